Source: an optimization exercise on an open RTL-to-GDS flow (aim: small area). Production flows keep margins and buffers that such runs may drop. Function was checked by simulation only, so behaviour that the tests miss may differ from the original. The runs stand in the order in which they began. Some may have run side by side, so a run need not build on the results above it, and the first need not be the original design. Some runs may be left out. An edit can pass the tests and still lose a function that they never use.

[config.mk]
export PLATFORM = sky130hd
export DESIGN_NAME = radial_height_stamp_top
export DESIGN_NICKNAME = radial_height_stamp_top
export VERILOG_FILES = /design/flow/design.v
export SDC_FILE = /design/flow/constraint.sdc
export NUM_CORES = 4
export LEC_CHECK = 0
export CAP_MARGIN = 20
export CORE_MARGIN = 2
export CORE_UTILIZATION = 40
export SLEW_MARGIN = 20
[constraint.sdc]
create_clock -name core_clock -period 10.0 [get_ports {clk}]
set_input_delay 2.0000 -clock core_clock [delete_from_list [all_inputs] [get_ports {clk}]]
set_output_delay 2.0000 -clock core_clock [all_outputs]
set_load 0.01 [all_outputs]
[design.v]
package rhs_pkg;
  localparam int unsigned COL_W    = 10;
  localparam int unsigned SIDE_W   = 11;
  localparam int unsigned POS_FRAC = 8;
  localparam int unsigned POS_W    = COL_W + POS_FRAC;
  localparam int unsigned RAD_W    = 16;
  localparam int unsigned STR_W    = 23;
  localparam int unsigned HGT_W    = 24;
  localparam int unsigned MODE_W   = 2;
  localparam int unsigned IDX_W    = 3;
  localparam int unsigned CFG_W    = 24;
  localparam int unsigned OPND_W = HGT_W + 1;
  localparam int unsigned R2_W   = 2 * RAD_W;
  localparam int unsigned QUO_W  = R2_W + 1;
  localparam int unsigned ROOT_W = R2_W / 2 + 1;
  localparam int unsigned HALF_W = ROOT_W - 1;
  localparam int unsigned F_W    = HALF_W + 1;
  localparam int unsigned W_W    = HALF_W + 2;
  localparam int unsigned ITEM_W = 1 + HGT_W + OPND_W;
  localparam int unsigned FRONT_STAGES = 3;
  localparam int unsigned DIV_STAGES   = QUO_W;
  localparam int unsigned SQRT_STAGES  = ROOT_W;
  localparam int unsigned FALL_STAGES  = 3;
  localparam int unsigned APPLY_STAGES = 3;
  localparam int unsigned PIPE_DEPTH   = FRONT_STAGES + DIV_STAGES + SQRT_STAGES
                                         + FALL_STAGES + APPLY_STAGES;
  localparam logic [RAD_W-1:0]  RADIUS_RESET = RAD_W'(256);
  localparam logic [SIDE_W-1:0] SIDE_RESET   = SIDE_W'(1024);
  localparam logic [F_W-1:0]    ONE_Q16      = F_W'(65536);
  localparam logic [W_W-1:0]    SMOOTH_K     = W_W'(3 * 65536);
  typedef enum logic [MODE_W-1:0] {
    MODE_FLATTEN = 2'd0,
    MODE_CRATER  = 2'd1,
    MODE_HILL    = 2'd2,
    MODE_HOLD    = 2'd3
  } mode_t;
  typedef enum logic [IDX_W-1:0] {
    REG_MODE     = 3'd0,
    REG_CCOL     = 3'd1,
    REG_CROW     = 3'd2,
    REG_RADIUS   = 3'd3,
    REG_STRENGTH = 3'd4,
    REG_CHEIGHT  = 3'd5,
    REG_SIDE     = 3'd6
  } reg_idx_t;
  typedef struct packed {
    logic                     hit;
    logic signed [HGT_W-1:0]  cur;
    logic signed [OPND_W-1:0] opnd;
  } item_t;
  typedef struct packed {
    mode_t                   mode;
    logic [POS_W-1:0]        ccol;
    logic [POS_W-1:0]        crow;
    logic [STR_W-1:0]        strength;
    logic signed [HGT_W-1:0] cheight;
    logic [SIDE_W-1:0]       side;
    logic [R2_W-1:0]         r2;
  } cfg_t;
endpackage
module rhs_front (
  input  logic                              clk,
  input  logic                              rst,
  input  logic                              in_vld,
  input  logic [rhs_pkg::COL_W-1:0]         col,
  input  logic [rhs_pkg::COL_W-1:0]         row,
  input  logic signed [rhs_pkg::HGT_W-1:0]  cur,
  input  rhs_pkg::cfg_t                     cfg,
  output logic                              out_vld,
  output rhs_pkg::item_t                    item,
  output logic [rhs_pkg::R2_W-1:0]          rem
);
  localparam int unsigned SQ_W = 2 * rhs_pkg::POS_W;
  logic                              vld1, vld2;
  logic signed [rhs_pkg::POS_W:0]    dx, dy;
  logic                              grid1, grid2;
  logic signed [rhs_pkg::HGT_W-1:0]  cur1, cur2;
  logic signed [rhs_pkg::OPND_W-1:0] opnd1, opnd2;
  logic [SQ_W-1:0]                   sqx, sqy;
  logic signed [SQ_W+1:0]            px_c, py_c;
  logic [SQ_W:0]                     d2_c;
  logic                              hit_c;
  always_ff @(posedge clk) begin
    if (rst) begin
      vld1    <= 1'b0;
      vld2    <= 1'b0;
      out_vld <= 1'b0;
    end else begin
      vld1    <= in_vld;
      vld2    <= vld1;
      out_vld <= vld2;
    end
  end
  always_ff @(posedge clk) begin
    dx    <= $signed({1'b0, col, {rhs_pkg::POS_FRAC{1'b0}}}) - $signed({1'b0, cfg.ccol});
    dy    <= $signed({1'b0, row, {rhs_pkg::POS_FRAC{1'b0}}}) - $signed({1'b0, cfg.crow});
    grid1 <= (rhs_pkg::SIDE_W'(col) < cfg.side) && (rhs_pkg::SIDE_W'(row) < cfg.side);
    cur1  <= cur;
    if (cfg.mode == rhs_pkg::MODE_FLATTEN) begin
      opnd1 <= {cfg.cheight[rhs_pkg::HGT_W-1], cfg.cheight} - {cur[rhs_pkg::HGT_W-1], cur};
    end else begin
      opnd1 <= {2'b00, cfg.strength};
    end
  end
  assign px_c = dx * dx;
  assign py_c = dy * dy;
  always_ff @(posedge clk) begin
    sqx   <= px_c[SQ_W-1:0];
    sqy   <= py_c[SQ_W-1:0];
    grid2 <= grid1;
    cur2  <= cur1;
    opnd2 <= opnd1;
  end
  assign d2_c  = {1'b0, sqx} + {1'b0, sqy};
  assign hit_c = grid2 && (d2_c <= (SQ_W + 1)'(cfg.r2));
  always_ff @(posedge clk) begin
    item.hit  <= hit_c;
    item.cur  <= cur2;
    item.opnd <= opnd2;
    rem       <= hit_c ? d2_c[rhs_pkg::R2_W-1:0] : '0;
  end
endmodule
module rhs_divider (
  input  logic                         clk,
  input  logic                         rst,
  input  logic                         in_vld,
  input  rhs_pkg::item_t               item_in,
  input  logic [rhs_pkg::R2_W-1:0]     rem_in,
  input  logic [rhs_pkg::R2_W-1:0]     r2,
  output logic                         out_vld,
  output rhs_pkg::item_t               item_out,
  output logic [rhs_pkg::QUO_W-1:0]    quo
);
  localparam int unsigned N = rhs_pkg::DIV_STAGES;
  logic                        vld_q  [N];
  logic [rhs_pkg::R2_W-1:0]    rem_q  [N];
  logic [rhs_pkg::QUO_W-1:0]   quo_q  [N];
  logic [rhs_pkg::ITEM_W-1:0]  item_q [N];
  for (genvar k = 0; k < N; k++) begin : g_step
    logic                       vld_prev;
    logic [rhs_pkg::R2_W-1:0]   rem_prev;
    logic [rhs_pkg::QUO_W-1:0]  quo_prev;
    rhs_pkg::item_t             item_prev;
    logic [rhs_pkg::R2_W:0]     part;
    logic [rhs_pkg::R2_W:0]     diff;
    logic                       take;
    if (k == 0) begin : g_first
      assign vld_prev  = in_vld;
      assign rem_prev  = rem_in;
      assign quo_prev  = '0;
      assign item_prev = item_in;
      assign part      = {1'b0, rem_prev};
    end else begin : g_rest
      assign vld_prev  = vld_q[k-1];
      assign rem_prev  = rem_q[k-1];
      assign quo_prev  = quo_q[k-1];
      assign item_prev = item_q[k-1];
      assign part      = {rem_prev, 1'b0};
    end
    assign diff = part - {1'b0, r2};
    assign take = part >= {1'b0, r2};
    always_ff @(posedge clk) begin
      if (rst) begin
        vld_q[k] <= 1'b0;
      end else begin
        vld_q[k] <= vld_prev;
      end
    end
    always_ff @(posedge clk) begin
      rem_q[k]  <= take ? diff[rhs_pkg::R2_W-1:0] : part[rhs_pkg::R2_W-1:0];
      quo_q[k]  <= {quo_prev[rhs_pkg::QUO_W-2:0], take};
      item_q[k] <= item_prev;
    end
  end
  assign out_vld  = vld_q[N-1];
  assign item_out = item_q[N-1];
  assign quo      = quo_q[N-1];
endmodule
module rhs_sqrt (
  input  logic                         clk,
  input  logic                         rst,
  input  logic                         in_vld,
  input  rhs_pkg::item_t               item_in,
  input  logic [rhs_pkg::QUO_W-1:0]    quo_in,
  output logic                         out_vld,
  output rhs_pkg::item_t               item_out,
  output logic [rhs_pkg::ROOT_W-1:0]   root
);
  localparam int unsigned N    = rhs_pkg::SQRT_STAGES;
  localparam int unsigned RS_W = rhs_pkg::QUO_W + 1;
  logic                         vld_q  [N];
  logic [RS_W-1:0]              rem_q  [N];
  logic [rhs_pkg::ROOT_W-1:0]   root_q [N];
  logic [rhs_pkg::ITEM_W-1:0]   item_q [N];
  for (genvar k = 0; k < N; k++) begin : g_step
    localparam int unsigned I = rhs_pkg::ROOT_W - 1 - k;
    logic                        vld_prev;
    logic [RS_W-1:0]             rem_prev;
    logic [rhs_pkg::ROOT_W-1:0]  root_prev;
    rhs_pkg::item_t              item_prev;
    logic [RS_W-1:0]             trial;
    logic                        take;
    if (k == 0) begin : g_first
      assign vld_prev  = in_vld;
      assign rem_prev  = RS_W'(quo_in);
      assign root_prev = '0;
      assign item_prev = item_in;
    end else begin : g_rest
      assign vld_prev  = vld_q[k-1];
      assign rem_prev  = rem_q[k-1];
      assign root_prev = root_q[k-1];
      assign item_prev = item_q[k-1];
    end
    assign trial = (RS_W'(root_prev) << (I + 1)) + (RS_W'(1) << (2 * I));
    assign take  = rem_prev >= trial;
    always_ff @(posedge clk) begin
      if (rst) begin
        vld_q[k] <= 1'b0;
      end else begin
        vld_q[k] <= vld_prev;
      end
    end
    always_ff @(posedge clk) begin
      rem_q[k]  <= take ? rem_prev - trial : rem_prev;
      root_q[k] <= take ? (root_prev | (rhs_pkg::ROOT_W'(1) << I)) : root_prev;
      item_q[k] <= item_prev;
    end
  end
  assign out_vld  = vld_q[N-1];
  assign item_out = item_q[N-1];
  assign root     = root_q[N-1];
endmodule
module rhs_falloff (
  input  logic                         clk,
  input  logic                         rst,
  input  logic                         in_vld,
  input  rhs_pkg::item_t               item_in,
  input  logic [rhs_pkg::ROOT_W-1:0]   root,
  output logic                         out_vld,
  output rhs_pkg::item_t               item_out,
  output logic [rhs_pkg::F_W-1:0]      f
);
  localparam int unsigned TSQ_W = 2 * rhs_pkg::HALF_W;
  localparam int unsigned S_W   = TSQ_W + rhs_pkg::W_W;
  logic                          vld1, vld2;
  rhs_pkg::item_t                item1, item2;
  logic [TSQ_W-1:0]              tsq;
  logic [rhs_pkg::W_W-1:0]       wgt;
  logic                          full1, full2;
  logic [S_W-1:0]                s_c;
  logic [rhs_pkg::HALF_W-1:0]    s_hi;
  always_ff @(posedge clk) begin
    if (rst) begin
      vld1    <= 1'b0;
      vld2    <= 1'b0;
      out_vld <= 1'b0;
    end else begin
      vld1    <= in_vld;
      vld2    <= vld1;
      out_vld <= vld2;
    end
  end
  always_ff @(posedge clk) begin
    tsq   <= root[rhs_pkg::HALF_W-1:0] * root[rhs_pkg::HALF_W-1:0];
    wgt   <= rhs_pkg::SMOOTH_K - {1'b0, root[rhs_pkg::HALF_W-1:0], 1'b0};
    full1 <= root[rhs_pkg::HALF_W];
    item1 <= item_in;
  end
  assign s_c = tsq * wgt;
  always_ff @(posedge clk) begin
    s_hi  <= s_c[TSQ_W +: rhs_pkg::HALF_W];
    full2 <= full1;
    item2 <= item1;
  end
  always_ff @(posedge clk) begin
    f        <= full2 ? '0 : rhs_pkg::ONE_Q16 - {1'b0, s_hi};
    item_out <= item2;
  end
endmodule
module rhs_apply (
  input  logic                              clk,
  input  logic                              rst,
  input  logic                              in_vld,
  input  rhs_pkg::item_t                    item_in,
  input  logic [rhs_pkg::F_W-1:0]           f,
  input  logic [rhs_pkg::MODE_W-1:0]        mode,
  output logic                              done,
  output logic signed [rhs_pkg::HGT_W-1:0]  new_height,
  output logic                              changed
);
  localparam int unsigned P_W   = rhs_pkg::OPND_W + rhs_pkg::F_W + 1;
  localparam int unsigned FB    = rhs_pkg::HALF_W;
  localparam int unsigned RND_W = P_W - FB;
  localparam int unsigned NV_W  = RND_W + 1;
  localparam logic signed [P_W-1:0]  ROUND_HALF = P_W'(1) << (FB - 1);
  localparam logic signed [NV_W-1:0] HGT_MAX    = NV_W'((1 << (rhs_pkg::HGT_W - 1)) - 1);
  localparam logic signed [NV_W-1:0] HGT_MIN    = ~HGT_MAX;
  logic                       vld1, vld2;
  rhs_pkg::item_t             item1, item2;
  logic signed [P_W-1:0]      p_c, p;
  logic signed [P_W-1:0]      psum_c;
  logic signed [RND_W-1:0]    rnd;
  logic signed [NV_W-1:0]     cur_ext, rnd_ext, nv_c;
  logic signed [rhs_pkg::HGT_W-1:0] sat_c;
  always_ff @(posedge clk) begin
    if (rst) begin
      vld1    <= 1'b0;
      vld2    <= 1'b0;
      done    <= 1'b0;
      changed <= 1'b0;
    end else begin
      vld1    <= in_vld;
      vld2    <= vld1;
      done    <= vld2;
      changed <= vld2 && item2.hit;
    end
  end
  assign p_c = item_in.opnd * $signed({1'b0, f});
  always_ff @(posedge clk) begin
    p     <= p_c;
    item1 <= item_in;
  end
  assign psum_c = p + ROUND_HALF;
  always_ff @(posedge clk) begin
    rnd   <= psum_c[P_W-1:FB];
    item2 <= item1;
  end
  assign cur_ext = NV_W'(item2.cur);
  assign rnd_ext = NV_W'(rnd);
  always_comb begin
    case (mode)
      rhs_pkg::MODE_FLATTEN, rhs_pkg::MODE_HILL: nv_c = cur_ext + rnd_ext;
      rhs_pkg::MODE_CRATER:                      nv_c = cur_ext - rnd_ext;
      default:                                   nv_c = cur_ext;
    endcase
  end
  always_comb begin
    if (nv_c > HGT_MAX) begin
      sat_c = HGT_MAX[rhs_pkg::HGT_W-1:0];
    end else if (nv_c < HGT_MIN) begin
      sat_c = HGT_MIN[rhs_pkg::HGT_W-1:0];
    end else begin
      sat_c = nv_c[rhs_pkg::HGT_W-1:0];
    end
  end
  always_ff @(posedge clk) begin
    new_height <= item2.hit ? sat_c : item2.cur;
  end
endmodule
module radial_height_stamp_top (
  input  logic                              clk,
  input  logic                              rst,
  input  logic                              start,
  output logic                              busy,
  input  logic [rhs_pkg::COL_W-1:0]         vertex_column,
  input  logic [rhs_pkg::COL_W-1:0]         vertex_row,
  input  logic signed [rhs_pkg::HGT_W-1:0]  current_height,
  output logic                              done,
  output logic signed [rhs_pkg::HGT_W-1:0]  new_height,
  output logic                              changed,
  input  logic                              wr_en,
  input  logic [rhs_pkg::IDX_W-1:0]         wr_index,
  input  logic [rhs_pkg::CFG_W-1:0]         wr_data
);
  localparam int unsigned LAT = rhs_pkg::PIPE_DEPTH;
  logic [rhs_pkg::MODE_W-1:0]       cfg_mode;
  logic [rhs_pkg::POS_W-1:0]        cfg_ccol;
  logic [rhs_pkg::POS_W-1:0]        cfg_crow;
  logic [rhs_pkg::RAD_W-1:0]        cfg_radius;
  logic [rhs_pkg::STR_W-1:0]        cfg_strength;
  logic signed [rhs_pkg::HGT_W-1:0] cfg_cheight;
  logic [rhs_pkg::SIDE_W-1:0]       cfg_side;
  logic [rhs_pkg::R2_W-1:0]         r2;
  logic [rhs_pkg::RAD_W-1:0]        r_eff;
  rhs_pkg::cfg_t                    cfg;
  logic                             accept;
  logic                             front_vld, div_vld, sqrt_vld, fall_vld;
  rhs_pkg::item_t                   front_item, div_item, sqrt_item, fall_item;
  logic [rhs_pkg::R2_W-1:0]         front_rem;
  logic [rhs_pkg::QUO_W-1:0]        div_quo;
  logic [rhs_pkg::ROOT_W-1:0]       sqrt_root;
  logic [rhs_pkg::F_W-1:0]          fall_f;
  always_ff @(posedge clk) begin
    if (rst) begin
      busy <= 1'b1;
    end else begin
      busy <= 1'b0;
    end
  end
  assign accept = start && !busy;
  always_ff @(posedge clk) begin
    if (rst) begin
      cfg_mode     <= rhs_pkg::MODE_FLATTEN;
      cfg_ccol     <= '0;
      cfg_crow     <= '0;
      cfg_radius   <= rhs_pkg::RADIUS_RESET;
      cfg_strength <= '0;
      cfg_cheight  <= '0;
      cfg_side     <= rhs_pkg::SIDE_RESET;
    end else if (wr_en) begin
      case (wr_index)
        rhs_pkg::REG_MODE:     cfg_mode     <= wr_data[rhs_pkg::MODE_W-1:0];
        rhs_pkg::REG_CCOL:     cfg_ccol     <= wr_data[rhs_pkg::POS_W-1:0];
        rhs_pkg::REG_CROW:     cfg_crow     <= wr_data[rhs_pkg::POS_W-1:0];
        rhs_pkg::REG_RADIUS:   cfg_radius   <= wr_data[rhs_pkg::RAD_W-1:0];
        rhs_pkg::REG_STRENGTH: cfg_strength <= wr_data[rhs_pkg::STR_W-1:0];
        rhs_pkg::REG_CHEIGHT:  cfg_cheight  <= wr_data[rhs_pkg::HGT_W-1:0];
        rhs_pkg::REG_SIDE:     cfg_side     <= wr_data[rhs_pkg::SIDE_W-1:0];
        default: ;
      endcase
    end
  end
  assign r_eff = (cfg_radius == '0) ? rhs_pkg::RAD_W'(1) : cfg_radius;
  always_ff @(posedge clk) begin
    r2 <= r_eff * r_eff;
  end
  assign cfg = {cfg_mode, cfg_ccol, cfg_crow, cfg_strength, cfg_cheight, cfg_side, r2};
  rhs_front u_front (
    .clk     (clk),
    .rst     (rst),
    .in_vld  (accept),
    .col     (vertex_column),
    .row     (vertex_row),
    .cur     (current_height),
    .cfg     (cfg),
    .out_vld (front_vld),
    .item    (front_item),
    .rem     (front_rem)
  );
  rhs_divider u_divider (
    .clk      (clk),
    .rst      (rst),
    .in_vld   (front_vld),
    .item_in  (front_item),
    .rem_in   (front_rem),
    .r2       (r2),
    .out_vld  (div_vld),
    .item_out (div_item),
    .quo      (div_quo)
  );
  rhs_sqrt u_sqrt (
    .clk      (clk),
    .rst      (rst),
    .in_vld   (div_vld),
    .item_in  (div_item),
    .quo_in   (div_quo),
    .out_vld  (sqrt_vld),
    .item_out (sqrt_item),
    .root     (sqrt_root)
  );
  rhs_falloff u_falloff (
    .clk      (clk),
    .rst      (rst),
    .in_vld   (sqrt_vld),
    .item_in  (sqrt_item),
    .root     (sqrt_root),
    .out_vld  (fall_vld),
    .item_out (fall_item),
    .f        (fall_f)
  );
  rhs_apply u_apply (
    .clk        (clk),
    .rst        (rst),
    .in_vld     (fall_vld),
    .item_in    (fall_item),
    .f          (fall_f),
    .mode       (cfg_mode),
    .done       (done),
    .new_height (new_height),
    .changed    (changed)
  );
endmodule
[run.sh]
#!/bin/bash
# synth_recipe.tcl (not shown) runs the flow's synth.tcl, then flattens the netlist and writes it again
# the make line also repeats each setting of config.mk as NAME=value (left out here)
make -C /OpenROAD-flow-scripts/flow DESIGN_CONFIG=/design/flow/config.mk WORK_HOME=/design/flow/orfs CLKGATE_MAP_FILE= SYNTH_SCRIPT=/design/flow/synth_recipe.tcl finish
==> results.py, run 1 <==
metrics = {
    "status": {
        "outcome": "no timing/DRC/antenna violations",
    },
    "synth": {
        "synthArstFlopShare_pct": 0,
        "synth_edf_count": 0,
        "netlist_area_sq_mm": 0.258,
        "yosys-top-cells-area": "dfxtp_1 (44%), fa_1 (14%), ha_1 (9.9%), inv_1 (4.1%), nand2_1 (3.1%)",
        "netlist.area_leader.share_pct": 43.7,
        "synth.distinct_cells": 87,
        "seq_area_frac_synth_pct": 43.7,
        "syn_inst": 24600,
        "synth.avg_cell_area_sq_um": 10.5,
        "synth.largest_area_cell": "dfxtp_1",
        "synth_ff_type": "dfxtp_1",
        "synth_warnings": 14,
        "ys_ff_latch": 5637,
    },
    "clock_network": {
        "cts_resized": 0,
        "post_cts_buffers": 0,
        "cts_buffer_depth": 4,
        "clkLatencyLatePin_ps": 1100,
        "clockRootBuffer": "clkbuf_16",
        "holdBufCountCts": 0,
        "cts_tree": "done",
        "h-tree-depth": 6,
        "cts.sinks": 5637,
        "cts_buffers": 576,
        "cts.clk_slew.worst_paths_ps": 70,
    },
    "critical_path": {
        "critPathKind": "flip-flop to flip-flop",
        "cp-start-kind": "flip-flop",
        "arrival_ps": 9280,
        "end_kind": "flip-flop",
        "crit_top_cell": "fa_1",
        "slowest_delay_ps": 980,
        "crit_fanout": 15,
        "cp.required_ps": 10900,
        "crit_slowest_cell": "dfxtp_1",
    },
    "routing": {
        "drt-total-wl_um": 581000,
        "drtPass1Iterations": 6,
        "via_count": 164000,
        "viasPerCell": 4.83,
        "wl_per_cell_um": 17.1,
        "drt_iter0_markers": 8887,
        "drc_errors": 0,
        "postRouteAntennaNets": 0,
    },
    "sta": {
        "slew_headroom_pct": 24.8,
        "max_freq_mhz": 119,
        "skew_ps": 121,
        "slew_viol_final": 0,
        "setup_tns_ps": 0,
        "tightestPinTransition_ps": 1130,
        "rsz0062_at_grt": "false",
        "finalCritPeriodShare_pct": 83.8,
        "setup_ws_ps": 1620,
        "min_period_ps": 8380,
        "hold_viol_final": 0,
        "setup_violations": 0,
    },
    "placement": {
        "hpwl_um": 430000,
        "place_area_sq_mm": 0.269,
        "finalWeightedCongestion": 0.889,
        "port_buffers": 101,
        "dp_cells": 32900,
        "pre_cts_slack_ps": 1680,
    },
    "floorplanning": {
        "core-area_sq_mm": 0.644,
        "io_pins": 102,
        "initial_core_util_pct": 40.1,
        "rows": 295,
        "chipWidth_um": 807,
        "die_height_um": 807,
        "dieArea_sq_mm": 0.652,
    },
    "layout": {
        "final_nets": 28900,
        "drive_gt1_share_pct": 6.79,
        "fin_area_sq_mm": 0.290,
        "area_growth_pct": 12.3,
        "fin_cells": 34000,
    },
    "min_path": {
        "hold_path_class": "flip-flop to flip-flop",
    },
    "grt": {
        "grt_use_total_pct": 17.5,
        "grt_max_degree": 98,
        "grt.overflow.total": 0,
        "grt_pass1_wl_um": 921000,
        "grt_pass1_vias": 167000,
        "antenna_found_initial": 23,
    },
    "flow_run": {
        "maxCapViolations": 0,
    },
}
-- registers in the layout, indices dropped and copies added (netlist names), 153 cells and up --
signal,cells
u_sqrt.root_q,153
u_divider.item_q,1650
u_sqrt.rem_q,544
u_divider.quo_q,561
u_sqrt.item_q,850
u_divider.rem_q,1024
-- layer usage --
| metal | global-route usage [%] | wire [um] | vias to the layer above |
|---|---|---|---|
| li1 | - | - | 81300 |
| met3 | 2.03 | 22900 | 952 |
| met5 | 0 | 13 | - |
| met1 | 23.4 | 268000 | 78900 |
| met4 | 5.63 | 20000 | 2 |
| met2 | 29.4 | 270000 | 3055 |
-- logic make-up after synthesis --
logic type               count (synthesis)  synth area share [%]
adder cells (fa/ha/maj)               3877                  24.1
XOR/XNOR                              1453                  4.93
AND/OR/NAND/NOR                       5606                  10.4
buffers and inverters                 3396                  4.96
other                                    2               0.00291
AO/OA/AOI/OAI                         4155                  9.90
multiplexers                           462                  2.00
flip-flops                            5637                  43.7
-- critical path, delay by kind of cell, from the launching register on --
kind / cells / cell delay [ps]
fa+ha+maj: 8 / 3610
simple gates: 6 / 1530
compound gates: 6 / 1520
flops: 1 / 980
buf+inv: 4 / 460
xor+xnor: 1 / 80
-- stage by stage --
stage	utilization (%)	hold slack (ps)
floorplan	-	310
global route	45.0	257
CTS	45.0	255
finish	45.0	271
global placement	41.8	310
detailed placement	41.8	312
-- Yosys cell counts, types with 81 or more instances --
| library cell | number |
|---|---|
| nand3_1 | 215 |
| and2_1 | 669 |
| and3_1 | 119 |
| o21a_1 | 220 |
| nor3_1 | 278 |
| xnor2_1 | 918 |
| a31oi_1 | 121 |
| o31ai_1 | 111 |
| nor2b_1 | 296 |
| a211oi_1 | 91 |
| o21bai_1 | 168 |
| nand2b_1 | 260 |
| or3_1 | 81 |
| mux2_2 | 429 |
| xor2_1 | 535 |
| clkbuf_1 | 506 |
| a21oi_1 | 1395 |
| a21o_1 | 638 |
| ha_1 | 2049 |
| nand2_1 | 2158 |
| fa_1 | 1828 |
| nor2_1 | 1020 |
| nand4_1 | 151 |
| inv_1 | 2837 |
| o21ai_0 | 963 |
| dfxtp_1 | 5637 |
| nor4_1 | 129 |
-- cell usage in the layout (no fill, tap or decap), drive strengths merged, types with 216 or more instances in the layout --
cell and instances:
and2 669, fa 1828, ha 2049, xnor2 918, mux2 429, inv 2863
o21ai 1007, nor2 1021, a21oi 1396, dfxtp 5637, nand2 2158, clkbuf 780
nor3 278, nand2b 260, o21a 220, nor2b 296, nand3 216, a21o 638
xor2 535
-- layout make-up --
| class | count | area, sq um |
|---|---|---|
| fill | 60000 | 354000 |
| multi-input combinational | 15600 | 133000 |
| sequential | 5637 | 113000 |
| clock buffer | 780 | 16300 |
| tap | 8613 | 10800 |
| inverter | 2843 | 10700 |
| clock inverter | 255 | 3940 |
| timing repair buffer | 293 | 2480 |
| antenna | 16 | 40.0 |
-- final timing paths --
check	start	end	slack, ps	cells past startpoint
setup / recovery	u_front.dx[11]	u_front.sqx[35]	1620	25
hold / removal	u_divider.quo_q[8][1]	u_divider.quo_q[9][2]	270	0
setup reg to reg	u_front.dx[11]	u_front.sqx[35]	1620	25
hold reg to reg	u_divider.quo_q[8][1]	u_divider.quo_q[9][2]	270	0
Power of run 1 is not shown: the default activity estimate is doubtful for this run.
==> run 2, diff against run 1 <==
==> design.v (replaced) <==
package rhs_pkg;
  localparam int unsigned COL_W    = 10;
  localparam int unsigned SIDE_W   = 11;
  localparam int unsigned POS_W    = 18;
  localparam int unsigned RAD_W    = 16;
  localparam int unsigned STR_W    = 23;
  localparam int unsigned HGT_W    = 24;
  localparam int unsigned MODE_W   = 2;
  localparam int unsigned IDX_W    = 3;
  localparam int unsigned CFG_W    = 24;
  localparam int unsigned PL_W     = 1 + HGT_W;
  localparam logic [1:0]  FRONT_CUT = 2'b11;
  localparam logic [31:0] SQRT_CUT  = 32'b11010101010010010010010010001000;
  localparam logic [16:0] DIV_CUT   = 17'b10101010101010100;
  localparam logic [1:0]  FALL_CUT  = 2'b11;
  localparam logic [1:0]  APPLY_CUT = 2'b11;
  localparam logic [RAD_W-1:0]  RADIUS_RESET = RAD_W'(256);
  localparam logic [SIDE_W-1:0] SIDE_RESET   = SIDE_W'(1024);
endpackage
module rhs_front (
  input  logic                              clk,
  input  logic                              rst,
  input  logic                              in_vld,
  input  logic [rhs_pkg::COL_W-1:0]         col,
  input  logic [rhs_pkg::COL_W-1:0]         row,
  input  logic signed [rhs_pkg::HGT_W-1:0]  cur,
  input  logic [rhs_pkg::POS_W-1:0]         ccol,
  input  logic [rhs_pkg::POS_W-1:0]         crow,
  input  logic [rhs_pkg::SIDE_W-1:0]        side,
  output logic                              out_vld,
  output logic [rhs_pkg::PL_W-1:0]          out_pl,
  output logic [31:0]                       d2
);
  localparam logic [1:0] CUT = rhs_pkg::FRONT_CUT;
  logic signed [18:0]       dx, dy;
  logic [18:0]              ax, ay;
  logic                     pre_c;
  logic [15:0]              ax1, ay1;
  logic                     pre1, vld1;
  logic [rhs_pkg::HGT_W-1:0] cur1;
  logic [32:0]              sum_c;
  logic [rhs_pkg::PL_W-1:0] pl_c;
  assign dx = $signed({1'b0, col, 8'b0}) - $signed({1'b0, ccol});
  assign dy = $signed({1'b0, row, 8'b0}) - $signed({1'b0, crow});
  assign ax = dx[18] ? 19'(-dx) : 19'(dx);
  assign ay = dy[18] ? 19'(-dy) : 19'(dy);
  assign pre_c = ({1'b0, col} < side) && ({1'b0, row} < side)
                 && (ax[18:16] == 3'b000) && (ay[18:16] == 3'b000);
  if (CUT[0]) begin : g_cut0
    always_ff @(posedge clk) begin
      if (rst) vld1 <= 1'b0;
      else     vld1 <= in_vld;
    end
    always_ff @(posedge clk) begin
      ax1  <= ax[15:0];
      ay1  <= ay[15:0];
      pre1 <= pre_c;
      cur1 <= cur;
    end
  end else begin : g_pass0
    assign vld1 = in_vld;
    assign ax1  = ax[15:0];
    assign ay1  = ay[15:0];
    assign pre1 = pre_c;
    assign cur1 = cur;
  end
  assign sum_c = 33'(ax1 * ax1) + 33'(ay1 * ay1);
  assign pl_c  = {pre1 && !sum_c[32], cur1};
  if (CUT[1]) begin : g_cut1
    always_ff @(posedge clk) begin
      if (rst) out_vld <= 1'b0;
      else     out_vld <= vld1;
    end
    always_ff @(posedge clk) begin
      out_pl <= pl_c;
      d2     <= sum_c[31:0];
    end
  end else begin : g_pass1
    assign out_vld = vld1;
    assign out_pl  = pl_c;
    assign d2      = sum_c[31:0];
  end
endmodule
module rhs_divider (
  input  logic                         clk,
  input  logic                         rst,
  input  logic                         in_vld,
  input  logic [rhs_pkg::PL_W-1:0]     pl_in,
  input  logic [31:0]                  s,
  input  logic                         remz,
  input  logic [15:0]                  r,
  output logic                         out_vld,
  output logic [rhs_pkg::PL_W-1:0]     pl_out,
  output logic [15:0]                  t,
  output logic                         fz
);
  localparam int unsigned N = 17;
  localparam logic [N-1:0] CUT = rhs_pkg::DIV_CUT;
  logic                     vld_s [N+1];
  logic [rhs_pkg::PL_W-1:0] pl_s  [N+1];
  logic [15:0]              lo_s  [N+1];
  logic [15:0]              rem_s [N+1];
  logic [15:0]              q_s   [N+1];
  logic                     fz_s  [N+1];
  logic [16:0] diff0;
  logic        lt0, inside0;
  assign diff0   = {1'b0, s[31:16]} - {1'b0, r};
  assign lt0     = diff0[16];
  assign inside0 = pl_in[rhs_pkg::PL_W-1]
                   && (lt0 || (diff0[15:0] == '0 && s[15:0] == '0 && remz));
  assign vld_s[0] = in_vld;
  assign pl_s[0]  = {inside0, pl_in[rhs_pkg::PL_W-2:0]};
  assign lo_s[0]  = s[15:0];
  assign rem_s[0] = s[31:16];
  assign q_s[0]   = '0;
  assign fz_s[0]  = !lt0;
  for (genvar k = 0; k < N; k++) begin : g_step
    logic [15:0] rem_n;
    logic [15:0] q_n;
    if (k == 0) begin : g_first
      assign rem_n = rem_s[k];
      assign q_n   = q_s[k];
    end else begin : g_bit
      logic [16:0] part;
      logic [17:0] diff;
      logic        take;
      assign part  = {rem_s[k], lo_s[k][16-k]};
      assign diff  = {1'b0, part} - {2'b00, r};
      assign take  = !diff[17];
      assign rem_n = take ? diff[15:0] : part[15:0];
      assign q_n   = {q_s[k][14:0], take};
    end
    if (CUT[k]) begin : g_reg
      always_ff @(posedge clk) begin
        if (rst) vld_s[k+1] <= 1'b0;
        else     vld_s[k+1] <= vld_s[k];
      end
      always_ff @(posedge clk) begin
        pl_s[k+1]  <= pl_s[k];
        lo_s[k+1]  <= lo_s[k];
        rem_s[k+1] <= rem_n;
        q_s[k+1]   <= q_n;
        fz_s[k+1]  <= fz_s[k];
      end
    end else begin : g_wire
      assign vld_s[k+1] = vld_s[k];
      assign pl_s[k+1]  = pl_s[k];
      assign lo_s[k+1]  = lo_s[k];
      assign rem_s[k+1] = rem_n;
      assign q_s[k+1]   = q_n;
      assign fz_s[k+1]  = fz_s[k];
    end
  end
  assign out_vld = vld_s[N];
  assign pl_out  = pl_s[N];
  assign t       = q_s[N];
  assign fz      = fz_s[N];
endmodule
module rhs_sqrt (
  input  logic                         clk,
  input  logic                         rst,
  input  logic                         in_vld,
  input  logic [rhs_pkg::PL_W-1:0]     pl_in,
  input  logic [31:0]                  rad,
  output logic                         out_vld,
  output logic [rhs_pkg::PL_W-1:0]     pl_out,
  output logic [31:0]                  root,
  output logic                         remz
);
  localparam int unsigned N = 32;
  localparam logic [N-1:0] CUT = rhs_pkg::SQRT_CUT;
  logic                     vld_s [N+1];
  logic [rhs_pkg::PL_W-1:0] pl_s  [N+1];
  logic [31:0]              rad_s [N+1];
  logic [33:0]              rem_s [N+1];
  logic [31:0]              rt_s  [N+1];
  assign vld_s[0] = in_vld;
  assign pl_s[0]  = pl_in;
  assign rad_s[0] = rad;
  assign rem_s[0] = '0;
  assign rt_s[0]  = '0;
  for (genvar k = 0; k < N; k++) begin : g_step
    localparam int unsigned RW = k + 3;
    logic [1:0]    pair;
    logic [RW-1:0] part;
    logic [RW-1:0] trial;
    logic [RW:0]   diff;
    logic          take;
    logic [33:0]   rem_n;
    logic [31:0]   rt_n;
    if (k < 16) begin : g_in
      assign pair = rad_s[k][31-2*k -: 2];
    end else begin : g_zero
      assign pair = 2'b00;
    end
    assign part  = {rem_s[k][k:0], pair};
    assign trial = {rt_s[k][k:0], 2'b01};
    assign diff  = {1'b0, part} - {1'b0, trial};
    assign take  = !diff[RW];
    assign rem_n = 34'(take ? diff[k+1:0] : part[k+1:0]);
    assign rt_n  = {rt_s[k][30:0], take};
    if (CUT[k]) begin : g_reg
      always_ff @(posedge clk) begin
        if (rst) vld_s[k+1] <= 1'b0;
        else     vld_s[k+1] <= vld_s[k];
      end
      always_ff @(posedge clk) begin
        pl_s[k+1]  <= pl_s[k];
        rad_s[k+1] <= rad_s[k];
        rem_s[k+1] <= rem_n;
        rt_s[k+1]  <= rt_n;
      end
    end else begin : g_wire
      assign vld_s[k+1] = vld_s[k];
      assign pl_s[k+1]  = pl_s[k];
      assign rad_s[k+1] = rad_s[k];
      assign rem_s[k+1] = rem_n;
      assign rt_s[k+1]  = rt_n;
    end
  end
  assign out_vld = vld_s[N];
  assign pl_out  = pl_s[N];
  assign root    = rt_s[N];
  assign remz    = (rem_s[N] == '0);
endmodule
module rhs_falloff (
  input  logic                         clk,
  input  logic                         rst,
  input  logic                         in_vld,
  input  logic [rhs_pkg::PL_W-1:0]     pl_in,
  input  logic [15:0]                  t,
  input  logic                         fz,
  output logic                         out_vld,
  output logic [rhs_pkg::PL_W-1:0]     pl_out,
  input  logic [rhs_pkg::MODE_W-1:0]   mode,
  input  logic [rhs_pkg::STR_W-1:0]    strength,
  input  logic [rhs_pkg::HGT_W-1:0]    cheight,
  output logic [16:0]                  f,
  output logic [rhs_pkg::HGT_W:0]      opnd
);
  localparam logic [1:0] CUT = rhs_pkg::FALL_CUT;
  logic [31:0]              tsq_c, tsq;
  logic [17:0]              wgt_c, wgt;
  logic                     fz1, vld1;
  logic [rhs_pkg::PL_W-1:0] pl1;
  logic [49:0]              s_c;
  logic [16:0]              f_c;
  logic [rhs_pkg::HGT_W:0]  opnd_c;
  assign tsq_c = t * t;
  assign wgt_c = 18'd196608 - {1'b0, t, 1'b0};
  if (CUT[0]) begin : g_cut0
    always_ff @(posedge clk) begin
      if (rst) vld1 <= 1'b0;
      else     vld1 <= in_vld;
    end
    always_ff @(posedge clk) begin
      tsq <= tsq_c;
      wgt <= wgt_c;
      fz1 <= fz;
      pl1 <= pl_in;
    end
  end else begin : g_pass0
    assign vld1 = in_vld;
    assign tsq  = tsq_c;
    assign wgt  = wgt_c;
    assign fz1  = fz;
    assign pl1  = pl_in;
  end
  assign s_c = tsq * wgt;
  assign f_c = fz1 ? 17'd0 : 17'h10000 - {1'b0, s_c[47:32]};
  assign opnd_c = (mode == 2'd0)
                  ? {cheight[rhs_pkg::HGT_W-1], cheight} - {pl1[rhs_pkg::HGT_W-1], pl1[rhs_pkg::HGT_W-1:0]}
                  : (rhs_pkg::HGT_W+1)'(strength);
  if (CUT[1]) begin : g_cut1
    always_ff @(posedge clk) begin
      if (rst) out_vld <= 1'b0;
      else     out_vld <= vld1;
    end
    always_ff @(posedge clk) begin
      f      <= f_c;
      opnd   <= opnd_c;
      pl_out <= pl1;
    end
  end else begin : g_pass1
    assign out_vld = vld1;
    assign f       = f_c;
    assign opnd    = opnd_c;
    assign pl_out  = pl1;
  end
endmodule
module rhs_apply (
  input  logic                              clk,
  input  logic                              rst,
  input  logic                              in_vld,
  input  logic [rhs_pkg::PL_W-1:0]          pl_in,
  input  logic [16:0]                       f,
  input  logic signed [rhs_pkg::HGT_W:0]    opnd,
  input  logic [rhs_pkg::MODE_W-1:0]        mode,
  output logic                              done,
  output logic signed [rhs_pkg::HGT_W-1:0]  new_height,
  output logic                              changed
);
  localparam logic [1:0] CUT = rhs_pkg::APPLY_CUT;
  localparam int unsigned HW = rhs_pkg::HGT_W;
  logic signed [HW-1:0]   cur0, cur1;
  logic                   hit0, hit1, vld1;
  logic signed [42:0]     p_c, p;
  logic signed [26:0]     rnd;
  logic signed [26:0]     nv;
  logic signed [HW-1:0]   sat;
  assign cur0 = pl_in[HW-1:0];
  assign hit0 = pl_in[HW];
  assign p_c  = 43'(opnd * $signed({1'b0, f}));
  if (CUT[0]) begin : g_cut0
    always_ff @(posedge clk) begin
      if (rst) vld1 <= 1'b0;
      else     vld1 <= in_vld;
    end
    always_ff @(posedge clk) begin
      p    <= p_c;
      cur1 <= cur0;
      hit1 <= hit0;
    end
  end else begin : g_pass0
    assign vld1 = in_vld;
    assign p    = p_c;
    assign cur1 = cur0;
    assign hit1 = hit0;
  end
  assign rnd = 27'((p + 43'sd32768) >>> 16);
  always_comb begin
    case (mode)
      2'd0, 2'd2: nv = 27'(cur1) + rnd;
      2'd1:       nv = 27'(cur1) - rnd;
      default:    nv = 27'(cur1);
    endcase
    if (nv > 27'sd8388607)       sat = 24'sh7fffff;
    else if (nv < -27'sd8388608) sat = 24'sh800000;
    else                         sat = nv[HW-1:0];
  end
  always_ff @(posedge clk) begin
    if (rst) begin
      done    <= 1'b0;
      changed <= 1'b0;
    end else begin
      done    <= vld1;
      changed <= vld1 && hit1;
    end
  end
  always_ff @(posedge clk) begin
    new_height <= hit1 ? sat : cur1;
  end
endmodule
module radial_height_stamp_top (
  input  logic                              clk,
  input  logic                              rst,
  input  logic                              start,
  output logic                              busy,
  input  logic [rhs_pkg::COL_W-1:0]         vertex_column,
  input  logic [rhs_pkg::COL_W-1:0]         vertex_row,
  input  logic signed [rhs_pkg::HGT_W-1:0]  current_height,
  output logic                              done,
  output logic signed [rhs_pkg::HGT_W-1:0]  new_height,
  output logic                              changed,
  input  logic                              wr_en,
  input  logic [rhs_pkg::IDX_W-1:0]         wr_index,
  input  logic [rhs_pkg::CFG_W-1:0]         wr_data
);
  logic [rhs_pkg::MODE_W-1:0]       cfg_mode;
  logic [rhs_pkg::POS_W-1:0]        cfg_ccol;
  logic [rhs_pkg::POS_W-1:0]        cfg_crow;
  logic [rhs_pkg::RAD_W-1:0]        cfg_radius;
  logic [rhs_pkg::STR_W-1:0]        cfg_strength;
  logic signed [rhs_pkg::HGT_W-1:0] cfg_cheight;
  logic [rhs_pkg::SIDE_W-1:0]       cfg_side;
  logic [rhs_pkg::RAD_W-1:0]        r_eff;
  logic                      accept;
  logic                      f_vld, s_vld, d_vld, l_vld;
  logic [rhs_pkg::PL_W-1:0]  f_pl, s_pl, d_pl, l_pl;
  logic [31:0]               f_d2;
  logic [31:0]               s_root;
  logic                      s_remz;
  logic [15:0]               d_t;
  logic                      d_fz;
  logic [16:0]               l_f;
  logic [rhs_pkg::HGT_W:0]   l_opnd;
  always_ff @(posedge clk) begin
    if (rst) begin
      busy <= 1'b1;
    end else begin
      busy <= 1'b0;
    end
  end
  assign accept = start && !busy;
  always_ff @(posedge clk) begin
    if (rst) begin
      cfg_mode     <= '0;
      cfg_ccol     <= '0;
      cfg_crow     <= '0;
      cfg_radius   <= rhs_pkg::RADIUS_RESET;
      cfg_strength <= '0;
      cfg_cheight  <= '0;
      cfg_side     <= rhs_pkg::SIDE_RESET;
    end else if (wr_en) begin
      case (wr_index)
        3'd0: cfg_mode     <= wr_data[rhs_pkg::MODE_W-1:0];
        3'd1: cfg_ccol     <= wr_data[rhs_pkg::POS_W-1:0];
        3'd2: cfg_crow     <= wr_data[rhs_pkg::POS_W-1:0];
        3'd3: cfg_radius   <= wr_data[rhs_pkg::RAD_W-1:0];
        3'd4: cfg_strength <= wr_data[rhs_pkg::STR_W-1:0];
        3'd5: cfg_cheight  <= wr_data[rhs_pkg::HGT_W-1:0];
        3'd6: cfg_side     <= wr_data[rhs_pkg::SIDE_W-1:0];
        default: ;
      endcase
    end
  end
  assign r_eff = {cfg_radius[rhs_pkg::RAD_W-1:1], cfg_radius[0] | (cfg_radius == '0)};
  rhs_front u_front (
    .clk     (clk),
    .rst     (rst),
    .in_vld  (accept),
    .col     (vertex_column),
    .row     (vertex_row),
    .cur     (current_height),
    .ccol    (cfg_ccol),
    .crow    (cfg_crow),
    .side    (cfg_side),
    .out_vld (f_vld),
    .out_pl  (f_pl),
    .d2      (f_d2)
  );
  rhs_sqrt u_sqrt (
    .clk     (clk),
    .rst     (rst),
    .in_vld  (f_vld),
    .pl_in   (f_pl),
    .rad     (f_d2),
    .out_vld (s_vld),
    .pl_out  (s_pl),
    .root    (s_root),
    .remz    (s_remz)
  );
  rhs_divider u_divider (
    .clk     (clk),
    .rst     (rst),
    .in_vld  (s_vld),
    .pl_in   (s_pl),
    .s       (s_root),
    .remz    (s_remz),
    .r       (r_eff),
    .out_vld (d_vld),
    .pl_out  (d_pl),
    .t       (d_t),
    .fz      (d_fz)
  );
  rhs_falloff u_falloff (
    .clk     (clk),
    .rst     (rst),
    .in_vld  (d_vld),
    .pl_in   (d_pl),
    .t       (d_t),
    .fz      (d_fz),
    .mode    (cfg_mode),
    .strength(cfg_strength),
    .cheight (cfg_cheight),
    .out_vld (l_vld),
    .pl_out  (l_pl),
    .f       (l_f),
    .opnd    (l_opnd)
  );
  rhs_apply u_apply (
    .clk        (clk),
    .rst        (rst),
    .in_vld     (l_vld),
    .pl_in      (l_pl),
    .f          (l_f),
    .opnd       (l_opnd),
    .mode       (cfg_mode),
    .done       (done),
    .new_height (new_height),
    .changed    (changed)
  );
endmodule
==> run 2 against run 1 <==
Compared with the run above:
- still clean on timing, DRC and antenna
- synthesized cell count fell by 38%
- wire length fell by 42%
- core utilization down 1.1 points
- non-clock buffer count fell by 51
- sequential cell count shrank 3878
- worst hold slack gained 29 ps
- global-route usage increased by 1.5 points
- via count is 39% lower
- largest cell class unchanged
==> results.py, run 2 <==
metrics = {
    "status": {
        "outcome": "no timing/DRC/antenna violations",
    },
    "layout": {
        "area_growth_pct": 9.17,
        "n_fill_cell": 33900,
        "fin_cells": 20100,
        "final_cell_mix": "inv_1 (2386), dfxtp_1 (1757), nand2_1 (1662)",
        "final_nets": 18300,
        "largest_reg_flops": 300,
        "drive_gt1_share_pct": 6.62,
        "final_common_cell": "inv_1",
        "max_flop_register": "u_sqrt.pl_s",
        "reg_top3": "u_sqrt.pl_s x300, u_sqrt.rem_s x245, u_sqrt.rt_s x241",
    },
    "critical_path": {
        "critPathKind": "flip-flop to flip-flop",
        "reg2reg_depth": 30,
        "critPathBufInv": 6,
        "cp.required_ps": 10790,
        "arrival_ps": 9990,
        "cp-start-kind": "flip-flop",
        "r2r_setup_slack_ps": 800,
        "crit_top_cell": "fa_1",
        "crit_slowest_cell": "dfxtp_1",
        "worstReg2RegEnd": "u_falloff.f[12]",
        "crit_fanout": 19,
        "rr_startpoint": "u_falloff.wgt[3]",
        "crit_family": "adder cells",
        "slowest_delay_ps": 880,
        "end_kind": "flip-flop",
    },
    "synth": {
        "synth_compound_area_share_pct": 11.8,
        "netlist.area_leader.share_pct": 25.2,
        "synth_xor_area_share_pct": 5.69,
        "synth_warnings": 144,
        "synth_adder_area_share_pct": 32.6,
        "synth.distinct_cells": 124,
        "synth_common_cells": "inv_1 (2386), dfxtp_1 (1759), nand2_1 (1662)",
        "synth_ff_type": "dfxtp_1",
        "yosys-top-cells-area": "dfxtp_1 (25%), fa_1 (20%), ha_1 (13%), inv_1 (6.4%), nand2_1 (4.5%)",
        "synth.avg_cell_area_sq_um": 9.11,
        "yosys.area_share.simple_pct": 13.5,
        "syn_inst": 15300,
        "synth_comb_area_leader": "adder cells",
        "synthMuxAreaShare_pct": 3.50,
        "synth_edf_count": 0,
        "synthArstFlopShare_pct": 0,
        "ys_ff_latch": 1759,
        "synth_most_common_cell": "inv_1",
        "netlist_area_sq_mm": 0.139,
        "seq_area_frac_synth_pct": 25.2,
        "synth.largest_area_cell": "dfxtp_1",
    },
    "grt": {
        "grt_pass1_vias": 101000,
        "grt_max_degree": 85,
        "grt_use_total_pct": 18.9,
        "antenna_found_initial": 32,
        "grt.overflow.total": 0,
        "grt_pass1_wl_um": 544000,
    },
    "floorplanning": {
        "rows": 216,
        "chipWidth_um": 595,
        "die_height_um": 595,
        "initial_core_util_pct": 40.2,
        "dieArea_sq_mm": 0.353,
        "core-area_sq_mm": 0.347,
        "io_pins": 102,
    },
    "routing": {
        "wl_met1_um": 154000,
        "postRouteAntennaNets": 0,
        "drc_errors": 0,
        "drtPass1Iterations": 6,
        "met3_length_um": 13200,
        "met2_length_um": 159000,
        "viasPerCell": 4.99,
        "via_count": 100000,
        "drt-total-wl_um": 335000,
        "maxUsedRoutingLayer": "met4",
        "wl_per_cell_um": 16.7,
        "drt_iter0_markers": 5304,
    },
    "clock_network": {
        "clockRootBuffer": "clkbuf_16",
        "h-tree-depth": 4,
        "cts_buffers": 192,
        "cts.sinks": 1759,
        "clkLatencyLatePin_ps": 890,
        "cts.clk_slew.worst_paths_ps": 60,
        "cts_resized": 0,
        "cts_tree": "done",
        "cts_buffer_depth": 4,
        "holdBufCountCts": 0,
        "post_cts_buffers": 0,
    },
    "placement": {
        "port_buffers": 101,
        "finalWeightedCongestion": 0.882,
        "hpwl_um": 270000,
        "dp_cells": 19700,
    },
    "min_path": {
        "min_to": "u_divider.lo_s[9][0]",
        "hold_start": "u_divider.lo_s[7][0]",
        "hold_depth": 0,
        "hold_path_class": "flip-flop to flip-flop",
    },
    "sta": {
        "slew_viol_final": 0,
        "finalCritPeriodShare_pct": 92.0,
        "rsz0062_at_grt": "false",
        "setup_violations": 0,
        "min_period_ps": 9200,
        "fin_worst_hold_slack_ps": 300,
        "skew_ps": 52.0,
        "slew_headroom_pct": 24.3,
        "tightestPinTransition_ps": 1130,
        "hold_viol_final": 0,
        "max_freq_mhz": 109,
        "setup_tns_ps": 0,
    },
    "flow_run": {
        "maxCapViolations": 0,
    },
}
run 2: changes by cell type after synthesis, moves of 150 or more:
cell	previous run	this run
xor2_1	535	284
o21ai_0	963	538
nor2_1	1020	785
a21oi_1	1395	803
fa_1	1828	1366
inv_1	2837	2386
nand2_1	2158	1662
nand2b_1	260	110
ha_1	2049	1450
xnor2_1	918	618
clkbuf_1	506	325
a21o_1	638	264
dfxtp_1	5637	1759
run 2: cells by family (layout without fill, tap and decap cells):
kind of cell    count (synthesis)  in the layout
compound gates               2571           2571
xor+xnor                      904            904
fa+ha+maj                    2816           2816
buf+inv                      2794           2998
flops                        1759           1759
mux                           440            440
other cells                     2             12
simple gates                 4025           4025
run 2: layout make-up:
class	instances	area, sq um	area share (%)
Timing Repair Buffer	242	2110	1.39
Multi-Input combinational cell	10800	93700	61.5
Sequential cell	1759	35200	23.1
Clock buffer	245	5370	3.53
Inverter	2403	9020	5.92
Antenna cell	4	10.0	0.00657
Tap cell	4578	5730	3.76
Clock inverter	108	1100	0.725
run 2: how the worst max path moves through the flow:
stage                           start              end  slack, ps  cells after the start
finish               u_falloff.wgt[3]  u_falloff.f[12]        800                     30
global route         u_falloff.wgt[3]  u_falloff.f[12]        170                     30
CTS                  u_falloff.wgt[3]  u_falloff.f[12]        810                     30
detailed placement   u_falloff.wgt[3]  u_falloff.f[12]        850                     30
global placement     u_falloff.wgt[3]  u_falloff.f[12]       1010                     30
floorplan           u_falloff.tsq[13]   u_falloff.f[8]       2130                     31
run 2: layer usage:
| metal | vias to the layer above | track usage, % |
|---|---|---|
| met5 | - | 0 |
| met2 | 1777 | 32.7 |
| met1 | 48200 | 25.3 |
| met3 | 413 | 1.81 |
| li1 | 50000 | - |
| met4 | 0 | 4.79 |
run 2: through the flow:
stage	worst slack, ps	util (%)	area [sq um]
after CTS	808	43.9	152000
after detailed placement	854	42.0	146000
after global routing	172	43.9	152000
final	799	43.9	152000
after floorplan	2130	-	140000
after global placement	1010	42.0	146000
Power of run 2 is not shown: default switching activity piles up to over one toggle a cycle in this logic, so the estimate is an artifact.
## Run 3: large edit since run 2, in outline
design.v: 483 -> 2201 lines; modules unchanged: 2
  rhs_front: edited, 64 -> 68 lines
  rhs_sqsum: new, 462 lines, not shown
  rhs_falloff: edited, 65 -> 94 lines
  rhs_sq16: new, 191 lines
  rhs_smul: new, 556 lines, shown in part
  rhs_apply: edited, 63 -> 44 lines
  rhs_amul: new, 494 lines, not shown
  radial_height_stamp_top: edited, 130 -> 132 lines
  code outside the modules changed too, not shown
==> module rhs_front, changes in run 3 <==
@@ -45,7 +45,11 @@
     assign pre1 = pre_c;
     assign cur1 = cur;
   end
-  assign sum_c = 33'(ax1 * ax1) + 33'(ay1 * ay1);
+  rhs_sqsum u_sqsum (
+    .a (ax1),
+    .b (ay1),
+    .y (sum_c)
+  );
   assign pl_c  = {pre1 && !sum_c[32], cur1};
   if (CUT[1]) begin : g_cut1
     always_ff @(posedge clk) begin
==> module rhs_falloff as of run 3 <==
module rhs_falloff (
  input  logic                         clk,
  input  logic                         rst,
  input  logic                         in_vld,
  input  logic [rhs_pkg::PL_W-1:0]     pl_in,
  input  logic [15:0]                  t,
  input  logic                         fz,
  input  logic [rhs_pkg::MODE_W-1:0]   mode,
  input  logic [rhs_pkg::STR_W-1:0]    strength,
  input  logic [rhs_pkg::HGT_W-1:0]    cheight,
  output logic                         out_vld,
  output logic [rhs_pkg::PL_W-1:0]     pl_out,
  output logic [16:0]                  f,
  output logic [rhs_pkg::HGT_W:0]      opnd,
  output logic                         kb
);
  localparam logic [1:0] CUT = rhs_pkg::FALL_CUT;
  localparam int unsigned HW = rhs_pkg::HGT_W;
  logic [31:0]              tsq_c, tsq;
  logic [16:0]              wh_c, wh;
  logic                     fz1, vld1;
  logic [rhs_pkg::PL_W-1:0] pl1;
  logic [15:0]              s_c;
  logic [16:0]              f_c;
  logic [HW:0]              opa, opb, opnd_c;
  rhs_sq16 u_sq (
    .a (t),
    .y (tsq_c)
  );
  assign wh_c = 17'd98304 - {1'b0, t};
  if (CUT[0]) begin : g_cut0
    always_ff @(posedge clk) begin
      if (rst) vld1 <= 1'b0;
      else     vld1 <= in_vld;
    end
    always_ff @(posedge clk) begin
      tsq <= tsq_c;
      wh  <= wh_c;
      fz1 <= fz;
      pl1 <= pl_in;
    end
  end else begin : g_pass0
    assign vld1 = in_vld;
    assign tsq  = tsq_c;
    assign wh   = wh_c;
    assign fz1  = fz;
    assign pl1  = pl_in;
  end
  rhs_smul u_smul (
    .a (tsq),
    .b (wh),
    .y (s_c)
  );
  assign f_c = fz1 ? 17'd0 : 17'h10000 - {1'b0, s_c};
  always_comb begin
    case (mode)
      2'd0: begin
        opa = {cheight[HW-1], cheight};
        opb = {pl1[HW-1], pl1[HW-1:0]};
      end
      2'd1: begin
        opa = '0;
        opb = (HW+1)'(strength);
      end
      2'd2: begin
        opa = (HW+1)'(strength);
        opb = '0;
      end
      default: begin
        opa = '0;
        opb = '0;
      end
    endcase
  end
  assign opnd_c = opa - opb;
  if (CUT[1]) begin : g_cut1
    always_ff @(posedge clk) begin
      if (rst) out_vld <= 1'b0;
      else     out_vld <= vld1;
    end
    always_ff @(posedge clk) begin
      f      <= f_c;
      opnd   <= opnd_c;
      kb     <= (mode != 2'd1);
      pl_out <= pl1;
    end
  end else begin : g_pass1
    assign out_vld = vld1;
    assign f       = f_c;
    assign opnd    = opnd_c;
    assign kb      = (mode != 2'd1);
    assign pl_out  = pl1;
  end
endmodule
==> module rhs_sq16 as of run 3 <==
module rhs_sq16 (
  input  logic [15:0] a,
  output logic [31:0] y
);
  wire sq_w0 = (a[0] & a[11]) ^ (a[1] & a[10]);
  wire sq_w1 = (a[0] & a[11]) & (a[1] & a[10]);
  wire sq_w2 = (a[0] & a[12]) ^ (a[1] & a[11]);
  wire sq_w3 = (a[0] & a[12]) & (a[1] & a[11]);
  wire sq_w4 = (a[0] & a[13]) ^ (a[1] & a[12]) ^ (a[2] & a[11]);
  wire sq_w5 = ((a[0] & a[13]) & (a[1] & a[12])) | ((a[0] & a[13]) & (a[2] & a[11])) | ((a[1] & a[12]) & (a[2] & a[11]));
  wire sq_w6 = (a[3] & a[10]) ^ (a[4] & a[9]);
  wire sq_w7 = (a[3] & a[10]) & (a[4] & a[9]);
  wire sq_w8 = (a[0] & a[14]) ^ (a[1] & a[13]) ^ (a[2] & a[12]);
  wire sq_w9 = ((a[0] & a[14]) & (a[1] & a[13])) | ((a[0] & a[14]) & (a[2] & a[12])) | ((a[1] & a[13]) & (a[2] & a[12]));
  wire sq_w10 = (a[3] & a[11]) ^ (a[4] & a[10]);
  wire sq_w11 = (a[3] & a[11]) & (a[4] & a[10]);
  wire sq_w12 = (a[0] & a[15]) ^ (a[1] & a[14]) ^ (a[2] & a[13]);
  wire sq_w13 = ((a[0] & a[15]) & (a[1] & a[14])) | ((a[0] & a[15]) & (a[2] & a[13])) | ((a[1] & a[14]) & (a[2] & a[13]));
  wire sq_w14 = (a[3] & a[12]) ^ (a[4] & a[11]) ^ (a[5] & a[10]);
  wire sq_w15 = ((a[3] & a[12]) & (a[4] & a[11])) | ((a[3] & a[12]) & (a[5] & a[10])) | ((a[4] & a[11]) & (a[5] & a[10]));
  wire sq_w16 = (a[6] & a[9]) ^ (a[7] & a[8]);
  wire sq_w17 = (a[6] & a[9]) & (a[7] & a[8]);
  wire sq_w18 = (a[1] & a[15]) ^ (a[2] & a[14]) ^ (a[3] & a[13]);
  wire sq_w19 = ((a[1] & a[15]) & (a[2] & a[14])) | ((a[1] & a[15]) & (a[3] & a[13])) | ((a[2] & a[14]) & (a[3] & a[13]));
  wire sq_w20 = (a[4] & a[12]) ^ (a[5] & a[11]) ^ (a[6] & a[10]);
  wire sq_w21 = ((a[4] & a[12]) & (a[5] & a[11])) | ((a[4] & a[12]) & (a[6] & a[10])) | ((a[5] & a[11]) & (a[6] & a[10]));
  wire sq_w22 = (a[2] & a[15]) ^ (a[3] & a[14]) ^ (a[4] & a[13]);
  wire sq_w23 = ((a[2] & a[15]) & (a[3] & a[14])) | ((a[2] & a[15]) & (a[4] & a[13])) | ((a[3] & a[14]) & (a[4] & a[13]));
  wire sq_w24 = (a[5] & a[12]) ^ (a[6] & a[11]) ^ (a[7] & a[10]);
  wire sq_w25 = ((a[5] & a[12]) & (a[6] & a[11])) | ((a[5] & a[12]) & (a[7] & a[10])) | ((a[6] & a[11]) & (a[7] & a[10]));
  wire sq_w26 = (a[3] & a[15]) ^ (a[4] & a[14]) ^ (a[5] & a[13]);
  wire sq_w27 = ((a[3] & a[15]) & (a[4] & a[14])) | ((a[3] & a[15]) & (a[5] & a[13])) | ((a[4] & a[14]) & (a[5] & a[13]));
  wire sq_w28 = (a[4] & a[15]) ^ (a[5] & a[14]) ^ (a[6] & a[13]);
  wire sq_w29 = ((a[4] & a[15]) & (a[5] & a[14])) | ((a[4] & a[15]) & (a[6] & a[13])) | ((a[5] & a[14]) & (a[6] & a[13]));
  wire sq_w30 = (a[0] & a[7]) ^ (a[1] & a[6]);
  wire sq_w31 = (a[0] & a[7]) & (a[1] & a[6]);
  wire sq_w32 = (a[0] & a[8]) ^ (a[1] & a[7]);
  wire sq_w33 = (a[0] & a[8]) & (a[1] & a[7]);
  wire sq_w34 = (a[0] & a[9]) ^ (a[1] & a[8]) ^ (a[2] & a[7]);
  wire sq_w35 = ((a[0] & a[9]) & (a[1] & a[8])) | ((a[0] & a[9]) & (a[2] & a[7])) | ((a[1] & a[8]) & (a[2] & a[7]));
  wire sq_w36 = (a[3] & a[6]) ^ (a[4] & a[5]);
  wire sq_w37 = (a[3] & a[6]) & (a[4] & a[5]);
  wire sq_w38 = (a[0] & a[10]) ^ (a[1] & a[9]) ^ (a[2] & a[8]);
  wire sq_w39 = ((a[0] & a[10]) & (a[1] & a[9])) | ((a[0] & a[10]) & (a[2] & a[8])) | ((a[1] & a[9]) & (a[2] & a[8]));
  wire sq_w40 = (a[3] & a[7]) ^ (a[4] & a[6]);
  wire sq_w41 = (a[3] & a[7]) & (a[4] & a[6]);
  wire sq_w42 = sq_w0 ^ (a[2] & a[9]) ^ (a[3] & a[8]);
  wire sq_w43 = (sq_w0 & (a[2] & a[9])) | (sq_w0 & (a[3] & a[8])) | ((a[2] & a[9]) & (a[3] & a[8]));
  wire sq_w44 = (a[4] & a[7]) ^ (a[5] & a[6]) ^ a[6];
  wire sq_w45 = ((a[4] & a[7]) & (a[5] & a[6])) | ((a[4] & a[7]) & a[6]) | ((a[5] & a[6]) & a[6]);
  wire sq_w46 = sq_w1 ^ sq_w2 ^ (a[2] & a[10]);
  wire sq_w47 = (sq_w1 & sq_w2) | (sq_w1 & (a[2] & a[10])) | (sq_w2 & (a[2] & a[10]));
  wire sq_w48 = (a[3] & a[9]) ^ (a[4] & a[8]) ^ (a[5] & a[7]);
  wire sq_w49 = ((a[3] & a[9]) & (a[4] & a[8])) | ((a[3] & a[9]) & (a[5] & a[7])) | ((a[4] & a[8]) & (a[5] & a[7]));
  wire sq_w50 = sq_w3 ^ sq_w4 ^ sq_w6;
  wire sq_w51 = (sq_w3 & sq_w4) | (sq_w3 & sq_w6) | (sq_w4 & sq_w6);
  wire sq_w52 = (a[5] & a[8]) ^ (a[6] & a[7]) ^ a[7];
  wire sq_w53 = ((a[5] & a[8]) & (a[6] & a[7])) | ((a[5] & a[8]) & a[7]) | ((a[6] & a[7]) & a[7]);
  wire sq_w54 = sq_w5 ^ sq_w7 ^ sq_w8;
  wire sq_w55 = (sq_w5 & sq_w7) | (sq_w5 & sq_w8) | (sq_w7 & sq_w8);
  wire sq_w56 = sq_w10 ^ (a[5] & a[9]) ^ (a[6] & a[8]);
  wire sq_w57 = (sq_w10 & (a[5] & a[9])) | (sq_w10 & (a[6] & a[8])) | ((a[5] & a[9]) & (a[6] & a[8]));
  wire sq_w58 = sq_w9 ^ sq_w11 ^ sq_w12;
  wire sq_w59 = (sq_w9 & sq_w11) | (sq_w9 & sq_w12) | (sq_w11 & sq_w12);
  wire sq_w60 = sq_w14 ^ sq_w16 ^ a[8];
  wire sq_w61 = (sq_w14 & sq_w16) | (sq_w14 & a[8]) | (sq_w16 & a[8]);
  wire sq_w62 = sq_w13 ^ sq_w15 ^ sq_w17;
  wire sq_w63 = (sq_w13 & sq_w15) | (sq_w13 & sq_w17) | (sq_w15 & sq_w17);
  wire sq_w64 = sq_w18 ^ sq_w20 ^ (a[7] & a[9]);
  wire sq_w65 = (sq_w18 & sq_w20) | (sq_w18 & (a[7] & a[9])) | (sq_w20 & (a[7] & a[9]));
  wire sq_w66 = sq_w19 ^ sq_w21 ^ sq_w22;
  wire sq_w67 = (sq_w19 & sq_w21) | (sq_w19 & sq_w22) | (sq_w21 & sq_w22);
  wire sq_w68 = sq_w24 ^ (a[8] & a[9]) ^ a[9];
  wire sq_w69 = (sq_w24 & (a[8] & a[9])) | (sq_w24 & a[9]) | ((a[8] & a[9]) & a[9]);
  wire sq_w70 = sq_w23 ^ sq_w25 ^ sq_w26;
  wire sq_w71 = (sq_w23 & sq_w25) | (sq_w23 & sq_w26) | (sq_w25 & sq_w26);
  wire sq_w72 = (a[6] & a[12]) ^ (a[7] & a[11]) ^ (a[8] & a[10]);
  wire sq_w73 = ((a[6] & a[12]) & (a[7] & a[11])) | ((a[6] & a[12]) & (a[8] & a[10])) | ((a[7] & a[11]) & (a[8] & a[10]));
  wire sq_w74 = sq_w27 ^ sq_w28 ^ (a[7] & a[12]);
  wire sq_w75 = (sq_w27 & sq_w28) | (sq_w27 & (a[7] & a[12])) | (sq_w28 & (a[7] & a[12]));
  wire sq_w76 = (a[8] & a[11]) ^ (a[9] & a[10]) ^ a[10];
  wire sq_w77 = ((a[8] & a[11]) & (a[9] & a[10])) | ((a[8] & a[11]) & a[10]) | ((a[9] & a[10]) & a[10]);
  wire sq_w78 = sq_w29 ^ (a[5] & a[15]) ^ (a[6] & a[14]);
  wire sq_w79 = (sq_w29 & (a[5] & a[15])) | (sq_w29 & (a[6] & a[14])) | ((a[5] & a[15]) & (a[6] & a[14]));
  wire sq_w80 = (a[7] & a[13]) ^ (a[8] & a[12]) ^ (a[9] & a[11]);
  wire sq_w81 = ((a[7] & a[13]) & (a[8] & a[12])) | ((a[7] & a[13]) & (a[9] & a[11])) | ((a[8] & a[12]) & (a[9] & a[11]));
  wire sq_w82 = (a[6] & a[15]) ^ (a[7] & a[14]) ^ (a[8] & a[13]);
  wire sq_w83 = ((a[6] & a[15]) & (a[7] & a[14])) | ((a[6] & a[15]) & (a[8] & a[13])) | ((a[7] & a[14]) & (a[8] & a[13]));
  wire sq_w84 = (a[9] & a[12]) ^ (a[10] & a[11]) ^ a[11];
  wire sq_w85 = ((a[9] & a[12]) & (a[10] & a[11])) | ((a[9] & a[12]) & a[11]) | ((a[10] & a[11]) & a[11]);
  wire sq_w86 = (a[7] & a[15]) ^ (a[8] & a[14]) ^ (a[9] & a[13]);
  wire sq_w87 = ((a[7] & a[15]) & (a[8] & a[14])) | ((a[7] & a[15]) & (a[9] & a[13])) | ((a[8] & a[14]) & (a[9] & a[13]));
  wire sq_w88 = (a[8] & a[15]) ^ (a[9] & a[14]) ^ (a[10] & a[13]);
  wire sq_w89 = ((a[8] & a[15]) & (a[9] & a[14])) | ((a[8] & a[15]) & (a[10] & a[13])) | ((a[9] & a[14]) & (a[10] & a[13]));
  wire sq_w90 = (a[0] & a[5]) ^ (a[1] & a[4]);
  wire sq_w91 = (a[0] & a[5]) & (a[1] & a[4]);
  wire sq_w92 = (a[0] & a[6]) ^ (a[1] & a[5]);
  wire sq_w93 = (a[0] & a[6]) & (a[1] & a[5]);
  wire sq_w94 = sq_w30 ^ (a[2] & a[5]) ^ (a[3] & a[4]);
  wire sq_w95 = (sq_w30 & (a[2] & a[5])) | (sq_w30 & (a[3] & a[4])) | ((a[2] & a[5]) & (a[3] & a[4]));
  wire sq_w96 = sq_w31 ^ sq_w32 ^ (a[2] & a[6]);
  wire sq_w97 = (sq_w31 & sq_w32) | (sq_w31 & (a[2] & a[6])) | (sq_w32 & (a[2] & a[6]));
  wire sq_w98 = sq_w33 ^ sq_w34 ^ sq_w36;
  wire sq_w99 = (sq_w33 & sq_w34) | (sq_w33 & sq_w36) | (sq_w34 & sq_w36);
  wire sq_w100 = sq_w35 ^ sq_w37 ^ sq_w38;
  wire sq_w101 = (sq_w35 & sq_w37) | (sq_w35 & sq_w38) | (sq_w37 & sq_w38);
  wire sq_w102 = sq_w39 ^ sq_w41 ^ sq_w42;
  wire sq_w103 = (sq_w39 & sq_w41) | (sq_w39 & sq_w42) | (sq_w41 & sq_w42);
  wire sq_w104 = sq_w43 ^ sq_w45 ^ sq_w46;
  wire sq_w105 = (sq_w43 & sq_w45) | (sq_w43 & sq_w46) | (sq_w45 & sq_w46);
  wire sq_w106 = sq_w47 ^ sq_w49 ^ sq_w50;
  wire sq_w107 = (sq_w47 & sq_w49) | (sq_w47 & sq_w50) | (sq_w49 & sq_w50);
  wire sq_w108 = sq_w51 ^ sq_w53 ^ sq_w54;
  wire sq_w109 = (sq_w51 & sq_w53) | (sq_w51 & sq_w54) | (sq_w53 & sq_w54);
  wire sq_w110 = sq_w55 ^ sq_w57 ^ sq_w58;
  wire sq_w111 = (sq_w55 & sq_w57) | (sq_w55 & sq_w58) | (sq_w57 & sq_w58);
  wire sq_w112 = sq_w59 ^ sq_w61 ^ sq_w62;
  wire sq_w113 = (sq_w59 & sq_w61) | (sq_w59 & sq_w62) | (sq_w61 & sq_w62);
  wire sq_w114 = sq_w63 ^ sq_w65 ^ sq_w66;
  wire sq_w115 = (sq_w63 & sq_w65) | (sq_w63 & sq_w66) | (sq_w65 & sq_w66);
  wire sq_w116 = sq_w67 ^ sq_w69 ^ sq_w70;
  wire sq_w117 = (sq_w67 & sq_w69) | (sq_w67 & sq_w70) | (sq_w69 & sq_w70);
  wire sq_w118 = sq_w71 ^ sq_w73 ^ sq_w74;
  wire sq_w119 = (sq_w71 & sq_w73) | (sq_w71 & sq_w74) | (sq_w73 & sq_w74);
  wire sq_w120 = sq_w75 ^ sq_w77 ^ sq_w78;
  wire sq_w121 = (sq_w75 & sq_w77) | (sq_w75 & sq_w78) | (sq_w77 & sq_w78);
  wire sq_w122 = sq_w79 ^ sq_w81 ^ sq_w82;
  wire sq_w123 = (sq_w79 & sq_w81) | (sq_w79 & sq_w82) | (sq_w81 & sq_w82);
  wire sq_w124 = sq_w83 ^ sq_w85 ^ sq_w86;
  wire sq_w125 = (sq_w83 & sq_w85) | (sq_w83 & sq_w86) | (sq_w85 & sq_w86);
  wire sq_w126 = sq_w87 ^ sq_w88 ^ (a[11] & a[12]);
  wire sq_w127 = (sq_w87 & sq_w88) | (sq_w87 & (a[11] & a[12])) | (sq_w88 & (a[11] & a[12]));
  wire sq_w128 = sq_w89 ^ (a[9] & a[15]) ^ (a[10] & a[14]);
  wire sq_w129 = (sq_w89 & (a[9] & a[15])) | (sq_w89 & (a[10] & a[14])) | ((a[9] & a[15]) & (a[10] & a[14]));
  wire sq_w130 = (a[10] & a[15]) ^ (a[11] & a[14]) ^ (a[12] & a[13]);
  wire sq_w131 = ((a[10] & a[15]) & (a[11] & a[14])) | ((a[10] & a[15]) & (a[12] & a[13])) | ((a[11] & a[14]) & (a[12] & a[13]));
  wire sq_w132 = (a[0] & a[3]) ^ (a[1] & a[2]);
  wire sq_w133 = (a[0] & a[3]) & (a[1] & a[2]);
  wire sq_w134 = (a[0] & a[4]) ^ (a[1] & a[3]);
  wire sq_w135 = (a[0] & a[4]) & (a[1] & a[3]);
  wire sq_w136 = sq_w90 ^ (a[2] & a[3]) ^ a[3];
  wire sq_w137 = (sq_w90 & (a[2] & a[3])) | (sq_w90 & a[3]) | ((a[2] & a[3]) & a[3]);
  wire sq_w138 = sq_w91 ^ sq_w92 ^ (a[2] & a[4]);
  wire sq_w139 = (sq_w91 & sq_w92) | (sq_w91 & (a[2] & a[4])) | (sq_w92 & (a[2] & a[4]));
  wire sq_w140 = sq_w93 ^ sq_w94 ^ a[4];
  wire sq_w141 = (sq_w93 & sq_w94) | (sq_w93 & a[4]) | (sq_w94 & a[4]);
  wire sq_w142 = sq_w95 ^ sq_w96 ^ (a[3] & a[5]);
  wire sq_w143 = (sq_w95 & sq_w96) | (sq_w95 & (a[3] & a[5])) | (sq_w96 & (a[3] & a[5]));
  wire sq_w144 = sq_w97 ^ sq_w98 ^ a[5];
  wire sq_w145 = (sq_w97 & sq_w98) | (sq_w97 & a[5]) | (sq_w98 & a[5]);
  wire sq_w146 = sq_w99 ^ sq_w100 ^ sq_w40;
  wire sq_w147 = (sq_w99 & sq_w100) | (sq_w99 & sq_w40) | (sq_w100 & sq_w40);
  wire sq_w148 = sq_w101 ^ sq_w102 ^ sq_w44;
  wire sq_w149 = (sq_w101 & sq_w102) | (sq_w101 & sq_w44) | (sq_w102 & sq_w44);
  wire sq_w150 = sq_w103 ^ sq_w104 ^ sq_w48;
  wire sq_w151 = (sq_w103 & sq_w104) | (sq_w103 & sq_w48) | (sq_w104 & sq_w48);
  wire sq_w152 = sq_w105 ^ sq_w106 ^ sq_w52;
  wire sq_w153 = (sq_w105 & sq_w106) | (sq_w105 & sq_w52) | (sq_w106 & sq_w52);
  wire sq_w154 = sq_w107 ^ sq_w108 ^ sq_w56;
  wire sq_w155 = (sq_w107 & sq_w108) | (sq_w107 & sq_w56) | (sq_w108 & sq_w56);
  wire sq_w156 = sq_w109 ^ sq_w110 ^ sq_w60;
  wire sq_w157 = (sq_w109 & sq_w110) | (sq_w109 & sq_w60) | (sq_w110 & sq_w60);
  wire sq_w158 = sq_w111 ^ sq_w112 ^ sq_w64;
  wire sq_w159 = (sq_w111 & sq_w112) | (sq_w111 & sq_w64) | (sq_w112 & sq_w64);
  wire sq_w160 = sq_w113 ^ sq_w114 ^ sq_w68;
  wire sq_w161 = (sq_w113 & sq_w114) | (sq_w113 & sq_w68) | (sq_w114 & sq_w68);
  wire sq_w162 = sq_w115 ^ sq_w116 ^ sq_w72;
  wire sq_w163 = (sq_w115 & sq_w116) | (sq_w115 & sq_w72) | (sq_w116 & sq_w72);
  wire sq_w164 = sq_w117 ^ sq_w118 ^ sq_w76;
  wire sq_w165 = (sq_w117 & sq_w118) | (sq_w117 & sq_w76) | (sq_w118 & sq_w76);
  wire sq_w166 = sq_w119 ^ sq_w120 ^ sq_w80;
  wire sq_w167 = (sq_w119 & sq_w120) | (sq_w119 & sq_w80) | (sq_w120 & sq_w80);
  wire sq_w168 = sq_w121 ^ sq_w122 ^ sq_w84;
  wire sq_w169 = (sq_w121 & sq_w122) | (sq_w121 & sq_w84) | (sq_w122 & sq_w84);
  wire sq_w170 = sq_w123 ^ sq_w124 ^ (a[10] & a[12]);
  wire sq_w171 = (sq_w123 & sq_w124) | (sq_w123 & (a[10] & a[12])) | (sq_w124 & (a[10] & a[12]));
  wire sq_w172 = sq_w125 ^ sq_w126 ^ a[12];
  wire sq_w173 = (sq_w125 & sq_w126) | (sq_w125 & a[12]) | (sq_w126 & a[12]);
  wire sq_w174 = sq_w127 ^ sq_w128 ^ (a[11] & a[13]);
  wire sq_w175 = (sq_w127 & sq_w128) | (sq_w127 & (a[11] & a[13])) | (sq_w128 & (a[11] & a[13]));
  wire sq_w176 = sq_w129 ^ sq_w130 ^ a[13];
  wire sq_w177 = (sq_w129 & sq_w130) | (sq_w129 & a[13]) | (sq_w130 & a[13]);
  wire sq_w178 = sq_w131 ^ (a[11] & a[15]) ^ (a[12] & a[14]);
  wire sq_w179 = (sq_w131 & (a[11] & a[15])) | (sq_w131 & (a[12] & a[14])) | ((a[11] & a[15]) & (a[12] & a[14]));
  wire sq_w180 = (a[12] & a[15]) ^ (a[13] & a[14]) ^ a[14];
  wire sq_w181 = ((a[12] & a[15]) & (a[13] & a[14])) | ((a[12] & a[15]) & a[14]) | ((a[13] & a[14]) & a[14]);
  wire [31:0] sq_r0 = {1'b0, (a[14] & a[15]), sq_w181, sq_w179, sq_w177, sq_w175, sq_w173, sq_w171, sq_w169, sq_w167, sq_w165, sq_w163, sq_w161, sq_w159, sq_w157, sq_w155, sq_w153, sq_w151, sq_w149, sq_w147, sq_w145, sq_w143, sq_w141, sq_w139, sq_w137, sq_w135, sq_w133, sq_w132, (a[0] & a[2]), (a[0] & a[1]), 1'b0, a[0]};
  wire [31:0] sq_r1 = {1'b0, a[15], (a[13] & a[15]), sq_w180, sq_w178, sq_w176, sq_w174, sq_w172, sq_w170, sq_w168, sq_w166, sq_w164, sq_w162, sq_w160, sq_w158, sq_w156, sq_w154, sq_w152, sq_w150, sq_w148, sq_w146, sq_w144, sq_w142, sq_w140, sq_w138, sq_w136, sq_w134, a[2], 1'b0, a[1], 1'b0, 1'b0};
  wire [31:0] sq_sum = sq_r0 + sq_r1;
  assign y = sq_sum[31:0];
endmodule
==> module rhs_smul as of run 3, first 30 of 556 lines <==
module rhs_smul (
  input  logic [31:0] a,
  input  logic [16:0] b,
  output logic [15:0] y
);
  wire sm_w0 = b[0] ^ 1'b0;
  wire sm_w1 = (b[1] & ~b[0] & ~1'b0) | (~b[1] & b[0] & 1'b0);
  wire sm_w2 = b[2] ^ b[1];
  wire sm_w3 = (b[3] & ~b[2] & ~b[1]) | (~b[3] & b[2] & b[1]);
  wire sm_w4 = b[4] ^ b[3];
  wire sm_w5 = (b[5] & ~b[4] & ~b[3]) | (~b[5] & b[4] & b[3]);
  wire sm_w6 = b[6] ^ b[5];
  wire sm_w7 = (b[7] & ~b[6] & ~b[5]) | (~b[7] & b[6] & b[5]);
  wire sm_w8 = b[8] ^ b[7];
  wire sm_w9 = (b[9] & ~b[8] & ~b[7]) | (~b[9] & b[8] & b[7]);
  wire sm_w10 = b[10] ^ b[9];
  wire sm_w11 = (b[11] & ~b[10] & ~b[9]) | (~b[11] & b[10] & b[9]);
  wire sm_w12 = b[12] ^ b[11];
  wire sm_w13 = (b[13] & ~b[12] & ~b[11]) | (~b[13] & b[12] & b[11]);
  wire sm_w14 = b[14] ^ b[13];
  wire sm_w15 = (b[15] & ~b[14] & ~b[13]) | (~b[15] & b[14] & b[13]);
  wire sm_w16 = b[16] ^ b[15];
  wire sm_w17 = (1'b0 & ~b[16] & ~b[15]) | (~1'b0 & b[16] & b[15]);
  wire sm_w18 = (((sm_w0 & a[16]) | (sm_w1 & a[15])) ^ b[1]) ^ (((sm_w2 & a[14]) | (sm_w3 & a[13])) ^ b[3]);
  wire sm_w19 = (((sm_w0 & a[16]) | (sm_w1 & a[15])) ^ b[1]) & (((sm_w2 & a[14]) | (sm_w3 & a[13])) ^ b[3]);
  wire sm_w20 = (((sm_w0 & a[17]) | (sm_w1 & a[16])) ^ b[1]) ^ (((sm_w2 & a[15]) | (sm_w3 & a[14])) ^ b[3]);
  wire sm_w21 = (((sm_w0 & a[17]) | (sm_w1 & a[16])) ^ b[1]) & (((sm_w2 & a[15]) | (sm_w3 & a[14])) ^ b[3]);
  wire sm_w22 = (((sm_w0 & a[18]) | (sm_w1 & a[17])) ^ b[1]) ^ (((sm_w2 & a[16]) | (sm_w3 & a[15])) ^ b[3]);
  wire sm_w23 = (((sm_w0 & a[18]) | (sm_w1 & a[17])) ^ b[1]) & (((sm_w2 & a[16]) | (sm_w3 & a[15])) ^ b[3]);
  wire sm_w24 = (((sm_w0 & a[19]) | (sm_w1 & a[18])) ^ b[1]) ^ (((sm_w2 & a[17]) | (sm_w3 & a[16])) ^ b[3]);
==> module rhs_apply as of run 3 <==
module rhs_apply (
  input  logic                              clk,
  input  logic                              rst,
  input  logic                              in_vld,
  input  logic [rhs_pkg::PL_W-1:0]          pl_in,
  input  logic [16:0]                       f,
  input  logic [rhs_pkg::HGT_W:0]           opnd,
  input  logic                              kb,
  output logic                              done,
  output logic signed [rhs_pkg::HGT_W-1:0]  new_height,
  output logic                              changed
);
  localparam int unsigned HW = rhs_pkg::HGT_W;
  logic [HW-1:0]          cur;
  logic                   hit;
  logic signed [26:0]     nv;
  logic signed [HW-1:0]   sat;
  assign cur = pl_in[HW-1:0];
  assign hit = pl_in[HW];
  rhs_amul u_amul (
    .x  (opnd),
    .f  (f),
    .h  (cur),
    .kb (kb),
    .y  (nv)
  );
  always_comb begin
    if (nv > 27'sd8388607)       sat = 24'sh7fffff;
    else if (nv < -27'sd8388608) sat = 24'sh800000;
    else                         sat = nv[HW-1:0];
  end
  always_ff @(posedge clk) begin
    if (rst) begin
      done    <= 1'b0;
      changed <= 1'b0;
    end else begin
      done    <= in_vld;
      changed <= in_vld && hit;
    end
  end
  always_ff @(posedge clk) begin
    new_height <= hit ? sat : cur;
  end
endmodule
==> module radial_height_stamp_top, changes in run 3 <==
@@ -31,6 +31,7 @@
   logic                      d_fz;
   logic [16:0]               l_f;
   logic [rhs_pkg::HGT_W:0]   l_opnd;
+  logic                      l_kb;
   always_ff @(posedge clk) begin
     if (rst) begin
       busy <= 1'b1;
@@ -113,7 +114,8 @@
     .out_vld (l_vld),
     .pl_out  (l_pl),
     .f       (l_f),
-    .opnd    (l_opnd)
+    .opnd    (l_opnd),
+    .kb      (l_kb)
   );
   rhs_apply u_apply (
     .clk        (clk),
@@ -122,7 +124,7 @@
     .pl_in      (l_pl),
     .f          (l_f),
     .opnd       (l_opnd),
-    .mode       (cfg_mode),
+    .kb         (l_kb),
     .done       (done),
     .new_height (new_height),
     .changed    (changed)
--- a/config.mk
+++ b/config.mk
@@ -5,6 +5,7 @@
 export SDC_FILE = /design/flow/constraint.sdc
 export NUM_CORES = 4
 export LEC_CHECK = 0
+export ABC_AREA = 1
 export CAP_MARGIN = 20
 export CORE_MARGIN = 2
 export CORE_UTILIZATION = 40
==> run 3 against run 2 <==
Compared with the run above:
- still clean
- count of clock-buffer cells in the layout grew 6
- wire length rose by 2.6%
- area after synthesis is 13% lower
- fmax grew 13%
- global-route usage up 3.1 points
==> results.py, run 3 <==
metrics = {
    "synth": {
        "netlist_area_sq_mm": 0.121,
        "synth_edf_count": 0,
        "netlist.area_leader.share_pct": 28.3,
        "syn_inst": 15400,
        "synth_most_common_cell": "nand2_1",
        "synth.avg_cell_area_sq_um": 7.83,
        "synthArstFlopShare_pct": 0,
        "synth.distinct_cells": 84,
        "synth_ff_type": "dfxtp_1",
        "synth_common_cells": "nand2_1 (2993), inv_1 (2275), dfxtp_1 (1706)",
        "synth.largest_area_cell": "dfxtp_1",
        "seq_area_frac_synth_pct": 28.3,
        "yosys-top-cells-area": "dfxtp_1 (28%), ha_1 (12%), fa_1 (12%), nand2_1 (9.3%), inv_1 (7.1%)",
        "synth_warnings": 144,
        "ys_ff_latch": 1706,
    },
    "sta": {
        "tightestPinTransition_ps": 1280,
        "slew_headroom_pct": 13.9,
        "min_period_ps": 8110,
        "slew_viol_final": 0,
        "max_freq_mhz": 123,
        "skew_ps": 62.8,
        "rsz0062_at_grt": "false",
        "finalCritPeriodShare_pct": 81.1,
        "setup_violations": 0,
        "setup_tns_ps": 0,
        "hold_viol_final": 0,
    },
    "routing": {
        "viasPerCell": 5.09,
        "drtPass1Iterations": 7,
        "drc_errors": 0,
        "wl_per_cell_um": 17.6,
        "via_count": 99200,
        "drt-total-wl_um": 344000,
        "drt_iter0_markers": 6872,
        "postRouteAntennaNets": 0,
    },
    "layout": {
        "final_cell_mix": "nand2_1 (2993), inv_1 (2274), dfxtp_1 (1705)",
        "largest_reg_flops": 300,
        "final_common_cell": "nand2_1",
        "reg_top3": "u_sqrt.pl_s x300, u_sqrt.rem_s x245, u_sqrt.rt_s x241",
        "utilization_pct": 44.0,
        "area_growth_pct": 9.41,
        "drive_gt1_share_pct": 4.31,
        "max_flop_register": "u_sqrt.pl_s",
        "final_nets": 17200,
    },
    "critical_path": {
        "cp-startpoint": "u_sqrt.rt_s[17][13]",
        "cp.required_ps": 10710,
        "crit_top_cell": "nand2_1",
        "crit_fanout": 26,
        "cp-start-kind": "flip-flop",
        "arrival_ps": 8820,
        "rr_startpoint": "u_sqrt.rt_s[17][13]",
        "slowest_delay_ps": 490,
        "crit_slowest_cell": "inv_2",
        "worstReg2RegEnd": "u_sqrt.rem_s[20][3]",
        "end_kind": "flip-flop",
        "reg2reg_depth": 35,
        "r2r_setup_slack_ps": 1890,
        "critPathKind": "flip-flop to flip-flop",
    },
    "floorplanning": {
        "core-area_sq_mm": 0.300,
        "rows": 201,
        "io_pins": 102,
        "die_height_um": 553,
        "dieArea_sq_mm": 0.306,
        "initial_core_util_pct": 40.3,
        "chipWidth_um": 553,
    },
    "placement": {
        "port_buffers": 101,
        "finalWeightedCongestion": 0.947,
        "hpwl_um": 266000,
    },
    "clock_network": {
        "cts_buffer_depth": 4,
        "clkLatencyLatePin_ps": 860,
        "clockRootBuffer": "clkbuf_16",
        "holdBufCountCts": 0,
        "post_cts_buffers": 0,
        "cts_tree": "done",
        "h-tree-depth": 4,
        "cts_resized": 0,
        "cts_buffers": 189,
        "cts.sinks": 1706,
        "cts.clk_slew.worst_paths_ps": 70,
    },
    "status": {
        "outcome": "no timing/DRC/antenna violations",
    },
    "min_path": {
        "hold_path_class": "flip-flop to flip-flop",
        "min_to": "u_divider.q_s[7][4]",
        "hold_depth": 0,
        "hold_start": "u_divider.q_s[5][2]",
    },
    "grt": {
        "grt.overflow.total": 0,
        "grt_max_degree": 97,
        "grt_pass1_wl_um": 539000,
        "grt_use_total_pct": 22.0,
        "antenna_found_initial": 21,
        "grt_pass1_vias": 96200,
    },
    "flow_run": {
        "maxCapViolations": 0,
    },
}
-- run 3: cell count changes in the layout (fill, tap and decap cells not counted), moves of 164 or more --
| cell | change |
|---|---|
| xor2_1 | +619 |
| mux2_2 | -370 |
| ha_1 | -331 |
| o21ai_0 | +486 |
| fa_1 | -672 |
| nand3_1 | +281 |
| nand2_1 | +1331 |
| and2_1 | -513 |
| xnor2_1 | -312 |
| a21oi_1 | +271 |
| nor2b_1 | -164 |
| o22ai_1 | +463 |
-- run 3: final cells by class --
type / instances / area, sq um
multi-input cells: 10900 / 75800
inverters: 2376 / 8930
diodes: 13 / 32.5
well taps: 3958 / 4950
repair buffers: 208 / 1810
fillers: 30100 / 168000
flip-flops and latches: 1706 / 34200
clock buffers: 251 / 5330
clock inverters: 93 / 1100
-- run 3: how the worst max path moves through the flow --
stage / cells after the start / to / slack [ps]
after global placement: 37 / u_sqrt.rem_s[20][3] / 1890
after global routing: 35 / u_sqrt.rem_s[20][3] / 960
after detailed placement: 35 / u_sqrt.rem_s[20][3] / 1940
after floorplan: 28 / u_divider.rem_s[13][2] / 3050
after CTS: 37 / u_sqrt.rem_s[20][3] / 1900
final: 35 / u_sqrt.rem_s[20][3] / 1890
-- run 3: through the flow --
step                instances  hold WS (ps)  cell area, sq um  setup slack (ps)
floorplan               15400           310            121000              3050
global placement        19100           310            126000              1890
detailed placement      19100           312            126000              1940
CTS                     19500           278            132000              1900
global route            19500           288            132000               959
finish                  19500           288            132000              1890
-- run 3: logic make-up (layout without fill, tap and decap cells) --
family,after synthesis,in the layout,share of synthesized area [%]
compound gates,3182,3182,14.8
xor+xnor,1212,1212,8.81
fa+ha+maj,1815,1815,23.1
buf+inv,2833,2928,8.96
flops,1706,1706,28.3
mux,4,4,0.0352
other cells,0,13,0
simple gates,4667,4667,16.0
-- run 3: worst max-delay path, delay by kind of cell (launching register included) --
family,cells,cell delay [ps]
simple gates,17,2820
flops,1,330
compound gates,10,2090
buf+inv,5,1520
fa+ha+maj,3,1230
-- run 3: routing by layer --
layer	track usage [%]	routed length [um]
met1	28.4	151000
met2	37.3	161000
met3	3.06	19500
met4	7.74	12200
met5	0	13
Power of run 3 is left out for the same reason.
==> run 4, diff against run 3 <==
--- a/design.v
+++ b/design.v
@@ -9,9 +9,8 @@
   localparam int unsigned IDX_W    = 3;
   localparam int unsigned CFG_W    = 24;
   localparam int unsigned PL_W     = 1 + HGT_W;
-  localparam logic [1:0]  FRONT_CUT = 2'b11;
-  localparam logic [31:0] SQRT_CUT  = 32'b11010101010010010010010010001000;
-  localparam logic [16:0] DIV_CUT   = 17'b10101010101010100;
+  localparam logic [1:0]  FRONT_CUT = 2'b01;
+  localparam logic [32:0] ROOT_CUT  = 33'b100100100100100100010000100000100;
   localparam logic [1:0]  FALL_CUT  = 2'b11;
   localparam logic [RAD_W-1:0]  RADIUS_RESET = RAD_W'(256);
   localparam logic [SIDE_W-1:0] SIDE_RESET   = SIDE_W'(1024);
@@ -546,147 +545,152 @@
   wire [32:0] sq_sum = sq_r0 + sq_r1;
   assign y = sq_sum[32:0];
 endmodule
-module rhs_divider (
+module rhs_divstep (
+  input  logic [15:0] rem_in,
+  input  logic        bit_in,
+  input  logic [15:0] r,
+  output logic [15:0] rem_out,
+  output logic        q
+);
+  logic [16:0] part;
+  logic [17:0] diff;
+  assign part    = {rem_in, bit_in};
+  assign diff    = {1'b0, part} - {2'b00, r};
+  assign q       = !diff[17];
+  assign rem_out = q ? diff[15:0] : part[15:0];
+endmodule
+module rhs_root (
   input  logic                         clk,
   input  logic                         rst,
   input  logic                         in_vld,
   input  logic [rhs_pkg::PL_W-1:0]     pl_in,
-  input  logic [31:0]                  s,
-  input  logic                         remz,
+  input  logic [31:0]                  rad,
   input  logic [15:0]                  r,
   output logic                         out_vld,
   output logic [rhs_pkg::PL_W-1:0]     pl_out,
   output logic [15:0]                  t,
   output logic                         fz
 );
-  localparam int unsigned N = 17;
-  localparam logic [N-1:0] CUT = rhs_pkg::DIV_CUT;
-  logic                     vld_s [N+1];
-  logic [rhs_pkg::PL_W-1:0] pl_s  [N+1];
-  logic [15:0]              lo_s  [N+1];
-  logic [15:0]              rem_s [N+1];
-  logic [15:0]              q_s   [N+1];
-  logic                     fz_s  [N+1];
-  logic [16:0] diff0;
-  logic        lt0, inside0;
-  assign diff0   = {1'b0, s[31:16]} - {1'b0, r};
-  assign lt0     = diff0[16];
-  assign inside0 = pl_in[rhs_pkg::PL_W-1]
-                   && (lt0 || (diff0[15:0] == '0 && s[15:0] == '0 && remz));
-  assign vld_s[0] = in_vld;
-  assign pl_s[0]  = {inside0, pl_in[rhs_pkg::PL_W-2:0]};
-  assign lo_s[0]  = s[15:0];
-  assign rem_s[0] = s[31:16];
-  assign q_s[0]   = '0;
-  assign fz_s[0]  = !lt0;
-  for (genvar k = 0; k < N; k++) begin : g_step
-    logic [15:0] rem_n;
+  localparam int unsigned N = 33;
+  localparam logic [N-1:0] CUT = rhs_pkg::ROOT_CUT;
+  localparam int unsigned HW = rhs_pkg::HGT_W;
+  logic                     vld_s  [N+1];
+  logic [rhs_pkg::PL_W-1:0] pl_s   [N+1];
+  logic [31:0]              rad_s  [N+1];
+  logic [33:0]              rem_s  [N+1];
+  logic [31:0]              rt_s   [N+1];
+  logic [15:0]              drem_s [N+1];
+  logic [15:0]              q_s    [N+1];
+  logic                     lt_s   [N+1];
+  logic                     eq_s   [N+1];
+  logic                     remz_s [N+1];
+  logic                     loz_s  [N+1];
+  assign vld_s[0]  = in_vld;
+  assign pl_s[0]   = pl_in;
+  assign rad_s[0]  = rad;
+  assign rem_s[0]  = '0;
+  assign rt_s[0]   = '0;
+  assign drem_s[0] = '0;
+  assign q_s[0]    = '0;
+  assign lt_s[0]   = 1'b0;
+  assign eq_s[0]   = 1'b0;
+  assign remz_s[0] = 1'b0;
+  assign loz_s[0]  = 1'b0;
+  for (genvar k = 0; k < N; k++) begin : g_slot
+    logic [33:0] rem_n;
+    logic [31:0] rt_n;
+    logic [15:0] drem_n;
     logic [15:0] q_n;
-    if (k == 0) begin : g_first
+    logic        lt_n, eq_n, remz_n, loz_n;
+    if (k < 32) begin : g_sq
+      localparam int unsigned RW = k + 3;
+      logic [1:0]    pair;
+      logic [RW-1:0] part;
+      logic [RW-1:0] trial;
+      logic [RW:0]   diff;
+      logic          take;
+      if (k < 16) begin : g_in
+        assign pair = rad_s[k][31-2*k -: 2];
+      end else begin : g_zero
+        assign pair = 2'b00;
+      end
+      assign part  = {rem_s[k][k:0], pair};
+      assign trial = {rt_s[k][k:0], 2'b01};
+      assign diff  = {1'b0, part} - {1'b0, trial};
+      assign take  = !diff[RW];
+      assign rem_n = 34'(take ? diff[k+1:0] : part[k+1:0]);
+      assign rt_n  = {rt_s[k][30:0], take};
+    end else begin : g_sqdone
       assign rem_n = rem_s[k];
-      assign q_n   = q_s[k];
-    end else begin : g_bit
-      logic [16:0] part;
-      logic [17:0] diff;
-      logic        take;
-      assign part  = {rem_s[k], lo_s[k][16-k]};
-      assign diff  = {1'b0, part} - {2'b00, r};
-      assign take  = !diff[17];
-      assign rem_n = take ? diff[15:0] : part[15:0];
-      assign q_n   = {q_s[k][14:0], take};
+      assign rt_n  = rt_s[k];
     end
-    if (CUT[k]) begin : g_reg
-      always_ff @(posedge clk) begin
-        if (rst) vld_s[k+1] <= 1'b0;
-        else     vld_s[k+1] <= vld_s[k];
-      end
-      always_ff @(posedge clk) begin
-        pl_s[k+1]  <= pl_s[k];
-        lo_s[k+1]  <= lo_s[k];
-        rem_s[k+1] <= rem_n;
-        q_s[k+1]   <= q_n;
-        fz_s[k+1]  <= fz_s[k];
-      end
-    end else begin : g_wire
-      assign vld_s[k+1] = vld_s[k];
-      assign pl_s[k+1]  = pl_s[k];
-      assign lo_s[k+1]  = lo_s[k];
-      assign rem_s[k+1] = rem_n;
-      assign q_s[k+1]   = q_n;
-      assign fz_s[k+1]  = fz_s[k];
+    if (k < 16) begin : g_dwait
+      assign drem_n = drem_s[k];
+      assign q_n    = q_s[k];
+      assign lt_n   = lt_s[k];
+      assign eq_n   = eq_s[k];
+    end else if (k == 16) begin : g_dfirst
+      logic [16:0] diff0;
+      assign diff0  = {1'b0, rt_s[k][15:0]} - {1'b0, r};
+      assign lt_n   = diff0[16];
+      assign eq_n   = (diff0[15:0] == '0);
+      assign drem_n = rt_s[k][15:0];
+      assign q_n    = '0;
+    end else begin : g_dbit
+      rhs_divstep u_step (
+        .rem_in  (drem_s[k]),
+        .bit_in  (rt_s[k][0]),
+        .r       (r),
+        .rem_out (drem_n),
+        .q       (q_n[0])
+      );
+      assign q_n[15:1] = q_s[k][14:0];
+      assign lt_n      = lt_s[k];
+      assign eq_n      = eq_s[k];
     end
-  end
-  assign out_vld = vld_s[N];
-  assign pl_out  = pl_s[N];
-  assign t       = q_s[N];
-  assign fz      = fz_s[N];
-endmodule
-module rhs_sqrt (
-  input  logic                         clk,
-  input  logic                         rst,
-  input  logic                         in_vld,
-  input  logic [rhs_pkg::PL_W-1:0]     pl_in,
-  input  logic [31:0]                  rad,
-  output logic                         out_vld,
-  output logic [rhs_pkg::PL_W-1:0]     pl_out,
-  output logic [31:0]                  root,
-  output logic                         remz
-);
-  localparam int unsigned N = 32;
-  localparam logic [N-1:0] CUT = rhs_pkg::SQRT_CUT;
-  logic                     vld_s [N+1];
-  logic [rhs_pkg::PL_W-1:0] pl_s  [N+1];
-  logic [31:0]              rad_s [N+1];
-  logic [33:0]              rem_s [N+1];
-  logic [31:0]              rt_s  [N+1];
-  assign vld_s[0] = in_vld;
-  assign pl_s[0]  = pl_in;
-  assign rad_s[0] = rad;
-  assign rem_s[0] = '0;
-  assign rt_s[0]  = '0;
-  for (genvar k = 0; k < N; k++) begin : g_step
-    localparam int unsigned RW = k + 3;
-    logic [1:0]    pair;
-    logic [RW-1:0] part;
-    logic [RW-1:0] trial;
-    logic [RW:0]   diff;
-    logic          take;
-    logic [33:0]   rem_n;
-    logic [31:0]   rt_n;
-    if (k < 16) begin : g_in
-      assign pair = rad_s[k][31-2*k -: 2];
-    end else begin : g_zero
-      assign pair = 2'b00;
+    if (k == 31) begin : g_flags
+      assign remz_n = (rem_n == '0);
+      assign loz_n  = (rt_n[15:0] == '0);
+    end else begin : g_flagpass
+      assign remz_n = remz_s[k];
+      assign loz_n  = loz_s[k];
     end
-    assign part  = {rem_s[k][k:0], pair};
-    assign trial = {rt_s[k][k:0], 2'b01};
-    assign diff  = {1'b0, part} - {1'b0, trial};
-    assign take  = !diff[RW];
-    assign rem_n = 34'(take ? diff[k+1:0] : part[k+1:0]);
-    assign rt_n  = {rt_s[k][30:0], take};
     if (CUT[k]) begin : g_reg
       always_ff @(posedge clk) begin
         if (rst) vld_s[k+1] <= 1'b0;
         else     vld_s[k+1] <= vld_s[k];
       end
       always_ff @(posedge clk) begin
-        pl_s[k+1]  <= pl_s[k];
-        rad_s[k+1] <= rad_s[k];
-        rem_s[k+1] <= rem_n;
-        rt_s[k+1]  <= rt_n;
+        pl_s[k+1]   <= pl_s[k];
+        rad_s[k+1]  <= rad_s[k];
+        rem_s[k+1]  <= rem_n;
+        rt_s[k+1]   <= rt_n;
+        drem_s[k+1] <= drem_n;
+        q_s[k+1]    <= q_n;
+        lt_s[k+1]   <= lt_n;
+        eq_s[k+1]   <= eq_n;
+        remz_s[k+1] <= remz_n;
+        loz_s[k+1]  <= loz_n;
       end
     end else begin : g_wire
-      assign vld_s[k+1] = vld_s[k];
-      assign pl_s[k+1]  = pl_s[k];
-      assign rad_s[k+1] = rad_s[k];
-      assign rem_s[k+1] = rem_n;
-      assign rt_s[k+1]  = rt_n;
+      assign vld_s[k+1]  = vld_s[k];
+      assign pl_s[k+1]   = pl_s[k];
+      assign rad_s[k+1]  = rad_s[k];
+      assign rem_s[k+1]  = rem_n;
+      assign rt_s[k+1]   = rt_n;
+      assign drem_s[k+1] = drem_n;
+      assign q_s[k+1]    = q_n;
+      assign lt_s[k+1]   = lt_n;
+      assign eq_s[k+1]   = eq_n;
+      assign remz_s[k+1] = remz_n;
+      assign loz_s[k+1]  = loz_n;
     end
   end
   assign out_vld = vld_s[N];
-  assign pl_out  = pl_s[N];
-  assign root    = rt_s[N];
-  assign remz    = (rem_s[N] == '0);
+  assign pl_out  = {pl_s[N][HW] && (lt_s[N] || (eq_s[N] && loz_s[N] && remz_s[N])),
+                    pl_s[N][HW-1:0]};
+  assign t       = q_s[N];
+  assign fz      = !lt_s[N];
 endmodule
 module rhs_falloff (
   input  logic                         clk,
@@ -2091,11 +2095,9 @@
   logic [rhs_pkg::SIDE_W-1:0]       cfg_side;
   logic [rhs_pkg::RAD_W-1:0]        r_eff;
   logic                      accept;
-  logic                      f_vld, s_vld, d_vld, l_vld;
-  logic [rhs_pkg::PL_W-1:0]  f_pl, s_pl, d_pl, l_pl;
+  logic                      f_vld, d_vld, l_vld;
+  logic [rhs_pkg::PL_W-1:0]  f_pl, d_pl, l_pl;
   logic [31:0]               f_d2;
-  logic [31:0]               s_root;
-  logic                      s_remz;
   logic [15:0]               d_t;
   logic                      d_fz;
   logic [16:0]               l_f;
@@ -2123,7 +2125,8 @@
         3'd0: cfg_mode     <= wr_data[rhs_pkg::MODE_W-1:0];
         3'd1: cfg_ccol     <= wr_data[rhs_pkg::POS_W-1:0];
         3'd2: cfg_crow     <= wr_data[rhs_pkg::POS_W-1:0];
-        3'd3: cfg_radius   <= wr_data[rhs_pkg::RAD_W-1:0];
+        3'd3: cfg_radius   <= (wr_data[rhs_pkg::RAD_W-1:0] == '0) ? rhs_pkg::RAD_W'(1)
+                                                                  : wr_data[rhs_pkg::RAD_W-1:0];
         3'd4: cfg_strength <= wr_data[rhs_pkg::STR_W-1:0];
         3'd5: cfg_cheight  <= wr_data[rhs_pkg::HGT_W-1:0];
         3'd6: cfg_side     <= wr_data[rhs_pkg::SIDE_W-1:0];
@@ -2131,7 +2134,7 @@
       endcase
     end
   end
-  assign r_eff = {cfg_radius[rhs_pkg::RAD_W-1:1], cfg_radius[0] | (cfg_radius == '0)};
+  assign r_eff = cfg_radius;
   rhs_front u_front (
     .clk     (clk),
     .rst     (rst),
@@ -2146,24 +2149,12 @@
     .out_pl  (f_pl),
     .d2      (f_d2)
   );
-  rhs_sqrt u_sqrt (
+  rhs_root u_root (
     .clk     (clk),
     .rst     (rst),
     .in_vld  (f_vld),
     .pl_in   (f_pl),
     .rad     (f_d2),
-    .out_vld (s_vld),
-    .pl_out  (s_pl),
-    .root    (s_root),
-    .remz    (s_remz)
-  );
-  rhs_divider u_divider (
-    .clk     (clk),
-    .rst     (rst),
-    .in_vld  (s_vld),
-    .pl_in   (s_pl),
-    .s       (s_root),
-    .remz    (s_remz),
     .r       (r_eff),
     .out_vld (d_vld),
     .pl_out  (d_pl),
==> run 4 against run 3 <==
Compared with the run above:
- sequential cell count fell by 648
- register-to-register slack got worse by 1200 ps
- critical path type unchanged
- via count fell by 12%
- global-route usage rose by 1.1 points
- count of clock-buffer cells in the layout fell by 107
- clock skew rose by 47 ps
- critical endpoint is now u_root.drem_s[18][1]
- core utilization rose by 0.087 points
- worst hold slack got worse by 56 ps
==> results.py, run 4 <==
metrics = {
    "routing": {
        "postRouteAntennaNets": 0,
        "drt-total-wl_um": 302000,
        "viasPerCell": 5.17,
        "drt_iter0_markers": 6278,
        "wl_per_cell_um": 17.8,
        "via_count": 87700,
        "drc_errors": 0,
        "drtPass1Iterations": 8,
    },
    "floorplanning": {
        "initial_core_util_pct": 40.2,
        "io_pins": 102,
        "core-area_sq_mm": 0.254,
        "rows": 185,
        "die_height_um": 509,
        "chipWidth_um": 509,
        "dieArea_sq_mm": 0.259,
    },
    "synth": {
        "ys_ff_latch": 1058,
        "yosys-top-cells-area": "dfxtp_1 (21%), ha_1 (14%), fa_1 (14%), nand2_1 (8.8%), xor2_1 (7.9%)",
        "netlist.area_leader.share_pct": 20.8,
        "synthArstFlopShare_pct": 0,
        "seq_area_frac_synth_pct": 20.8,
        "synth_ff_type": "dfxtp_1",
        "synth.distinct_cells": 76,
        "synth.avg_cell_area_sq_um": 7.58,
        "synth_edf_count": 0,
        "netlist_area_sq_mm": 0.102,
        "synth.largest_area_cell": "dfxtp_1",
        "synth_warnings": 511,
        "synth_most_common_cell": "nand2_1",
        "synth_common_cells": "nand2_1 (2403), inv_1 (2117), ha_1 (1120)",
        "syn_inst": 13500,
    },
    "placement": {
        "hpwl_um": 237000,
        "dp_cells": 16700,
        "port_buffers": 101,
        "finalWeightedCongestion": 0.940,
    },
    "clock_network": {
        "clkLatencyLatePin_ps": 840,
        "cts_buffer_depth": 3,
        "cts.clk_slew.worst_paths_ps": 60,
        "clockRootBuffer": "clkbuf_16",
        "cts_buffers": 115,
        "cts_tree": "done",
        "cts.sinks": 1058,
        "h-tree-depth": 3,
    },
    "grt": {
        "use_met1_pct": 29.9,
        "grt_use_met3_pct": 4.43,
        "top_usage_layer": "met2",
        "grt_max_degree": 81,
        "antenna_found_initial": 30,
        "grt_pass1_vias": 85900,
        "grt_pass1_wl_um": 476000,
        "grt_use_total_pct": 23.1,
        "grt.overflow.total": 0,
        "use_met2_pct": 38.1,
    },
    "sta": {
        "setup_violations": 0,
        "tightestPinTransition_ps": 1140,
        "slew_headroom_pct": 23.3,
        "fin_worst_hold_slack_ps": 232,
        "skew_ps": 109,
        "hold_viol_final": 0,
        "slew_viol_final": 0,
        "max_freq_mhz": 107,
        "finalCritPeriodShare_pct": 93.1,
        "min_period_ps": 9310,
    },
    "layout": {
        "fin_cells": 17000,
        "largest_reg_flops": 225,
        "final_common_cell": "nand2_1",
        "max_flop_register": "u_root.pl_s",
        "area_growth_pct": 9.79,
        "reg_top3": "u_root.pl_s x225, u_root.rem_s x149, u_root.rt_s x146",
        "final_cell_mix": "nand2_1 (2398), inv_1 (2105), ha_1 (1117)",
        "drive_gt1_share_pct": 5.52,
        "final_nets": 15400,
    },
    "critical_path": {
        "critPathBufInv": 10,
        "reg2reg_depth": 69,
        "crit_top_cell": "nand2_1",
        "cp.required_ps": 10650,
        "crit_slowest_cell": "dfxtp_1",
        "r2r_setup_slack_ps": 690,
        "crit_fanout": 17,
        "arrival_ps": 9960,
        "worstReg2RegEnd": "u_root.drem_s[18][1]",
        "cp-start-kind": "flip-flop",
        "slowest_delay_ps": 390,
        "crit_family": "compound AO/OA/AOI/OAI gates",
        "rr_startpoint": "u_root.rt_s[14][1]",
        "critPathKind": "flip-flop to flip-flop",
        "end_kind": "flip-flop",
    },
    "min_path": {
        "hold_depth": 0,
        "hold_start": "u_root.pl_s[27][1]",
        "hold_path_class": "flip-flop to flip-flop",
        "min_to": "u_root.pl_s[30][1]",
    },
    "status": {
        "outcome": "no timing/DRC/antenna violations",
    },
    "flow_run": {
        "maxCapViolations": 0,
    },
}
## run 4: cell types whose count changed after synthesis, moves of 34 or more
cell / delta
dfxtp_1: -648
nand2_1: -590
nor2_1: -188
inv_1: -158
o21ai_0: -154
o21bai_1: +79
a21o_1: -51
xnor2_1: -34
## run 4: stage by stage
stage	instance area (sq um)	TNS (ps)	utilization, %	worst slack [ps]
CTS	111000	0	43.9	79.8
global placement	107000	0	42.3	11.5
finish	112000	0	44.1	689
detailed placement	107000	0	42.3	52.9
floorplan	102000	0	-	525
global route	112000	-3480	44.1	-258
## run 4: timing repair
item | in CTS | in global routing
setup buffers | 0 | 23
resized for setup | 1 | 127
pin swaps | 0 | 22
hold buffers | 0 | 0
gates cloned | 0 | 5
endpoints found under the hold margin | 0 | 0
setup endpoints to repair | 3 | 180
## run 4: area by class of cell
cell class	instances	area [sq um]
antenna	14	35.0
tap	3366	4210
timing repair buffer	363	3040
timing repair inverter	2	15.0
clock buffer	144	3140
multi-input combinational	9751	71100
sequential	1058	21200
clock inverter	68	967
inverter	2208	8340
fill	25600	142000
## run 4: worst reg2reg max path: cells and delay by family, from the launching register on
family / cells / cell delay [ps]
simple gates: 25 / 2330
buf+inv: 10 / 1100
fa+ha+maj: 4 / 1230
flops: 1 / 390
compound gates: 30 / 4130
## run 4: cells by family after synthesis
group,after synthesis,share of synthesized area (%)
AO/OA/AOI/OAI,2935,16.1
XOR/XNOR,1195,10.3
adder cells (fa/ha/maj),1813,27.3
buffers and inverters,2658,9.89
flip-flops,1058,20.8
multiplexers,3,0.0294
AND/OR/NAND/NOR,3804,15.6
## run 4: worst max-delay path by stage
stage	slack, ps	end	cells past startpoint	from
finish	690	u_root.drem_s[18][1]	69	u_root.rt_s[14][1]
global route	-260	u_root.drem_s[18][5]	69	u_root.rt_s[14][0]
CTS	80	u_root.drem_s[18][5]	68	u_root.rt_s[14][4]
detailed placement	50	u_root.rem_s[18][14]	64	u_root.rt_s[14][4]
floorplan	530	u_root.rem_s[18][2]	71	u_root.rt_s[14][3]
global placement	10	u_root.rem_s[14][13]	48	u_root.rt_s[9][7]
## run 4: metal layers
| metal | up-vias | share of wire [%] |
|---|---|---|
| li1 | 43900 | - |
| met3 | 608 | 7.1 |
| met2 | 2570 | 45 |
| met5 | - | 0.023 |
| met4 | 12 | 3.9 |
| met1 | 40700 | 44 |
Power of run 4 is left out for the same reason.
==> run 5, diff against run 4 <==
--- a/design.v
+++ b/design.v
@@ -540,10 +540,221 @@
   wire sq_w449 = (sq_w389 & sq_w390) | (sq_w389 & (b[13] & b[15])) | (sq_w390 & (b[13] & b[15]));
   wire sq_w450 = sq_w391 ^ sq_w392 ^ b[15];
   wire sq_w451 = (sq_w391 & sq_w392) | (sq_w391 & b[15]) | (sq_w392 & b[15]);
-  wire [32:0] sq_r0 = {1'b0, sq_w451, sq_w449, sq_w447, sq_w445, sq_w443, sq_w441, sq_w439, sq_w437, sq_w435, sq_w433, sq_w431, sq_w429, sq_w427, sq_w425, sq_w423, sq_w421, sq_w419, sq_w417, sq_w415, sq_w413, sq_w411, sq_w409, sq_w407, sq_w405, sq_w403, sq_w401, sq_w399, sq_w397, sq_w395, sq_w394, 1'b0, a[0]};
-  wire [32:0] sq_r1 = {1'b0, sq_w393, sq_w450, sq_w448, sq_w446, sq_w444, sq_w442, sq_w440, sq_w438, sq_w436, sq_w434, sq_w432, sq_w430, sq_w428, sq_w426, sq_w424, sq_w422, sq_w420, sq_w418, sq_w416, sq_w414, sq_w412, sq_w410, sq_w408, sq_w406, sq_w404, sq_w402, sq_w400, sq_w398, sq_w396, b[1], 1'b0, b[0]};
-  wire [32:0] sq_sum = sq_r0 + sq_r1;
-  assign y = sq_sum[32:0];
+  wire sq_w452 = a[0] & b[0];
+  wire sq_w453 = 1'b0 & 1'b0;
+  wire sq_w454 = sq_w394 & b[1];
+  wire sq_w455 = sq_w395 & sq_w396;
+  wire sq_w456 = sq_w397 & sq_w398;
+  wire sq_w457 = sq_w399 & sq_w400;
+  wire sq_w458 = sq_w401 & sq_w402;
+  wire sq_w459 = sq_w403 & sq_w404;
+  wire sq_w460 = sq_w405 & sq_w406;
+  wire sq_w461 = sq_w407 & sq_w408;
+  wire sq_w462 = sq_w409 & sq_w410;
+  wire sq_w463 = sq_w411 & sq_w412;
+  wire sq_w464 = sq_w413 & sq_w414;
+  wire sq_w465 = sq_w415 & sq_w416;
+  wire sq_w466 = sq_w417 & sq_w418;
+  wire sq_w467 = sq_w419 & sq_w420;
+  wire sq_w468 = sq_w421 & sq_w422;
+  wire sq_w469 = sq_w423 & sq_w424;
+  wire sq_w470 = sq_w425 & sq_w426;
+  wire sq_w471 = sq_w427 & sq_w428;
+  wire sq_w472 = sq_w429 & sq_w430;
+  wire sq_w473 = sq_w431 & sq_w432;
+  wire sq_w474 = sq_w433 & sq_w434;
+  wire sq_w475 = sq_w435 & sq_w436;
+  wire sq_w476 = sq_w437 & sq_w438;
+  wire sq_w477 = sq_w439 & sq_w440;
+  wire sq_w478 = sq_w441 & sq_w442;
+  wire sq_w479 = sq_w443 & sq_w444;
+  wire sq_w480 = sq_w445 & sq_w446;
+  wire sq_w481 = sq_w447 & sq_w448;
+  wire sq_w482 = sq_w449 & sq_w450;
+  wire sq_w483 = sq_w451 & sq_w393;
+  wire sq_w484 = 1'b0 & 1'b0;
+  wire sq_w485 = a[0] ^ b[0];
+  wire sq_w486 = 1'b0 ^ 1'b0;
+  wire sq_w487 = sq_w394 ^ b[1];
+  wire sq_w488 = sq_w395 ^ sq_w396;
+  wire sq_w489 = sq_w397 ^ sq_w398;
+  wire sq_w490 = sq_w399 ^ sq_w400;
+  wire sq_w491 = sq_w401 ^ sq_w402;
+  wire sq_w492 = sq_w403 ^ sq_w404;
+  wire sq_w493 = sq_w405 ^ sq_w406;
+  wire sq_w494 = sq_w407 ^ sq_w408;
+  wire sq_w495 = sq_w409 ^ sq_w410;
+  wire sq_w496 = sq_w411 ^ sq_w412;
+  wire sq_w497 = sq_w413 ^ sq_w414;
+  wire sq_w498 = sq_w415 ^ sq_w416;
+  wire sq_w499 = sq_w417 ^ sq_w418;
+  wire sq_w500 = sq_w419 ^ sq_w420;
+  wire sq_w501 = sq_w421 ^ sq_w422;
+  wire sq_w502 = sq_w423 ^ sq_w424;
+  wire sq_w503 = sq_w425 ^ sq_w426;
+  wire sq_w504 = sq_w427 ^ sq_w428;
+  wire sq_w505 = sq_w429 ^ sq_w430;
+  wire sq_w506 = sq_w431 ^ sq_w432;
+  wire sq_w507 = sq_w433 ^ sq_w434;
+  wire sq_w508 = sq_w435 ^ sq_w436;
+  wire sq_w509 = sq_w437 ^ sq_w438;
+  wire sq_w510 = sq_w439 ^ sq_w440;
+  wire sq_w511 = sq_w441 ^ sq_w442;
+  wire sq_w512 = sq_w443 ^ sq_w444;
+  wire sq_w513 = sq_w445 ^ sq_w446;
+  wire sq_w514 = sq_w447 ^ sq_w448;
+  wire sq_w515 = sq_w449 ^ sq_w450;
+  wire sq_w516 = sq_w451 ^ sq_w393;
+  wire sq_w517 = 1'b0 ^ 1'b0;
+  wire sq_w518 = sq_w453 | (sq_w486 & sq_w452);
+  wire sq_w519 = sq_w486 & sq_w485;
+  wire sq_w520 = sq_w455 | (sq_w488 & sq_w454);
+  wire sq_w521 = sq_w488 & sq_w487;
+  wire sq_w522 = sq_w457 | (sq_w490 & sq_w456);
+  wire sq_w523 = sq_w490 & sq_w489;
+  wire sq_w524 = sq_w459 | (sq_w492 & sq_w458);
+  wire sq_w525 = sq_w492 & sq_w491;
+  wire sq_w526 = sq_w461 | (sq_w494 & sq_w460);
+  wire sq_w527 = sq_w494 & sq_w493;
+  wire sq_w528 = sq_w463 | (sq_w496 & sq_w462);
+  wire sq_w529 = sq_w496 & sq_w495;
+  wire sq_w530 = sq_w465 | (sq_w498 & sq_w464);
+  wire sq_w531 = sq_w498 & sq_w497;
+  wire sq_w532 = sq_w467 | (sq_w500 & sq_w466);
+  wire sq_w533 = sq_w500 & sq_w499;
+  wire sq_w534 = sq_w469 | (sq_w502 & sq_w468);
+  wire sq_w535 = sq_w502 & sq_w501;
+  wire sq_w536 = sq_w471 | (sq_w504 & sq_w470);
+  wire sq_w537 = sq_w504 & sq_w503;
+  wire sq_w538 = sq_w473 | (sq_w506 & sq_w472);
+  wire sq_w539 = sq_w506 & sq_w505;
+  wire sq_w540 = sq_w475 | (sq_w508 & sq_w474);
+  wire sq_w541 = sq_w508 & sq_w507;
+  wire sq_w542 = sq_w477 | (sq_w510 & sq_w476);
+  wire sq_w543 = sq_w510 & sq_w509;
+  wire sq_w544 = sq_w479 | (sq_w512 & sq_w478);
+  wire sq_w545 = sq_w512 & sq_w511;
+  wire sq_w546 = sq_w481 | (sq_w514 & sq_w480);
+  wire sq_w547 = sq_w514 & sq_w513;
+  wire sq_w548 = sq_w483 | (sq_w516 & sq_w482);
+  wire sq_w549 = sq_w516 & sq_w515;
+  wire sq_w550 = sq_w520 | (sq_w521 & sq_w518);
+  wire sq_w551 = sq_w521 & sq_w519;
+  wire sq_w552 = sq_w524 | (sq_w525 & sq_w522);
+  wire sq_w553 = sq_w525 & sq_w523;
+  wire sq_w554 = sq_w528 | (sq_w529 & sq_w526);
+  wire sq_w555 = sq_w529 & sq_w527;
+  wire sq_w556 = sq_w532 | (sq_w533 & sq_w530);
+  wire sq_w557 = sq_w533 & sq_w531;
+  wire sq_w558 = sq_w536 | (sq_w537 & sq_w534);
+  wire sq_w559 = sq_w537 & sq_w535;
+  wire sq_w560 = sq_w540 | (sq_w541 & sq_w538);
+  wire sq_w561 = sq_w541 & sq_w539;
+  wire sq_w562 = sq_w544 | (sq_w545 & sq_w542);
+  wire sq_w563 = sq_w545 & sq_w543;
+  wire sq_w564 = sq_w548 | (sq_w549 & sq_w546);
+  wire sq_w565 = sq_w549 & sq_w547;
+  wire sq_w566 = sq_w552 | (sq_w553 & sq_w550);
+  wire sq_w567 = sq_w553 & sq_w551;
+  wire sq_w568 = sq_w556 | (sq_w557 & sq_w554);
+  wire sq_w569 = sq_w557 & sq_w555;
+  wire sq_w570 = sq_w560 | (sq_w561 & sq_w558);
+  wire sq_w571 = sq_w561 & sq_w559;
+  wire sq_w572 = sq_w564 | (sq_w565 & sq_w562);
+  wire sq_w573 = sq_w565 & sq_w563;
+  wire sq_w574 = sq_w568 | (sq_w569 & sq_w566);
+  wire sq_w575 = sq_w569 & sq_w567;
+  wire sq_w576 = sq_w572 | (sq_w573 & sq_w570);
+  wire sq_w577 = sq_w573 & sq_w571;
+  wire sq_w578 = sq_w576 | (sq_w577 & sq_w574);
+  wire sq_w579 = sq_w577 & sq_w575;
+  wire sq_w580 = sq_w570 | (sq_w571 & sq_w574);
+  wire sq_w581 = sq_w571 & sq_w575;
+  wire sq_w582 = sq_w554 | (sq_w555 & sq_w566);
+  wire sq_w583 = sq_w555 & sq_w567;
+  wire sq_w584 = sq_w558 | (sq_w559 & sq_w574);
+  wire sq_w585 = sq_w559 & sq_w575;
+  wire sq_w586 = sq_w562 | (sq_w563 & sq_w580);
+  wire sq_w587 = sq_w563 & sq_w581;
+  wire sq_w588 = sq_w522 | (sq_w523 & sq_w550);
+  wire sq_w589 = sq_w523 & sq_w551;
+  wire sq_w590 = sq_w526 | (sq_w527 & sq_w566);
+  wire sq_w591 = sq_w527 & sq_w567;
+  wire sq_w592 = sq_w530 | (sq_w531 & sq_w582);
+  wire sq_w593 = sq_w531 & sq_w583;
+  wire sq_w594 = sq_w534 | (sq_w535 & sq_w574);
+  wire sq_w595 = sq_w535 & sq_w575;
+  wire sq_w596 = sq_w538 | (sq_w539 & sq_w584);
+  wire sq_w597 = sq_w539 & sq_w585;
+  wire sq_w598 = sq_w542 | (sq_w543 & sq_w580);
+  wire sq_w599 = sq_w543 & sq_w581;
+  wire sq_w600 = sq_w546 | (sq_w547 & sq_w586);
+  wire sq_w601 = sq_w547 & sq_w587;
+  wire sq_w602 = sq_w454 | (sq_w487 & sq_w518);
+  wire sq_w603 = sq_w487 & sq_w519;
+  wire sq_w604 = sq_w456 | (sq_w489 & sq_w550);
+  wire sq_w605 = sq_w489 & sq_w551;
+  wire sq_w606 = sq_w458 | (sq_w491 & sq_w588);
+  wire sq_w607 = sq_w491 & sq_w589;
+  wire sq_w608 = sq_w460 | (sq_w493 & sq_w566);
+  wire sq_w609 = sq_w493 & sq_w567;
+  wire sq_w610 = sq_w462 | (sq_w495 & sq_w590);
+  wire sq_w611 = sq_w495 & sq_w591;
+  wire sq_w612 = sq_w464 | (sq_w497 & sq_w582);
+  wire sq_w613 = sq_w497 & sq_w583;
+  wire sq_w614 = sq_w466 | (sq_w499 & sq_w592);
+  wire sq_w615 = sq_w499 & sq_w593;
+  wire sq_w616 = sq_w468 | (sq_w501 & sq_w574);
+  wire sq_w617 = sq_w501 & sq_w575;
+  wire sq_w618 = sq_w470 | (sq_w503 & sq_w594);
+  wire sq_w619 = sq_w503 & sq_w595;
+  wire sq_w620 = sq_w472 | (sq_w505 & sq_w584);
+  wire sq_w621 = sq_w505 & sq_w585;
+  wire sq_w622 = sq_w474 | (sq_w507 & sq_w596);
+  wire sq_w623 = sq_w507 & sq_w597;
+  wire sq_w624 = sq_w476 | (sq_w509 & sq_w580);
+  wire sq_w625 = sq_w509 & sq_w581;
+  wire sq_w626 = sq_w478 | (sq_w511 & sq_w598);
+  wire sq_w627 = sq_w511 & sq_w599;
+  wire sq_w628 = sq_w480 | (sq_w513 & sq_w586);
+  wire sq_w629 = sq_w513 & sq_w587;
+  wire sq_w630 = sq_w482 | (sq_w515 & sq_w600);
+  wire sq_w631 = sq_w515 & sq_w601;
+  wire sq_w632 = sq_w484 | (sq_w517 & sq_w578);
+  wire sq_w633 = sq_w517 & sq_w579;
+  wire sq_w634 = sq_w486 ^ sq_w452;
+  wire sq_w635 = sq_w487 ^ sq_w518;
+  wire sq_w636 = sq_w488 ^ sq_w602;
+  wire sq_w637 = sq_w489 ^ sq_w550;
+  wire sq_w638 = sq_w490 ^ sq_w604;
+  wire sq_w639 = sq_w491 ^ sq_w588;
+  wire sq_w640 = sq_w492 ^ sq_w606;
+  wire sq_w641 = sq_w493 ^ sq_w566;
+  wire sq_w642 = sq_w494 ^ sq_w608;
+  wire sq_w643 = sq_w495 ^ sq_w590;
+  wire sq_w644 = sq_w496 ^ sq_w610;
+  wire sq_w645 = sq_w497 ^ sq_w582;
+  wire sq_w646 = sq_w498 ^ sq_w612;
+  wire sq_w647 = sq_w499 ^ sq_w592;
+  wire sq_w648 = sq_w500 ^ sq_w614;
+  wire sq_w649 = sq_w501 ^ sq_w574;
+  wire sq_w650 = sq_w502 ^ sq_w616;
+  wire sq_w651 = sq_w503 ^ sq_w594;
+  wire sq_w652 = sq_w504 ^ sq_w618;
+  wire sq_w653 = sq_w505 ^ sq_w584;
+  wire sq_w654 = sq_w506 ^ sq_w620;
+  wire sq_w655 = sq_w507 ^ sq_w596;
+  wire sq_w656 = sq_w508 ^ sq_w622;
+  wire sq_w657 = sq_w509 ^ sq_w580;
+  wire sq_w658 = sq_w510 ^ sq_w624;
+  wire sq_w659 = sq_w511 ^ sq_w598;
+  wire sq_w660 = sq_w512 ^ sq_w626;
+  wire sq_w661 = sq_w513 ^ sq_w586;
+  wire sq_w662 = sq_w514 ^ sq_w628;
+  wire sq_w663 = sq_w515 ^ sq_w600;
+  wire sq_w664 = sq_w516 ^ sq_w630;
+  wire sq_w665 = sq_w517 ^ sq_w578;
+  assign y = {sq_w665, sq_w664, sq_w663, sq_w662, sq_w661, sq_w660, sq_w659, sq_w658, sq_w657, sq_w656, sq_w655, sq_w654, sq_w653, sq_w652, sq_w651, sq_w650, sq_w649, sq_w648, sq_w647, sq_w646, sq_w645, sq_w644, sq_w643, sq_w642, sq_w641, sq_w640, sq_w639, sq_w638, sq_w637, sq_w636, sq_w635, sq_w634, sq_w485};
 endmodule
 module rhs_divstep (
   input  logic [15:0] rem_in,
@@ -972,10 +1183,216 @@
   wire sq_w179 = (sq_w131 & (a[11] & a[15])) | (sq_w131 & (a[12] & a[14])) | ((a[11] & a[15]) & (a[12] & a[14]));
   wire sq_w180 = (a[12] & a[15]) ^ (a[13] & a[14]) ^ a[14];
   wire sq_w181 = ((a[12] & a[15]) & (a[13] & a[14])) | ((a[12] & a[15]) & a[14]) | ((a[13] & a[14]) & a[14]);
-  wire [31:0] sq_r0 = {1'b0, (a[14] & a[15]), sq_w181, sq_w179, sq_w177, sq_w175, sq_w173, sq_w171, sq_w169, sq_w167, sq_w165, sq_w163, sq_w161, sq_w159, sq_w157, sq_w155, sq_w153, sq_w151, sq_w149, sq_w147, sq_w145, sq_w143, sq_w141, sq_w139, sq_w137, sq_w135, sq_w133, sq_w132, (a[0] & a[2]), (a[0] & a[1]), 1'b0, a[0]};
-  wire [31:0] sq_r1 = {1'b0, a[15], (a[13] & a[15]), sq_w180, sq_w178, sq_w176, sq_w174, sq_w172, sq_w170, sq_w168, sq_w166, sq_w164, sq_w162, sq_w160, sq_w158, sq_w156, sq_w154, sq_w152, sq_w150, sq_w148, sq_w146, sq_w144, sq_w142, sq_w140, sq_w138, sq_w136, sq_w134, a[2], 1'b0, a[1], 1'b0, 1'b0};
-  wire [31:0] sq_sum = sq_r0 + sq_r1;
-  assign y = sq_sum[31:0];
+  wire sq_w182 = a[0] & 1'b0;
+  wire sq_w183 = 1'b0 & 1'b0;
+  wire sq_w184 = (a[0] & a[1]) & a[1];
+  wire sq_w185 = (a[0] & a[2]) & 1'b0;
+  wire sq_w186 = sq_w132 & a[2];
+  wire sq_w187 = sq_w133 & sq_w134;
+  wire sq_w188 = sq_w135 & sq_w136;
+  wire sq_w189 = sq_w137 & sq_w138;
+  wire sq_w190 = sq_w139 & sq_w140;
+  wire sq_w191 = sq_w141 & sq_w142;
+  wire sq_w192 = sq_w143 & sq_w144;
+  wire sq_w193 = sq_w145 & sq_w146;
+  wire sq_w194 = sq_w147 & sq_w148;
+  wire sq_w195 = sq_w149 & sq_w150;
+  wire sq_w196 = sq_w151 & sq_w152;
+  wire sq_w197 = sq_w153 & sq_w154;
+  wire sq_w198 = sq_w155 & sq_w156;
+  wire sq_w199 = sq_w157 & sq_w158;
+  wire sq_w200 = sq_w159 & sq_w160;
+  wire sq_w201 = sq_w161 & sq_w162;
+  wire sq_w202 = sq_w163 & sq_w164;
+  wire sq_w203 = sq_w165 & sq_w166;
+  wire sq_w204 = sq_w167 & sq_w168;
+  wire sq_w205 = sq_w169 & sq_w170;
+  wire sq_w206 = sq_w171 & sq_w172;
+  wire sq_w207 = sq_w173 & sq_w174;
+  wire sq_w208 = sq_w175 & sq_w176;
+  wire sq_w209 = sq_w177 & sq_w178;
+  wire sq_w210 = sq_w179 & sq_w180;
+  wire sq_w211 = sq_w181 & (a[13] & a[15]);
+  wire sq_w212 = (a[14] & a[15]) & a[15];
+  wire sq_w213 = 1'b0 & 1'b0;
+  wire sq_w214 = a[0] ^ 1'b0;
+  wire sq_w215 = 1'b0 ^ 1'b0;
+  wire sq_w216 = (a[0] & a[1]) ^ a[1];
+  wire sq_w217 = (a[0] & a[2]) ^ 1'b0;
+  wire sq_w218 = sq_w132 ^ a[2];
+  wire sq_w219 = sq_w133 ^ sq_w134;
+  wire sq_w220 = sq_w135 ^ sq_w136;
+  wire sq_w221 = sq_w137 ^ sq_w138;
+  wire sq_w222 = sq_w139 ^ sq_w140;
+  wire sq_w223 = sq_w141 ^ sq_w142;
+  wire sq_w224 = sq_w143 ^ sq_w144;
+  wire sq_w225 = sq_w145 ^ sq_w146;
+  wire sq_w226 = sq_w147 ^ sq_w148;
+  wire sq_w227 = sq_w149 ^ sq_w150;
+  wire sq_w228 = sq_w151 ^ sq_w152;
+  wire sq_w229 = sq_w153 ^ sq_w154;
+  wire sq_w230 = sq_w155 ^ sq_w156;
+  wire sq_w231 = sq_w157 ^ sq_w158;
+  wire sq_w232 = sq_w159 ^ sq_w160;
+  wire sq_w233 = sq_w161 ^ sq_w162;
+  wire sq_w234 = sq_w163 ^ sq_w164;
+  wire sq_w235 = sq_w165 ^ sq_w166;
+  wire sq_w236 = sq_w167 ^ sq_w168;
+  wire sq_w237 = sq_w169 ^ sq_w170;
+  wire sq_w238 = sq_w171 ^ sq_w172;
+  wire sq_w239 = sq_w173 ^ sq_w174;
+  wire sq_w240 = sq_w175 ^ sq_w176;
+  wire sq_w241 = sq_w177 ^ sq_w178;
+  wire sq_w242 = sq_w179 ^ sq_w180;
+  wire sq_w243 = sq_w181 ^ (a[13] & a[15]);
+  wire sq_w244 = (a[14] & a[15]) ^ a[15];
+  wire sq_w245 = 1'b0 ^ 1'b0;
+  wire sq_w246 = sq_w183 | (sq_w215 & sq_w182);
+  wire sq_w247 = sq_w215 & sq_w214;
+  wire sq_w248 = sq_w185 | (sq_w217 & sq_w184);
+  wire sq_w249 = sq_w217 & sq_w216;
+  wire sq_w250 = sq_w187 | (sq_w219 & sq_w186);
+  wire sq_w251 = sq_w219 & sq_w218;
+  wire sq_w252 = sq_w189 | (sq_w221 & sq_w188);
+  wire sq_w253 = sq_w221 & sq_w220;
+  wire sq_w254 = sq_w191 | (sq_w223 & sq_w190);
+  wire sq_w255 = sq_w223 & sq_w222;
+  wire sq_w256 = sq_w193 | (sq_w225 & sq_w192);
+  wire sq_w257 = sq_w225 & sq_w224;
+  wire sq_w258 = sq_w195 | (sq_w227 & sq_w194);
+  wire sq_w259 = sq_w227 & sq_w226;
+  wire sq_w260 = sq_w197 | (sq_w229 & sq_w196);
+  wire sq_w261 = sq_w229 & sq_w228;
+  wire sq_w262 = sq_w199 | (sq_w231 & sq_w198);
+  wire sq_w263 = sq_w231 & sq_w230;
+  wire sq_w264 = sq_w201 | (sq_w233 & sq_w200);
+  wire sq_w265 = sq_w233 & sq_w232;
+  wire sq_w266 = sq_w203 | (sq_w235 & sq_w202);
+  wire sq_w267 = sq_w235 & sq_w234;
+  wire sq_w268 = sq_w205 | (sq_w237 & sq_w204);
+  wire sq_w269 = sq_w237 & sq_w236;
+  wire sq_w270 = sq_w207 | (sq_w239 & sq_w206);
+  wire sq_w271 = sq_w239 & sq_w238;
+  wire sq_w272 = sq_w209 | (sq_w241 & sq_w208);
+  wire sq_w273 = sq_w241 & sq_w240;
+  wire sq_w274 = sq_w211 | (sq_w243 & sq_w210);
+  wire sq_w275 = sq_w243 & sq_w242;
+  wire sq_w276 = sq_w213 | (sq_w245 & sq_w212);
+  wire sq_w277 = sq_w245 & sq_w244;
+  wire sq_w278 = sq_w248 | (sq_w249 & sq_w246);
+  wire sq_w279 = sq_w249 & sq_w247;
+  wire sq_w280 = sq_w252 | (sq_w253 & sq_w250);
+  wire sq_w281 = sq_w253 & sq_w251;
+  wire sq_w282 = sq_w256 | (sq_w257 & sq_w254);
+  wire sq_w283 = sq_w257 & sq_w255;
+  wire sq_w284 = sq_w260 | (sq_w261 & sq_w258);
+  wire sq_w285 = sq_w261 & sq_w259;
+  wire sq_w286 = sq_w264 | (sq_w265 & sq_w262);
+  wire sq_w287 = sq_w265 & sq_w263;
+  wire sq_w288 = sq_w268 | (sq_w269 & sq_w266);
+  wire sq_w289 = sq_w269 & sq_w267;
+  wire sq_w290 = sq_w272 | (sq_w273 & sq_w270);
+  wire sq_w291 = sq_w273 & sq_w271;
+  wire sq_w292 = sq_w276 | (sq_w277 & sq_w274);
+  wire sq_w293 = sq_w277 & sq_w275;
+  wire sq_w294 = sq_w280 | (sq_w281 & sq_w278);
+  wire sq_w295 = sq_w281 & sq_w279;
+  wire sq_w296 = sq_w284 | (sq_w285 & sq_w282);
+  wire sq_w297 = sq_w285 & sq_w283;
+  wire sq_w298 = sq_w288 | (sq_w289 & sq_w286);
+  wire sq_w299 = sq_w289 & sq_w287;
+  wire sq_w300 = sq_w292 | (sq_w293 & sq_w290);
+  wire sq_w301 = sq_w293 & sq_w291;
+  wire sq_w302 = sq_w296 | (sq_w297 & sq_w294);
+  wire sq_w303 = sq_w297 & sq_w295;
+  wire sq_w304 = sq_w300 | (sq_w301 & sq_w298);
+  wire sq_w305 = sq_w301 & sq_w299;
+  wire sq_w306 = sq_w304 | (sq_w305 & sq_w302);
+  wire sq_w307 = sq_w305 & sq_w303;
+  wire sq_w308 = sq_w298 | (sq_w299 & sq_w302);
+  wire sq_w309 = sq_w299 & sq_w303;
+  wire sq_w310 = sq_w282 | (sq_w283 & sq_w294);
+  wire sq_w311 = sq_w283 & sq_w295;
+  wire sq_w312 = sq_w286 | (sq_w287 & sq_w302);
+  wire sq_w313 = sq_w287 & sq_w303;
+  wire sq_w314 = sq_w290 | (sq_w291 & sq_w308);
+  wire sq_w315 = sq_w291 & sq_w309;
+  wire sq_w316 = sq_w250 | (sq_w251 & sq_w278);
+  wire sq_w317 = sq_w251 & sq_w279;
+  wire sq_w318 = sq_w254 | (sq_w255 & sq_w294);
+  wire sq_w319 = sq_w255 & sq_w295;
+  wire sq_w320 = sq_w258 | (sq_w259 & sq_w310);
+  wire sq_w321 = sq_w259 & sq_w311;
+  wire sq_w322 = sq_w262 | (sq_w263 & sq_w302);
+  wire sq_w323 = sq_w263 & sq_w303;
+  wire sq_w324 = sq_w266 | (sq_w267 & sq_w312);
+  wire sq_w325 = sq_w267 & sq_w313;
+  wire sq_w326 = sq_w270 | (sq_w271 & sq_w308);
+  wire sq_w327 = sq_w271 & sq_w309;
+  wire sq_w328 = sq_w274 | (sq_w275 & sq_w314);
+  wire sq_w329 = sq_w275 & sq_w315;
+  wire sq_w330 = sq_w184 | (sq_w216 & sq_w246);
+  wire sq_w331 = sq_w216 & sq_w247;
+  wire sq_w332 = sq_w186 | (sq_w218 & sq_w278);
+  wire sq_w333 = sq_w218 & sq_w279;
+  wire sq_w334 = sq_w188 | (sq_w220 & sq_w316);
+  wire sq_w335 = sq_w220 & sq_w317;
+  wire sq_w336 = sq_w190 | (sq_w222 & sq_w294);
+  wire sq_w337 = sq_w222 & sq_w295;
+  wire sq_w338 = sq_w192 | (sq_w224 & sq_w318);
+  wire sq_w339 = sq_w224 & sq_w319;
+  wire sq_w340 = sq_w194 | (sq_w226 & sq_w310);
+  wire sq_w341 = sq_w226 & sq_w311;
+  wire sq_w342 = sq_w196 | (sq_w228 & sq_w320);
+  wire sq_w343 = sq_w228 & sq_w321;
+  wire sq_w344 = sq_w198 | (sq_w230 & sq_w302);
+  wire sq_w345 = sq_w230 & sq_w303;
+  wire sq_w346 = sq_w200 | (sq_w232 & sq_w322);
+  wire sq_w347 = sq_w232 & sq_w323;
+  wire sq_w348 = sq_w202 | (sq_w234 & sq_w312);
+  wire sq_w349 = sq_w234 & sq_w313;
+  wire sq_w350 = sq_w204 | (sq_w236 & sq_w324);
+  wire sq_w351 = sq_w236 & sq_w325;
+  wire sq_w352 = sq_w206 | (sq_w238 & sq_w308);
+  wire sq_w353 = sq_w238 & sq_w309;
+  wire sq_w354 = sq_w208 | (sq_w240 & sq_w326);
+  wire sq_w355 = sq_w240 & sq_w327;
+  wire sq_w356 = sq_w210 | (sq_w242 & sq_w314);
+  wire sq_w357 = sq_w242 & sq_w315;
+  wire sq_w358 = sq_w212 | (sq_w244 & sq_w328);
+  wire sq_w359 = sq_w244 & sq_w329;
+  wire sq_w360 = sq_w215 ^ sq_w182;
+  wire sq_w361 = sq_w216 ^ sq_w246;
+  wire sq_w362 = sq_w217 ^ sq_w330;
+  wire sq_w363 = sq_w218 ^ sq_w278;
+  wire sq_w364 = sq_w219 ^ sq_w332;
+  wire sq_w365 = sq_w220 ^ sq_w316;
+  wire sq_w366 = sq_w221 ^ sq_w334;
+  wire sq_w367 = sq_w222 ^ sq_w294;
+  wire sq_w368 = sq_w223 ^ sq_w336;
+  wire sq_w369 = sq_w224 ^ sq_w318;
+  wire sq_w370 = sq_w225 ^ sq_w338;
+  wire sq_w371 = sq_w226 ^ sq_w310;
+  wire sq_w372 = sq_w227 ^ sq_w340;
+  wire sq_w373 = sq_w228 ^ sq_w320;
+  wire sq_w374 = sq_w229 ^ sq_w342;
+  wire sq_w375 = sq_w230 ^ sq_w302;
+  wire sq_w376 = sq_w231 ^ sq_w344;
+  wire sq_w377 = sq_w232 ^ sq_w322;
+  wire sq_w378 = sq_w233 ^ sq_w346;
+  wire sq_w379 = sq_w234 ^ sq_w312;
+  wire sq_w380 = sq_w235 ^ sq_w348;
+  wire sq_w381 = sq_w236 ^ sq_w324;
+  wire sq_w382 = sq_w237 ^ sq_w350;
+  wire sq_w383 = sq_w238 ^ sq_w308;
+  wire sq_w384 = sq_w239 ^ sq_w352;
+  wire sq_w385 = sq_w240 ^ sq_w326;
+  wire sq_w386 = sq_w241 ^ sq_w354;
+  wire sq_w387 = sq_w242 ^ sq_w314;
+  wire sq_w388 = sq_w243 ^ sq_w356;
+  wire sq_w389 = sq_w244 ^ sq_w328;
+  wire sq_w390 = sq_w245 ^ sq_w358;
+  assign y = {sq_w390, sq_w389, sq_w388, sq_w387, sq_w386, sq_w385, sq_w384, sq_w383, sq_w382, sq_w381, sq_w380, sq_w379, sq_w378, sq_w377, sq_w376, sq_w375, sq_w374, sq_w373, sq_w372, sq_w371, sq_w370, sq_w369, sq_w368, sq_w367, sq_w366, sq_w365, sq_w364, sq_w363, sq_w362, sq_w361, sq_w360, sq_w214};
 endmodule
 module rhs_smul (
   input  logic [31:0] a,
@@ -1528,10 +1945,313 @@
   wire sm_w543 = (sm_w451 & ~(((sm_w14 & 1'b0) | (sm_w15 & 1'b0)) ^ b[15])) | (sm_w451 & (((sm_w16 & a[31]) | (sm_w17 & a[30])) ^ 1'b0)) | (~(((sm_w14 & 1'b0) | (sm_w15 & 1'b0)) ^ b[15]) & (((sm_w16 & a[31]) | (sm_w17 & a[30])) ^ 1'b0));
   wire sm_w544 = (((sm_w16 & 1'b0) | (sm_w17 & a[31])) ^ 1'b0) ^ 1'b1;
   wire sm_w545 = (((sm_w16 & 1'b0) | (sm_w17 & a[31])) ^ 1'b0) & 1'b1;
-  wire [49:0] sm_r0 = {sm_w545, sm_w543, sm_w541, sm_w539, sm_w537, sm_w535, sm_w533, sm_w531, sm_w529, sm_w527, sm_w525, sm_w523, sm_w521, sm_w519, sm_w517, sm_w515, sm_w513, sm_w511, sm_w509, sm_w507, sm_w505, sm_w503, sm_w501, sm_w499, sm_w497, sm_w495, sm_w493, sm_w491, sm_w489, sm_w487, sm_w485, sm_w483, sm_w481, sm_w479, sm_w477, sm_w475, sm_w473, sm_w471, sm_w469, sm_w467, sm_w465, sm_w463, sm_w461, sm_w459, sm_w457, sm_w455, sm_w453, sm_w452, (((sm_w0 & a[1]) | (sm_w1 & a[0])) ^ b[1]), (((sm_w0 & a[0]) | (sm_w1 & 1'b0)) ^ b[1])};
-  wire [49:0] sm_r1 = {~(((sm_w16 & 1'b0) | (sm_w17 & 1'b0)) ^ 1'b0), sm_w544, sm_w542, sm_w540, sm_w538, sm_w536, sm_w534, sm_w532, sm_w530, sm_w528, sm_w526, sm_w524, sm_w522, sm_w520, sm_w518, sm_w516, sm_w514, sm_w512, sm_w510, sm_w508, sm_w506, sm_w504, sm_w502, sm_w500, sm_w498, sm_w496, sm_w494, sm_w492, sm_w490, sm_w488, sm_w486, sm_w484, sm_w482, sm_w480, sm_w478, sm_w476, sm_w474, sm_w472, sm_w470, sm_w468, sm_w466, sm_w464, sm_w462, sm_w460, sm_w458, sm_w456, sm_w454, b[3], 1'b0, b[1]};
-  wire [49:0] sm_sum = sm_r0 + sm_r1;
-  assign y = sm_sum[46:31];
+  wire sm_w546 = (((sm_w0 & a[0]) | (sm_w1 & 1'b0)) ^ b[1]) & b[1];
+  wire sm_w547 = (((sm_w0 & a[1]) | (sm_w1 & a[0])) ^ b[1]) & 1'b0;
+  wire sm_w548 = sm_w452 & b[3];
+  wire sm_w549 = sm_w453 & sm_w454;
+  wire sm_w550 = sm_w455 & sm_w456;
+  wire sm_w551 = sm_w457 & sm_w458;
+  wire sm_w552 = sm_w459 & sm_w460;
+  wire sm_w553 = sm_w461 & sm_w462;
+  wire sm_w554 = sm_w463 & sm_w464;
+  wire sm_w555 = sm_w465 & sm_w466;
+  wire sm_w556 = sm_w467 & sm_w468;
+  wire sm_w557 = sm_w469 & sm_w470;
+  wire sm_w558 = sm_w471 & sm_w472;
+  wire sm_w559 = sm_w473 & sm_w474;
+  wire sm_w560 = sm_w475 & sm_w476;
+  wire sm_w561 = sm_w477 & sm_w478;
+  wire sm_w562 = sm_w479 & sm_w480;
+  wire sm_w563 = sm_w481 & sm_w482;
+  wire sm_w564 = sm_w483 & sm_w484;
+  wire sm_w565 = sm_w485 & sm_w486;
+  wire sm_w566 = sm_w487 & sm_w488;
+  wire sm_w567 = sm_w489 & sm_w490;
+  wire sm_w568 = sm_w491 & sm_w492;
+  wire sm_w569 = sm_w493 & sm_w494;
+  wire sm_w570 = sm_w495 & sm_w496;
+  wire sm_w571 = sm_w497 & sm_w498;
+  wire sm_w572 = sm_w499 & sm_w500;
+  wire sm_w573 = sm_w501 & sm_w502;
+  wire sm_w574 = sm_w503 & sm_w504;
+  wire sm_w575 = sm_w505 & sm_w506;
+  wire sm_w576 = sm_w507 & sm_w508;
+  wire sm_w577 = sm_w509 & sm_w510;
+  wire sm_w578 = sm_w511 & sm_w512;
+  wire sm_w579 = sm_w513 & sm_w514;
+  wire sm_w580 = sm_w515 & sm_w516;
+  wire sm_w581 = sm_w517 & sm_w518;
+  wire sm_w582 = sm_w519 & sm_w520;
+  wire sm_w583 = sm_w521 & sm_w522;
+  wire sm_w584 = sm_w523 & sm_w524;
+  wire sm_w585 = sm_w525 & sm_w526;
+  wire sm_w586 = sm_w527 & sm_w528;
+  wire sm_w587 = sm_w529 & sm_w530;
+  wire sm_w588 = sm_w531 & sm_w532;
+  wire sm_w589 = sm_w533 & sm_w534;
+  wire sm_w590 = sm_w535 & sm_w536;
+  wire sm_w591 = sm_w537 & sm_w538;
+  wire sm_w592 = sm_w539 & sm_w540;
+  wire sm_w593 = (((sm_w0 & a[0]) | (sm_w1 & 1'b0)) ^ b[1]) ^ b[1];
+  wire sm_w594 = (((sm_w0 & a[1]) | (sm_w1 & a[0])) ^ b[1]) ^ 1'b0;
+  wire sm_w595 = sm_w452 ^ b[3];
+  wire sm_w596 = sm_w453 ^ sm_w454;
+  wire sm_w597 = sm_w455 ^ sm_w456;
+  wire sm_w598 = sm_w457 ^ sm_w458;
+  wire sm_w599 = sm_w459 ^ sm_w460;
+  wire sm_w600 = sm_w461 ^ sm_w462;
+  wire sm_w601 = sm_w463 ^ sm_w464;
+  wire sm_w602 = sm_w465 ^ sm_w466;
+  wire sm_w603 = sm_w467 ^ sm_w468;
+  wire sm_w604 = sm_w469 ^ sm_w470;
+  wire sm_w605 = sm_w471 ^ sm_w472;
+  wire sm_w606 = sm_w473 ^ sm_w474;
+  wire sm_w607 = sm_w475 ^ sm_w476;
+  wire sm_w608 = sm_w477 ^ sm_w478;
+  wire sm_w609 = sm_w479 ^ sm_w480;
+  wire sm_w610 = sm_w481 ^ sm_w482;
+  wire sm_w611 = sm_w483 ^ sm_w484;
+  wire sm_w612 = sm_w485 ^ sm_w486;
+  wire sm_w613 = sm_w487 ^ sm_w488;
+  wire sm_w614 = sm_w489 ^ sm_w490;
+  wire sm_w615 = sm_w491 ^ sm_w492;
+  wire sm_w616 = sm_w493 ^ sm_w494;
+  wire sm_w617 = sm_w495 ^ sm_w496;
+  wire sm_w618 = sm_w497 ^ sm_w498;
+  wire sm_w619 = sm_w499 ^ sm_w500;
+  wire sm_w620 = sm_w501 ^ sm_w502;
+  wire sm_w621 = sm_w503 ^ sm_w504;
+  wire sm_w622 = sm_w505 ^ sm_w506;
+  wire sm_w623 = sm_w507 ^ sm_w508;
+  wire sm_w624 = sm_w509 ^ sm_w510;
+  wire sm_w625 = sm_w511 ^ sm_w512;
+  wire sm_w626 = sm_w513 ^ sm_w514;
+  wire sm_w627 = sm_w515 ^ sm_w516;
+  wire sm_w628 = sm_w517 ^ sm_w518;
+  wire sm_w629 = sm_w519 ^ sm_w520;
+  wire sm_w630 = sm_w521 ^ sm_w522;
+  wire sm_w631 = sm_w523 ^ sm_w524;
+  wire sm_w632 = sm_w525 ^ sm_w526;
+  wire sm_w633 = sm_w527 ^ sm_w528;
+  wire sm_w634 = sm_w529 ^ sm_w530;
+  wire sm_w635 = sm_w531 ^ sm_w532;
+  wire sm_w636 = sm_w533 ^ sm_w534;
+  wire sm_w637 = sm_w535 ^ sm_w536;
+  wire sm_w638 = sm_w537 ^ sm_w538;
+  wire sm_w639 = sm_w539 ^ sm_w540;
+  wire sm_w640 = sm_w547 | (sm_w594 & sm_w546);
+  wire sm_w641 = sm_w594 & sm_w593;
+  wire sm_w642 = sm_w549 | (sm_w596 & sm_w548);
+  wire sm_w643 = sm_w596 & sm_w595;
+  wire sm_w644 = sm_w551 | (sm_w598 & sm_w550);
+  wire sm_w645 = sm_w598 & sm_w597;
+  wire sm_w646 = sm_w553 | (sm_w600 & sm_w552);
+  wire sm_w647 = sm_w600 & sm_w599;
+  wire sm_w648 = sm_w555 | (sm_w602 & sm_w554);
+  wire sm_w649 = sm_w602 & sm_w601;
+  wire sm_w650 = sm_w557 | (sm_w604 & sm_w556);
+  wire sm_w651 = sm_w604 & sm_w603;
+  wire sm_w652 = sm_w559 | (sm_w606 & sm_w558);
+  wire sm_w653 = sm_w606 & sm_w605;
+  wire sm_w654 = sm_w561 | (sm_w608 & sm_w560);
+  wire sm_w655 = sm_w608 & sm_w607;
+  wire sm_w656 = sm_w563 | (sm_w610 & sm_w562);
+  wire sm_w657 = sm_w610 & sm_w609;
+  wire sm_w658 = sm_w565 | (sm_w612 & sm_w564);
+  wire sm_w659 = sm_w612 & sm_w611;
+  wire sm_w660 = sm_w567 | (sm_w614 & sm_w566);
+  wire sm_w661 = sm_w614 & sm_w613;
+  wire sm_w662 = sm_w569 | (sm_w616 & sm_w568);
+  wire sm_w663 = sm_w616 & sm_w615;
+  wire sm_w664 = sm_w571 | (sm_w618 & sm_w570);
+  wire sm_w665 = sm_w618 & sm_w617;
+  wire sm_w666 = sm_w573 | (sm_w620 & sm_w572);
+  wire sm_w667 = sm_w620 & sm_w619;
+  wire sm_w668 = sm_w575 | (sm_w622 & sm_w574);
+  wire sm_w669 = sm_w622 & sm_w621;
+  wire sm_w670 = sm_w577 | (sm_w624 & sm_w576);
+  wire sm_w671 = sm_w624 & sm_w623;
+  wire sm_w672 = sm_w579 | (sm_w626 & sm_w578);
+  wire sm_w673 = sm_w626 & sm_w625;
+  wire sm_w674 = sm_w581 | (sm_w628 & sm_w580);
+  wire sm_w675 = sm_w628 & sm_w627;
+  wire sm_w676 = sm_w583 | (sm_w630 & sm_w582);
+  wire sm_w677 = sm_w630 & sm_w629;
+  wire sm_w678 = sm_w585 | (sm_w632 & sm_w584);
+  wire sm_w679 = sm_w632 & sm_w631;
+  wire sm_w680 = sm_w587 | (sm_w634 & sm_w586);
+  wire sm_w681 = sm_w634 & sm_w633;
+  wire sm_w682 = sm_w589 | (sm_w636 & sm_w588);
+  wire sm_w683 = sm_w636 & sm_w635;
+  wire sm_w684 = sm_w591 | (sm_w638 & sm_w590);
+  wire sm_w685 = sm_w638 & sm_w637;
+  wire sm_w686 = sm_w642 | (sm_w643 & sm_w640);
+  wire sm_w687 = sm_w643 & sm_w641;
+  wire sm_w688 = sm_w646 | (sm_w647 & sm_w644);
+  wire sm_w689 = sm_w647 & sm_w645;
+  wire sm_w690 = sm_w650 | (sm_w651 & sm_w648);
+  wire sm_w691 = sm_w651 & sm_w649;
+  wire sm_w692 = sm_w654 | (sm_w655 & sm_w652);
+  wire sm_w693 = sm_w655 & sm_w653;
+  wire sm_w694 = sm_w658 | (sm_w659 & sm_w656);
+  wire sm_w695 = sm_w659 & sm_w657;
+  wire sm_w696 = sm_w662 | (sm_w663 & sm_w660);
+  wire sm_w697 = sm_w663 & sm_w661;
+  wire sm_w698 = sm_w666 | (sm_w667 & sm_w664);
+  wire sm_w699 = sm_w667 & sm_w665;
+  wire sm_w700 = sm_w670 | (sm_w671 & sm_w668);
+  wire sm_w701 = sm_w671 & sm_w669;
+  wire sm_w702 = sm_w674 | (sm_w675 & sm_w672);
+  wire sm_w703 = sm_w675 & sm_w673;
+  wire sm_w704 = sm_w678 | (sm_w679 & sm_w676);
+  wire sm_w705 = sm_w679 & sm_w677;
+  wire sm_w706 = sm_w682 | (sm_w683 & sm_w680);
+  wire sm_w707 = sm_w683 & sm_w681;
+  wire sm_w708 = sm_w688 | (sm_w689 & sm_w686);
+  wire sm_w709 = sm_w689 & sm_w687;
+  wire sm_w710 = sm_w692 | (sm_w693 & sm_w690);
+  wire sm_w711 = sm_w693 & sm_w691;
+  wire sm_w712 = sm_w696 | (sm_w697 & sm_w694);
+  wire sm_w713 = sm_w697 & sm_w695;
+  wire sm_w714 = sm_w700 | (sm_w701 & sm_w698);
+  wire sm_w715 = sm_w701 & sm_w699;
+  wire sm_w716 = sm_w704 | (sm_w705 & sm_w702);
+  wire sm_w717 = sm_w705 & sm_w703;
+  wire sm_w718 = sm_w710 | (sm_w711 & sm_w708);
+  wire sm_w719 = sm_w711 & sm_w709;
+  wire sm_w720 = sm_w714 | (sm_w715 & sm_w712);
+  wire sm_w721 = sm_w715 & sm_w713;
+  wire sm_w722 = sm_w720 | (sm_w721 & sm_w718);
+  wire sm_w723 = sm_w721 & sm_w719;
+  wire sm_w724 = sm_w712 | (sm_w713 & sm_w718);
+  wire sm_w725 = sm_w713 & sm_w719;
+  wire sm_w726 = sm_w716 | (sm_w717 & sm_w722);
+  wire sm_w727 = sm_w717 & sm_w723;
+  wire sm_w728 = sm_w690 | (sm_w691 & sm_w708);
+  wire sm_w729 = sm_w691 & sm_w709;
+  wire sm_w730 = sm_w694 | (sm_w695 & sm_w718);
+  wire sm_w731 = sm_w695 & sm_w719;
+  wire sm_w732 = sm_w698 | (sm_w699 & sm_w724);
+  wire sm_w733 = sm_w699 & sm_w725;
+  wire sm_w734 = sm_w702 | (sm_w703 & sm_w722);
+  wire sm_w735 = sm_w703 & sm_w723;
+  wire sm_w736 = sm_w706 | (sm_w707 & sm_w726);
+  wire sm_w737 = sm_w707 & sm_w727;
+  wire sm_w738 = sm_w644 | (sm_w645 & sm_w686);
+  wire sm_w739 = sm_w645 & sm_w687;
+  wire sm_w740 = sm_w648 | (sm_w649 & sm_w708);
+  wire sm_w741 = sm_w649 & sm_w709;
+  wire sm_w742 = sm_w652 | (sm_w653 & sm_w728);
+  wire sm_w743 = sm_w653 & sm_w729;
+  wire sm_w744 = sm_w656 | (sm_w657 & sm_w718);
+  wire sm_w745 = sm_w657 & sm_w719;
+  wire sm_w746 = sm_w660 | (sm_w661 & sm_w730);
+  wire sm_w747 = sm_w661 & sm_w731;
+  wire sm_w748 = sm_w664 | (sm_w665 & sm_w724);
+  wire sm_w749 = sm_w665 & sm_w725;
+  wire sm_w750 = sm_w668 | (sm_w669 & sm_w732);
+  wire sm_w751 = sm_w669 & sm_w733;
+  wire sm_w752 = sm_w672 | (sm_w673 & sm_w722);
+  wire sm_w753 = sm_w673 & sm_w723;
+  wire sm_w754 = sm_w676 | (sm_w677 & sm_w734);
+  wire sm_w755 = sm_w677 & sm_w735;
+  wire sm_w756 = sm_w680 | (sm_w681 & sm_w726);
+  wire sm_w757 = sm_w681 & sm_w727;
+  wire sm_w758 = sm_w684 | (sm_w685 & sm_w736);
+  wire sm_w759 = sm_w685 & sm_w737;
+  wire sm_w760 = sm_w548 | (sm_w595 & sm_w640);
+  wire sm_w761 = sm_w595 & sm_w641;
+  wire sm_w762 = sm_w550 | (sm_w597 & sm_w686);
+  wire sm_w763 = sm_w597 & sm_w687;
+  wire sm_w764 = sm_w552 | (sm_w599 & sm_w738);
+  wire sm_w765 = sm_w599 & sm_w739;
+  wire sm_w766 = sm_w554 | (sm_w601 & sm_w708);
+  wire sm_w767 = sm_w601 & sm_w709;
+  wire sm_w768 = sm_w556 | (sm_w603 & sm_w740);
+  wire sm_w769 = sm_w603 & sm_w741;
+  wire sm_w770 = sm_w558 | (sm_w605 & sm_w728);
+  wire sm_w771 = sm_w605 & sm_w729;
+  wire sm_w772 = sm_w560 | (sm_w607 & sm_w742);
+  wire sm_w773 = sm_w607 & sm_w743;
+  wire sm_w774 = sm_w562 | (sm_w609 & sm_w718);
+  wire sm_w775 = sm_w609 & sm_w719;
+  wire sm_w776 = sm_w564 | (sm_w611 & sm_w744);
+  wire sm_w777 = sm_w611 & sm_w745;
+  wire sm_w778 = sm_w566 | (sm_w613 & sm_w730);
+  wire sm_w779 = sm_w613 & sm_w731;
+  wire sm_w780 = sm_w568 | (sm_w615 & sm_w746);
+  wire sm_w781 = sm_w615 & sm_w747;
+  wire sm_w782 = sm_w570 | (sm_w617 & sm_w724);
+  wire sm_w783 = sm_w617 & sm_w725;
+  wire sm_w784 = sm_w572 | (sm_w619 & sm_w748);
+  wire sm_w785 = sm_w619 & sm_w749;
+  wire sm_w786 = sm_w574 | (sm_w621 & sm_w732);
+  wire sm_w787 = sm_w621 & sm_w733;
+  wire sm_w788 = sm_w576 | (sm_w623 & sm_w750);
+  wire sm_w789 = sm_w623 & sm_w751;
+  wire sm_w790 = sm_w578 | (sm_w625 & sm_w722);
+  wire sm_w791 = sm_w625 & sm_w723;
+  wire sm_w792 = sm_w580 | (sm_w627 & sm_w752);
+  wire sm_w793 = sm_w627 & sm_w753;
+  wire sm_w794 = sm_w582 | (sm_w629 & sm_w734);
+  wire sm_w795 = sm_w629 & sm_w735;
+  wire sm_w796 = sm_w584 | (sm_w631 & sm_w754);
+  wire sm_w797 = sm_w631 & sm_w755;
+  wire sm_w798 = sm_w586 | (sm_w633 & sm_w726);
+  wire sm_w799 = sm_w633 & sm_w727;
+  wire sm_w800 = sm_w588 | (sm_w635 & sm_w756);
+  wire sm_w801 = sm_w635 & sm_w757;
+  wire sm_w802 = sm_w590 | (sm_w637 & sm_w736);
+  wire sm_w803 = sm_w637 & sm_w737;
+  wire sm_w804 = sm_w592 | (sm_w639 & sm_w758);
+  wire sm_w805 = sm_w639 & sm_w759;
+  wire sm_w806 = sm_w594 ^ sm_w546;
+  wire sm_w807 = sm_w595 ^ sm_w640;
+  wire sm_w808 = sm_w596 ^ sm_w760;
+  wire sm_w809 = sm_w597 ^ sm_w686;
+  wire sm_w810 = sm_w598 ^ sm_w762;
+  wire sm_w811 = sm_w599 ^ sm_w738;
+  wire sm_w812 = sm_w600 ^ sm_w764;
+  wire sm_w813 = sm_w601 ^ sm_w708;
+  wire sm_w814 = sm_w602 ^ sm_w766;
+  wire sm_w815 = sm_w603 ^ sm_w740;
+  wire sm_w816 = sm_w604 ^ sm_w768;
+  wire sm_w817 = sm_w605 ^ sm_w728;
+  wire sm_w818 = sm_w606 ^ sm_w770;
+  wire sm_w819 = sm_w607 ^ sm_w742;
+  wire sm_w820 = sm_w608 ^ sm_w772;
+  wire sm_w821 = sm_w609 ^ sm_w718;
+  wire sm_w822 = sm_w610 ^ sm_w774;
+  wire sm_w823 = sm_w611 ^ sm_w744;
+  wire sm_w824 = sm_w612 ^ sm_w776;
+  wire sm_w825 = sm_w613 ^ sm_w730;
+  wire sm_w826 = sm_w614 ^ sm_w778;
+  wire sm_w827 = sm_w615 ^ sm_w746;
+  wire sm_w828 = sm_w616 ^ sm_w780;
+  wire sm_w829 = sm_w617 ^ sm_w724;
+  wire sm_w830 = sm_w618 ^ sm_w782;
+  wire sm_w831 = sm_w619 ^ sm_w748;
+  wire sm_w832 = sm_w620 ^ sm_w784;
+  wire sm_w833 = sm_w621 ^ sm_w732;
+  wire sm_w834 = sm_w622 ^ sm_w786;
+  wire sm_w835 = sm_w623 ^ sm_w750;
+  wire sm_w836 = sm_w624 ^ sm_w788;
+  wire sm_w837 = sm_w625 ^ sm_w722;
+  wire sm_w838 = sm_w626 ^ sm_w790;
+  wire sm_w839 = sm_w627 ^ sm_w752;
+  wire sm_w840 = sm_w628 ^ sm_w792;
+  wire sm_w841 = sm_w629 ^ sm_w734;
+  wire sm_w842 = sm_w630 ^ sm_w794;
+  wire sm_w843 = sm_w631 ^ sm_w754;
+  wire sm_w844 = sm_w632 ^ sm_w796;
+  wire sm_w845 = sm_w633 ^ sm_w726;
+  wire sm_w846 = sm_w634 ^ sm_w798;
+  wire sm_w847 = sm_w635 ^ sm_w756;
+  wire sm_w848 = sm_w636 ^ sm_w800;
+  wire sm_w849 = sm_w637 ^ sm_w736;
+  wire sm_w850 = sm_w638 ^ sm_w802;
+  wire sm_w851 = sm_w639 ^ sm_w758;
+  assign y = {sm_w851, sm_w850, sm_w849, sm_w848, sm_w847, sm_w846, sm_w845, sm_w844, sm_w843, sm_w842, sm_w841, sm_w840, sm_w839, sm_w838, sm_w837, sm_w836};
 endmodule
 module rhs_apply (
   input  logic                              clk,
@@ -2066,10 +2786,287 @@
   wire am_w479 = (am_w397 & am_w398) | (am_w397 & 1'b1) | (am_w398 & 1'b1);
   wire am_w480 = am_w399 ^ am_w321 ^ (((am_w16 & x[24]) | (am_w17 & x[23])) ^ 1'b0);
   wire am_w481 = (am_w399 & am_w321) | (am_w399 & (((am_w16 & x[24]) | (am_w17 & x[23])) ^ 1'b0)) | (am_w321 & (((am_w16 & x[24]) | (am_w17 & x[23])) ^ 1'b0));
-  wire [42:0] am_r0 = {1'b1, am_w481, am_w479, am_w477, am_w475, am_w473, am_w471, am_w469, am_w467, am_w465, am_w463, am_w461, am_w459, am_w457, am_w455, am_w453, am_w451, am_w449, am_w447, am_w445, am_w443, am_w441, am_w439, am_w437, am_w435, am_w433, am_w431, am_w429, am_w427, am_w425, am_w423, am_w421, am_w419, am_w417, am_w415, am_w413, am_w411, am_w409, am_w407, am_w405, am_w403, am_w401, am_w400};
-  wire [42:0] am_r1 = {1'b0, ~(((am_w16 & x[24]) | (am_w17 & x[24])) ^ 1'b0), am_w480, am_w478, am_w476, am_w474, am_w472, am_w470, am_w468, am_w466, am_w464, am_w462, am_w460, am_w458, am_w456, am_w454, am_w452, am_w450, am_w448, am_w446, am_w444, am_w442, am_w440, am_w438, am_w436, am_w434, am_w432, am_w430, am_w428, am_w426, am_w424, am_w422, am_w420, am_w418, am_w416, am_w414, am_w412, am_w410, am_w408, am_w406, am_w404, am_w402, 1'b1};
-  wire [42:0] am_sum = am_r0 + am_r1;
-  assign y = am_sum[42:16];
+  wire am_w482 = am_w400 & 1'b1;
+  wire am_w483 = am_w401 & am_w402;
+  wire am_w484 = am_w403 & am_w404;
+  wire am_w485 = am_w405 & am_w406;
+  wire am_w486 = am_w407 & am_w408;
+  wire am_w487 = am_w409 & am_w410;
+  wire am_w488 = am_w411 & am_w412;
+  wire am_w489 = am_w413 & am_w414;
+  wire am_w490 = am_w415 & am_w416;
+  wire am_w491 = am_w417 & am_w418;
+  wire am_w492 = am_w419 & am_w420;
+  wire am_w493 = am_w421 & am_w422;
+  wire am_w494 = am_w423 & am_w424;
+  wire am_w495 = am_w425 & am_w426;
+  wire am_w496 = am_w427 & am_w428;
+  wire am_w497 = am_w429 & am_w430;
+  wire am_w498 = am_w431 & am_w432;
+  wire am_w499 = am_w433 & am_w434;
+  wire am_w500 = am_w435 & am_w436;
+  wire am_w501 = am_w437 & am_w438;
+  wire am_w502 = am_w439 & am_w440;
+  wire am_w503 = am_w441 & am_w442;
+  wire am_w504 = am_w443 & am_w444;
+  wire am_w505 = am_w445 & am_w446;
+  wire am_w506 = am_w447 & am_w448;
+  wire am_w507 = am_w449 & am_w450;
+  wire am_w508 = am_w451 & am_w452;
+  wire am_w509 = am_w453 & am_w454;
+  wire am_w510 = am_w455 & am_w456;
+  wire am_w511 = am_w457 & am_w458;
+  wire am_w512 = am_w459 & am_w460;
+  wire am_w513 = am_w461 & am_w462;
+  wire am_w514 = am_w463 & am_w464;
+  wire am_w515 = am_w465 & am_w466;
+  wire am_w516 = am_w467 & am_w468;
+  wire am_w517 = am_w469 & am_w470;
+  wire am_w518 = am_w471 & am_w472;
+  wire am_w519 = am_w473 & am_w474;
+  wire am_w520 = am_w475 & am_w476;
+  wire am_w521 = am_w477 & am_w478;
+  wire am_w522 = am_w479 & am_w480;
+  wire am_w523 = am_w481 & ~(((am_w16 & x[24]) | (am_w17 & x[24])) ^ 1'b0);
+  wire am_w524 = 1'b1 & 1'b0;
+  wire am_w525 = am_w400 ^ 1'b1;
+  wire am_w526 = am_w401 ^ am_w402;
+  wire am_w527 = am_w403 ^ am_w404;
+  wire am_w528 = am_w405 ^ am_w406;
+  wire am_w529 = am_w407 ^ am_w408;
+  wire am_w530 = am_w409 ^ am_w410;
+  wire am_w531 = am_w411 ^ am_w412;
+  wire am_w532 = am_w413 ^ am_w414;
+  wire am_w533 = am_w415 ^ am_w416;
+  wire am_w534 = am_w417 ^ am_w418;
+  wire am_w535 = am_w419 ^ am_w420;
+  wire am_w536 = am_w421 ^ am_w422;
+  wire am_w537 = am_w423 ^ am_w424;
+  wire am_w538 = am_w425 ^ am_w426;
+  wire am_w539 = am_w427 ^ am_w428;
+  wire am_w540 = am_w429 ^ am_w430;
+  wire am_w541 = am_w431 ^ am_w432;
+  wire am_w542 = am_w433 ^ am_w434;
+  wire am_w543 = am_w435 ^ am_w436;
+  wire am_w544 = am_w437 ^ am_w438;
+  wire am_w545 = am_w439 ^ am_w440;
+  wire am_w546 = am_w441 ^ am_w442;
+  wire am_w547 = am_w443 ^ am_w444;
+  wire am_w548 = am_w445 ^ am_w446;
+  wire am_w549 = am_w447 ^ am_w448;
+  wire am_w550 = am_w449 ^ am_w450;
+  wire am_w551 = am_w451 ^ am_w452;
+  wire am_w552 = am_w453 ^ am_w454;
+  wire am_w553 = am_w455 ^ am_w456;
+  wire am_w554 = am_w457 ^ am_w458;
+  wire am_w555 = am_w459 ^ am_w460;
+  wire am_w556 = am_w461 ^ am_w462;
+  wire am_w557 = am_w463 ^ am_w464;
+  wire am_w558 = am_w465 ^ am_w466;
+  wire am_w559 = am_w467 ^ am_w468;
+  wire am_w560 = am_w469 ^ am_w470;
+  wire am_w561 = am_w471 ^ am_w472;
+  wire am_w562 = am_w473 ^ am_w474;
+  wire am_w563 = am_w475 ^ am_w476;
+  wire am_w564 = am_w477 ^ am_w478;
+  wire am_w565 = am_w479 ^ am_w480;
+  wire am_w566 = am_w481 ^ ~(((am_w16 & x[24]) | (am_w17 & x[24])) ^ 1'b0);
+  wire am_w567 = 1'b1 ^ 1'b0;
+  wire am_w568 = am_w483 | (am_w526 & am_w482);
+  wire am_w569 = am_w526 & am_w525;
+  wire am_w570 = am_w485 | (am_w528 & am_w484);
+  wire am_w571 = am_w528 & am_w527;
+  wire am_w572 = am_w487 | (am_w530 & am_w486);
+  wire am_w573 = am_w530 & am_w529;
+  wire am_w574 = am_w489 | (am_w532 & am_w488);
+  wire am_w575 = am_w532 & am_w531;
+  wire am_w576 = am_w491 | (am_w534 & am_w490);
+  wire am_w577 = am_w534 & am_w533;
+  wire am_w578 = am_w493 | (am_w536 & am_w492);
+  wire am_w579 = am_w536 & am_w535;
+  wire am_w580 = am_w495 | (am_w538 & am_w494);
+  wire am_w581 = am_w538 & am_w537;
+  wire am_w582 = am_w497 | (am_w540 & am_w496);
+  wire am_w583 = am_w540 & am_w539;
+  wire am_w584 = am_w499 | (am_w542 & am_w498);
+  wire am_w585 = am_w542 & am_w541;
+  wire am_w586 = am_w501 | (am_w544 & am_w500);
+  wire am_w587 = am_w544 & am_w543;
+  wire am_w588 = am_w503 | (am_w546 & am_w502);
+  wire am_w589 = am_w546 & am_w545;
+  wire am_w590 = am_w505 | (am_w548 & am_w504);
+  wire am_w591 = am_w548 & am_w547;
+  wire am_w592 = am_w507 | (am_w550 & am_w506);
+  wire am_w593 = am_w550 & am_w549;
+  wire am_w594 = am_w509 | (am_w552 & am_w508);
+  wire am_w595 = am_w552 & am_w551;
+  wire am_w596 = am_w511 | (am_w554 & am_w510);
+  wire am_w597 = am_w554 & am_w553;
+  wire am_w598 = am_w513 | (am_w556 & am_w512);
+  wire am_w599 = am_w556 & am_w555;
+  wire am_w600 = am_w515 | (am_w558 & am_w514);
+  wire am_w601 = am_w558 & am_w557;
+  wire am_w602 = am_w517 | (am_w560 & am_w516);
+  wire am_w603 = am_w560 & am_w559;
+  wire am_w604 = am_w519 | (am_w562 & am_w518);
+  wire am_w605 = am_w562 & am_w561;
+  wire am_w606 = am_w521 | (am_w564 & am_w520);
+  wire am_w607 = am_w564 & am_w563;
+  wire am_w608 = am_w523 | (am_w566 & am_w522);
+  wire am_w609 = am_w566 & am_w565;
+  wire am_w610 = am_w570 | (am_w571 & am_w568);
+  wire am_w611 = am_w571 & am_w569;
+  wire am_w612 = am_w574 | (am_w575 & am_w572);
+  wire am_w613 = am_w575 & am_w573;
+  wire am_w614 = am_w578 | (am_w579 & am_w576);
+  wire am_w615 = am_w579 & am_w577;
+  wire am_w616 = am_w582 | (am_w583 & am_w580);
+  wire am_w617 = am_w583 & am_w581;
+  wire am_w618 = am_w586 | (am_w587 & am_w584);
+  wire am_w619 = am_w587 & am_w585;
+  wire am_w620 = am_w590 | (am_w591 & am_w588);
+  wire am_w621 = am_w591 & am_w589;
+  wire am_w622 = am_w594 | (am_w595 & am_w592);
+  wire am_w623 = am_w595 & am_w593;
+  wire am_w624 = am_w598 | (am_w599 & am_w596);
+  wire am_w625 = am_w599 & am_w597;
+  wire am_w626 = am_w602 | (am_w603 & am_w600);
+  wire am_w627 = am_w603 & am_w601;
+  wire am_w628 = am_w606 | (am_w607 & am_w604);
+  wire am_w629 = am_w607 & am_w605;
+  wire am_w630 = am_w612 | (am_w613 & am_w610);
+  wire am_w631 = am_w613 & am_w611;
+  wire am_w632 = am_w616 | (am_w617 & am_w614);
+  wire am_w633 = am_w617 & am_w615;
+  wire am_w634 = am_w620 | (am_w621 & am_w618);
+  wire am_w635 = am_w621 & am_w619;
+  wire am_w636 = am_w624 | (am_w625 & am_w622);
+  wire am_w637 = am_w625 & am_w623;
+  wire am_w638 = am_w628 | (am_w629 & am_w626);
+  wire am_w639 = am_w629 & am_w627;
+  wire am_w640 = am_w632 | (am_w633 & am_w630);
+  wire am_w641 = am_w633 & am_w631;
+  wire am_w642 = am_w636 | (am_w637 & am_w634);
+  wire am_w643 = am_w637 & am_w635;
+  wire am_w644 = am_w642 | (am_w643 & am_w640);
+  wire am_w645 = am_w643 & am_w641;
+  wire am_w646 = am_w634 | (am_w635 & am_w640);
+  wire am_w647 = am_w635 & am_w641;
+  wire am_w648 = am_w638 | (am_w639 & am_w644);
+  wire am_w649 = am_w639 & am_w645;
+  wire am_w650 = am_w614 | (am_w615 & am_w630);
+  wire am_w651 = am_w615 & am_w631;
+  wire am_w652 = am_w618 | (am_w619 & am_w640);
+  wire am_w653 = am_w619 & am_w641;
+  wire am_w654 = am_w622 | (am_w623 & am_w646);
+  wire am_w655 = am_w623 & am_w647;
+  wire am_w656 = am_w626 | (am_w627 & am_w644);
+  wire am_w657 = am_w627 & am_w645;
+  wire am_w658 = am_w572 | (am_w573 & am_w610);
+  wire am_w659 = am_w573 & am_w611;
+  wire am_w660 = am_w576 | (am_w577 & am_w630);
+  wire am_w661 = am_w577 & am_w631;
+  wire am_w662 = am_w580 | (am_w581 & am_w650);
+  wire am_w663 = am_w581 & am_w651;
+  wire am_w664 = am_w584 | (am_w585 & am_w640);
+  wire am_w665 = am_w585 & am_w641;
+  wire am_w666 = am_w588 | (am_w589 & am_w652);
+  wire am_w667 = am_w589 & am_w653;
+  wire am_w668 = am_w592 | (am_w593 & am_w646);
+  wire am_w669 = am_w593 & am_w647;
+  wire am_w670 = am_w596 | (am_w597 & am_w654);
+  wire am_w671 = am_w597 & am_w655;
+  wire am_w672 = am_w600 | (am_w601 & am_w644);
+  wire am_w673 = am_w601 & am_w645;
+  wire am_w674 = am_w604 | (am_w605 & am_w656);
+  wire am_w675 = am_w605 & am_w657;
+  wire am_w676 = am_w608 | (am_w609 & am_w648);
+  wire am_w677 = am_w609 & am_w649;
+  wire am_w678 = am_w484 | (am_w527 & am_w568);
+  wire am_w679 = am_w527 & am_w569;
+  wire am_w680 = am_w486 | (am_w529 & am_w610);
+  wire am_w681 = am_w529 & am_w611;
+  wire am_w682 = am_w488 | (am_w531 & am_w658);
+  wire am_w683 = am_w531 & am_w659;
+  wire am_w684 = am_w490 | (am_w533 & am_w630);
+  wire am_w685 = am_w533 & am_w631;
+  wire am_w686 = am_w492 | (am_w535 & am_w660);
+  wire am_w687 = am_w535 & am_w661;
+  wire am_w688 = am_w494 | (am_w537 & am_w650);
+  wire am_w689 = am_w537 & am_w651;
+  wire am_w690 = am_w496 | (am_w539 & am_w662);
+  wire am_w691 = am_w539 & am_w663;
+  wire am_w692 = am_w498 | (am_w541 & am_w640);
+  wire am_w693 = am_w541 & am_w641;
+  wire am_w694 = am_w500 | (am_w543 & am_w664);
+  wire am_w695 = am_w543 & am_w665;
+  wire am_w696 = am_w502 | (am_w545 & am_w652);
+  wire am_w697 = am_w545 & am_w653;
+  wire am_w698 = am_w504 | (am_w547 & am_w666);
+  wire am_w699 = am_w547 & am_w667;
+  wire am_w700 = am_w506 | (am_w549 & am_w646);
+  wire am_w701 = am_w549 & am_w647;
+  wire am_w702 = am_w508 | (am_w551 & am_w668);
+  wire am_w703 = am_w551 & am_w669;
+  wire am_w704 = am_w510 | (am_w553 & am_w654);
+  wire am_w705 = am_w553 & am_w655;
+  wire am_w706 = am_w512 | (am_w555 & am_w670);
+  wire am_w707 = am_w555 & am_w671;
+  wire am_w708 = am_w514 | (am_w557 & am_w644);
+  wire am_w709 = am_w557 & am_w645;
+  wire am_w710 = am_w516 | (am_w559 & am_w672);
+  wire am_w711 = am_w559 & am_w673;
+  wire am_w712 = am_w518 | (am_w561 & am_w656);
+  wire am_w713 = am_w561 & am_w657;
+  wire am_w714 = am_w520 | (am_w563 & am_w674);
+  wire am_w715 = am_w563 & am_w675;
+  wire am_w716 = am_w522 | (am_w565 & am_w648);
+  wire am_w717 = am_w565 & am_w649;
+  wire am_w718 = am_w524 | (am_w567 & am_w676);
+  wire am_w719 = am_w567 & am_w677;
+  wire am_w720 = am_w526 ^ am_w482;
+  wire am_w721 = am_w527 ^ am_w568;
+  wire am_w722 = am_w528 ^ am_w678;
+  wire am_w723 = am_w529 ^ am_w610;
+  wire am_w724 = am_w530 ^ am_w680;
+  wire am_w725 = am_w531 ^ am_w658;
+  wire am_w726 = am_w532 ^ am_w682;
+  wire am_w727 = am_w533 ^ am_w630;
+  wire am_w728 = am_w534 ^ am_w684;
+  wire am_w729 = am_w535 ^ am_w660;
+  wire am_w730 = am_w536 ^ am_w686;
+  wire am_w731 = am_w537 ^ am_w650;
+  wire am_w732 = am_w538 ^ am_w688;
+  wire am_w733 = am_w539 ^ am_w662;
+  wire am_w734 = am_w540 ^ am_w690;
+  wire am_w735 = am_w541 ^ am_w640;
+  wire am_w736 = am_w542 ^ am_w692;
+  wire am_w737 = am_w543 ^ am_w664;
+  wire am_w738 = am_w544 ^ am_w694;
+  wire am_w739 = am_w545 ^ am_w652;
+  wire am_w740 = am_w546 ^ am_w696;
+  wire am_w741 = am_w547 ^ am_w666;
+  wire am_w742 = am_w548 ^ am_w698;
+  wire am_w743 = am_w549 ^ am_w646;
+  wire am_w744 = am_w550 ^ am_w700;
+  wire am_w745 = am_w551 ^ am_w668;
+  wire am_w746 = am_w552 ^ am_w702;
+  wire am_w747 = am_w553 ^ am_w654;
+  wire am_w748 = am_w554 ^ am_w704;
+  wire am_w749 = am_w555 ^ am_w670;
+  wire am_w750 = am_w556 ^ am_w706;
+  wire am_w751 = am_w557 ^ am_w644;
+  wire am_w752 = am_w558 ^ am_w708;
+  wire am_w753 = am_w559 ^ am_w672;
+  wire am_w754 = am_w560 ^ am_w710;
+  wire am_w755 = am_w561 ^ am_w656;
+  wire am_w756 = am_w562 ^ am_w712;
+  wire am_w757 = am_w563 ^ am_w674;
+  wire am_w758 = am_w564 ^ am_w714;
+  wire am_w759 = am_w565 ^ am_w648;
+  wire am_w760 = am_w566 ^ am_w716;
+  wire am_w761 = am_w567 ^ am_w676;
+  assign y = {am_w761, am_w760, am_w759, am_w758, am_w757, am_w756, am_w755, am_w754, am_w753, am_w752, am_w751, am_w750, am_w749, am_w748, am_w747, am_w746, am_w745, am_w744, am_w743, am_w742, am_w741, am_w740, am_w739, am_w738, am_w737, am_w736, am_w735};
 endmodule
 module radial_height_stamp_top (
   input  logic                              clk,
==> run 5 against run 4 <==
Compared with the run above:
- area after synthesis shrank 1.2%
- fmax up 0.77%
- final cell count decreased by 2.9%
- highest routed layer is now met4
- critical path depth fell by 9
- worst hold slack better by 40 ps
- global-route usage decreased by 2.6 points
- cell area down 1.6%
- count of clock-buffer cells in the layout shrank 2
- clock skew shrank 40 ps
==> results.py, run 5 <==
metrics = {
    "status": {
        "outcome": "no timing/DRC/antenna violations",
    },
    "sta": {
        "skew_ps": 69.6,
        "finalCritPeriodShare_pct": 92.4,
        "slew_viol_final": 0,
        "fin_worst_hold_slack_ps": 271,
        "hold_viol_final": 0,
        "min_period_ps": 9240,
        "setup_violations": 0,
        "max_freq_mhz": 108,
        "slew_headroom_pct": 18.6,
        "tightestPinTransition_ps": 1220,
    },
    "routing": {
        "postRouteAntennaNets": 0,
        "drt_iter0_markers": 4886,
        "wl_per_cell_um": 16.1,
        "viasPerCell": 5.02,
        "drc_errors": 0,
        "via_count": 82800,
        "drt-total-wl_um": 265000,
        "drtPass1Iterations": 6,
    },
    "placement": {
        "finalWeightedCongestion": 0.906,
        "hpwl_um": 211000,
        "port_buffers": 101,
    },
    "critical_path": {
        "end_kind": "flip-flop",
        "crit_fanout": 31,
        "arrival_ps": 9880,
        "cp.required_ps": 10640,
        "reg2reg_depth": 60,
        "slowest_delay_ps": 410,
        "rr_startpoint": "u_root.rt_s[14][6]",
        "crit_slowest_cell": "dfxtp_1",
        "critPathKind": "flip-flop to flip-flop",
        "r2r_setup_slack_ps": 760,
        "cp-start-kind": "flip-flop",
        "worstReg2RegEnd": "u_root.rem_s[18][4]",
    },
    "floorplanning": {
        "io_pins": 102,
        "die_height_um": 506,
        "initial_core_util_pct": 40.2,
        "chipWidth_um": 506,
        "core-area_sq_mm": 0.251,
        "rows": 184,
        "dieArea_sq_mm": 0.256,
    },
    "synth": {
        "synth.largest_area_cell": "dfxtp_1",
        "synth.avg_cell_area_sq_um": 7.72,
        "synth_adder_area_share_pct": 28.6,
        "ys_ff_latch": 1058,
        "synth_common_cells": "nand2_1 (2225), inv_1 (2104), ha_1 (1120)",
        "yosys-top-cells-area": "dfxtp_1 (21%), fa_1 (15%), ha_1 (14%), nand2_1 (8.3%), inv_1 (7.8%)",
        "synth_edf_count": 0,
        "synth_warnings": 511,
        "synth_compound_area_share_pct": 15.4,
        "synthArstFlopShare_pct": 0,
        "synth_ff_type": "dfxtp_1",
        "synth_comb_area_leader": "adder cells",
        "yosys.area_share.simple_pct": 14.7,
        "netlist.area_leader.share_pct": 21.0,
        "synth_xor_area_share_pct": 10.2,
        "seq_area_frac_synth_pct": 21.0,
        "synth_most_common_cell": "nand2_1",
        "synth.distinct_cells": 71,
        "synthMuxAreaShare_pct": 0.0695,
        "netlist_area_sq_mm": 0.101,
        "syn_inst": 13100,
    },
    "grt": {
        "grt_pass1_wl_um": 429000,
        "grt_use_total_pct": 20.5,
        "antenna_found_initial": 4,
        "grt.overflow.total": 0,
        "grt_max_degree": 58,
        "grt_pass1_vias": 80800,
    },
    "layout": {
        "reg_top3": "u_root.pl_s x225, u_root.rem_s x149, u_root.rt_s x146",
        "n_fill_cell": 25400,
        "area_growth_pct": 9.34,
        "final_common_cell": "nand2_1",
        "final_cell_mix": "nand2_1 (2223), inv_1 (2093), ha_1 (1116)",
        "drive_gt1_share_pct": 5.00,
        "largest_reg_flops": 225,
        "final_nets": 15000,
        "max_flop_register": "u_root.pl_s",
    },
    "flow_run": {
        "maxCapViolations": 0,
    },
    "clock_network": {
        "cts_tree": "done",
        "cts.sinks": 1058,
        "cts.clk_slew.worst_paths_ps": 60,
        "h-tree-depth": 3,
        "clkLatencyLatePin_ps": 770,
        "clockRootBuffer": "clkbuf_16",
        "holdBufCountCts": 0,
        "cts_buffer_depth": 3,
        "cts_buffers": 113,
    },
    "min_path": {
        "hold_start": "u_root.pl_s[3][14]",
        "min_to": "u_root.pl_s[9][14]",
        "hold_depth": 0,
        "hold_path_class": "flip-flop to flip-flop",
    },
}
[run 5: cell types whose count changed in the layout (fill, tap and decap cells not counted), moves of 12 or more]
cell / before / now
xor2_1: 921 / 901
or2_2: 68 / 48
a211oi_1: 28 / 48
a21oi_2: 25 / 11
nor2_1: 566 / 548
inv_1: 2105 / 2093
buf_4: 255 / 200
nand2_1: 2398 / 2223
fa_1: 690 / 738
nand3_1: 429 / 411
o21ai_0: 833 / 806
a21oi_1: 1046 / 912
[run 5: critical path: cells and delay by family, from the launching register on]
family | cells | cell delay, ps
compound gates | 27 | 3680
simple gates | 20 | 2330
fa+ha+maj | 4 | 1490
buf+inv | 9 | 1200
flops | 1 | 410
[run 5: layer usage]
layer  up-vias  part of all wire [%]  track usage (%)
met4         0                   3.0             5.85
met5         -                     0                0
met3       421                   4.2             2.04
li1      42300                     -                -
met1     38300                    46             27.6
met2      1767                    46             34.6
[run 5: kinds of logic after synthesis]
| group | after synthesis |
|---|---|
| simple gates | 3553 |
| compound gates | 2755 |
| buf+inv | 2650 |
| fa+ha+maj | 1861 |
| xor+xnor | 1179 |
| flops | 1058 |
| mux | 7 |
[run 5: worst max-delay path by stage]
stage,cells after the start,slack [ps],end,startpoint
after floorplan,60,870,u_root.rem_s[18][3],u_root.rt_s[14][10]
after global placement,62,190,u_root.rem_s[18][4],u_root.rt_s[14][1]
after detailed placement,62,110,u_root.rem_s[18][4],u_root.rt_s[14][1]
after CTS,62,100,u_root.rem_s[18][4],u_root.rt_s[14][1]
after global routing,61,-40,u_root.rem_s[18][4],u_root.rt_s[14][13]
final,60,760,u_root.rem_s[18][4],u_root.rt_s[14][6]
[run 5: layout make-up]
type | count | area (sq um) | area share [%]
Antenna cell | 3 | 7.51 | 0.00681
Timing Repair inverter | 5 | 30.0 | 0.0272
Tap cell | 3348 | 4190 | 3.80
Clock inverter | 70 | 936 | 0.848
Timing Repair Buffer | 310 | 2630 | 2.38
Clock buffer | 142 | 3160 | 2.86
Sequential cell | 1058 | 21200 | 19.2
Inverter | 2196 | 8290 | 7.52
Multi-Input combinational cell | 9355 | 69900 | 63.4
[run 5: timing repair]
action / 4_1_cts / 5_1_grt
gates resized for setup: 0 / 96
endpoints found under the setup margin: 0 / 168
setup buffers: 0 / 23
[run 5: per-stage QoR]
stage	utilization, %	cells	TNS, ps	area (sq um)	worst slack (ps)
6_report	43.9	16500	0	110000	761
5_1_grt	43.9	16500	-39.9	110000	-39.9
4_1_cts	43.7	16500	0	110000	97.6
3_5_place_dp	42.1	16200	0	106000	113
3_3_place_gp	42.1	16200	0	106000	187
2_1_floorplan	-	13100	0	101000	871
Power of run 5 is left out for the same reason.
==> run 6, diff against run 5 <==
--- a/config.mk
+++ b/config.mk
@@ -8,5 +8,7 @@
 export ABC_AREA = 1
 export CAP_MARGIN = 20
 export CORE_MARGIN = 2
-export CORE_UTILIZATION = 40
+export CORE_UTILIZATION = 55
+export CTS_CLUSTER_DIAMETER = 200
+export CTS_CLUSTER_SIZE = 20
 export SLEW_MARGIN = 20
==> run 6 against run 5 <==
Compared with the run above:
- still clean on timing, DRC and antenna
- count of clock-buffer cells in the layout down 83
- die area down 27%
- clock skew up 7.0 ps
- first-iteration DRC count up 17%
- cell area down 2.9%
- critical path depth down 1
- worst setup slack worse by 120 ps
- wire length up 7.5%
- register-to-register slack worse by 120 ps
- critical path type unchanged
- highest routed layer is now met5
==> results.py, run 6 <==
metrics = {
    "synth": {
        "synth_edf_count": 0,
        "synth_most_common_cell": "nand2_1",
        "synth_common_cells": "nand2_1 (2225), inv_1 (2104), ha_1 (1120)",
        "synth.distinct_cells": 71,
        "netlist_area_sq_mm": 0.101,
        "netlist.area_leader.share_pct": 21.0,
        "synth.largest_area_cell": "dfxtp_1",
        "synth_warnings": 511,
        "synthArstFlopShare_pct": 0,
        "yosys-top-cells-area": "dfxtp_1 (21%), fa_1 (15%), ha_1 (14%), nand2_1 (8.3%), inv_1 (7.8%)",
        "synth_ff_type": "dfxtp_1",
        "syn_inst": 13100,
        "seq_area_frac_synth_pct": 21.0,
        "ys_ff_latch": 1058,
        "synth.avg_cell_area_sq_um": 7.72,
    },
    "floorplanning": {
        "initial_core_util_pct": 55.2,
        "chipWidth_um": 432,
        "io_pins": 102,
        "core-area_sq_mm": 0.183,
        "rows": 157,
        "dieArea_sq_mm": 0.187,
        "die_height_um": 432,
    },
    "routing": {
        "drtPass1Iterations": 6,
        "wl_per_cell_um": 18.5,
        "postRouteAntennaNets": 0,
        "viasPerCell": 5.55,
        "drc_errors": 0,
        "drt_iter0_markers": 5728,
        "via_count": 85600,
        "drt-total-wl_um": 285000,
    },
    "grt": {
        "grt_pass1_wl_um": 455000,
        "grt_max_degree": 112,
        "grt_use_total_pct": 30.2,
        "grt.overflow.total": 0,
        "antenna_found_initial": 7,
        "grt_pass1_vias": 85800,
    },
    "min_path": {
        "hold_start": "u_root.pl_s[33][23]",
        "hold_path_class": "flip-flop to flip-flop",
        "hold_depth": 0,
    },
    "sta": {
        "min_period_ps": 9360,
        "finalCritPeriodShare_pct": 93.6,
        "slew_viol_final": 0,
        "skew_ps": 76.7,
        "setup_tns_ps": 0,
        "slew_headroom_pct": 23.3,
        "max_freq_mhz": 107,
        "hold_viol_final": 0,
        "tightestPinTransition_ps": 1150,
        "rsz0062_at_grt": "true",
        "setup_violations": 0,
        "fin_worst_hold_slack_ps": 297,
    },
    "critical_path": {
        "cp.required_ps": 10620,
        "r2r_setup_slack_ps": 640,
        "rr_startpoint": "u_root.rt_s[14][10]",
        "crit_fanout": 18,
        "reg2reg_depth": 59,
        "slowest_delay_ps": 400,
        "crit_slowest_cell": "ha_1",
        "cp-startpoint": "u_root.rt_s[14][10]",
        "crit_top_cell": "a21oi_1",
        "critPathKind": "flip-flop to flip-flop",
        "cp-start-kind": "flip-flop",
        "end_kind": "flip-flop",
        "arrival_ps": 9980,
    },
    "layout": {
        "largest_reg_flops": 225,
        "final_common_cell": "nand2_1",
        "final_cell_mix": "nand2_1 (2223), inv_1 (2093), ha_1 (1116)",
        "area_growth_pct": 6.19,
        "reg_top3": "u_root.pl_s x225, u_root.rem_s x149, u_root.rt_s x146",
        "utilization_pct": 58.6,
        "final_nets": 15000,
        "drive_gt1_share_pct": 4.48,
        "max_flop_register": "u_root.pl_s",
    },
    "clock_network": {
        "cts.sinks": 1058,
        "holdBufCountCts": 0,
        "cts_buffer_depth": 3,
        "cts.clk_slew.worst_paths_ps": 100,
        "cts_buffers": 58,
        "clockRootBuffer": "clkbuf_16",
        "h-tree-depth": 2,
        "clkLatencyLatePin_ps": 780,
        "cts_tree": "done",
    },
    "placement": {
        "finalWeightedCongestion": 0.950,
        "port_buffers": 101,
        "hpwl_um": 225000,
    },
    "flow_run": {
        "maxCapViolations": 0,
    },
    "status": {
        "outcome": "no timing/DRC/antenna violations",
    },
}
## run 6: cell counts after synthesis
Identical to the previous run, type by type.
## run 6: area by class of cell
class	instances	area (sq um)
Fill cell	16900	75600
Multi-Input combinational cell	9355	69900
Sequential cell	1058	21200
Inverter	2196	8280
Timing Repair Buffer	370	3150
Tap cell	2385	2980
Clock buffer	59	1470
Clock inverter	3	90.1
Antenna cell	4	10.0
## run 6: cell families after synthesis
logic type,Yosys count,share of synthesized area (%)
fa+ha+maj,1861,28.6
compound gates,2755,15.4
simple gates,3553,14.7
flops,1058,21.0
buf+inv,2650,9.96
mux,7,0.0695
xor+xnor,1179,10.2
## run 6: metrics by stage
stage | area, sq um | std cells | setup WS, ps
2_1_floorplan | 101000 | 13100 | 871
3_3_place_gp | 105000 | 15300 | 241
3_5_place_dp | 105000 | 15300 | 157
4_1_cts | 107000 | 15400 | 127
5_1_grt | 107000 | 15400 | -96.3
6_report | 107000 | 15400 | 643
## run 6: worst paths after layout
kind / endpoint
setup / recovery: u_root.rem_s[18][14]
hold / removal: u_falloff.pl1[23]
setup reg to reg: u_root.rem_s[18][14]
hold reg to reg: u_falloff.pl1[23]
## run 6: timing repair
item,CTS,global route
setup endpoints to repair,0,142
resized for setup,0,98
setup buffers,0,26
## run 6: layer usage
layer	vias to the layer above	GRT usage [%]	routed length, um
li1	42200	-	-
met1	40500	37.5	121000
met2	2319	53.9	139000
met3	585	3.08	13900
met4	4	11.1	11300
met5	-	0	35
## run 6: critical path, delay by kind of cell, from the launching register on
kind                     cells  cell delay, ps
AO/OA/AOI/OAI               30            4470
buffers and inverters        8            1180
adder cells (fa/ha/maj)      4            1340
flip-flops                   1             390
AND/OR/NAND/NOR             16            1580
multiplexers                 1             290
Power of run 6 is left out for the same reason.
==> run 7, diff against run 6 <==
--- a/design.v
+++ b/design.v
@@ -759,16 +759,16 @@
 module rhs_divstep (
   input  logic [15:0] rem_in,
   input  logic        bit_in,
-  input  logic [15:0] r,
+  input  logic [16:0] nr,
   output logic [15:0] rem_out,
   output logic        q
 );
   logic [16:0] part;
-  logic [17:0] diff;
+  logic [17:0] sum;
   assign part    = {rem_in, bit_in};
-  assign diff    = {1'b0, part} - {2'b00, r};
-  assign q       = !diff[17];
-  assign rem_out = q ? diff[15:0] : part[15:0];
+  assign sum     = {1'b0, part} + {1'b0, nr};
+  assign q       = sum[17];
+  assign rem_out = q ? sum[15:0] : part[15:0];
 endmodule
 module rhs_root (
   input  logic                         clk,
@@ -776,7 +776,7 @@
   input  logic                         in_vld,
   input  logic [rhs_pkg::PL_W-1:0]     pl_in,
   input  logic [31:0]                  rad,
-  input  logic [15:0]                  r,
+  input  logic [16:0]                  nr,
   output logic                         out_vld,
   output logic [rhs_pkg::PL_W-1:0]     pl_out,
   output logic [15:0]                  t,
@@ -841,17 +841,17 @@
       assign lt_n   = lt_s[k];
       assign eq_n   = eq_s[k];
     end else if (k == 16) begin : g_dfirst
-      logic [16:0] diff0;
-      assign diff0  = {1'b0, rt_s[k][15:0]} - {1'b0, r};
-      assign lt_n   = diff0[16];
-      assign eq_n   = (diff0[15:0] == '0);
+      logic [17:0] sum0;
+      assign sum0   = {2'b00, rt_s[k][15:0]} + {1'b0, nr};
+      assign lt_n   = !sum0[17];
+      assign eq_n   = (sum0[16:0] == '0);
       assign drem_n = rt_s[k][15:0];
       assign q_n    = '0;
     end else begin : g_dbit
       rhs_divstep u_step (
         .rem_in  (drem_s[k]),
         .bit_in  (rt_s[k][0]),
-        .r       (r),
+        .nr      (nr),
         .rem_out (drem_n),
         .q       (q_n[0])
       );
@@ -3086,11 +3086,10 @@
   logic [rhs_pkg::MODE_W-1:0]       cfg_mode;
   logic [rhs_pkg::POS_W-1:0]        cfg_ccol;
   logic [rhs_pkg::POS_W-1:0]        cfg_crow;
-  logic [rhs_pkg::RAD_W-1:0]        cfg_radius;
+  logic [rhs_pkg::RAD_W:0]          cfg_nrad;
   logic [rhs_pkg::STR_W-1:0]        cfg_strength;
   logic signed [rhs_pkg::HGT_W-1:0] cfg_cheight;
   logic [rhs_pkg::SIDE_W-1:0]       cfg_side;
-  logic [rhs_pkg::RAD_W-1:0]        r_eff;
   logic                      accept;
   logic                      f_vld, d_vld, l_vld;
   logic [rhs_pkg::PL_W-1:0]  f_pl, d_pl, l_pl;
@@ -3113,7 +3112,7 @@
       cfg_mode     <= '0;
       cfg_ccol     <= '0;
       cfg_crow     <= '0;
-      cfg_radius   <= rhs_pkg::RADIUS_RESET;
+      cfg_nrad     <= 17'h20000 - 17'(rhs_pkg::RADIUS_RESET);
       cfg_strength <= '0;
       cfg_cheight  <= '0;
       cfg_side     <= rhs_pkg::SIDE_RESET;
@@ -3122,8 +3121,8 @@
         3'd0: cfg_mode     <= wr_data[rhs_pkg::MODE_W-1:0];
         3'd1: cfg_ccol     <= wr_data[rhs_pkg::POS_W-1:0];
         3'd2: cfg_crow     <= wr_data[rhs_pkg::POS_W-1:0];
-        3'd3: cfg_radius   <= (wr_data[rhs_pkg::RAD_W-1:0] == '0) ? rhs_pkg::RAD_W'(1)
-                                                                  : wr_data[rhs_pkg::RAD_W-1:0];
+        3'd3: cfg_nrad     <= (wr_data[rhs_pkg::RAD_W-1:0] == '0) ? 17'h1ffff
+                                                                  : 17'h20000 - {1'b0, wr_data[rhs_pkg::RAD_W-1:0]};
         3'd4: cfg_strength <= wr_data[rhs_pkg::STR_W-1:0];
         3'd5: cfg_cheight  <= wr_data[rhs_pkg::HGT_W-1:0];
         3'd6: cfg_side     <= wr_data[rhs_pkg::SIDE_W-1:0];
@@ -3131,7 +3130,6 @@
       endcase
     end
   end
-  assign r_eff = cfg_radius;
   rhs_front u_front (
     .clk     (clk),
     .rst     (rst),
@@ -3152,7 +3150,7 @@
     .in_vld  (f_vld),
     .pl_in   (f_pl),
     .rad     (f_d2),
-    .r       (r_eff),
+    .nr      (cfg_nrad),
     .out_vld (d_vld),
     .pl_out  (d_pl),
     .t       (d_t),
--- a/config.mk
+++ b/config.mk
@@ -9,6 +9,6 @@
 export CAP_MARGIN = 20
 export CORE_MARGIN = 2
 export CORE_UTILIZATION = 55
-export CTS_CLUSTER_DIAMETER = 200
+export CTS_CLUSTER_DIAMETER = 100
 export CTS_CLUSTER_SIZE = 20
 export SLEW_MARGIN = 20
==> run 7 against run 6 <==
Compared with the run above:
- largest cell class unchanged
- worst hold slack worse by 9.3 ps
- global-route usage increased by 0.14 points
- core utilization is 0.88 points higher
- sequential cell count unchanged
- wire length is 0.69% higher
- first-iteration DRC count up 1.2%
- still clean on timing, DRC and antenna
- highest routed layer unchanged
==> results.py, run 7 <==
metrics = {
    "floorplanning": {
        "io_pins": 102,
        "rows": 157,
        "core-area_sq_mm": 0.183,
        "dieArea_sq_mm": 0.187,
        "chipWidth_um": 432,
        "die_height_um": 432,
        "initial_core_util_pct": 55.3,
    },
    "grt": {
        "grt_use_met3_pct": 2.83,
        "antenna_found_initial": 12,
        "grt_pass1_vias": 86400,
        "grt_use_total_pct": 30.3,
        "grt_max_degree": 107,
        "use_met2_pct": 53.9,
        "grt.overflow.total": 0,
        "top_usage_layer": "met2",
        "use_met1_pct": 38.0,
        "grt_pass1_wl_um": 456000,
    },
    "layout": {
        "area_growth_pct": 7.71,
        "largest_reg_flops": 225,
        "final_cell_mix": "nand2_1 (2327), inv_1 (2120), ha_1 (1120)",
        "utilization_pct": 59.5,
        "reg_top3": "u_root.pl_s x225, u_root.rem_s x149, u_root.rt_s x146",
        "final_nets": 15200,
        "fin_area_sq_mm": 0.109,
        "final_common_cell": "nand2_1",
        "drive_gt1_share_pct": 5.63,
        "max_flop_register": "u_root.pl_s",
    },
    "sta": {
        "hold_viol_final": 0,
        "finalCritPeriodShare_pct": 93.5,
        "slew_headroom_pct": 32.4,
        "setup_violations": 0,
        "max_freq_mhz": 107,
        "skew_ps": 65.0,
        "min_period_ps": 9350,
        "fin_worst_hold_slack_ps": 287,
        "slew_viol_final": 0,
        "setup_ws_ps": 651,
        "tightestPinTransition_ps": 1010,
    },
    "clock_network": {
        "cts.sinks": 1058,
        "cts_buffer_depth": 3,
        "cts_tree": "done",
        "clkLatencyLatePin_ps": 760,
        "clockRootBuffer": "clkbuf_16",
        "holdBufCountCts": 0,
        "cts_buffers": 74,
        "h-tree-depth": 3,
        "cts.clk_slew.worst_paths_ps": 90,
    },
    "synth": {
        "yosys-top-cells-area": "dfxtp_1 (21%), fa_1 (15%), ha_1 (14%), nand2_1 (8.7%), inv_1 (7.9%)",
        "seq_area_frac_synth_pct": 21.0,
        "synth_edf_count": 0,
        "synth_most_common_cell": "nand2_1",
        "synth_ff_type": "dfxtp_1",
        "synth_warnings": 513,
        "synth.largest_area_cell": "dfxtp_1",
        "synth.distinct_cells": 73,
        "synthArstFlopShare_pct": 0,
        "netlist_area_sq_mm": 0.101,
        "netlist.area_leader.share_pct": 21.0,
        "synth.avg_cell_area_sq_um": 7.70,
        "synth_common_cells": "nand2_1 (2333), inv_1 (2125), ha_1 (1121)",
        "ys_ff_latch": 1058,
        "syn_inst": 13100,
    },
    "routing": {
        "drc_errors": 0,
        "postRouteAntennaNets": 0,
        "wl_per_cell_um": 18.3,
        "drtPass1Iterations": 6,
        "via_count": 86400,
        "drt-total-wl_um": 287000,
        "drt_iter0_markers": 5794,
        "viasPerCell": 5.52,
    },
    "placement": {
        "hpwl_um": 228000,
        "port_buffers": 101,
        "pre_cts_slack_ps": -78.3,
        "finalWeightedCongestion": 0.945,
        "place_area_sq_mm": 0.106,
    },
    "critical_path": {
        "cp-start-kind": "flip-flop",
        "worstReg2RegEnd": "u_root.rem_s[14][2]",
        "crit_top_cell": "inv_1",
        "arrival_ps": 9960,
        "r2r_setup_slack_ps": 650,
        "critPathKind": "flip-flop to flip-flop",
        "rr_startpoint": "u_root.rt_s[9][2]",
        "slowest_delay_ps": 470,
        "cp.required_ps": 10610,
        "reg2reg_depth": 52,
        "end_kind": "flip-flop",
        "crit_fanout": 17,
        "crit_slowest_cell": "dfxtp_2",
    },
    "flow_run": {
        "maxCapViolations": 0,
    },
    "min_path": {
        "hold_start": "u_root.pl_s[18][24]",
        "min_to": "u_root.pl_s[21][24]",
        "hold_path_class": "flip-flop to flip-flop",
        "hold_depth": 0,
    },
    "status": {
        "outcome": "no timing/DRC/antenna violations",
    },
}
[run 7: changes by cell type after synthesis, moves of 12 or more]
| cell | delta |
|---|---|
| buf_2 | +16 |
| and2_1 | -12 |
| inv_2 | +13 |
| inv_1 | +21 |
| clkbuf_1 | -22 |
| nand2_1 | +108 |
| nand3_1 | -40 |
| a21oi_1 | -21 |
| o21ai_0 | +26 |
| nand4_1 | -20 |
| a211oi_1 | -17 |
| o21a_1 | +17 |
[run 7: logic make-up (layout without fill, tap and decap cells)]
logic type,count (synthesis),count (layout),synth area share [%]
XOR/XNOR,1166,1166,10.1
other,0,14,0
multiplexers,6,6,0.0607
flip-flops,1058,1058,21.0
buffers and inverters,2680,2813,10.1
AND/OR/NAND/NOR,3576,3578,14.7
AO/OA/AOI/OAI,2770,2770,15.5
adder cells (fa/ha/maj),1862,1862,28.6
[run 7: worst max path at each step]
stage                            start                   end  slack (ps)  depth (start not counted)
floorplan           u_root.rt_s[14][4]   u_root.rem_s[18][9]         980                         70
global placement     u_root.rt_s[9][6]   u_root.rem_s[14][2]        -110                         53
detailed placement   u_root.rt_s[9][4]   u_root.rem_s[14][2]         -80                         53
CTS                  u_root.rt_s[9][4]   u_root.rem_s[14][2]          70                         52
global route        u_root.rt_s[14][0]  u_root.rem_s[18][17]          -8                         71
finish               u_root.rt_s[9][2]   u_root.rem_s[14][2]         650                         52
[run 7: cell type report]
| cell class | instances | area (sq um) |
|---|---|---|
| inverters | 2232 | 8420 |
| repair buffers | 470 | 3830 |
| repair inverters | 3 | 20.0 |
| well taps | 2385 | 2980 |
| diodes | 14 | 35.0 |
| clock inverters | 30 | 510 |
| flip-flops and latches | 1058 | 21200 |
| clock buffers | 78 | 1900 |
| fillers | 16800 | 74000 |
| multi-input cells | 9382 | 69800 |
[run 7: repair_timing]
action | CTS | global route
setup endpoints to repair | 1 | 145
gates cloned | 0 | 5
pin swaps | 0 | 19
resized for setup | 1 | 110
setup buffers | 0 | 14
[run 7: critical path: cells and delay by family (launching register included)]
family	cells	cell delay, ps
AOI/OAI and AO/OA	13	2690
buffers and inverters	13	1690
xor gates and xnor gates	1	160
adders and majority gates	5	1790
DFF	1	470
and+or+nand+nor	20	2360
[run 7: metrics by stage]
step	instances	TNS [ps]
3_3_place_gp	15500	-109
6_report	15700	0
2_1_floorplan	13100	0
4_1_cts	15600	0
3_5_place_dp	15500	-78.3
5_1_grt	15600	-7.62
[run 7: routing by layer]
layer | part of all wire, % | up-vias | wire length (um)
li1 | - | 42500 | -
met1 | 43 | 40900 | 122000
met4 | 3.7 | 2 | 10700
met3 | 4.8 | 608 | 13800
met2 | 49 | 2327 | 140000
met5 | 0.0045 | - | 13
Power of run 7 is left out for the same reason.
==> run 8, diff against run 7 <==
==> design.v: back to that of run 5 <==
--- a/config.mk
+++ b/config.mk
@@ -8,7 +8,8 @@
 export ABC_AREA = 1
 export CAP_MARGIN = 20
 export CORE_MARGIN = 2
-export CORE_UTILIZATION = 55
-export CTS_CLUSTER_DIAMETER = 100
+export CORE_UTILIZATION = 65
+export CTS_CLUSTER_DIAMETER = 200
 export CTS_CLUSTER_SIZE = 20
+export PLACE_DENSITY = 0.72
 export SLEW_MARGIN = 20
==> run 8 against run 7 <==
Compared with the run above:
- count of clock-buffer cells in the layout shrank 19
- critical path type unchanged
- worst setup slack lost 37 ps
- register-to-register slack lost 40 ps
- sequential cell count is the same
- global-route usage grew 4.6 points
==> results.py, run 8 <==
metrics = {
    "status": {
        "outcome": "no timing/DRC/antenna violations",
    },
    "clock_network": {
        "cts_buffers": 58,
        "cts_buffer_depth": 3,
        "cts_tree": "done",
        "holdBufCountCts": 0,
        "cts.sinks": 1058,
        "clkLatencyLatePin_ps": 770,
        "cts.clk_slew.worst_paths_ps": 90,
        "h-tree-depth": 2,
        "clockRootBuffer": "clkbuf_16",
    },
    "layout": {
        "final_common_cell": "nand2_1",
        "fin_area_sq_mm": 0.107,
        "max_flop_register": "u_root.pl_s",
        "largest_reg_flops": 225,
        "drive_gt1_share_pct": 4.72,
        "n_fill_cell": 12700,
        "area_growth_pct": 6.08,
        "final_cell_mix": "nand2_1 (2222), inv_1 (2092), ha_1 (1118)",
        "final_nets": 15000,
        "reg_top3": "u_root.pl_s x225, u_root.rem_s x149, u_root.rt_s x146",
    },
    "placement": {
        "finalWeightedCongestion": 0.953,
        "port_buffers": 101,
        "place_area_sq_mm": 0.105,
        "hpwl_um": 220000,
        "pre_cts_slack_ps": 178,
    },
    "grt": {
        "grt_pass1_vias": 88700,
        "grt.overflow.total": 0,
        "grt_pass1_wl_um": 450000,
        "grt_max_degree": 60,
        "antenna_found_initial": 9,
        "grt_use_total_pct": 35.0,
    },
    "critical_path": {
        "critPathBufInv": 6,
        "critPathKind": "flip-flop to flip-flop",
        "cp-start-kind": "flip-flop",
        "crit_family": "compound AO/OA/AOI/OAI gates",
        "crit_fanout": 41,
        "arrival_ps": 10070,
        "end_kind": "flip-flop",
        "crit_slowest_cell": "a2111oi_0",
        "cp.required_ps": 10690,
        "crit_top_cell": "a21oi_1",
        "slowest_delay_ps": 650,
    },
    "floorplanning": {
        "initial_core_util_pct": 65.5,
        "dieArea_sq_mm": 0.158,
        "io_pins": 102,
        "die_height_um": 398,
        "chipWidth_um": 398,
        "rows": 144,
        "core-area_sq_mm": 0.154,
    },
    "sta": {
        "skew_ps": 98.9,
        "tightestPinTransition_ps": 1160,
        "setup_ws_ps": 614,
        "finalCritPeriodShare_pct": 93.9,
        "slew_viol_final": 0,
        "max_freq_mhz": 107,
        "hold_viol_final": 0,
        "rsz0062_at_grt": "true",
        "setup_tns_ps": 0,
        "slew_headroom_pct": 23.0,
        "min_period_ps": 9390,
        "setup_violations": 0,
        "fin_worst_hold_slack_ps": 279,
    },
    "flow_run": {
        "maxCapViolations": 0,
    },
    "synth": {
        "seq_area_frac_synth_pct": 21.0,
        "synth.distinct_cells": 71,
        "yosys-top-cells-area": "dfxtp_1 (21%), fa_1 (15%), ha_1 (14%), nand2_1 (8.3%), inv_1 (7.8%)",
        "syn_inst": 13100,
        "synth_warnings": 511,
        "ys_ff_latch": 1058,
        "synth_ff_type": "dfxtp_1",
        "synth_edf_count": 0,
        "synth.largest_area_cell": "dfxtp_1",
        "synthArstFlopShare_pct": 0,
        "netlist_area_sq_mm": 0.101,
        "netlist.area_leader.share_pct": 21.0,
        "synth.avg_cell_area_sq_um": 7.72,
        "synth_common_cells": "nand2_1 (2225), inv_1 (2104), ha_1 (1120)",
        "synth_most_common_cell": "nand2_1",
    },
    "routing": {
        "wl_per_cell_um": 18.5,
        "drt_iter0_markers": 7265,
        "drc_errors": 0,
        "drt-total-wl_um": 280000,
        "viasPerCell": 5.79,
        "drtPass1Iterations": 6,
        "postRouteAntennaNets": 0,
        "via_count": 87700,
    },
    "min_path": {
        "hold_path_class": "flip-flop to flip-flop",
    },
}
-- run 8: worst paths after layout --
kind	start	slack, ps	to	depth (start not counted)
setup / recovery	u_root.rt_s[24][10]	610	u_root.rem_s[27][26]	47
hold / removal	u_root.rt_s[21][3]	280	u_root.rt_s[24][6]	0
setup reg to reg	u_root.rt_s[24][10]	610	u_root.rem_s[27][26]	47
hold reg to reg	u_root.rt_s[21][3]	280	u_root.rt_s[24][6]	0
-- run 8: through the flow --
stage          utilization, %  instances
2_1_floorplan               -      13100
3_3_place_gp             68.2      15000
3_5_place_dp             68.2      15000
4_1_cts                  69.2      15100
5_1_grt                  69.5      15100
6_report                 69.5      15100
-- run 8: final cells by class --
type                            count  area [sq um]  area share (%)
Sequential cell                  1058         21200            19.8
Inverter                         2196          8290            7.74
Multi-Input combinational cell   9355         69900            65.3
Antenna cell                        5          12.5          0.0117
Timing Repair inverter              2          10.0         0.00935
Tap cell                         2044          2560            2.39
Timing Repair Buffer              416          3540            3.31
Clock buffer                       59          1470            1.37
Clock inverter                      3          90.1          0.0842
-- run 8: timing repair --
action | CTS | global route
endpoints found under the setup margin | 0 | 171
resized for setup | 0 | 84
setup buffers | 0 | 27
-- run 8: cell families (layout without fill, tap and decap cells) --
family | after synthesis | in the layout | share of synthesized area, %
compound gates | 2755 | 2755 | 15.4
mux | 7 | 7 | 0.0695
flops | 1058 | 1058 | 21.0
simple gates | 3553 | 3553 | 14.7
buf+inv | 2650 | 2676 | 9.96
xor+xnor | 1179 | 1179 | 10.2
other cells | 0 | 5 | 0
fa+ha+maj | 1861 | 1861 | 28.6
-- run 8: routing by layer --
layer | GRT usage (%) | share of wire [%]
met1 | 42.1 | 40
met2 | 61.7 | 49
met3 | 3.88 | 6.2
met4 | 17.4 | 5.5
met5 | 0 | 0.010
Power of run 8 is left out for the same reason.
## Run 9: large edit since run 8, in outline
design.v: 3189 -> 3908 lines; modules unchanged: 3
  rhs_sqsum: edited, 673 -> 883 lines, not shown
  rhs_divstep: edited, 14 -> 14 lines
  rhs_root: edited, 133 -> 133 lines
  rhs_sq16: edited, 397 -> 475 lines, not shown
  rhs_smul: edited, 859 -> 1084 lines, shown in part
  rhs_amul: edited, 771 -> 979 lines, not shown
  radial_height_stamp_top: edited, 119 -> 117 lines
==> module rhs_divstep as of run 9 <==
module rhs_divstep (
  input  logic [15:0] rem_in,
  input  logic        bit_in,
  input  logic [16:0] nr,
  output logic [15:0] rem_out,
  output logic        q
);
  logic [16:0] part;
  logic [17:0] sum;
  assign part    = {rem_in, bit_in};
  assign sum     = {1'b0, part} + {1'b0, nr};
  assign q       = sum[17];
  assign rem_out = q ? sum[15:0] : part[15:0];
endmodule
==> module rhs_root as of run 9 <==
module rhs_root (
  input  logic                         clk,
  input  logic                         rst,
  input  logic                         in_vld,
  input  logic [rhs_pkg::PL_W-1:0]     pl_in,
  input  logic [31:0]                  rad,
  input  logic [16:0]                  nr,
  output logic                         out_vld,
  output logic [rhs_pkg::PL_W-1:0]     pl_out,
  output logic [15:0]                  t,
  output logic                         fz
);
  localparam int unsigned N = 33;
  localparam logic [N-1:0] CUT = rhs_pkg::ROOT_CUT;
  localparam int unsigned HW = rhs_pkg::HGT_W;
  logic                     vld_s  [N+1];
  logic [rhs_pkg::PL_W-1:0] pl_s   [N+1];
  logic [31:0]              rad_s  [N+1];
  logic [33:0]              rem_s  [N+1];
  logic [31:0]              nrt_s  [N+1];
  logic [15:0]              drem_s [N+1];
  logic [15:0]              q_s    [N+1];
  logic                     lt_s   [N+1];
  logic                     eq_s   [N+1];
  logic                     remz_s [N+1];
  logic                     loz_s  [N+1];
  assign vld_s[0]  = in_vld;
  assign pl_s[0]   = pl_in;
  assign rad_s[0]  = rad;
  assign rem_s[0]  = '0;
  assign nrt_s[0]  = '1;
  assign drem_s[0] = '0;
  assign q_s[0]    = '0;
  assign lt_s[0]   = 1'b0;
  assign eq_s[0]   = 1'b0;
  assign remz_s[0] = 1'b0;
  assign loz_s[0]  = 1'b0;
  for (genvar k = 0; k < N; k++) begin : g_slot
    logic [33:0] rem_n;
    logic [31:0] nrt_n;
    logic [15:0] drem_n;
    logic [15:0] q_n;
    logic        lt_n, eq_n, remz_n, loz_n;
    if (k < 32) begin : g_sq
      localparam int unsigned RW = k + 3;
      logic [1:0]    pair;
      logic [RW-1:0] part;
      logic [RW-1:0] ntrial;
      logic [RW:0]   sum;
      logic          take;
      if (k < 16) begin : g_in
        assign pair = rad_s[k][31-2*k -: 2];
      end else begin : g_zero
        assign pair = 2'b00;
      end
      assign part  = {rem_s[k][k:0], pair};
      assign ntrial = {nrt_s[k][k:0], 2'b10};
      assign sum    = {1'b0, part} + {1'b0, ntrial} + (RW+1)'(1);
      assign take   = sum[RW];
      assign rem_n  = 34'(take ? sum[k+1:0] : part[k+1:0]);
      assign nrt_n  = {nrt_s[k][30:0], !take};
    end else begin : g_sqdone
      assign rem_n = rem_s[k];
      assign nrt_n = nrt_s[k];
    end
    if (k < 16) begin : g_dwait
      assign drem_n = drem_s[k];
      assign q_n    = q_s[k];
      assign lt_n   = lt_s[k];
      assign eq_n   = eq_s[k];
    end else if (k == 16) begin : g_dfirst
      logic [17:0] sum0;
      assign sum0   = {2'b00, ~nrt_s[k][15:0]} + {1'b0, nr};
      assign lt_n   = !sum0[17];
      assign eq_n   = (sum0[16:0] == '0);
      assign drem_n = ~nrt_s[k][15:0];
      assign q_n    = '0;
    end else begin : g_dbit
      rhs_divstep u_step (
        .rem_in  (drem_s[k]),
        .bit_in  (!nrt_s[k][0]),
        .nr      (nr),
        .rem_out (drem_n),
        .q       (q_n[0])
      );
      assign q_n[15:1] = q_s[k][14:0];
      assign lt_n      = lt_s[k];
      assign eq_n      = eq_s[k];
    end
    if (k == 31) begin : g_flags
      assign remz_n = (rem_n == '0);
      assign loz_n  = (nrt_n[15:0] == '1);
    end else begin : g_flagpass
      assign remz_n = remz_s[k];
      assign loz_n  = loz_s[k];
    end
    if (CUT[k]) begin : g_reg
      always_ff @(posedge clk) begin
        if (rst) vld_s[k+1] <= 1'b0;
        else     vld_s[k+1] <= vld_s[k];
      end
      always_ff @(posedge clk) begin
        pl_s[k+1]   <= pl_s[k];
        rad_s[k+1]  <= rad_s[k];
        rem_s[k+1]  <= rem_n;
        nrt_s[k+1]  <= nrt_n;
        drem_s[k+1] <= drem_n;
        q_s[k+1]    <= q_n;
        lt_s[k+1]   <= lt_n;
        eq_s[k+1]   <= eq_n;
        remz_s[k+1] <= remz_n;
        loz_s[k+1]  <= loz_n;
      end
    end else begin : g_wire
      assign vld_s[k+1]  = vld_s[k];
      assign pl_s[k+1]   = pl_s[k];
      assign rad_s[k+1]  = rad_s[k];
      assign rem_s[k+1]  = rem_n;
      assign nrt_s[k+1]  = nrt_n;
      assign drem_s[k+1] = drem_n;
      assign q_s[k+1]    = q_n;
      assign lt_s[k+1]   = lt_n;
      assign eq_s[k+1]   = eq_n;
      assign remz_s[k+1] = remz_n;
      assign loz_s[k+1]  = loz_n;
    end
  end
  assign out_vld = vld_s[N];
  assign pl_out  = {pl_s[N][HW] && (lt_s[N] || (eq_s[N] && loz_s[N] && remz_s[N])),
                    pl_s[N][HW-1:0]};
  assign t       = q_s[N];
  assign fz      = !lt_s[N];
endmodule
==> module rhs_smul as of run 9, first 30 of 1084 lines <==
module rhs_smul (
  input  logic [31:0] a,
  input  logic [16:0] b,
  output logic [15:0] y
);
  wire sm_w0 = b[0] ^ 1'b0;
  wire sm_w1 = (b[1] & ~b[0] & ~1'b0) | (~b[1] & b[0] & 1'b0);
  wire sm_w2 = b[2] ^ b[1];
  wire sm_w3 = (b[3] & ~b[2] & ~b[1]) | (~b[3] & b[2] & b[1]);
  wire sm_w4 = b[4] ^ b[3];
  wire sm_w5 = (b[5] & ~b[4] & ~b[3]) | (~b[5] & b[4] & b[3]);
  wire sm_w6 = b[6] ^ b[5];
  wire sm_w7 = (b[7] & ~b[6] & ~b[5]) | (~b[7] & b[6] & b[5]);
  wire sm_w8 = b[8] ^ b[7];
  wire sm_w9 = (b[9] & ~b[8] & ~b[7]) | (~b[9] & b[8] & b[7]);
  wire sm_w10 = b[10] ^ b[9];
  wire sm_w11 = (b[11] & ~b[10] & ~b[9]) | (~b[11] & b[10] & b[9]);
  wire sm_w12 = b[12] ^ b[11];
  wire sm_w13 = (b[13] & ~b[12] & ~b[11]) | (~b[13] & b[12] & b[11]);
  wire sm_w14 = b[14] ^ b[13];
  wire sm_w15 = (b[15] & ~b[14] & ~b[13]) | (~b[15] & b[14] & b[13]);
  wire sm_w16 = b[16] ^ b[15];
  wire sm_w17 = (1'b0 & ~b[16] & ~b[15]) | (~1'b0 & b[16] & b[15]);
  wire sm_w18 = (((sm_w0 & a[16]) | (sm_w1 & a[15])) ^ b[1]) ^ (((sm_w2 & a[14]) | (sm_w3 & a[13])) ^ b[3]);
  wire sm_w19 = (((sm_w0 & a[16]) | (sm_w1 & a[15])) ^ b[1]) & (((sm_w2 & a[14]) | (sm_w3 & a[13])) ^ b[3]);
  wire sm_w20 = (((sm_w0 & a[17]) | (sm_w1 & a[16])) ^ b[1]) ^ (((sm_w2 & a[15]) | (sm_w3 & a[14])) ^ b[3]);
  wire sm_w21 = (((sm_w0 & a[17]) | (sm_w1 & a[16])) ^ b[1]) & (((sm_w2 & a[15]) | (sm_w3 & a[14])) ^ b[3]);
  wire sm_w22 = (((sm_w0 & a[18]) | (sm_w1 & a[17])) ^ b[1]) ^ (((sm_w2 & a[16]) | (sm_w3 & a[15])) ^ b[3]);
  wire sm_w23 = (((sm_w0 & a[18]) | (sm_w1 & a[17])) ^ b[1]) & (((sm_w2 & a[16]) | (sm_w3 & a[15])) ^ b[3]);
  wire sm_w24 = (((sm_w0 & a[19]) | (sm_w1 & a[18])) ^ b[1]) ^ (((sm_w2 & a[17]) | (sm_w3 & a[16])) ^ b[3]);
==> module radial_height_stamp_top, changes in run 9 <==
@@ -16,11 +16,10 @@
   logic [rhs_pkg::MODE_W-1:0]       cfg_mode;
   logic [rhs_pkg::POS_W-1:0]        cfg_ccol;
   logic [rhs_pkg::POS_W-1:0]        cfg_crow;
-  logic [rhs_pkg::RAD_W-1:0]        cfg_radius;
+  logic [rhs_pkg::RAD_W:0]          cfg_nrad;
   logic [rhs_pkg::STR_W-1:0]        cfg_strength;
   logic signed [rhs_pkg::HGT_W-1:0] cfg_cheight;
   logic [rhs_pkg::SIDE_W-1:0]       cfg_side;
-  logic [rhs_pkg::RAD_W-1:0]        r_eff;
   logic                      accept;
   logic                      f_vld, d_vld, l_vld;
   logic [rhs_pkg::PL_W-1:0]  f_pl, d_pl, l_pl;
@@ -43,7 +42,7 @@
       cfg_mode     <= '0;
       cfg_ccol     <= '0;
       cfg_crow     <= '0;
-      cfg_radius   <= rhs_pkg::RADIUS_RESET;
+      cfg_nrad     <= 17'h20000 - 17'(rhs_pkg::RADIUS_RESET);
       cfg_strength <= '0;
       cfg_cheight  <= '0;
       cfg_side     <= rhs_pkg::SIDE_RESET;
@@ -52,8 +51,8 @@
         3'd0: cfg_mode     <= wr_data[rhs_pkg::MODE_W-1:0];
         3'd1: cfg_ccol     <= wr_data[rhs_pkg::POS_W-1:0];
         3'd2: cfg_crow     <= wr_data[rhs_pkg::POS_W-1:0];
-        3'd3: cfg_radius   <= (wr_data[rhs_pkg::RAD_W-1:0] == '0) ? rhs_pkg::RAD_W'(1)
-                                                                  : wr_data[rhs_pkg::RAD_W-1:0];
+        3'd3: cfg_nrad     <= (wr_data[rhs_pkg::RAD_W-1:0] == '0) ? 17'h1ffff
+                                                                  : 17'h20000 - {1'b0, wr_data[rhs_pkg::RAD_W-1:0]};
         3'd4: cfg_strength <= wr_data[rhs_pkg::STR_W-1:0];
         3'd5: cfg_cheight  <= wr_data[rhs_pkg::HGT_W-1:0];
         3'd6: cfg_side     <= wr_data[rhs_pkg::SIDE_W-1:0];
@@ -61,7 +60,6 @@
       endcase
     end
   end
-  assign r_eff = cfg_radius;
   rhs_front u_front (
     .clk     (clk),
     .rst     (rst),
@@ -82,7 +80,7 @@
     .in_vld  (f_vld),
     .pl_in   (f_pl),
     .rad     (f_d2),
-    .r       (r_eff),
+    .nr      (cfg_nrad),
     .out_vld (d_vld),
     .pl_out  (d_pl),
     .t       (d_t),
--- a/config.mk
+++ b/config.mk
@@ -8,8 +8,7 @@
 export ABC_AREA = 1
 export CAP_MARGIN = 20
 export CORE_MARGIN = 2
-export CORE_UTILIZATION = 65
+export CORE_UTILIZATION = 55
 export CTS_CLUSTER_DIAMETER = 200
 export CTS_CLUSTER_SIZE = 20
-export PLACE_DENSITY = 0.72
 export SLEW_MARGIN = 20
==> run 9 against run 8 <==
Compared with the run above:
- count of clock-buffer cells in the layout grew 1
- global-route usage is 5.7 points lower
- first-iteration DRC count shrank 28%
- die area up 16%
- register-to-register slack better by 190 ps
- worst setup slack improved by 190 ps
- via count down 4.9%
==> results.py, run 9 <==
metrics = {
    "status": {
        "outcome": "no timing/DRC/antenna violations",
    },
    "grt": {
        "grt_pass1_wl_um": 440000,
        "grt_max_degree": 76,
        "grt.overflow.total": 0,
        "grt_use_total_pct": 29.2,
        "antenna_found_initial": 17,
        "grt_pass1_vias": 83600,
    },
    "sta": {
        "slew_viol_final": 0,
        "setup_violations": 0,
        "skew_ps": 34.5,
        "finalCritPeriodShare_pct": 91.9,
        "min_period_ps": 9190,
        "tightestPinTransition_ps": 1180,
        "max_freq_mhz": 109,
        "hold_viol_final": 0,
        "slew_headroom_pct": 21.2,
    },
    "synth": {
        "synth.avg_cell_area_sq_um": 7.79,
        "synth_most_common_cell": "nand2_1",
        "synth_edf_count": 0,
        "synth_warnings": 513,
        "ys_ff_latch": 1058,
        "netlist.area_leader.share_pct": 21.3,
        "syn_inst": 12800,
        "seq_area_frac_synth_pct": 21.3,
        "synth.distinct_cells": 74,
        "synth_ff_type": "dfxtp_1",
        "netlist_area_sq_mm": 0.0995,
        "synth.largest_area_cell": "dfxtp_1",
        "yosys-top-cells-area": "dfxtp_1 (21%), fa_1 (15%), ha_1 (14%), nand2_1 (8.6%), xor2_1 (7.7%)",
        "synthArstFlopShare_pct": 0,
        "synth_common_cells": "nand2_1 (2288), inv_1 (1922), ha_1 (1099)",
    },
    "layout": {
        "final_nets": 14700,
        "utilization_pct": 58.4,
        "final_cell_mix": "nand2_1 (2283), inv_1 (1913), ha_1 (1098)",
        "fin_area_sq_mm": 0.105,
        "max_flop_register": "u_root.pl_s",
        "area_growth_pct": 5.80,
        "drive_gt1_share_pct": 4.02,
        "multi_input_area_sq_mm": 0.0692,
        "largest_reg_flops": 225,
        "fin_cells": 15100,
        "final_common_cell": "nand2_1",
        "regArea_sq_mm": 0.0212,
        "n_fill_cell": 16600,
        "reg_top3": "u_root.pl_s x225, u_root.rem_s x149, u_root.nrt_s x146",
    },
    "placement": {
        "place_area_sq_mm": 0.103,
        "port_buffers": 101,
        "dp_cells": 15000,
        "hpwl_um": 219000,
        "finalWeightedCongestion": 0.932,
    },
    "routing": {
        "drtPass1Iterations": 6,
        "wl_per_cell_um": 18.1,
        "viasPerCell": 5.52,
        "drt_iter0_markers": 5230,
        "drc_errors": 0,
        "drt-total-wl_um": 274000,
        "via_count": 83400,
        "postRouteAntennaNets": 0,
    },
    "critical_path": {
        "end_kind": "flip-flop",
        "crit_slowest_cell": "ha_1",
        "slowest_delay_ps": 380,
        "arrival_ps": 9790,
        "crit_top_cell": "nand2_1",
        "cp-start-kind": "flip-flop",
        "crit_fanout": 18,
        "cp.required_ps": 10600,
        "critPathKind": "flip-flop to flip-flop",
    },
    "min_path": {
        "hold_path_class": "flip-flop to flip-flop",
    },
    "clock_network": {
        "cts_tree": "done",
        "cts_buffers": 58,
        "holdBufCountCts": 0,
        "cts.sinks": 1058,
        "clockRootBuffer": "clkbuf_16",
        "cts_buffer_depth": 3,
        "h-tree-depth": 2,
        "cts.clk_slew.worst_paths_ps": 90,
        "clkLatencyLatePin_ps": 720,
    },
    "floorplanning": {
        "io_pins": 102,
        "dieArea_sq_mm": 0.184,
        "rows": 156,
        "die_height_um": 429,
        "chipWidth_um": 429,
        "core-area_sq_mm": 0.180,
        "initial_core_util_pct": 55.2,
    },
    "flow_run": {
        "maxCapViolations": 0,
    },
}
## run 9: cell types whose count changed after synthesis, sizes merged, moves of 18 or more
cell    delta
nand4     -22
ha        -21
inv      -181
nor2      -41
xor2      -19
nand2     +47
o21bai    -29
o22ai     -24
nand3     -80
o211ai    +18
fa        +23
a211oi    -23
o21ai     +75
## run 9: cell type report
class	instances	area share (%)
multi-input cells	9260	65.7
flip-flops and latches	1058	20.1
inverters	2012	7.21
well taps	2370	2.82
repair buffers	320	2.60
clock buffers	60	1.41
repair inverters	7	0.0499
clock inverters	2	0.0309
diodes	7	0.0166
## run 9: routing by layer
metal	up-vias	global-route usage (%)	part of all wire (%)
met4	0	10.2	3.8
met2	2162	52.0	49
met5	-	0	0
li1	41300	-	-
met1	39400	37.0	43
met3	545	2.57	4.4
## run 9: repair_timing
action                                  CTS  global route
setup buffers                             0            23
gates resized for setup                   0           103
endpoints found under the setup margin    0           159
hold endpoints to repair                  0             0
## run 9: path summary, 6_finish.rpt
check	end	depth (start not counted)	startpoint	slack [ps]
worst max-delay path	u_root.rem_s[18][3]	65	u_root.rem_s[14][11]	810
worst min-delay path	u_falloff.pl1[2]	0	u_root.pl_s[33][2]	320
worst max register to register	u_root.rem_s[18][3]	65	u_root.rem_s[14][11]	810
worst min register to register	u_falloff.pl1[2]	0	u_root.pl_s[33][2]	320
## run 9: worst max-delay path: cells and delay by family (launching register included)
| family | cells | cell delay, ps |
|---|---|---|
| flip-flops | 1 | 340 |
| buffers and inverters | 8 | 900 |
| adder cells (fa/ha/maj) | 4 | 1420 |
| AO/OA/AOI/OAI | 22 | 3000 |
| AND/OR/NAND/NOR | 31 | 3400 |
## run 9: logic make-up (layout without fill, tap and decap cells)
kind of cell	Yosys count	after routing	share of synthesized area [%]
buffers and inverters	2461	2401	9.39
adders and majority gates	1860	1860	29.1
xor gates and xnor gates	1174	1174	10.3
AOI/OAI and AO/OA	2774	2774	15.5
DFF	1058	1058	21.3
other	0	7	0
muxes	9	9	0.0918
and+or+nand+nor	3442	3443	14.2
## run 9: stage by stage
step	setup TNS, ps	setup slack (ps)	hold slack, ps
2_1_floorplan	0	1030	310
3_3_place_gp	0	293	309
3_5_place_dp	0	48.8	312
4_1_cts	0	16.7	318
5_1_grt	-1010	-120	329
6_report	0	808	325
Power of run 9 is left out for the same reason.

## static timing again, ports no longer ideal
The results above use ideal ports. As a check the final layouts listed here were re-extracted and re-timed, cells and wires unchanged. Step 1 (the two cells are an assumption about what drives the block):
set clk [get_ports {clk}]
set_driving_cell -lib_cell sky130_fd_sc_hd__clkbuf_16 $clk
set_driving_cell -lib_cell sky130_fd_sc_hd__buf_2 [delete_from_list [all_inputs] $clk]
Step 2 adds t to the input delays and takes it off the output delays; t is the mean of the earliest and latest rising clock arrival at the registers after step 1. Input paths then give back, and output paths get back, about the clock's delay inside the block. Three values: no drivers, after step 1, after step 2; two values: the first two.
run	t (ns)	slack for setup (ns)	pins driven straight from the clock port
run 1	1.167	1.621 / 1.621 / 1.621	1
run 2	0.970	0.799 / 0.799 / 0.799	1
run 3	0.939	1.886 / 1.886 / 1.886	1
run 4	0.882	0.689 / 0.689 / 0.689	1
run 5	0.829	0.761 / 0.761 / 0.761	1
run 6	0.837	0.643 / 0.643 / 0.643	1
run 7	0.807	0.651 / 0.651 / 0.651	1
run 8	0.802	0.614 / 0.614 / 0.614	1
run 9	0.794	0.808 / 0.808 / 0.808	1
After both steps every run listed still meets setup and hold.
